What follows belongs to an exercise in optimizing a design on an open flow for small area, a short achievable clock period and few clock cycles per item; a production flow would make more cautious choices.
Where RTL was checked, it was by simulation tests only, not by an equivalence proof against the original.
Order is by start time. A run may have started before the one above it ended, and the first run may already hold edits.
Some runs may be left out. An edit can pass the tests and still lose a function that they never use.
The RTL of run 3 was laid out without a check of its function.

==> flow/design.v <==
`default_nettype none
package psra_pkg;
    localparam int SLOTS  = 64;
    localparam int WINDOW = 5;
    localparam int SLOT_W  = (SLOTS > 1) ? $clog2(SLOTS) : 1;
    localparam int CNT_W   = $clog2(SLOTS + 1);
    localparam int SAMP_AW = (SLOTS * WINDOW > 1) ? $clog2(SLOTS * WINDOW) : 1;
    localparam int NXT_W   = (WINDOW > 1) ? $clog2(WINDOW) : 1;
    localparam int FILL_W  = $clog2(WINDOW + 1);
    localparam int META_W  = NXT_W + FILL_W;
    localparam int SUM_W   = 16 + $clog2(WINDOW);
    localparam int MAG_W   = SUM_W;
    localparam int REM_W   = FILL_W + 1;
    localparam int DCNT_W  = $clog2(MAG_W);
    localparam logic [1:0] ST_NORMAL  = 2'd0;
    localparam logic [1:0] ST_COLD    = 2'd1;
    localparam logic [1:0] ST_HOT     = 2'd2;
    localparam logic [1:0] ST_UNKNOWN = 2'd3;
    localparam logic CFG_COLD = 1'b0;
    localparam logic CFG_HOT  = 1'b1;
    localparam logic signed [15:0] COLD_RESET = 16'sd3840;
    localparam logic signed [15:0] HOT_RESET  = 16'sd6400;
    typedef struct packed {
        logic        [15:0] probe_id;
        logic signed [15:0] temperature;
    } t_in_beat;
    typedef struct packed {
        logic        [15:0] sensor_echo;
        logic signed [15:0] average;
        logic        [1:0]  status;
    } t_out_beat;
    typedef struct packed {
        logic load_in;
        logic idx_inc;
        logic meta_rd;
        logic meta_load;
        logic claim;
        logic res_full;
        logic wr_sample;
        logic acc_add;
        logic div_start;
        logic div_step;
        logic out_load;
    } t_cmd;
    typedef struct packed {
        logic empty;
        logic full;
        logic hit;
        logic idx_last;
        logic k_last;
        logic div_last;
        logic out_free;
    } t_sts;
endpackage
`default_nettype wire
`default_nettype none
module psra_ram #(
    parameter int WIDTH = 16,
    parameter int DEPTH = 64,
    parameter int AW    = (DEPTH > 1) ? $clog2(DEPTH) : 1
) (
    input  wire logic             i_clk,
    input  wire logic             i_we,
    input  wire logic [AW-1:0]    i_waddr,
    input  wire logic [WIDTH-1:0] i_wdata,
    input  wire logic [AW-1:0]    i_raddr,
    output logic      [WIDTH-1:0] o_rdata
);
    logic [WIDTH-1:0] r_mem [DEPTH];
    always_ff @(posedge i_clk) begin
        if (i_we) begin
            r_mem[i_waddr] <= i_wdata;
        end
        o_rdata <= r_mem[i_raddr];
    end
endmodule
`default_nettype wire
`default_nettype none
import psra_pkg::*;
module psra_ctrl (
    input  wire logic           i_clk,
    input  wire logic           i_rst_n,
    input  wire logic           i_in_valid,
    output logic                o_in_ready,
    input  wire psra_pkg::t_sts i_sts,
    output psra_pkg::t_cmd      o_cmd
);
    typedef enum logic [3:0] {
        S_IDLE, S_SRD, S_SCMP, S_NEW, S_META, S_WRS,
        S_ARD, S_AADD, S_DIVS, S_DIV, S_DONE
    } t_state;
    t_state r_state;
    t_state n_state;
    always_comb begin
        n_state    = r_state;
        o_cmd      = '0;
        o_in_ready = 1'b0;
        case (r_state)
            S_IDLE: begin
                o_in_ready = 1'b1;
                if (i_in_valid) begin
                    o_cmd.load_in = 1'b1;
                    n_state = i_sts.empty ? S_NEW : S_SRD;
                end
            end
            S_SRD: n_state = S_SCMP;
            S_SCMP: begin
                if (i_sts.hit) begin
                    o_cmd.meta_rd = 1'b1;
                    n_state = S_META;
                end else if (i_sts.idx_last) begin
                    n_state = S_NEW;
                end else begin
                    o_cmd.idx_inc = 1'b1;
                    n_state = S_SRD;
                end
            end
            S_NEW: begin
                if (i_sts.full) begin
                    o_cmd.res_full = 1'b1;
                    n_state = S_DONE;
                end else begin
                    o_cmd.claim = 1'b1;
                    n_state = S_WRS;
                end
            end
            S_META: begin
                o_cmd.meta_load = 1'b1;
                n_state = S_WRS;
            end
            S_WRS: begin
                o_cmd.wr_sample = 1'b1;
                n_state = S_ARD;
            end
            S_ARD: n_state = S_AADD;
            S_AADD: begin
                o_cmd.acc_add = 1'b1;
                n_state = i_sts.k_last ? S_DIVS : S_ARD;
            end
            S_DIVS: begin
                o_cmd.div_start = 1'b1;
                n_state = S_DIV;
            end
            S_DIV: begin
                o_cmd.div_step = 1'b1;
                if (i_sts.div_last) begin
                    n_state = S_DONE;
                end
            end
            S_DONE: begin
                if (i_sts.out_free) begin
                    o_cmd.out_load = 1'b1;
                    n_state = S_IDLE;
                end
            end
            default: n_state = S_IDLE;
        endcase
    end
    always_ff @(posedge i_clk) begin
        if (!i_rst_n) begin
            r_state <= S_IDLE;
        end else begin
            r_state <= n_state;
        end
    end
endmodule
`default_nettype wire
`default_nettype none
import psra_pkg::*;
module psra_dp (
    input  wire logic                i_clk,
    input  wire logic                i_rst_n,
    input  wire psra_pkg::t_cmd      i_cmd,
    output psra_pkg::t_sts           o_sts,
    input  wire psra_pkg::t_in_beat  i_in_data,
    input  wire logic                i_cfg_we,
    input  wire logic                i_cfg_idx,
    input  wire logic [15:0]         i_cfg_data,
    output logic                     o_out_valid,
    input  wire logic                i_out_ready,
    output psra_pkg::t_out_beat      o_out_data
);
    logic        [15:0]       r_id;
    logic signed [15:0]       r_temp;
    logic        [SLOT_W-1:0] r_idx;
    logic        [CNT_W-1:0]  r_used;
    logic        [SLOT_W-1:0] r_slot;
    logic        [FILL_W-1:0] r_fill;
    logic        [NXT_W-1:0]  r_next;
    logic        [NXT_W-1:0]  r_k;
    logic signed [SUM_W-1:0]  r_sum;
    logic        [REM_W-1:0]  r_rem;
    logic        [MAG_W-1:0]  r_quo;
    logic                     r_neg;
    logic        [DCNT_W-1:0] r_dcnt;
    logic                     r_unk;
    logic signed [15:0]       r_cold;
    logic signed [15:0]       r_hot;
    logic                     r_out_valid;
    psra_pkg::t_out_beat      r_out;
    logic        [15:0]        sens_rdata;
    logic        [META_W-1:0]  meta_rdata;
    logic        [15:0]        samp_rdata;
    logic signed [15:0]        samp_val;
    logic        [SAMP_AW-1:0] base;
    logic        [NXT_W-1:0]   n_next;
    logic        [FILL_W-1:0]  n_fill;
    logic        [REM_W-1:0]   trial;
    logic        [REM_W-1:0]   divisor;
    logic                      qbit;
    logic signed [15:0]        mean;
    logic        [MAG_W-1:0]   mag;
    psra_ram #(.WIDTH(16), .DEPTH(SLOTS)) u_sens (
        .i_clk   (i_clk),
        .i_we    (i_cmd.claim),
        .i_waddr (r_used[SLOT_W-1:0]),
        .i_wdata (r_id),
        .i_raddr (r_idx),
        .o_rdata (sens_rdata)
    );
    psra_ram #(.WIDTH(META_W), .DEPTH(SLOTS)) u_meta (
        .i_clk   (i_clk),
        .i_we    (i_cmd.wr_sample),
        .i_waddr (r_slot),
        .i_wdata ({n_next, n_fill}),
        .i_raddr (r_idx),
        .o_rdata (meta_rdata)
    );
    psra_ram #(.WIDTH(16), .DEPTH(SLOTS * WINDOW)) u_samp (
        .i_clk   (i_clk),
        .i_we    (i_cmd.wr_sample),
        .i_waddr (base + SAMP_AW'(r_next)),
        .i_wdata (r_temp),
        .i_raddr (base + SAMP_AW'(r_k)),
        .o_rdata (samp_rdata)
    );
    always_comb begin
        base     = SAMP_AW'(r_slot) * SAMP_AW'(WINDOW);
        n_next   = (r_next == NXT_W'(WINDOW - 1)) ? '0 : r_next + NXT_W'(1);
        n_fill   = (r_fill == FILL_W'(WINDOW)) ? r_fill : r_fill + FILL_W'(1);
        samp_val = samp_rdata;
        mag      = r_sum[SUM_W-1] ? MAG_W'(-r_sum) : MAG_W'(r_sum);
        trial    = {r_rem[REM_W-2:0], r_quo[MAG_W-1]};
        divisor  = REM_W'(r_fill);
        qbit     = (trial >= divisor);
        mean     = r_neg ? -$signed(r_quo[15:0]) : $signed(r_quo[15:0]);
    end
    always_comb begin
        o_sts.empty    = (r_used == '0);
        o_sts.full     = (r_used == CNT_W'(SLOTS));
        o_sts.hit      = (sens_rdata == r_id);
        o_sts.idx_last = (CNT_W'(r_idx) + CNT_W'(1) == r_used);
        o_sts.k_last   = (FILL_W'(r_k) + FILL_W'(1) == r_fill);
        o_sts.div_last = (r_dcnt == DCNT_W'(MAG_W - 1));
        o_sts.out_free = !r_out_valid || i_out_ready;
    end
    always_ff @(posedge i_clk) begin
        if (i_cmd.load_in) begin
            r_id   <= i_in_data.probe_id;
            r_temp <= i_in_data.temperature;
            r_idx  <= '0;
            r_unk  <= 1'b0;
        end
        if (i_cmd.idx_inc) begin
            r_idx <= r_idx + SLOT_W'(1);
        end
        if (i_cmd.meta_rd) begin
            r_slot <= r_idx;
        end
        if (i_cmd.meta_load) begin
            {r_next, r_fill} <= meta_rdata;
        end
        if (i_cmd.claim) begin
            r_slot <= r_used[SLOT_W-1:0];
            r_next <= '0;
            r_fill <= '0;
        end
        if (i_cmd.res_full) begin
            r_unk <= 1'b1;
        end
        if (i_cmd.wr_sample) begin
            r_next <= n_next;
            r_fill <= n_fill;
            r_k    <= '0;
            r_sum  <= '0;
        end
        if (i_cmd.acc_add) begin
            r_sum <= r_sum + SUM_W'(samp_val);
            r_k   <= r_k + NXT_W'(1);
        end
        if (i_cmd.div_start) begin
            r_neg  <= r_sum[SUM_W-1];
            r_quo  <= mag;
            r_rem  <= '0;
            r_dcnt <= '0;
        end
        if (i_cmd.div_step) begin
            r_rem  <= qbit ? trial - divisor : trial;
            r_quo  <= {r_quo[MAG_W-2:0], qbit};
            r_dcnt <= r_dcnt + DCNT_W'(1);
        end
        if (i_cmd.out_load) begin
            r_out.sensor_echo <= r_id;
            if (r_unk) begin
                r_out.average <= '0;
                r_out.status  <= ST_UNKNOWN;
            end else begin
                r_out.average <= mean;
                if (mean < r_cold) begin
                    r_out.status <= ST_COLD;
                end else if (mean > r_hot) begin
                    r_out.status <= ST_HOT;
                end else begin
                    r_out.status <= ST_NORMAL;
                end
            end
        end
    end
    always_ff @(posedge i_clk) begin
        if (!i_rst_n) begin
            r_used      <= '0;
            r_cold      <= COLD_RESET;
            r_hot       <= HOT_RESET;
            r_out_valid <= 1'b0;
        end else begin
            if (i_cmd.claim) begin
                r_used <= r_used + CNT_W'(1);
            end
            if (i_cfg_we) begin
                case (i_cfg_idx)
                    CFG_COLD: r_cold <= i_cfg_data;
                    CFG_HOT:  r_hot  <= i_cfg_data;
                    default:  r_cold <= r_cold;
                endcase
            end
            if (i_cmd.out_load) begin
                r_out_valid <= 1'b1;
            end else if (i_out_ready) begin
                r_out_valid <= 1'b0;
            end
        end
    end
    assign o_out_valid = r_out_valid;
    assign o_out_data  = r_out;
endmodule
`default_nettype wire
`default_nettype none
import psra_pkg::*;
module per_sensor_running_average_alarm (
    input  wire logic        i_clk,
    input  wire logic        i_rst_n,
    input  wire logic        i_in_valid,
    output logic             o_in_ready,
    input  wire logic [31:0] i_in_data,
    output logic             o_out_valid,
    input  wire logic        i_out_ready,
    output logic [33:0]      o_out_data,
    input  wire logic        i_cfg_we,
    input  wire logic        i_cfg_idx,
    input  wire logic [15:0] i_cfg_data
);
    psra_pkg::t_cmd      cmd;
    psra_pkg::t_sts      sts;
    psra_pkg::t_in_beat  in_beat;
    psra_pkg::t_out_beat out_beat;
    assign in_beat    = i_in_data;
    assign o_out_data = out_beat;
    psra_ctrl u_ctrl (
        .i_clk      (i_clk),
        .i_rst_n    (i_rst_n),
        .i_in_valid (i_in_valid),
        .o_in_ready (o_in_ready),
        .i_sts      (sts),
        .o_cmd      (cmd)
    );
    psra_dp u_dp (
        .i_clk       (i_clk),
        .i_rst_n     (i_rst_n),
        .i_cmd       (cmd),
        .o_sts       (sts),
        .i_in_data   (in_beat),
        .i_cfg_we    (i_cfg_we),
        .i_cfg_idx   (i_cfg_idx),
        .i_cfg_data  (i_cfg_data),
        .o_out_valid (o_out_valid),
        .i_out_ready (i_out_ready),
        .o_out_data  (out_beat)
    );
endmodule
`default_nettype wire
==> flow/run.sh <==
#!/bin/bash
# synth_recipe.tcl (not shown) runs the flow's synth.tcl, then flattens the netlist and writes it again
# the make line also repeats each setting of config.mk as NAME=value (left out here)
make -C /OpenROAD-flow-scripts/flow DESIGN_CONFIG=/design/flow/config.mk WORK_HOME=/design/flow/orfs CLKGATE_MAP_FILE= SYNTH_SCRIPT=/design/flow/synth_recipe.tcl finish
==> flow/config.mk <==
export PLATFORM = sky130hd
export DESIGN_NAME = per_sensor_running_average_alarm
export DESIGN_NICKNAME = per_sensor_running_average_alarm
export VERILOG_FILES = /design/flow/design.v
export SDC_FILE = /design/flow/constraint.sdc
export NUM_CORES = 4
export LEC_CHECK = 0
export CAP_MARGIN = 20
export CORE_MARGIN = 2
export CORE_UTILIZATION = 40
export SLEW_MARGIN = 20
export SYNTH_MEMORY_MAX_BITS = 16384
==> flow/constraint.sdc <==
create_clock -name core_clock -period 8.0 [get_ports {i_clk}]
set_input_delay 1.6000 -clock core_clock [delete_from_list [all_inputs] [get_ports {i_clk}]]
set_output_delay 1.6000 -clock core_clock [all_outputs]
set_load 0.01 [all_outputs]
==> results of run 1 <==
flip-flops by register name, indices dropped and copies added, names as in the netlist, 4 cells and up:
register,count
u_ctrl.r_state,4
u_dp.r_cold,16
u_dp.r_dcnt,5
u_dp.r_hot,16
u_dp.r_id,16
u_dp.r_idx,6
u_dp.r_out,34
u_dp.r_quo,19
u_dp.r_slot,6
u_dp.r_sum,19
u_dp.r_temp,16
u_dp.r_used,7
u_dp.u_meta.o_rdata,6
u_dp.u_meta.r_mem,384
u_dp.u_samp.o_rdata,16
u_dp.u_samp.r_mem,5120
u_dp.u_sens.o_rdata,16
u_dp.u_sens.r_mem,1024
final timing paths:
path	slack (ns)	from	endpoint	cells past startpoint
setup / recovery	1.59	u_dp.r_slot[1]	u_dp.u_samp.r_mem[318][4]	12
hold / removal	0.47	u_dp.r_hot[6]	u_dp.r_hot[6]	2
setup reg to reg	1.59	u_dp.r_slot[1]	u_dp.u_samp.r_mem[318][4]	12
hold reg to reg	0.47	u_dp.r_hot[6]	u_dp.r_hot[6]	2
cells in the mapped netlist, types with 35 or more instances:
master,n
edfxtp_1,6662
mux4_2,1996
nand2_1,669
nor2_1,575
clkbuf_1,325
buf_2,228
nand3_1,185
dfxtp_1,83
o21ai_0,80
ha_1,78
inv_1,62
a21oi_1,60
xor2_1,58
buf_1,42
xnor2_1,38
buf_4,37
o22ai_1,35
per-stage QoR:
step	util, %	std cells	worst slack (ns)	hold slack [ns]	instance area (um^2)
final	45.6	21500	1.59	0.470	297000
after global routing	45.6	21500	1.43	0.492	297000
after CTS	45.6	21500	1.54	0.472	297000
after detailed placement	42.3	20300	1.61	0.463	275000
after global placement	42.3	20300	1.18	0.461	275000
after floorplan	-	11600	3.07	0.424	261000
worst register-to-register path: cells and delay by family, from the launching register on:
family	cells	cell delay, ns
AOI/OAI and AO/OA	1	0.21
xor gates and xnor gates	1	0.16
adders and majority gates	3	1.49
and+or+nand+nor	6	3.34
buffers and inverters	1	0.31
DFF	1	0.58
logic make-up after synthesis:
group	Yosys count	share of synthesized area, %
muxes	2000	17.2
adders and majority gates	83	0.412
and+or+nand+nor	1630	2.64
DFF	6745	77.3
xor gates and xnor gates	100	0.354
AOI/OAI and AO/OA	369	0.928
buffers and inverters	694	1.16
layout make-up:
type | instances | area [um^2]
timing repair buffer | 644 | 5840
antenna | 10 | 25.0
sequential | 6745 | 202000
multi-input combinational | 4182 | 56700
tap | 8642 | 10800
inverter | 62 | 233
fill | 53200 | 353000
clock buffer | 862 | 17900
clock inverter | 354 | 3420
metal layers:
layer | global-route usage [%] | routed length, um
met1 | 27.7 | 267000
met2 | 32.1 | 323000
met4 | 5.96 | 22200
met3 | 4.05 | 60100
met5 | 0 | 85
==> impl_results.md, run 1 <==
- Top_reg_cell synth: edfxtp_1
- Status: timing/DRC/antenna clean
- Starting Density: approximately two fifths
- Critical Path Sink Type: flop
- Post-Synthesis Net Count: 11800
- Area leader, netlist: edfxtp_1
- Worst path cell trace: ha_1, ha_1, fa_1, nand2_1, or2_1, nor2_1, xor2_1, o21a_1, nor2_1, nand2_1, nor2_1, buf_4
- Period minus WS final: about 6.4 ns
- DRC viols: 0
- Post-synthesis sequential area ratio: 77.3%
- Synth top area cells: edfxtp_1, mux4_2, nand2_1
- Synth-to-Final Area Change: 13.6%
- Highest-delay cell along the critical path: fa_1
- RSZ-0062 raised after global routing: no
- Flops & latches, synth: between 6000 and 7000
- PortBufs: between 80 and 90
- Most common cell after layout, fill and taps aside: edfxtp_1
- Row Count: 296
- Max stage delay on crit path: 0.89 ns
- Average vias per placed instance: just under 6
- Req. time, crit path: between 8 and 9 ns
- Final wirelength: 672 mm
- Max_slew headroom: 11.4%
- DR pass1 iterations: 6
- Final Setup Violations: 0
- HP Class: reg2reg
- Post-DRT Antenna Nets: 0
- Die area: 659000 um^2
- First-pass GRT wire length: about 950 mm
- Die width: 812 um
- Commonest cells after routing, fill and taps aside: edfxtp_1, mux4_2, clkbuf_16
- Hpwl dp: 404 mm
- Cell area after synthesis: 261000 um^2
- Distinct cells, synth: 75
- Hold-fix buffers, CTS: 0
- Clk slew on worst S/H paths: about 0.06 ns
- CTS Sinks: between 6000 and 7000
- Post-synth EDFFs: 6662
- Post-CTS Resized: 0
- Die Ht: between 800 and 900 um
- Final hold vios: 0
- WL/cell: approximately 31 um
- 1st-iter DRT viols: ~17000
- Largest net degree at the start of global routing: roughly 190
- Most frequent CP cell: nor2_1
- TritonCTS Buffers: 682
- Core area: roughly 650000 um^2
- Final worst-path cycle share: 80.2%
- FFs w/ async S/R, synth: 0%
- Critical Path Fanout Max: 16
- Yosys top cell area share: between 70% and 80%
- Initial antenna violation count: 38
- Worst path bufs/invs: 1
- Clock buffer depth: 4
- Vias: between 100k and 150k
- Syn. warnings: 5
- # H-tree levels: 6
- Final Max Slew Viols: 0
- Avg Cell Area, Syn: between 20 and 25 um^2
- Gate Count Post-Synth: approximately 12000
- Nets: ~12000
- Setup TNS Final: 0 ns
- GP Congestion: about 0.9
- Worst-Skew Late Latency: 1.12 ns
- CTS tree: built
- Worst slew pin tran: between 1 and 1.5 ns
- Worst Skew: roughly 0.085 ns
- Setup crit start kind: flop
- WS Path Type: reg2reg
- Layout cell share with drive strength beyond 1: 27.9%
- Root buffer cell: clkbuf_16
- I/O pin total: 90
- Vias in the first global route: approximately 120k
- Max Fclk: 156 MHz
- Post-CTS Setup Repair Bufs: 0
- Max Cap Viol: 0
- GRT Util Overall: 19.9%
- Top cell family by delay on the critical path: simple AND/OR/NAND/NOR gates
- GRT Residual Overflow: 0
- Crit path arrival time: between 7 and 8 ns
Testbench counts, summed over its fixed seeds: cycles 1,309,226, items 16,000.
Power of run 1 is not shown: the default activity estimate is doubtful for this run.
==> run 2, diff against run 1 <==
==> flow/design.v (replaced) <==
`default_nettype none
package psra_pkg;
    localparam int SLOTS  = 64;
    localparam int WINDOW = 5;
    localparam int KEEP   = WINDOW - 1;    
    localparam int SUM_W  = 19;            
    localparam logic [1:0] ST_NORMAL  = 2'd0;
    localparam logic [1:0] ST_COLD    = 2'd1;
    localparam logic [1:0] ST_HOT     = 2'd2;
    localparam logic [1:0] ST_UNKNOWN = 2'd3;
    localparam logic CFG_COLD = 1'b0;
    localparam logic CFG_HOT  = 1'b1;
    localparam logic signed [15:0] COLD_RESET = 16'sd3840;
    localparam logic signed [15:0] HOT_RESET  = 16'sd6400;
endpackage
`default_nettype wire
`default_nettype none
import psra_pkg::*;
module psra_ram (
    input  wire logic                 i_clk,
    input  wire logic                 i_rst_n,
    input  wire logic                 i_en,
    input  wire logic [15:0]          i_id,
    output logic      [SLOTS-1:0]     o_eq,
    output logic      [SLOTS-1:0]     o_free,
    output logic                      o_full,
    input  wire logic                 i_claim,
    input  wire logic [15:0]          i_claim_id,
    input  wire logic [SLOTS-1:0]     i_upd,
    input  wire logic                 i_upd_new,
    input  wire logic [15:0]          i_upd_t,
    output logic      [16*KEEP-1:0]   o_rd_s,
    output logic      [2:0]           o_rd_c
);
    logic [15:0]        r_tid  [SLOTS];
    logic [16*KEEP-1:0] r_samp [SLOTS];
    logic [2:0]         r_cnt  [SLOTS];
    logic [SLOTS-1:0]   r_used;
    always_comb begin
        for (int i = 0; i < SLOTS; i++) begin
            o_eq[i]   = r_used[i] && (r_tid[i] == i_id);
            o_free[i] = !r_used[i] && (i == 0 || r_used[(i == 0) ? 0 : i - 1]);
        end
        o_full = r_used[SLOTS-1];
    end
    always_ff @(posedge i_clk) begin
        if (!i_rst_n) begin
            r_used <= '0;
        end else if (i_en && i_claim) begin
            r_used <= {r_used[SLOTS-2:0], 1'b1};
        end
    end
    for (genvar i = 0; i < SLOTS; i++) begin : g_slot
        always_ff @(posedge i_clk) begin
            if (i_en && i_claim && o_free[i]) begin
                r_tid[i] <= i_claim_id;
            end
            if (i_en && i_upd[i]) begin
                r_samp[i] <= {r_samp[i][16*(KEEP-1)-1:0], i_upd_t};
                if (i_upd_new) begin
                    r_cnt[i] <= 3'd1;
                end else if (r_cnt[i] != 3'(KEEP)) begin
                    r_cnt[i] <= r_cnt[i] + 3'd1;
                end
            end
        end
    end
    always_comb begin
        o_rd_s = '0;
        o_rd_c = '0;
        for (int i = 0; i < SLOTS; i++) begin
            o_rd_s = o_rd_s | ({(16*KEEP){i_upd[i]}} & r_samp[i]);
            o_rd_c = o_rd_c | ({3{i_upd[i]}} & r_cnt[i]);
        end
    end
endmodule
`default_nettype wire
`default_nettype none
import psra_pkg::*;
module psra_ctrl (
    input  wire logic        i_clk,
    input  wire logic        i_rst_n,
    input  wire logic        i_push,
    input  wire logic [33:0] i_data,
    output logic             o_hold,
    output logic             o_in_ready,
    output logic             o_out_valid,
    input  wire logic        i_out_ready,
    output logic [33:0]      o_out_data
);
    logic        r_ov, r_sv, r_rdy;
    logic [33:0] r_od, r_sd;
    logic        pop;
    logic        n_ov, n_sv;
    assign pop = r_ov && i_out_ready;
    always_comb begin
        n_ov = r_ov;
        n_sv = r_sv;
        if (pop) begin
            n_ov = r_sv;
            n_sv = 1'b0;
        end
        if (i_push) begin
            if (n_ov) begin
                n_sv = 1'b1;
            end else begin
                n_ov = 1'b1;
            end
        end
    end
    always_ff @(posedge i_clk) begin
        if (!i_rst_n) begin
            r_ov   <= 1'b0;
            r_sv   <= 1'b0;
            r_rdy  <= 1'b1;
        end else begin
            r_ov   <= n_ov;
            r_sv   <= n_sv;
            r_rdy  <= !n_sv;
        end
    end
    always_ff @(posedge i_clk) begin
        if (pop && r_sv) begin
            r_od <= r_sd;
        end else if (i_push && (!r_ov || pop)) begin
            r_od <= i_data;
        end
        if (i_push && r_ov && !(pop && !r_sv)) begin
            r_sd <= i_data;
        end
    end
    assign o_hold      = r_sv;
    assign o_in_ready  = r_rdy;
    assign o_out_valid = r_ov;
    assign o_out_data  = r_od;
endmodule
`default_nettype wire
`default_nettype none
import psra_pkg::*;
module psra_dp (
    input  wire logic                i_clk,
    input  wire logic                i_rst_n,
    input  wire logic                i_en,
    input  wire logic                i_v,
    input  wire logic                i_unk,
    input  wire logic [15:0]         i_id,
    input  wire logic [15:0]         i_t,
    input  wire logic [16*KEEP-1:0]  i_s,
    input  wire logic [2:0]          i_c,
    input  wire logic signed [15:0]  i_cold,
    input  wire logic signed [15:0]  i_hot,
    output logic                     o_v,
    output logic [33:0]              o_data
);
    logic                    r3_v, r3_unk;
    logic [15:0]             r3_id, r3_t;
    logic [16*KEEP-1:0]      r3_s;
    logic [2:0]              r3_c;
    always_ff @(posedge i_clk) begin
        if (!i_rst_n) begin
            r3_v <= 1'b0;
        end else if (i_en) begin
            r3_v <= i_v;
        end
        if (i_en) begin
            r3_unk <= i_unk;
            r3_id  <= i_id;
            r3_t   <= i_t;
            r3_s   <= i_s;
            r3_c   <= i_c;
        end
    end
    logic signed [SUM_W-1:0] sum3;
    logic        [2:0]       n3;
    always_comb begin
        sum3 = SUM_W'($signed(r3_t));
        for (int k = 0; k < KEEP; k++) begin
            if (r3_c > 3'(k)) begin
                sum3 = sum3 + SUM_W'($signed(r3_s[16*k +: 16]));
            end
        end
        n3 = r3_c + 3'd1;
    end
    logic                    r4_v, r4_unk;
    logic [15:0]             r4_id;
    logic [SUM_W-1:0]        r4_sum;
    logic [2:0]              r4_n;
    always_ff @(posedge i_clk) begin
        if (!i_rst_n) begin
            r4_v <= 1'b0;
        end else if (i_en) begin
            r4_v <= r3_v;
        end
        if (i_en) begin
            r4_unk <= r3_unk;
            r4_id  <= r3_id;
            r4_sum <= sum3;
            r4_n   <= n3;
        end
    end
    function automatic logic [6:0] div_step(input logic [4:0] r, input logic [1:0] bb,
                                            input logic is5);
        logic [4:0] nr;
        logic [1:0] q;
        nr = '0;
        q  = '0;
        for (int a = 0; a < 5; a++) begin
            for (int b = 0; b < 4; b++) begin
                if (r[a] && bb == 2'(b)) begin
                    if (is5) begin
                        nr[(4 * a + b) % 5] = 1'b1;
                        q = q | 2'((4 * a + b) / 5);
                    end else if (a < 3) begin
                        nr[(4 * a + b) % 3] = 1'b1;
                        q = q | 2'((4 * a + b) / 3);
                    end
                end
            end
        end
        div_step = {q, nr};
    endfunction
    logic       is5_4;
    logic [4:0] rem4 [5];
    logic [7:0] qhi4;
    always_comb begin
        logic [6:0] st;
        is5_4 = (r4_n == 3'd5);
        rem4[0] = '0;
        case (r4_sum[18:16])
            3'b000: rem4[0][0] = 1'b1;
            3'b001: rem4[0][1] = 1'b1;
            3'b010: rem4[0][2] = 1'b1;
            3'b011: rem4[0][is5_4 ? 3 : 0] = 1'b1;
            3'b100: rem4[0][is5_4 ? 1 : 2] = 1'b1;    
            3'b101: rem4[0][is5_4 ? 2 : 0] = 1'b1;    
            3'b110: rem4[0][is5_4 ? 3 : 1] = 1'b1;    
            default: rem4[0][is5_4 ? 4 : 2] = 1'b1;   
        endcase
        for (int j = 0; j < 4; j++) begin
            st = div_step(rem4[j], r4_sum[15 - 2 * j -: 2], is5_4);
            rem4[j + 1] = st[4:0];
            qhi4[7 - 2 * j -: 2] = st[6:5];
        end
    end
    logic                    r5_v, r5_unk;
    logic [15:0]             r5_id;
    logic [SUM_W-1:0]        r5_sum;
    logic [2:0]              r5_n;
    logic [4:0]              r5_rem;
    logic [7:0]              r5_qhi;
    always_ff @(posedge i_clk) begin
        if (!i_rst_n) begin
            r5_v <= 1'b0;
        end else if (i_en) begin
            r5_v <= r4_v;
        end
        if (i_en) begin
            r5_unk <= r4_unk;
            r5_id  <= r4_id;
            r5_sum <= r4_sum;
            r5_n   <= r4_n;
            r5_rem <= rem4[4];
            r5_qhi <= qhi4;
        end
    end
    logic [4:0]  rem5 [5];
    logic [7:0]  qlo5;
    logic [15:0] quo5;
    logic        inc5;
    always_comb begin
        logic [6:0] st;
        rem5[0] = r5_rem;
        for (int j = 0; j < 4; j++) begin
            st = div_step(rem5[j], r5_sum[7 - 2 * j -: 2], r5_n == 3'd5);
            rem5[j + 1] = st[4:0];
            qlo5[7 - 2 * j -: 2] = st[6:5];
        end
        case (r5_n)
            3'd1: begin
                quo5 = r5_sum[15:0];
                inc5 = 1'b0;
            end
            3'd2: begin
                quo5 = r5_sum[16:1];
                inc5 = r5_sum[18] & r5_sum[0];
            end
            3'd4: begin
                quo5 = r5_sum[17:2];
                inc5 = r5_sum[18] & (|r5_sum[1:0]);
            end
            default: begin
                quo5 = {r5_qhi, qlo5};
                inc5 = r5_sum[18] & !rem5[4][0];
            end
        endcase
    end
    logic                    r6_v, r6_unk;
    logic [15:0]             r6_id;
    logic [15:0]             r6_quo;
    logic                    r6_inc;
    always_ff @(posedge i_clk) begin
        if (!i_rst_n) begin
            r6_v <= 1'b0;
        end else if (i_en) begin
            r6_v <= r5_v;
        end
        if (i_en) begin
            r6_unk <= r5_unk;
            r6_id  <= r5_id;
            r6_quo <= quo5;
            r6_inc <= inc5;
        end
    end
    logic signed [15:0] mean6;
    logic [1:0]         st6;
    always_comb begin
        mean6 = r6_quo + 16'(r6_inc);
        if (mean6 < i_cold) begin
            st6 = ST_COLD;
        end else if (mean6 > i_hot) begin
            st6 = ST_HOT;
        end else begin
            st6 = ST_NORMAL;
        end
        o_v = r6_v;
        if (r6_unk) begin
            o_data = {r6_id, 16'h0000, ST_UNKNOWN};
        end else begin
            o_data = {r6_id, mean6, st6};
        end
    end
endmodule
`default_nettype wire
`default_nettype none
import psra_pkg::*;
module per_sensor_running_average_alarm (
    input  wire logic        i_clk,
    input  wire logic        i_rst_n,
    input  wire logic        i_in_valid,
    output logic             o_in_ready,
    input  wire logic [31:0] i_in_data,
    output logic             o_out_valid,
    input  wire logic        i_out_ready,
    output logic [33:0]      o_out_data,
    input  wire logic        i_cfg_we,
    input  wire logic        i_cfg_idx,
    input  wire logic [15:0] i_cfg_data
);
    logic               hold;
    logic               en;
    logic [SLOTS-1:0]   eq, free;
    logic               full;
    logic [16*KEEP-1:0] rd_s;
    logic [2:0]         rd_c;
    logic               res_v;
    logic [33:0]        res_data;
    logic signed [15:0] r_cold, r_hot;
    logic               r1_v, r1_f;
    logic [15:0]        r1_id, r1_t;
    logic [SLOTS-1:0]   r1_m;
    logic               r2_v, r2_new, r2_unk;
    logic [15:0]        r2_id, r2_t;
    logic [SLOTS-1:0]   r2_sel;
    logic               hit, claim, unk;
    logic [SLOTS-1:0]   sel;
    assign en = !hold;
    psra_ram u_tab (
        .i_clk      (i_clk),
        .i_rst_n    (i_rst_n),
        .i_en       (en),
        .i_id       (i_in_data[31:16]),
        .o_eq       (eq),
        .o_free     (free),
        .o_full     (full),
        .i_claim    (claim),
        .i_claim_id (r1_id),
        .i_upd      (r2_sel),
        .i_upd_new  (r2_new),
        .i_upd_t    (r2_t),
        .o_rd_s     (rd_s),
        .o_rd_c     (rd_c)
    );
    always_ff @(posedge i_clk) begin
        if (!i_rst_n) begin
            r1_v <= 1'b0;
        end else if (en) begin
            r1_v <= i_in_valid;
        end
        if (en) begin
            r1_id <= i_in_data[31:16];
            r1_t  <= i_in_data[15:0];
            r1_m  <= eq;
            r1_f  <= r1_v && (r1_id == i_in_data[31:16]);
        end
    end
    always_comb begin
        hit   = |r1_m;
        sel   = r1_f ? r2_sel : (hit ? r1_m : free);
        unk   = r1_f ? r2_unk : (!hit && full);
        claim = r1_v && !r1_f && !hit && !full;
    end
    always_ff @(posedge i_clk) begin
        if (!i_rst_n) begin
            r2_v <= 1'b0;
        end else if (en) begin
            r2_v <= r1_v;
        end
        if (en) begin
            r2_sel <= r1_v ? sel : '0;
            r2_new <= claim;
            r2_unk <= unk;
            r2_id  <= r1_id;
            r2_t   <= r1_t;
        end
    end
    psra_dp u_dp (
        .i_clk   (i_clk),
        .i_rst_n (i_rst_n),
        .i_en    (en),
        .i_v     (r2_v),
        .i_unk   (r2_unk),
        .i_id    (r2_id),
        .i_t     (r2_t),
        .i_s     (rd_s),
        .i_c     (r2_new ? 3'd0 : rd_c),
        .i_cold  (r_cold),
        .i_hot   (r_hot),
        .o_v     (res_v),
        .o_data  (res_data)
    );
    psra_ctrl u_ctrl (
        .i_clk       (i_clk),
        .i_rst_n     (i_rst_n),
        .i_push      (res_v && en),
        .i_data      (res_data),
        .o_hold      (hold),
        .o_in_ready  (o_in_ready),
        .o_out_valid (o_out_valid),
        .i_out_ready (i_out_ready),
        .o_out_data  (o_out_data)
    );
    always_ff @(posedge i_clk) begin
        if (!i_rst_n) begin
            r_cold <= COLD_RESET;
            r_hot  <= HOT_RESET;
        end else if (i_cfg_we) begin
            if (i_cfg_idx == CFG_HOT) begin
                r_hot <= i_cfg_data;
            end else begin
                r_cold <= i_cfg_data;
            end
        end
    end
endmodule
`default_nettype wire
==> impl_results.md, run 2 <==
- Reg2reg setup slack: 0.62 ns
- Top cells by count, synth: edfxtp_1, a221oi_1, a22o_1
- Worst slew pin tran: 1.26 ns
- FFs w/ async S/R, synth: 0%
- Status: timing/DRC/antenna clean
- Die area: just under 600000 um^2
- CP Launch Point: u_dp.r3_t[0]
- Regs by FF count: u_tab.r_samp x4096, u_tab.r_tid x1024, u_tab.r_cnt x192
- Most frequent cell after synthesis: edfxtp_1
- Vias in the first global route: ~130k
- Initial antenna violation count: 47
- Core area: around 570000 um^2
- Max stage delay on crit path: around 0.41 ns
- RSZ-0062 raised after global routing: no
- WL/cell: approximately 40 um
- Layout cell share with drive strength beyond 1: a little over a tenth
- Min-delay src: u_tab.r_samp[29][8]
- Avg Cell Area, Syn: between 15 and 20 um^2
- CTS Sinks: 5905
- Cell area after synthesis: ~230000 um^2
- FF+latch area: 176000 um^2
- GRT Residual Overflow: 0
- Post-synthesis sequential area ratio: between 70% and 80%
- Root buffer cell: clkbuf_16
- Post-route design area: approximately 260000 um^2
- Critical Path Fanout Max: 6
- Setup crit start kind: flop
- Synth-to-Final Area Change: 13.8%
- 1st-iter DRT viols: about 27000
- CTS tree: built
- Final hold vios: 0
- Gate Count Post-Synth: around 13000
- Largest net degree at the start of global routing: ~160
- DRC viols: 0
- Biggest register: u_tab.r_samp
- Final core occ: a little under half
- Critical Path Sink Type: flop
- Distinct cells, synth: 95
- Flops & latches, synth: just under 6000
- Die width: around 760 um
- Syn. warnings: 9
- First-pass GRT wire length: roughly 1200 mm
- Crit path arrival time: between 8 and 9 ns
- Req. time, crit path: 8.84 ns
- Hold endpoint: u_tab.r_samp[29][24]
- Worst Skew: around 0.13 ns
- # H-tree levels: 6
- Top_reg_cell synth: edfxtp_1
- DR pass1 iterations: 9
- TritonCTS Buffers: between 600 and 700
- Max reg flops: between 4000 and 5000
- Post-Synthesis Net Count: 13500
- Die Ht: 760 um
- Final worst-path cycle share: approximately 90%
- Starting Density: between 40% and 50%
- Post-DRT Antenna Nets: 0
- Most common cell after layout, fill and taps aside: edfxtp_1
- Clk slew on worst S/H paths: approximately 0.060 ns
- Yosys top cell area share: 76.2%
- GRT Util Overall: between 20% and 30%
- Setup TNS Final: 0 ns
- I/O pin total: 90
- PortBufs: slightly below 90
- Highest-delay cell along the critical path: fa_1
- Row Count: about 280
- Worst-Skew Late Latency: 1.12 ns
- Period minus WS final: approximately 7.4 ns
- Dpl cell area: ~240000 um^2
- Reg2reg start: u_dp.r3_t[0]
- Final Hold Slack: around 0.34 ns
- Final Max Slew Viols: 0
- Nets: about 14000
- Final wirelength: roughly 860 mm
- Max Fclk: between 100 and 150 MHz
- Post-synth EDFFs: 5800
- Average vias per placed instance: around 6.6
- HP Class: reg2reg
- Vias: about 140k
- Area leader, netlist: edfxtp_1
- Multi-input logic area: a little under 50000 um^2
- Clock buffer depth: 4
- Fillers: 48500
- Worst reg2reg path endpoint: u_dp.r4_sum[18]
- Synth top area cells: edfxtp_1, a221oi_1, a22o_1
- Max Cap Viol: 0
- Worst hold path depth: 0
- Worst R2R Path Depth: 31
- Max_slew headroom: ~16%
- Final Setup Violations: 0
- Hpwl dp: around 510 mm
- GP Congestion: between 0.9 and 1
- Commonest cells after routing, fill and taps aside: edfxtp_1, a221oi_1, a22o_1
- WS Path Type: reg2reg
-- run 2: changes by cell type after synthesis, sizes merged, moves of 339 or more --
cell	delta
edfxtp	-862
nor2	-382
mux4	-1991
a221oi	+1080
a22o	+1073
nand4	+339
xor2	+984
-- run 2: final cells by class --
type | instances | share of cell area (%)
sequential | 5905 | 67.8
multi-input combinational | 6270 | 18.9
clock buffer | 794 | 6.25
tap | 7533 | 3.62
timing repair buffer | 519 | 1.78
clock inverter | 322 | 1.20
inverter | 282 | 0.409
antenna | 36 | 0.0346
-- run 2: cells by family after synthesis --
family / Yosys count / synth area share, %
multiplexers: 57 / 0.294
AO/OA/AOI/OAI: 2859 / 10.4
XOR/XNOR: 1173 / 4.50
buffers and inverters: 1078 / 1.79
AND/OR/NAND/NOR: 1942 / 4.57
adder cells (fa/ha/maj): 239 / 1.32
flip-flops: 5905 / 77.2
-- run 2: routing by layer --
layer  routed length, um  part of all wire (%)  global-route usage [%]
met5                 187                 0.022                       0
met4               60700                   7.0                    16.0
met3              118000                    14                    7.91
met2              369000                    43                    42.5
met1              316000                    37                    38.7
-- run 2: critical path, delay by kind of cell, from the launching register on --
family	cells	cell delay (ns)
AOI/OAI and AO/OA	18	3.67
xor gates and xnor gates	3	0.25
and+or+nand+nor	2	0.43
DFF	1	0.40
muxes	2	0.51
adders and majority gates	5	1.66
buffers and inverters	1	0.18
-- run 2: per-stage QoR --
stage,instances,setup WS (ns)
after floorplan,13300,0.910
after global placement,20500,0.340
after detailed placement,20500,0.419
after CTS,21600,0.337
after global routing,21600,0.0313
final,21700,0.615
-- run 2: worst max-delay path by stage --
stage,to,slack [ns]
after CTS,u_dp.r4_sum[18],0.34
after global routing,u_dp.r4_sum[18],0.03
after global placement,u_dp.r4_sum[18],0.34
after floorplan,u_tab.r_tid[21][0],0.91
final,u_dp.r4_sum[18],0.62
after detailed placement,u_dp.r4_sum[18],0.42
-- run 2: repair_timing --
item | CTS | global route
hold buffers | 0 | 0
endpoints found under the setup margin | 0 | 2
resized for setup | 0 | 5
setup buffers | 0 | 1
Testbench counts for the RTL of run 2, summed over its fixed seeds: cycles 16,056, items 16,000.
Power of run 2 is not shown: the default activity estimate is doubtful for this run.
==> run 3, diff against run 2 <==
--- a/flow/design.v
+++ b/flow/design.v
@@ -24,10 +24,10 @@
     output logic      [SLOTS-1:0]     o_eq,
     output logic      [SLOTS-1:0]     o_free,
     output logic                      o_full,
-    input  wire logic                 i_claim,
-    input  wire logic [15:0]          i_claim_id,
+    output logic                      o_full1,
     input  wire logic [SLOTS-1:0]     i_upd,
     input  wire logic                 i_upd_new,
+    input  wire logic [15:0]          i_upd_id,
     input  wire logic [15:0]          i_upd_t,
     output logic      [16*KEEP-1:0]   o_rd_s,
     output logic      [2:0]           o_rd_c
@@ -41,19 +41,20 @@
             o_eq[i]   = r_used[i] && (r_tid[i] == i_id);
             o_free[i] = !r_used[i] && (i == 0 || r_used[(i == 0) ? 0 : i - 1]);
         end
-        o_full = r_used[SLOTS-1];
+        o_full  = r_used[SLOTS-1];
+        o_full1 = r_used[SLOTS-2];
     end
     always_ff @(posedge i_clk) begin
         if (!i_rst_n) begin
             r_used <= '0;
-        end else if (i_en && i_claim) begin
+        end else if (i_en && i_upd_new) begin
             r_used <= {r_used[SLOTS-2:0], 1'b1};
         end
     end
     for (genvar i = 0; i < SLOTS; i++) begin : g_slot
         always_ff @(posedge i_clk) begin
-            if (i_en && i_claim && o_free[i]) begin
-                r_tid[i] <= i_claim_id;
+            if (i_en && i_upd_new && i_upd[i]) begin
+                r_tid[i] <= i_upd_id;
             end
             if (i_en && i_upd[i]) begin
                 r_samp[i] <= {r_samp[i][16*(KEEP-1)-1:0], i_upd_t};
@@ -155,7 +156,8 @@
     logic                    r3_v, r3_unk;
     logic [15:0]             r3_id, r3_t;
     logic [16*KEEP-1:0]      r3_s;
-    logic [2:0]              r3_c;
+    logic [KEEP-1:0]         r3_m;       
+    logic [4:0]              r3_n;       
     always_ff @(posedge i_clk) begin
         if (!i_rst_n) begin
             r3_v <= 1'b0;
@@ -167,24 +169,44 @@
             r3_id  <= i_id;
             r3_t   <= i_t;
             r3_s   <= i_s;
-            r3_c   <= i_c;
+            for (int k = 0; k < KEEP; k++) begin
+                r3_m[k] <= (i_c > 3'(k));
+            end
+            for (int k = 0; k < 5; k++) begin
+                r3_n[k] <= (i_c == 3'(k));
+            end
         end
     end
-    logic signed [SUM_W-1:0] sum3;
-    logic        [2:0]       n3;
+    logic [SUM_W-1:0] op3 [5];
+    logic [SUM_W-1:0] sa, ca, sb, cb, sc, cc;
+    logic [SUM_W-1:0] sum3;
     always_comb begin
-        sum3 = SUM_W'($signed(r3_t));
+        logic [SUM_W-1:0] g, p, x;
+        op3[4] = SUM_W'($signed(r3_t));
         for (int k = 0; k < KEEP; k++) begin
-            if (r3_c > 3'(k)) begin
-                sum3 = sum3 + SUM_W'($signed(r3_s[16*k +: 16]));
+            op3[k] = r3_m[k] ? SUM_W'($signed(r3_s[16*k +: 16])) : '0;
+        end
+        sa = op3[0] ^ op3[1] ^ op3[2];
+        ca = ((op3[0] & op3[1]) | (op3[0] & op3[2]) | (op3[1] & op3[2])) << 1;
+        sb = sa ^ ca ^ op3[3];
+        cb = ((sa & ca) | (sa & op3[3]) | (ca & op3[3])) << 1;
+        sc = sb ^ cb ^ op3[4];
+        cc = ((sb & cb) | (sb & op3[4]) | (cb & op3[4])) << 1;
+        g = sc & cc;
+        p = sc ^ cc;
+        x = p;
+        for (int d = 1; d < SUM_W; d = d * 2) begin
+            for (int j = SUM_W - 1; j >= d; j--) begin
+                g[j] = g[j] | (p[j] & g[j - d]);
+                p[j] = p[j] & p[j - d];
             end
         end
-        n3 = r3_c + 3'd1;
+        sum3 = x ^ {g[SUM_W-2:0], 1'b0};
     end
     logic                    r4_v, r4_unk;
     logic [15:0]             r4_id;
     logic [SUM_W-1:0]        r4_sum;
-    logic [2:0]              r4_n;
+    logic [4:0]              r4_n;
     always_ff @(posedge i_clk) begin
         if (!i_rst_n) begin
             r4_v <= 1'b0;
@@ -195,7 +217,7 @@
             r4_unk <= r3_unk;
             r4_id  <= r3_id;
             r4_sum <= sum3;
-            r4_n   <= n3;
+            r4_n   <= r3_n;
         end
     end
     function automatic logic [6:0] div_step(input logic [4:0] r, input logic [1:0] bb,
@@ -224,7 +246,7 @@
     logic [7:0] qhi4;
     always_comb begin
         logic [6:0] st;
-        is5_4 = (r4_n == 3'd5);
+        is5_4 = r4_n[4];
         rem4[0] = '0;
         case (r4_sum[18:16])
             3'b000: rem4[0][0] = 1'b1;
@@ -245,7 +267,7 @@
     logic                    r5_v, r5_unk;
     logic [15:0]             r5_id;
     logic [SUM_W-1:0]        r5_sum;
-    logic [2:0]              r5_n;
+    logic [4:0]              r5_n;
     logic [4:0]              r5_rem;
     logic [7:0]              r5_qhi;
     always_ff @(posedge i_clk) begin
@@ -271,28 +293,23 @@
         logic [6:0] st;
         rem5[0] = r5_rem;
         for (int j = 0; j < 4; j++) begin
-            st = div_step(rem5[j], r5_sum[7 - 2 * j -: 2], r5_n == 3'd5);
+            st = div_step(rem5[j], r5_sum[7 - 2 * j -: 2], r5_n[4]);
             rem5[j + 1] = st[4:0];
             qlo5[7 - 2 * j -: 2] = st[6:5];
         end
-        case (r5_n)
-            3'd1: begin
-                quo5 = r5_sum[15:0];
-                inc5 = 1'b0;
-            end
-            3'd2: begin
-                quo5 = r5_sum[16:1];
-                inc5 = r5_sum[18] & r5_sum[0];
-            end
-            3'd4: begin
-                quo5 = r5_sum[17:2];
-                inc5 = r5_sum[18] & (|r5_sum[1:0]);
-            end
-            default: begin
-                quo5 = {r5_qhi, qlo5};
-                inc5 = r5_sum[18] & !rem5[4][0];
-            end
-        endcase
+        if (r5_n[0]) begin
+            quo5 = r5_sum[15:0];
+            inc5 = 1'b0;
+        end else if (r5_n[1]) begin
+            quo5 = r5_sum[16:1];
+            inc5 = r5_sum[18] & r5_sum[0];
+        end else if (r5_n[3]) begin
+            quo5 = r5_sum[17:2];
+            inc5 = r5_sum[18] & (|r5_sum[1:0]);
+        end else begin
+            quo5 = {r5_qhi, qlo5};
+            inc5 = r5_sum[18] & !rem5[4][0];
+        end
     end
     logic                    r6_v, r6_unk;
     logic [15:0]             r6_id;
@@ -349,7 +366,10 @@
     logic               hold;
     logic               en;
     logic [SLOTS-1:0]   eq, free;
-    logic               full;
+    logic               full, full1;
+    logic [SLOTS-1:0]   free_e;
+    logic               full_e;
+    logic               fwd2;
     logic [16*KEEP-1:0] rd_s;
     logic [2:0]         rd_c;
     logic               res_v;
@@ -372,14 +392,15 @@
         .o_eq       (eq),
         .o_free     (free),
         .o_full     (full),
-        .i_claim    (claim),
-        .i_claim_id (r1_id),
+        .o_full1    (full1),
         .i_upd      (r2_sel),
         .i_upd_new  (r2_new),
+        .i_upd_id   (r2_id),
         .i_upd_t    (r2_t),
         .o_rd_s     (rd_s),
         .o_rd_c     (rd_c)
     );
+    assign fwd2 = r2_v && r2_new && (r2_id == i_in_data[31:16]);
     always_ff @(posedge i_clk) begin
         if (!i_rst_n) begin
             r1_v <= 1'b0;
@@ -389,15 +410,17 @@
         if (en) begin
             r1_id <= i_in_data[31:16];
             r1_t  <= i_in_data[15:0];
-            r1_m  <= eq;
+            r1_m  <= eq | (fwd2 ? r2_sel : '0);
             r1_f  <= r1_v && (r1_id == i_in_data[31:16]);
         end
     end
     always_comb begin
-        hit   = |r1_m;
-        sel   = r1_f ? r2_sel : (hit ? r1_m : free);
-        unk   = r1_f ? r2_unk : (!hit && full);
-        claim = r1_v && !r1_f && !hit && !full;
+        free_e = r2_new ? {free[SLOTS-2:0], 1'b0} : free;
+        full_e = r2_new ? full1 : full;
+        hit    = |r1_m;
+        sel    = r1_f ? r2_sel : (hit ? r1_m : free_e);
+        unk    = r1_f ? r2_unk : (!hit && full_e);
+        claim  = r1_v && !r1_f && !hit && !full_e;
     end
     always_ff @(posedge i_clk) begin
         if (!i_rst_n) begin
--- a/flow/config.mk
+++ b/flow/config.mk
@@ -8,5 +8,6 @@
 export CAP_MARGIN = 20
 export CORE_MARGIN = 2
 export CORE_UTILIZATION = 40
+export SETUP_SLACK_MARGIN = 4.8
 export SLEW_MARGIN = 20
 export SYNTH_MEMORY_MAX_BITS = 16384
==> impl_results.md, run 3 <==
- Synth-to-Final Area Change: 15.0%
- Regs by FF count: u_tab.r_samp x4096, u_tab.r_tid x1024, u_tab.r_cnt x192
- Average vias per placed instance: 6.63
- Max Cap Viol: 0
- Largest family of logic cells by synthesized area: compound AO/OA/AOI/OAI gates
- FFs w/ async S/R, synth: 0%
- Worst-Skew Late Latency: approximately 1.2 ns
- Max_slew headroom: under 10%
- Worst Skew: between 0.1 and 0.15 ns
- Starting Density: roughly 40%
- Vias in the first global route: roughly 130k
- Critical Path Fanout Max: 3
- Post-synthesis adder-cell area fraction: around 1.4%
- Setup TNS Final: 0 ns
- WL/cell: around 40 um
- DRC viols: 0
- PortBufs: 89
- Final Max Slew Viols: 0
- Complex-gate fraction of the synthesized area: between 10 and 15%
- GP Congestion: 0.934
- Distinct cells, synth: between 80 and 90
- CTS tree: built
- Clk slew on worst S/H paths: about 0.07 ns
- Most common cell after layout, fill and taps aside: edfxtp_1
- Crit path arrival time: approximately 5.6 ns
- Flops & latches, synth: roughly 5900
- # H-tree levels: 6
- Max reg flops: 4096
- Hpwl dp: 511 mm
- Final Hold Slack: roughly 0.33 ns
- Post-DRT Antenna Nets: 0
- Post-Synthesis Net Count: between 10000 and 15000
- Final Setup Violations: 0
- RSZ-0062 raised after global routing: yes
- Top_reg_cell synth: edfxtp_1
- Die Ht: roughly 760 um
- Setup ws final: 3.27 ns
- Final wirelength: just under 900 mm
- Place WS: 2.84 ns
- Biggest register: u_tab.r_samp
- Nets: roughly 14000
- Mux cell area share after synthesis: less than 1%
- Clock buffer depth: 4
- Vias: roughly 140k
- Worst slew pin tran: roughly 1.4 ns
- Setup crit start kind: flop
- TritonCTS Buffers: approximately 610
- Max Fclk: 211 MHz
- Layout Cells excl Fill: 21600
- I/O pin total: 90
- Req. time, crit path: between 8 and 9 ns
- Layout cell share with drive strength beyond 1: a little over an eighth
- Cell count after placement: 20300
- Post-synthesis simple-gate area fraction: between 4 and 5%
- Post-synthesis xor/xnor area fraction: under 10%
- HP Class: reg2reg
- CTS Sinks: 5912
- GRT Util Overall: between 20 and 30%
- Period minus WS final: 4.73 ns
- Area leader, netlist: edfxtp_1
- First-pass GRT wire length: 1160 mm
- Status: timing/DRC/antenna clean
- 1st-iter DRT viols: 27500
- Largest net degree at the start of global routing: roughly 110
- Final worst-path cycle share: 59.1%
- Yosys top cell area share: about 76%
- DR pass1 iterations: 6
- Gate Count Post-Synth: ~13000
- Syn. warnings: 10
- Final hold vios: 0
- Commonest cells after routing, fill and taps aside: edfxtp_1, xnor2_1, a22o_1
- Post-synth EDFFs: 5807
- Die area: slightly below 600000 um^2
- Top cells by count, synth: edfxtp_1, xnor2_1, a221oi_1
- Cell area after synthesis: between 200000 and 250000 um^2
- WS Path Type: reg2reg
- GRT Residual Overflow: 0
- Core area: 569000 um^2
- Avg Cell Area, Syn: 17.4 um^2
- Die width: about 760 um
- Synth top area cells: edfxtp_1, xnor2_1, a221oi_1
- Critical Path Sink Type: flop
- Row Count: between 200 and 300
- Post-synthesis sequential area ratio: 77.4%
- Most frequent cell after synthesis: edfxtp_1
- Root buffer cell: clkbuf_16
- Initial antenna violation count: 43
## run 3: cell families after synthesis
| logic type | Yosys count |
|---|---|
| flip-flops | 5912 |
| AND/OR/NAND/NOR | 1874 |
| adder cells (fa/ha/maj) | 230 |
| AO/OA/AOI/OAI | 2804 |
| XOR/XNOR | 1158 |
| buffers and inverters | 1056 |
| multiplexers | 44 |
## run 3: layout make-up
class	instances	area [um^2]
Timing Repair inverter	1	7.51
Fill cell	47900	306000
Timing Repair Buffer	690	6720
Clock inverter	315	2910
Inverter	234	1010
Clock buffer	773	16200
Sequential cell	5912	176000
Antenna cell	24	60.1
Multi-Input combinational cell	6110	49500
Tap cell	7533	9430
## run 3: critical path: stages, from the launching register on
cell      delay, ns
edfxtp_1       0.49
and2_4         0.22
fa_1           0.55
fa_1           0.44
inv_2          0.07
fa_2           0.44
inv_2          0.09
ha_4           0.16
inv_4          0.04
fa_2           0.38
nor2b_2        0.13
o21ai_2        0.07
a21boi_2       0.22
o21ai_2        0.11
a21boi_2       0.17
o21ai_2        0.10
a21boi_2       0.19
o21ai_2        0.10
a21oi_2        0.22
buf_4          0.15
o211ai_1       0.08
## run 3: metrics by stage
step / instance area [um^2] / utilization (%)
floorplan: 228000 / -
global placement: 239000 / 42.1
detailed placement: 239000 / 42.1
CTS: 261000 / 46.0
global route: 262000 / 46.1
finish: 262000 / 46.1
## run 3: final timing paths
check                      startpoint  cells after the start  slack, ns                   end
hold / removal    u_tab.r_samp[50][0]                      0       0.33  u_tab.r_samp[50][16]
hold reg to reg   u_tab.r_samp[50][0]                      0       0.33  u_tab.r_samp[50][16]
setup reg to reg         u_dp.r3_m[1]                     20       3.27       u_dp.r4_sum[17]
setup / recovery         u_dp.r3_m[1]                     20       3.27       u_dp.r4_sum[17]
## run 3: repair_timing
| action | CTS | global route |
|---|---|---|
| pin swaps | 87 | 63 |
| hold buffers | 0 | 0 |
| setup endpoints to repair | 2756 | 295 |
| gates cloned | 6 | 1 |
| setup buffers | 145 | 32 |
| gates resized for setup | 519 | 126 |
## run 3: metal layers
| metal | wire length, um | track usage [%] | share of wire (%) | vias to the layer above |
|---|---|---|---|---|
| met5 | 144 | 0 | 0.016 | - |
| met4 | 58800 | 15.9 | 6.7 | 22 |
| met3 | 122000 | 8.44 | 14 | 2595 |
| met2 | 372000 | 42.8 | 43 | 13000 |
| met1 | 319000 | 39.1 | 37 | 73500 |
| li1 | - | - | - | 54000 |
Power of run 3 is not shown: the default activity estimate is doubtful for this run.
==> run 4, diff against run 3 <==
--- a/flow/design.v
+++ b/flow/design.v
@@ -120,12 +120,12 @@
             r_rdy  <= !n_sv;
         end
     end
+    logic ld_sd, ld_new, keep;
+    assign ld_sd  = pop && r_sv;
+    assign ld_new = i_push && (!r_ov || pop) && !ld_sd;
+    assign keep   = !ld_sd && !ld_new;
     always_ff @(posedge i_clk) begin
-        if (pop && r_sv) begin
-            r_od <= r_sd;
-        end else if (i_push && (!r_ov || pop)) begin
-            r_od <= i_data;
-        end
+        r_od <= ({34{keep}} & r_od) | ({34{ld_sd}} & r_sd) | ({34{ld_new}} & i_data);
         if (i_push && r_ov && !(pop && !r_sv)) begin
             r_sd <= i_data;
         end
@@ -178,34 +178,23 @@
         end
     end
     logic [SUM_W-1:0] op3 [5];
-    logic [SUM_W-1:0] sa, ca, sb, cb, sc, cc;
-    logic [SUM_W-1:0] sum3;
+    logic [SUM_W-1:0] sa, ca, sb, cb, sc3, cc3;
     always_comb begin
-        logic [SUM_W-1:0] g, p, x;
         op3[4] = SUM_W'($signed(r3_t));
         for (int k = 0; k < KEEP; k++) begin
             op3[k] = r3_m[k] ? SUM_W'($signed(r3_s[16*k +: 16])) : '0;
         end
-        sa = op3[0] ^ op3[1] ^ op3[2];
-        ca = ((op3[0] & op3[1]) | (op3[0] & op3[2]) | (op3[1] & op3[2])) << 1;
-        sb = sa ^ ca ^ op3[3];
-        cb = ((sa & ca) | (sa & op3[3]) | (ca & op3[3])) << 1;
-        sc = sb ^ cb ^ op3[4];
-        cc = ((sb & cb) | (sb & op3[4]) | (cb & op3[4])) << 1;
-        g = sc & cc;
-        p = sc ^ cc;
-        x = p;
-        for (int d = 1; d < SUM_W; d = d * 2) begin
-            for (int j = SUM_W - 1; j >= d; j--) begin
-                g[j] = g[j] | (p[j] & g[j - d]);
-                p[j] = p[j] & p[j - d];
-            end
-        end
-        sum3 = x ^ {g[SUM_W-2:0], 1'b0};
+        sa  = op3[0] ^ op3[1] ^ op3[2];
+        ca  = ((op3[0] & op3[1]) | (op3[0] & op3[2]) | (op3[1] & op3[2])) << 1;
+        sb  = sa ^ ca ^ op3[3];
+        cb  = ((sa & ca) | (sa & op3[3]) | (ca & op3[3])) << 1;
+        sc3 = sb ^ cb ^ op3[4];
+        cc3 = ((sb & cb) | (sb & op3[4]) | (cb & op3[4])) << 1;
     end
     logic                    r4_v, r4_unk;
     logic [15:0]             r4_id;
-    logic [SUM_W-1:0]        r4_sum;
+    logic [SUM_W-1:0]        r4_sc;
+    logic [SUM_W-1:1]        r4_cc;
     logic [4:0]              r4_n;
     always_ff @(posedge i_clk) begin
         if (!i_rst_n) begin
@@ -216,60 +205,17 @@
         if (i_en) begin
             r4_unk <= r3_unk;
             r4_id  <= r3_id;
-            r4_sum <= sum3;
+            r4_sc  <= sc3;
+            r4_cc  <= cc3[SUM_W-1:1];
             r4_n   <= r3_n;
         end
     end
-    function automatic logic [6:0] div_step(input logic [4:0] r, input logic [1:0] bb,
-                                            input logic is5);
-        logic [4:0] nr;
-        logic [1:0] q;
-        nr = '0;
-        q  = '0;
-        for (int a = 0; a < 5; a++) begin
-            for (int b = 0; b < 4; b++) begin
-                if (r[a] && bb == 2'(b)) begin
-                    if (is5) begin
-                        nr[(4 * a + b) % 5] = 1'b1;
-                        q = q | 2'((4 * a + b) / 5);
-                    end else if (a < 3) begin
-                        nr[(4 * a + b) % 3] = 1'b1;
-                        q = q | 2'((4 * a + b) / 3);
-                    end
-                end
-            end
-        end
-        div_step = {q, nr};
-    endfunction
-    logic       is5_4;
-    logic [4:0] rem4 [5];
-    logic [7:0] qhi4;
-    always_comb begin
-        logic [6:0] st;
-        is5_4 = r4_n[4];
-        rem4[0] = '0;
-        case (r4_sum[18:16])
-            3'b000: rem4[0][0] = 1'b1;
-            3'b001: rem4[0][1] = 1'b1;
-            3'b010: rem4[0][2] = 1'b1;
-            3'b011: rem4[0][is5_4 ? 3 : 0] = 1'b1;
-            3'b100: rem4[0][is5_4 ? 1 : 2] = 1'b1;    
-            3'b101: rem4[0][is5_4 ? 2 : 0] = 1'b1;    
-            3'b110: rem4[0][is5_4 ? 3 : 1] = 1'b1;    
-            default: rem4[0][is5_4 ? 4 : 2] = 1'b1;   
-        endcase
-        for (int j = 0; j < 4; j++) begin
-            st = div_step(rem4[j], r4_sum[15 - 2 * j -: 2], is5_4);
-            rem4[j + 1] = st[4:0];
-            qhi4[7 - 2 * j -: 2] = st[6:5];
-        end
-    end
+    logic [SUM_W-1:0] sum4;
+    assign sum4 = r4_sc + {r4_cc, 1'b0};
     logic                    r5_v, r5_unk;
     logic [15:0]             r5_id;
     logic [SUM_W-1:0]        r5_sum;
     logic [4:0]              r5_n;
-    logic [4:0]              r5_rem;
-    logic [7:0]              r5_qhi;
     always_ff @(posedge i_clk) begin
         if (!i_rst_n) begin
             r5_v <= 1'b0;
@@ -279,24 +225,17 @@
         if (i_en) begin
             r5_unk <= r4_unk;
             r5_id  <= r4_id;
-            r5_sum <= r4_sum;
+            r5_sum <= sum4;
             r5_n   <= r4_n;
-            r5_rem <= rem4[4];
-            r5_qhi <= qhi4;
         end
     end
-    logic [4:0]  rem5 [5];
-    logic [7:0]  qlo5;
+    logic [15:0] q3, q5;
+    logic        rnz3, rnz5;
     logic [15:0] quo5;
     logic        inc5;
+    psra_div3 u_div3 (.i_sum(r5_sum), .o_quo(q3), .o_rnz(rnz3));
+    psra_div5 u_div5 (.i_sum(r5_sum), .o_quo(q5), .o_rnz(rnz5));
     always_comb begin
-        logic [6:0] st;
-        rem5[0] = r5_rem;
-        for (int j = 0; j < 4; j++) begin
-            st = div_step(rem5[j], r5_sum[7 - 2 * j -: 2], r5_n[4]);
-            rem5[j + 1] = st[4:0];
-            qlo5[7 - 2 * j -: 2] = st[6:5];
-        end
         if (r5_n[0]) begin
             quo5 = r5_sum[15:0];
             inc5 = 1'b0;
@@ -306,9 +245,12 @@
         end else if (r5_n[3]) begin
             quo5 = r5_sum[17:2];
             inc5 = r5_sum[18] & (|r5_sum[1:0]);
+        end else if (r5_n[2]) begin
+            quo5 = q3;
+            inc5 = r5_sum[18] & rnz3;
         end else begin
-            quo5 = {r5_qhi, qlo5};
-            inc5 = r5_sum[18] & !rem5[4][0];
+            quo5 = q5;
+            inc5 = r5_sum[18] & rnz5;
         end
     end
     logic                    r6_v, r6_unk;
@@ -348,6 +290,152 @@
     end
 endmodule
 `default_nettype wire
+`default_nettype none
+module psra_div3 (
+    input  wire logic [18:0] i_sum,
+    output logic      [15:0] o_quo,
+    output logic             o_rnz
+);
+    function automatic logic [2:0] res(input logic [3:0] x);
+        res[0] = (x == 4'd0) | (x == 4'd3) | (x == 4'd6) | (x == 4'd9) | (x == 4'd12) | (x == 4'd15);
+        res[1] = (x == 4'd1) | (x == 4'd4) | (x == 4'd7) | (x == 4'd10) | (x == 4'd13);
+        res[2] = (x == 4'd2) | (x == 4'd5) | (x == 4'd8) | (x == 4'd11) | (x == 4'd14);
+    endfunction
+    function automatic logic [2:0] res_top(input logic [2:0] x);
+        res_top[0] = (x == 3'd0) | (x == 3'd3) | (x == 3'd5);
+        res_top[1] = (x == 3'd1) | (x == 3'd6);
+        res_top[2] = (x == 3'd2) | (x == 3'd4) | (x == 3'd7);
+    endfunction
+    function automatic logic [2:0] madd(input logic [2:0] a, input logic [2:0] b);
+        madd[0] = (a[0] & b[0]) | (a[1] & b[2]) | (a[2] & b[1]);
+        madd[1] = (a[0] & b[1]) | (a[1] & b[0]) | (a[2] & b[2]);
+        madd[2] = (a[0] & b[2]) | (a[1] & b[1]) | (a[2] & b[0]);
+    endfunction
+    function automatic logic [3:0] qd0(input logic [3:0] x);
+        qd0[0] = (x == 4'd3) | (x == 4'd4) | (x == 4'd5) | (x == 4'd9) | (x == 4'd10) | (x == 4'd11) | (x == 4'd15);
+        qd0[1] = (x == 4'd6) | (x == 4'd7) | (x == 4'd8) | (x == 4'd9) | (x == 4'd10) | (x == 4'd11);
+        qd0[2] = (x == 4'd12) | (x == 4'd13) | (x == 4'd14) | (x == 4'd15);
+        qd0[3] = 1'b0;
+    endfunction
+    function automatic logic [3:0] qd1(input logic [3:0] x);
+        qd1[0] = (x == 4'd0) | (x == 4'd1) | (x == 4'd5) | (x == 4'd6) | (x == 4'd7) | (x == 4'd11) | (x == 4'd12) | (x == 4'd13);
+        qd1[1] = (x == 4'd2) | (x == 4'd3) | (x == 4'd4) | (x == 4'd5) | (x == 4'd6) | (x == 4'd7) | (x == 4'd14) | (x == 4'd15);
+        qd1[2] = (x == 4'd0) | (x == 4'd1) | (x == 4'd2) | (x == 4'd3) | (x == 4'd4) | (x == 4'd5) | (x == 4'd6) | (x == 4'd7);
+        qd1[3] = (x == 4'd8) | (x == 4'd9) | (x == 4'd10) | (x == 4'd11) | (x == 4'd12) | (x == 4'd13) | (x == 4'd14) | (x == 4'd15);
+    endfunction
+    function automatic logic [3:0] qd2(input logic [3:0] x);
+        qd2[0] = (x == 4'd1) | (x == 4'd2) | (x == 4'd3) | (x == 4'd7) | (x == 4'd8) | (x == 4'd9) | (x == 4'd13) | (x == 4'd14) | (x == 4'd15);
+        qd2[1] = (x == 4'd0) | (x == 4'd1) | (x == 4'd2) | (x == 4'd3) | (x == 4'd10) | (x == 4'd11) | (x == 4'd12) | (x == 4'd13) | (x == 4'd14) | (x == 4'd15);
+        qd2[2] = (x == 4'd4) | (x == 4'd5) | (x == 4'd6) | (x == 4'd7) | (x == 4'd8) | (x == 4'd9) | (x == 4'd10) | (x == 4'd11) | (x == 4'd12) | (x == 4'd13) | (x == 4'd14) | (x == 4'd15);
+        qd2[3] = (x == 4'd0) | (x == 4'd1) | (x == 4'd2) | (x == 4'd3) | (x == 4'd4) | (x == 4'd5) | (x == 4'd6) | (x == 4'd7) | (x == 4'd8) | (x == 4'd9) | (x == 4'd10) | (x == 4'd11) | (x == 4'd12) | (x == 4'd13) | (x == 4'd14) | (x == 4'd15);
+    endfunction
+    function automatic logic [3:0] qd(input logic [2:0] r, input logic [3:0] x);
+        qd = ({4{r[0]}} & qd0(x))
+           | ({4{r[1]}} & qd1(x))
+           | ({4{r[2]}} & qd2(x));
+    endfunction
+    logic [2:0] rd0, rd1, rd2, rd3, rdt, pa, pb, rin0, rin1, rin2, rf;
+    always_comb begin
+        rd0  = res(i_sum[3:0]);
+        rd1  = res(i_sum[7:4]);
+        rd2  = res(i_sum[11:8]);
+        rd3  = res(i_sum[15:12]);
+        rdt  = res_top(i_sum[18:16]);
+        pa   = madd(rd3, rd2);
+        pb   = madd(rd1, rd0);
+        rin2 = madd(rdt, rd3);
+        rin1 = madd(rdt, pa);
+        rin0 = madd(rin1, rd1);
+        rf   = madd(rin1, pb);
+        o_quo = {qd(rdt, i_sum[15:12]), qd(rin2, i_sum[11:8]),
+                 qd(rin1, i_sum[7:4]), qd(rin0, i_sum[3:0])};
+        o_rnz = !rf[0];
+    end
+endmodule
+`default_nettype wire
+`default_nettype none
+module psra_div5 (
+    input  wire logic [18:0] i_sum,
+    output logic      [15:0] o_quo,
+    output logic             o_rnz
+);
+    function automatic logic [4:0] res(input logic [3:0] x);
+        res[0] = (x == 4'd0) | (x == 4'd5) | (x == 4'd10) | (x == 4'd15);
+        res[1] = (x == 4'd1) | (x == 4'd6) | (x == 4'd11);
+        res[2] = (x == 4'd2) | (x == 4'd7) | (x == 4'd12);
+        res[3] = (x == 4'd3) | (x == 4'd8) | (x == 4'd13);
+        res[4] = (x == 4'd4) | (x == 4'd9) | (x == 4'd14);
+    endfunction
+    function automatic logic [4:0] res_top(input logic [2:0] x);
+        res_top[0] = (x == 3'd0);
+        res_top[1] = (x == 3'd1) | (x == 3'd4);
+        res_top[2] = (x == 3'd2) | (x == 3'd5);
+        res_top[3] = (x == 3'd3) | (x == 3'd6);
+        res_top[4] = (x == 3'd7);
+    endfunction
+    function automatic logic [4:0] madd(input logic [4:0] a, input logic [4:0] b);
+        madd[0] = (a[0] & b[0]) | (a[1] & b[4]) | (a[2] & b[3]) | (a[3] & b[2]) | (a[4] & b[1]);
+        madd[1] = (a[0] & b[1]) | (a[1] & b[0]) | (a[2] & b[4]) | (a[3] & b[3]) | (a[4] & b[2]);
+        madd[2] = (a[0] & b[2]) | (a[1] & b[1]) | (a[2] & b[0]) | (a[3] & b[4]) | (a[4] & b[3]);
+        madd[3] = (a[0] & b[3]) | (a[1] & b[2]) | (a[2] & b[1]) | (a[3] & b[0]) | (a[4] & b[4]);
+        madd[4] = (a[0] & b[4]) | (a[1] & b[3]) | (a[2] & b[2]) | (a[3] & b[1]) | (a[4] & b[0]);
+    endfunction
+    function automatic logic [3:0] qd0(input logic [3:0] x);
+        qd0[0] = (x == 4'd5) | (x == 4'd6) | (x == 4'd7) | (x == 4'd8) | (x == 4'd9) | (x == 4'd15);
+        qd0[1] = (x == 4'd10) | (x == 4'd11) | (x == 4'd12) | (x == 4'd13) | (x == 4'd14) | (x == 4'd15);
+        qd0[2] = 1'b0;
+        qd0[3] = 1'b0;
+    endfunction
+    function automatic logic [3:0] qd1(input logic [3:0] x);
+        qd1[0] = (x == 4'd0) | (x == 4'd1) | (x == 4'd2) | (x == 4'd3) | (x == 4'd9) | (x == 4'd10) | (x == 4'd11) | (x == 4'd12) | (x == 4'd13);
+        qd1[1] = (x == 4'd0) | (x == 4'd1) | (x == 4'd2) | (x == 4'd3) | (x == 4'd14) | (x == 4'd15);
+        qd1[2] = (x == 4'd4) | (x == 4'd5) | (x == 4'd6) | (x == 4'd7) | (x == 4'd8) | (x == 4'd9) | (x == 4'd10) | (x == 4'd11) | (x == 4'd12) | (x == 4'd13) | (x == 4'd14) | (x == 4'd15);
+        qd1[3] = 1'b0;
+    endfunction
+    function automatic logic [3:0] qd2(input logic [3:0] x);
+        qd2[0] = (x == 4'd3) | (x == 4'd4) | (x == 4'd5) | (x == 4'd6) | (x == 4'd7) | (x == 4'd13) | (x == 4'd14) | (x == 4'd15);
+        qd2[1] = (x == 4'd0) | (x == 4'd1) | (x == 4'd2) | (x == 4'd3) | (x == 4'd4) | (x == 4'd5) | (x == 4'd6) | (x == 4'd7);
+        qd2[2] = (x == 4'd0) | (x == 4'd1) | (x == 4'd2) | (x == 4'd3) | (x == 4'd4) | (x == 4'd5) | (x == 4'd6) | (x == 4'd7);
+        qd2[3] = (x == 4'd8) | (x == 4'd9) | (x == 4'd10) | (x == 4'd11) | (x == 4'd12) | (x == 4'd13) | (x == 4'd14) | (x == 4'd15);
+    endfunction
+    function automatic logic [3:0] qd3(input logic [3:0] x);
+        qd3[0] = (x == 4'd0) | (x == 4'd1) | (x == 4'd7) | (x == 4'd8) | (x == 4'd9) | (x == 4'd10) | (x == 4'd11);
+        qd3[1] = (x == 4'd2) | (x == 4'd3) | (x == 4'd4) | (x == 4'd5) | (x == 4'd6) | (x == 4'd7) | (x == 4'd8) | (x == 4'd9) | (x == 4'd10) | (x == 4'd11);
+        qd3[2] = (x == 4'd12) | (x == 4'd13) | (x == 4'd14) | (x == 4'd15);
+        qd3[3] = (x == 4'd0) | (x == 4'd1) | (x == 4'd2) | (x == 4'd3) | (x == 4'd4) | (x == 4'd5) | (x == 4'd6) | (x == 4'd7) | (x == 4'd8) | (x == 4'd9) | (x == 4'd10) | (x == 4'd11) | (x == 4'd12) | (x == 4'd13) | (x == 4'd14) | (x == 4'd15);
+    endfunction
+    function automatic logic [3:0] qd4(input logic [3:0] x);
+        qd4[0] = (x == 4'd1) | (x == 4'd2) | (x == 4'd3) | (x == 4'd4) | (x == 4'd5) | (x == 4'd11) | (x == 4'd12) | (x == 4'd13) | (x == 4'd14) | (x == 4'd15);
+        qd4[1] = (x == 4'd6) | (x == 4'd7) | (x == 4'd8) | (x == 4'd9) | (x == 4'd10) | (x == 4'd11) | (x == 4'd12) | (x == 4'd13) | (x == 4'd14) | (x == 4'd15);
+        qd4[2] = (x == 4'd0) | (x == 4'd1) | (x == 4'd2) | (x == 4'd3) | (x == 4'd4) | (x == 4'd5) | (x == 4'd6) | (x == 4'd7) | (x == 4'd8) | (x == 4'd9) | (x == 4'd10) | (x == 4'd11) | (x == 4'd12) | (x == 4'd13) | (x == 4'd14) | (x == 4'd15);
+        qd4[3] = (x == 4'd0) | (x == 4'd1) | (x == 4'd2) | (x == 4'd3) | (x == 4'd4) | (x == 4'd5) | (x == 4'd6) | (x == 4'd7) | (x == 4'd8) | (x == 4'd9) | (x == 4'd10) | (x == 4'd11) | (x == 4'd12) | (x == 4'd13) | (x == 4'd14) | (x == 4'd15);
+    endfunction
+    function automatic logic [3:0] qd(input logic [4:0] r, input logic [3:0] x);
+        qd = ({4{r[0]}} & qd0(x))
+           | ({4{r[1]}} & qd1(x))
+           | ({4{r[2]}} & qd2(x))
+           | ({4{r[3]}} & qd3(x))
+           | ({4{r[4]}} & qd4(x));
+    endfunction
+    logic [4:0] rd0, rd1, rd2, rd3, rdt, pa, pb, rin0, rin1, rin2, rf;
+    always_comb begin
+        rd0  = res(i_sum[3:0]);
+        rd1  = res(i_sum[7:4]);
+        rd2  = res(i_sum[11:8]);
+        rd3  = res(i_sum[15:12]);
+        rdt  = res_top(i_sum[18:16]);
+        pa   = madd(rd3, rd2);
+        pb   = madd(rd1, rd0);
+        rin2 = madd(rdt, rd3);
+        rin1 = madd(rdt, pa);
+        rin0 = madd(rin1, rd1);
+        rf   = madd(rin1, pb);
+        o_quo = {qd(rdt, i_sum[15:12]), qd(rin2, i_sum[11:8]),
+                 qd(rin1, i_sum[7:4]), qd(rin0, i_sum[3:0])};
+        o_rnz = !rf[0];
+    end
+endmodule
+`default_nettype wire
 `default_nettype none
 import psra_pkg::*;
 module per_sensor_running_average_alarm (
--- a/flow/config.mk
+++ b/flow/config.mk
@@ -7,7 +7,10 @@
 export LEC_CHECK = 0
 export CAP_MARGIN = 20
 export CORE_MARGIN = 2
-export CORE_UTILIZATION = 40
+export CORE_UTILIZATION = 50
+export CTS_CLUSTER_DIAMETER = 70
+export CTS_CLUSTER_SIZE = 28
+export PLACE_DENSITY = 0.65
 export SETUP_SLACK_MARGIN = 4.8
 export SLEW_MARGIN = 20
 export SYNTH_MEMORY_MAX_BITS = 16384
==> impl_results.md, run 4 <==
- 1st-iter DRT viols: just under 30000
- Hold endpoint: u_dp.r5_sum[0]
- Die area: ~470000 um^2
- Largest net degree at the start of global routing: 135
- DRC viols: 0
- Post-synth EDFFs: slightly below 6000
- Reg2reg setup slack: 3.62 ns
- Average vias per placed instance: just over 7
- Crit path arrival time: between 5 and 6 ns
- Die width: roughly 700 um
- Syn. warnings: 10
- Max Cap Viol: 0
- Biggest register: u_tab.r_samp
- Layout cell share with drive strength beyond 1: approximately 11%
- Max reg flops: between 4000 and 5000
- Setup TNS Final: 0 ns
- Min-delay src: u_dp.r4_sc[0]
- Root buffer cell: clkbuf_16
- Req. time, crit path: roughly 8.7 ns
- Max_slew headroom: 10.9%
- PortBufs: between 80 and 90
- Synth-to-Final Area Change: 10.7%
- Final Setup Violations: 0
- Failed Checks: antenna rules
- First-pass GRT wire length: 1140 mm
- Vias: ~150k
- GP Congestion: approximately 0.97
- WL/cell: 42.4 um
- Post-Synthesis Net Count: between 10000 and 15000
- CTS tree: built
- Post-DRT Antenna Nets: 1
- Worst R2R Path Depth: 15
- Worst reg2reg path endpoint: u_dp.r6_quo[1]
- Worst-Skew Late Latency: 1.03 ns
- GRT Util Overall: between 30 and 40%
- Cell area after synthesis: approximately 230000 um^2
- Area leader, netlist: edfxtp_1
- Yosys top cell area share: approximately 75%
- Max Fclk: around 230 MHz
- Avg Cell Area, Syn: ~17 um^2
- Vias in the first global route: between 100k and 150k
- Hpwl dp: 497 mm
- Final Max Slew Viols: 0
- Critical Path Sink Type: flop
- DR pass1 iterations: 10
- Most frequent cell after synthesis: edfxtp_1
- Gate Count Post-Synth: 13500
- Nets: 13900
- RSZ-0062 raised after global routing: yes
- Worst slew pin tran: 1.34 ns
- Worst hold path depth: 0
- Setup crit start kind: flop
- Critical Path Fanout Max: 6
- Initial antenna violation count: 43
- Top cells by count, synth: edfxtp_1, xnor2_1, a221oi_1
- Starting Density: 50.3%
- GRT Residual Overflow: 0
- Worst Skew: 0.0612 ns
- Final worst-path cycle share: between 50% and 60%
- Post-synthesis sequential area ratio: between 70% and 80%
- I/O pin total: 90
- Regs by FF count: u_tab.r_samp x4096, u_tab.r_tid x1024, u_tab.r_cnt x192
- Place WS: between 2 and 3 ns
- CTS Sinks: 5916
- Flops & latches, synth: between 5000 and 6000
- Top_reg_cell synth: edfxtp_1
- Distinct cells, synth: 92
- HP Class: reg2reg
- Reg2reg start: u_dp.r5_sum[9]
- Synth top area cells: edfxtp_1, xnor2_1, a221oi_1
- Clock buffer depth: 4
- Setup ws final: about 3.6 ns
- Core area: about 460000 um^2
- Final hold vios: 0
- Final wirelength: approximately 850 mm
- WS Path Type: reg2reg
- FFs w/ async S/R, synth: 0%
- Row Count: about 250
- TritonCTS Buffers: 324
- # H-tree levels: 5
- Commonest cells after routing, fill and taps aside: edfxtp_1, xnor2_1, a22o_1
- Status: failed layout checks
- CP Launch Point: u_dp.r5_sum[9]
- Period minus WS final: between 4 and 5 ns
- Die Ht: about 680 um
- Clk slew on worst S/H paths: 0.10 ns
- Most common cell after layout, fill and taps aside: edfxtp_1
[run 4: layout make-up]
| class | count | area [um^2] |
|---|---|---|
| Fill cell | 34800 | 203000 |
| Sequential cell | 5916 | 176000 |
| Multi-Input combinational cell | 6439 | 51100 |
| Clock buffer | 352 | 8430 |
| Tap cell | 6125 | 7660 |
| Timing Repair Buffer | 683 | 6610 |
| Clock inverter | 220 | 2950 |
| Inverter | 253 | 1130 |
| Antenna cell | 54 | 135 |
| Timing Repair inverter | 1 | 7.51 |
[run 4: worst max path at each step]
stage	depth (start not counted)	endpoint	slack (ns)
2_1_floorplan	5	u_tab.r_tid[41][0]	4.15
3_3_place_gp	13	u_dp.r6_inc	2.71
3_5_place_dp	13	u_dp.r6_quo[1]	2.72
4_1_cts	16	u_dp.r6_quo[1]	3.70
5_1_grt	14	u_dp.r6_quo[1]	3.51
6_report	15	u_dp.r6_quo[1]	3.62
[run 4: timing repair]
item	CTS	global route
cloned	6	0
gates resized for setup	610	108
hold buffers	0	0
setup endpoints to repair	2503	348
setup buffers	150	24
hold endpoints to repair	0	0
pin swaps	115	52
[run 4: kinds of logic (layout without fill, tap and decap cells)]
group,count (synthesis),in the layout,share of synthesized area (%)
flops,5916,5916,76.7
compound gates,3055,3056,10.9
simple gates,1964,1964,4.58
xor+xnor,1162,1162,4.45
buf+inv,1112,1509,1.86
fa+ha+maj,232,232,1.42
mux,25,25,0.131
other cells,0,54,0
[run 4: worst max-delay path, stage by stage, from the launching register on]
cell	delay, ns
edfxtp_1	0.55
buf_12	0.21
xor2_4	0.22
buf_4	0.16
nor2_1	0.04
a221oi_2	0.25
nand3b_1	0.13
a311o_2	0.47
mux2i_4	0.23
o211a_4	0.24
o2bb2ai_2	0.06
a211o_1	0.37
a221oi_2	0.27
nor2_1	0.10
or4_4	0.43
a221o_1	0.33
[run 4: metrics by stage]
stage	cells	hold WS, ns	utilization, %	area, um^2
2_1_floorplan	13500	0.400	-	230000
3_3_place_gp	19200	0.401	52.3	239000
3_5_place_dp	19200	0.405	52.3	239000
4_1_cts	20000	0.417	55.5	254000
5_1_grt	20000	0.422	55.6	254000
6_report	20000	0.419	55.6	254000
[run 4: metal layers]
| layer | part of all wire, % | GRT usage, % | vias to the layer above |
|---|---|---|---|
| met5 | 0.021 | 0 | - |
| met3 | 15 | 10.2 | 2697 |
| met2 | 43 | 52.6 | 14500 |
| met1 | 35 | 48.6 | 73500 |
| met4 | 7.0 | 18.8 | 18 |
| li1 | - | - | 54500 |
Testbench counts for the RTL of run 4, summed over its fixed seeds: cycles 16,056, items 16,000.
Power of run 4 is not shown: the default activity estimate is doubtful for this run.
==> run 5, diff against run 4 <==
--- a/flow/design.v
+++ b/flow/design.v
@@ -30,25 +30,25 @@
     input  wire logic [15:0]          i_upd_id,
     input  wire logic [15:0]          i_upd_t,
     output logic      [16*KEEP-1:0]   o_rd_s,
-    output logic      [2:0]           o_rd_c
+    output logic      [1:0]           o_rd_c
 );
     logic [15:0]        r_tid  [SLOTS];
     logic [16*KEEP-1:0] r_samp [SLOTS];
-    logic [2:0]         r_cnt  [SLOTS];
-    logic [SLOTS-1:0]   r_used;
+    logic [1:0]         r_cnt  [SLOTS];
+    logic [6:0]         r_nused;
     always_comb begin
         for (int i = 0; i < SLOTS; i++) begin
-            o_eq[i]   = r_used[i] && (r_tid[i] == i_id);
-            o_free[i] = !r_used[i] && (i == 0 || r_used[(i == 0) ? 0 : i - 1]);
+            o_eq[i]   = (r_nused > 7'(i)) && (r_tid[i] == i_id);
+            o_free[i] = (r_nused == 7'(i));
         end
-        o_full  = r_used[SLOTS-1];
-        o_full1 = r_used[SLOTS-2];
+        o_full  = r_nused[6];
+        o_full1 = (r_nused >= 7'(SLOTS - 1));
     end
     always_ff @(posedge i_clk) begin
         if (!i_rst_n) begin
-            r_used <= '0;
+            r_nused <= '0;
         end else if (i_en && i_upd_new) begin
-            r_used <= {r_used[SLOTS-2:0], 1'b1};
+            r_nused <= r_nused + 7'd1;
         end
     end
     for (genvar i = 0; i < SLOTS; i++) begin : g_slot
@@ -59,9 +59,9 @@
             if (i_en && i_upd[i]) begin
                 r_samp[i] <= {r_samp[i][16*(KEEP-1)-1:0], i_upd_t};
                 if (i_upd_new) begin
-                    r_cnt[i] <= 3'd1;
-                end else if (r_cnt[i] != 3'(KEEP)) begin
-                    r_cnt[i] <= r_cnt[i] + 3'd1;
+                    r_cnt[i] <= 2'd0;
+                end else if (r_cnt[i] != 2'd3) begin
+                    r_cnt[i] <= r_cnt[i] + 2'd1;
                 end
             end
         end
@@ -71,7 +71,7 @@
         o_rd_c = '0;
         for (int i = 0; i < SLOTS; i++) begin
             o_rd_s = o_rd_s | ({(16*KEEP){i_upd[i]}} & r_samp[i]);
-            o_rd_c = o_rd_c | ({3{i_upd[i]}} & r_cnt[i]);
+            o_rd_c = o_rd_c | ({2{i_upd[i]}} & r_cnt[i]);
         end
     end
 endmodule
@@ -147,7 +147,8 @@
     input  wire logic [15:0]         i_id,
     input  wire logic [15:0]         i_t,
     input  wire logic [16*KEEP-1:0]  i_s,
-    input  wire logic [2:0]          i_c,
+    input  wire logic                i_old,      
+    input  wire logic [1:0]          i_c,        
     input  wire logic signed [15:0]  i_cold,
     input  wire logic signed [15:0]  i_hot,
     output logic                     o_v,
@@ -169,11 +170,10 @@
             r3_id  <= i_id;
             r3_t   <= i_t;
             r3_s   <= i_s;
+            r3_n[0] <= !i_old;
             for (int k = 0; k < KEEP; k++) begin
-                r3_m[k] <= (i_c > 3'(k));
-            end
-            for (int k = 0; k < 5; k++) begin
-                r3_n[k] <= (i_c == 3'(k));
+                r3_m[k]     <= i_old && (i_c >= 2'(k));
+                r3_n[k + 1] <= i_old && (i_c == 2'(k));
             end
         end
     end
@@ -210,8 +210,18 @@
             r4_n   <= r3_n;
         end
     end
+    localparam int LO_W = 12;
+    localparam int HI_W = SUM_W - LO_W;
+    logic [LO_W:0]    lo4;
+    logic [HI_W-1:0]  hi4_0;
+    logic [HI_W:0]    hi4_1;
     logic [SUM_W-1:0] sum4;
-    assign sum4 = r4_sc + {r4_cc, 1'b0};
+    always_comb begin
+        lo4   = {1'b0, r4_sc[LO_W-1:0]} + {1'b0, r4_cc[LO_W-1:1], 1'b0};
+        hi4_0 = r4_sc[SUM_W-1:LO_W] + r4_cc[SUM_W-1:LO_W];
+        hi4_1 = {r4_sc[SUM_W-1:LO_W], 1'b1} + {r4_cc[SUM_W-1:LO_W], 1'b1};
+        sum4  = {lo4[LO_W] ? hi4_1[HI_W:1] : hi4_0, lo4[LO_W-1:0]};
+    end
     logic                    r5_v, r5_unk;
     logic [15:0]             r5_id;
     logic [SUM_W-1:0]        r5_sum;
@@ -229,72 +239,96 @@
             r5_n   <= r4_n;
         end
     end
+    logic [SUM_W-1:0] sum5;
+    logic [11:0]      rin3_5;
+    logic [19:0]      rin5_5;
+    assign sum5 = r5_sum;
+    psra_rem3 u_rem3 (.i_sum(sum5), .o_rin(rin3_5));
+    psra_rem5 u_rem5 (.i_sum(sum5), .o_rin(rin5_5));
+    logic                    r6_v, r6_unk;
+    logic [15:0]             r6_id;
+    logic [SUM_W-1:0]        r6_sum;
+    logic [11:0]             r6_rin3;
+    logic [19:0]             r6_rin5;
+    logic [4:0]              r6_n;
+    always_ff @(posedge i_clk) begin
+        if (!i_rst_n) begin
+            r6_v <= 1'b0;
+        end else if (i_en) begin
+            r6_v <= r5_v;
+        end
+        if (i_en) begin
+            r6_unk  <= r5_unk;
+            r6_id   <= r5_id;
+            r6_sum  <= sum5;
+            r6_rin3 <= rin3_5;
+            r6_rin5 <= rin5_5;
+            r6_n    <= r5_n;
+        end
+    end
     logic [15:0] q3, q5;
     logic        rnz3, rnz5;
-    logic [15:0] quo5;
-    logic        inc5;
-    psra_div3 u_div3 (.i_sum(r5_sum), .o_quo(q3), .o_rnz(rnz3));
-    psra_div5 u_div5 (.i_sum(r5_sum), .o_quo(q5), .o_rnz(rnz5));
-    always_comb begin
-        if (r5_n[0]) begin
-            quo5 = r5_sum[15:0];
-            inc5 = 1'b0;
-        end else if (r5_n[1]) begin
-            quo5 = r5_sum[16:1];
-            inc5 = r5_sum[18] & r5_sum[0];
-        end else if (r5_n[3]) begin
-            quo5 = r5_sum[17:2];
-            inc5 = r5_sum[18] & (|r5_sum[1:0]);
-        end else if (r5_n[2]) begin
-            quo5 = q3;
-            inc5 = r5_sum[18] & rnz3;
+    logic [15:0] quo6;
+    logic        inc6;
+    logic [15:0] mean6;
+    psra_quo3 u_quo3 (.i_sum(r6_sum[15:0]), .i_rin(r6_rin3), .o_quo(q3), .o_rnz(rnz3));
+    psra_quo5 u_quo5 (.i_sum(r6_sum[15:0]), .i_rin(r6_rin5), .o_quo(q5), .o_rnz(rnz5));
+    always_comb begin
+        if (r6_n[0]) begin
+            quo6 = r6_sum[15:0];
+            inc6 = 1'b0;
+        end else if (r6_n[1]) begin
+            quo6 = r6_sum[16:1];
+            inc6 = r6_sum[18] & r6_sum[0];
+        end else if (r6_n[3]) begin
+            quo6 = r6_sum[17:2];
+            inc6 = r6_sum[18] & (|r6_sum[1:0]);
+        end else if (r6_n[2]) begin
+            quo6 = q3;
+            inc6 = r6_sum[18] & rnz3;
         end else begin
-            quo5 = q5;
-            inc5 = r5_sum[18] & rnz5;
+            quo6 = q5;
+            inc6 = r6_sum[18] & rnz5;
         end
+        mean6 = quo6 + 16'(inc6);
     end
-    logic                    r6_v, r6_unk;
-    logic [15:0]             r6_id;
-    logic [15:0]             r6_quo;
-    logic                    r6_inc;
+    logic                    r7_v, r7_unk;
+    logic [15:0]             r7_id;
+    logic signed [15:0]      r7_mean;
     always_ff @(posedge i_clk) begin
         if (!i_rst_n) begin
-            r6_v <= 1'b0;
+            r7_v <= 1'b0;
         end else if (i_en) begin
-            r6_v <= r5_v;
+            r7_v <= r6_v;
         end
         if (i_en) begin
-            r6_unk <= r5_unk;
-            r6_id  <= r5_id;
-            r6_quo <= quo5;
-            r6_inc <= inc5;
+            r7_unk  <= r6_unk;
+            r7_id   <= r6_id;
+            r7_mean <= mean6;
         end
     end
-    logic signed [15:0] mean6;
-    logic [1:0]         st6;
-    always_comb begin
-        mean6 = r6_quo + 16'(r6_inc);
-        if (mean6 < i_cold) begin
-            st6 = ST_COLD;
-        end else if (mean6 > i_hot) begin
-            st6 = ST_HOT;
+    logic [1:0] st7;
+    always_comb begin
+        if (r7_mean < i_cold) begin
+            st7 = ST_COLD;
+        end else if (r7_mean > i_hot) begin
+            st7 = ST_HOT;
         end else begin
-            st6 = ST_NORMAL;
+            st7 = ST_NORMAL;
         end
-        o_v = r6_v;
-        if (r6_unk) begin
-            o_data = {r6_id, 16'h0000, ST_UNKNOWN};
+        o_v = r7_v;
+        if (r7_unk) begin
+            o_data = {r7_id, 16'h0000, ST_UNKNOWN};
         end else begin
-            o_data = {r6_id, mean6, st6};
+            o_data = {r7_id, r7_mean, st7};
         end
     end
 endmodule
 `default_nettype wire
 `default_nettype none
-module psra_div3 (
+module psra_rem3 (
     input  wire logic [18:0] i_sum,
-    output logic      [15:0] o_quo,
-    output logic             o_rnz
+    output logic      [11:0] o_rin     
 );
     function automatic logic [2:0] res(input logic [3:0] x);
         res[0] = (x == 4'd0) | (x == 4'd3) | (x == 4'd6) | (x == 4'd9) | (x == 4'd12) | (x == 4'd15);
@@ -311,6 +345,80 @@
         madd[1] = (a[0] & b[1]) | (a[1] & b[0]) | (a[2] & b[2]);
         madd[2] = (a[0] & b[2]) | (a[1] & b[1]) | (a[2] & b[0]);
     endfunction
+    logic [2:0] rd1, rd2, rd3, rdt, pa, pb, rin0, rin1, rin2;
+    always_comb begin
+        rd1  = res(i_sum[7:4]);
+        rd2  = res(i_sum[11:8]);
+        rd3  = res(i_sum[15:12]);
+        rdt  = res_top(i_sum[18:16]);
+        pa   = madd(rd3, rd2);
+        pb   = madd(rdt, rd1);
+        rin2 = madd(rdt, rd3);
+        rin1 = madd(rdt, pa);
+        rin0 = madd(pa, pb);
+        o_rin = {rdt, rin2, rin1, rin0};
+    end
+endmodule
+`default_nettype wire
+`default_nettype none
+module psra_rem5 (
+    input  wire logic [18:0] i_sum,
+    output logic      [19:0] o_rin     
+);
+    function automatic logic [4:0] res(input logic [3:0] x);
+        res[0] = (x == 4'd0) | (x == 4'd5) | (x == 4'd10) | (x == 4'd15);
+        res[1] = (x == 4'd1) | (x == 4'd6) | (x == 4'd11);
+        res[2] = (x == 4'd2) | (x == 4'd7) | (x == 4'd12);
+        res[3] = (x == 4'd3) | (x == 4'd8) | (x == 4'd13);
+        res[4] = (x == 4'd4) | (x == 4'd9) | (x == 4'd14);
+    endfunction
+    function automatic logic [4:0] res_top(input logic [2:0] x);
+        res_top[0] = (x == 3'd0);
+        res_top[1] = (x == 3'd1) | (x == 3'd4);
+        res_top[2] = (x == 3'd2) | (x == 3'd5);
+        res_top[3] = (x == 3'd3) | (x == 3'd6);
+        res_top[4] = (x == 3'd7);
+    endfunction
+    function automatic logic [4:0] madd(input logic [4:0] a, input logic [4:0] b);
+        madd[0] = (a[0] & b[0]) | (a[1] & b[4]) | (a[2] & b[3]) | (a[3] & b[2]) | (a[4] & b[1]);
+        madd[1] = (a[0] & b[1]) | (a[1] & b[0]) | (a[2] & b[4]) | (a[3] & b[3]) | (a[4] & b[2]);
+        madd[2] = (a[0] & b[2]) | (a[1] & b[1]) | (a[2] & b[0]) | (a[3] & b[4]) | (a[4] & b[3]);
+        madd[3] = (a[0] & b[3]) | (a[1] & b[2]) | (a[2] & b[1]) | (a[3] & b[0]) | (a[4] & b[4]);
+        madd[4] = (a[0] & b[4]) | (a[1] & b[3]) | (a[2] & b[2]) | (a[3] & b[1]) | (a[4] & b[0]);
+    endfunction
+    logic [4:0] rd1, rd2, rd3, rdt, pa, pb, rin0, rin1, rin2;
+    always_comb begin
+        rd1  = res(i_sum[7:4]);
+        rd2  = res(i_sum[11:8]);
+        rd3  = res(i_sum[15:12]);
+        rdt  = res_top(i_sum[18:16]);
+        pa   = madd(rd3, rd2);
+        pb   = madd(rdt, rd1);
+        rin2 = madd(rdt, rd3);
+        rin1 = madd(rdt, pa);
+        rin0 = madd(pa, pb);
+        o_rin = {rdt, rin2, rin1, rin0};
+    end
+endmodule
+`default_nettype wire
+`default_nettype none
+module psra_quo3 (
+    input  wire logic [15:0] i_sum,
+    input  wire logic [11:0] i_rin,
+    output logic      [15:0] o_quo,
+    output logic             o_rnz
+);
+    function automatic logic [2:0] res(input logic [3:0] x);
+        res[0] = (x == 4'd0) | (x == 4'd3) | (x == 4'd6) | (x == 4'd9) | (x == 4'd12) | (x == 4'd15);
+        res[1] = (x == 4'd1) | (x == 4'd4) | (x == 4'd7) | (x == 4'd10) | (x == 4'd13);
+        res[2] = (x == 4'd2) | (x == 4'd5) | (x == 4'd8) | (x == 4'd11) | (x == 4'd14);
+    endfunction
+    function automatic logic [2:0] madd(input logic [2:0] a, input logic [2:0] b);
+        madd[0] = (a[0] & b[0]) | (a[1] & b[2]) | (a[2] & b[1]);
+        madd[1] = (a[0] & b[1]) | (a[1] & b[0]) | (a[2] & b[2]);
+        madd[2] = (a[0] & b[2]) | (a[1] & b[1]) | (a[2] & b[0]);
+    endfunction
+    logic [2:0] rf;
     function automatic logic [3:0] qd0(input logic [3:0] x);
         qd0[0] = (x == 4'd3) | (x == 4'd4) | (x == 4'd5) | (x == 4'd9) | (x == 4'd10) | (x == 4'd11) | (x == 4'd15);
         qd0[1] = (x == 4'd6) | (x == 4'd7) | (x == 4'd8) | (x == 4'd9) | (x == 4'd10) | (x == 4'd11);
@@ -334,28 +442,19 @@
            | ({4{r[1]}} & qd1(x))
            | ({4{r[2]}} & qd2(x));
     endfunction
-    logic [2:0] rd0, rd1, rd2, rd3, rdt, pa, pb, rin0, rin1, rin2, rf;
     always_comb begin
-        rd0  = res(i_sum[3:0]);
-        rd1  = res(i_sum[7:4]);
-        rd2  = res(i_sum[11:8]);
-        rd3  = res(i_sum[15:12]);
-        rdt  = res_top(i_sum[18:16]);
-        pa   = madd(rd3, rd2);
-        pb   = madd(rd1, rd0);
-        rin2 = madd(rdt, rd3);
-        rin1 = madd(rdt, pa);
-        rin0 = madd(rin1, rd1);
-        rf   = madd(rin1, pb);
-        o_quo = {qd(rdt, i_sum[15:12]), qd(rin2, i_sum[11:8]),
-                 qd(rin1, i_sum[7:4]), qd(rin0, i_sum[3:0])};
+        for (int k = 0; k < 4; k++) begin
+            o_quo[4*k +: 4] = qd(i_rin[3*k +: 3], i_sum[4*k +: 4]);
+        end
+        rf    = madd(i_rin[2:0], res(i_sum[3:0]));
         o_rnz = !rf[0];
     end
 endmodule
 `default_nettype wire
 `default_nettype none
-module psra_div5 (
-    input  wire logic [18:0] i_sum,
+module psra_quo5 (
+    input  wire logic [15:0] i_sum,
+    input  wire logic [19:0] i_rin,
     output logic      [15:0] o_quo,
     output logic             o_rnz
 );
@@ -366,13 +465,6 @@
         res[3] = (x == 4'd3) | (x == 4'd8) | (x == 4'd13);
         res[4] = (x == 4'd4) | (x == 4'd9) | (x == 4'd14);
     endfunction
-    function automatic logic [4:0] res_top(input logic [2:0] x);
-        res_top[0] = (x == 3'd0);
-        res_top[1] = (x == 3'd1) | (x == 3'd4);
-        res_top[2] = (x == 3'd2) | (x == 3'd5);
-        res_top[3] = (x == 3'd3) | (x == 3'd6);
-        res_top[4] = (x == 3'd7);
-    endfunction
     function automatic logic [4:0] madd(input logic [4:0] a, input logic [4:0] b);
         madd[0] = (a[0] & b[0]) | (a[1] & b[4]) | (a[2] & b[3]) | (a[3] & b[2]) | (a[4] & b[1]);
         madd[1] = (a[0] & b[1]) | (a[1] & b[0]) | (a[2] & b[4]) | (a[3] & b[3]) | (a[4] & b[2]);
@@ -380,6 +472,7 @@
         madd[3] = (a[0] & b[3]) | (a[1] & b[2]) | (a[2] & b[1]) | (a[3] & b[0]) | (a[4] & b[4]);
         madd[4] = (a[0] & b[4]) | (a[1] & b[3]) | (a[2] & b[2]) | (a[3] & b[1]) | (a[4] & b[0]);
     endfunction
+    logic [4:0] rf;
     function automatic logic [3:0] qd0(input logic [3:0] x);
         qd0[0] = (x == 4'd5) | (x == 4'd6) | (x == 4'd7) | (x == 4'd8) | (x == 4'd9) | (x == 4'd15);
         qd0[1] = (x == 4'd10) | (x == 4'd11) | (x == 4'd12) | (x == 4'd13) | (x == 4'd14) | (x == 4'd15);
@@ -417,21 +510,11 @@
            | ({4{r[3]}} & qd3(x))
            | ({4{r[4]}} & qd4(x));
     endfunction
-    logic [4:0] rd0, rd1, rd2, rd3, rdt, pa, pb, rin0, rin1, rin2, rf;
     always_comb begin
-        rd0  = res(i_sum[3:0]);
-        rd1  = res(i_sum[7:4]);
-        rd2  = res(i_sum[11:8]);
-        rd3  = res(i_sum[15:12]);
-        rdt  = res_top(i_sum[18:16]);
-        pa   = madd(rd3, rd2);
-        pb   = madd(rd1, rd0);
-        rin2 = madd(rdt, rd3);
-        rin1 = madd(rdt, pa);
-        rin0 = madd(rin1, rd1);
-        rf   = madd(rin1, pb);
-        o_quo = {qd(rdt, i_sum[15:12]), qd(rin2, i_sum[11:8]),
-                 qd(rin1, i_sum[7:4]), qd(rin0, i_sum[3:0])};
+        for (int k = 0; k < 4; k++) begin
+            o_quo[4*k +: 4] = qd(i_rin[5*k +: 5], i_sum[4*k +: 4]);
+        end
+        rf    = madd(i_rin[4:0], res(i_sum[3:0]));
         o_rnz = !rf[0];
     end
 endmodule
@@ -459,7 +542,7 @@
     logic               full_e;
     logic               fwd2;
     logic [16*KEEP-1:0] rd_s;
-    logic [2:0]         rd_c;
+    logic [1:0]         rd_c;
     logic               res_v;
     logic [33:0]        res_data;
     logic signed [15:0] r_cold, r_hot;
@@ -533,7 +616,8 @@
         .i_id    (r2_id),
         .i_t     (r2_t),
         .i_s     (rd_s),
-        .i_c     (r2_new ? 3'd0 : rd_c),
+        .i_old   (!r2_new),
+        .i_c     (rd_c),
         .i_cold  (r_cold),
         .i_hot   (r_hot),
         .o_v     (res_v),
--- a/flow/config.mk
+++ b/flow/config.mk
@@ -7,10 +7,10 @@
 export LEC_CHECK = 0
 export CAP_MARGIN = 20
 export CORE_MARGIN = 2
-export CORE_UTILIZATION = 50
+export CORE_UTILIZATION = 58
 export CTS_CLUSTER_DIAMETER = 70
 export CTS_CLUSTER_SIZE = 28
-export PLACE_DENSITY = 0.65
-export SETUP_SLACK_MARGIN = 4.8
+export PLACE_DENSITY = 0.7
+export SETUP_SLACK_MARGIN = 4.9
 export SLEW_MARGIN = 20
 export SYNTH_MEMORY_MAX_BITS = 16384
==> impl_results.md, run 5 <==
- Status: failed layout checks
- Failed Checks: antenna rules
- Max Fclk: between 200 and 300 MHz
- Area leader, netlist: edfxtp_1
- 1st-iter DRT viols: ~34000
- Min-delay src: u_dp.r5_id[11]
- Initial antenna violation count: 59
- I/O pin total: 90
- Starting Density: between 50% and 60%
- Final Max Slew Viols: 0
- Mux cell area share after synthesis: less than 1%
- GRT Util Overall: 43.5%
- Max_slew headroom: 6.91%
- Complex-gate fraction of the synthesized area: 10.5%
- Commonest cells after routing, fill and taps aside: edfxtp_1, a22o_1, a221oi_1
- Most frequent cell after synthesis: edfxtp_1
- Largest net degree at the start of global routing: 98
- TritonCTS Buffers: between 200 and 300
- Average vias per placed instance: roughly 8
- Crit path arrival time: between 4 and 5 ns
- Clock buffer depth: 4
- Top_reg_cell synth: edfxtp_1
- Cell area after synthesis: 225000 um^2
- Max reg flops: 4096
- Flops & latches, synth: about 5900
- Synth top area cells: edfxtp_1, a22o_1, a221oi_1
- Post-synthesis sequential area ratio: roughly 80%
- Worst hold path depth: 0
- Hpwl dp: 510 mm
- Setup crit start kind: flop
- Worst slew pin tran: 1.40 ns
- Post-Synthesis Net Count: around 13000
- Core area: 386000 um^2
- Worst reg2reg path endpoint: u_dp.r7_mean[14]
- Biggest register: u_tab.r_samp
- Req. time, crit path: 8.69 ns
- GP Congestion: a little under 1
- DR pass1 iterations: 13
- Post-DRT Antenna Nets: 1
- FFs w/ async S/R, synth: 0%
- First-pass GRT wire length: 1150 mm
- # H-tree levels: 5
- Distinct cells, synth: 92
- Reg2reg start: u_dp.r6_sum[7]
- Worst Skew: 0.0683 ns
- Reg2reg setup slack: 4.48 ns
- Die width: 627 um
- Post-synthesis adder-cell area fraction: between 1 and 1.5%
- Period minus WS final: approximately 3.5 ns
- Vias in the first global route: between 100k and 150k
- DRC viols: 0
- Layout cell share with drive strength beyond 1: between 10% and 20%
- Max Cap Viol: 0
- Gate Count Post-Synth: ~13000
- Worst-Skew Late Latency: slightly above 1 ns
- WL/cell: approximately 48 um
- CP Launch Point: u_dp.r6_sum[7]
- Synth-to-Final Area Change: 9.14%
- CTS tree: built
- Syn. warnings: 12
- Root buffer cell: clkbuf_16
- Nets: 13200
- Vias: ~150k
- Avg Cell Area, Syn: ~18 um^2
- Yosys top cell area share: approximately 77%
- Final wirelength: roughly 870 mm
- Largest family of logic cells by synthesized area: compound AO/OA/AOI/OAI gates
- Post-synthesis simple-gate area fraction: roughly 4.5%
- Regs by FF count: u_tab.r_samp x4096, u_tab.r_tid x1024, u_tab.r_cnt x128
- Clk slew on worst S/H paths: about 0.1 ns
- Final hold vios: 0
- Most common cell after layout, fill and taps aside: edfxtp_1
- Post-synth EDFFs: between 5000 and 6000
- WS Path Type: reg2reg
- GRT Residual Overflow: 0
- Final worst-path cycle share: approximately 44%
- Final core occ: between 60% and 70%
- RSZ-0062 raised after global routing: yes
- HP Class: reg2reg
- Critical Path Sink Type: flop
- Post-synthesis xor/xnor area fraction: ~4.3%
- Row Count: approximately 230
- Hold endpoint: u_dp.r6_id[11]
- Die area: just under 400000 um^2
- Die Ht: around 630 um
- CTS Sinks: around 5900
- Critical Path Fanout Max: 13
- Worst R2R Path Depth: 8
- PortBufs: between 80 and 90
- Top cells by count, synth: edfxtp_1, a22o_1, a221oi_1
- Final Setup Violations: 0
==> run 5: cell types whose count changed after synthesis, moves of 44 or more <==
cell      before  now
xnor2_1     1132  691
xor2_1        26  408
nand2_1      497  288
inv_1        245   95
o21ai_0      198  125
nor4_1        92  156
ha_1         180  121
dfxtp_1      139   83
nand3b_1      69   13
and2_1       111  162
nor2b_1      190  236
a32o_1        67   23
==> run 5: kinds of logic after synthesis <==
| kind of cell | Yosys count |
|---|---|
| flip-flops | 5867 |
| AO/OA/AOI/OAI | 2874 |
| AND/OR/NAND/NOR | 1801 |
| XOR/XNOR | 1100 |
| buffers and inverters | 935 |
| adder cells (fa/ha/maj) | 176 |
| multiplexers | 53 |
==> run 5: final cells by class <==
cell class	count	area (um^2)
repair buffers	661	6430
diodes	84	210
inverters	100	387
clock inverters	160	1830
clock buffers	316	7670
multi-input cells	6005	47600
flip-flops and latches	5867	175000
well taps	5175	6470
fillers	26500	140000
==> run 5: worst max path at each step <==
stage / to
6_report: u_dp.r7_mean[14]
3_3_place_gp: r1_m[18]
5_1_grt: u_dp.r7_mean[14]
4_1_cts: u_dp.r7_mean[14]
2_1_floorplan: u_ctrl.r_od[10]
3_5_place_dp: r1_m[20]
==> run 5: metrics by stage <==
stage	TNS, ns	instance area [um^2]	worst slack, ns	std cells	hold slack (ns)
2_1_floorplan	-0.931	226000	-0.0665	12800	0.400
3_3_place_gp	0	234000	3.34	17600	0.401
3_5_place_dp	0	234000	3.40	17700	0.405
4_1_cts	0	245000	4.67	18200	0.415
5_1_grt	0	246000	4.46	18300	0.417
6_report	0	246000	4.48	18400	0.414
==> run 5: metal layers <==
layer	track usage (%)	part of all wire [%]	wire length [um]
met1	57.9	33	287000
met5	0.259	0.070	612
met2	60.0	41	354000
met3	18.1	19	163000
met4	25.3	7.8	67800
==> run 5: worst max-delay path: stages (launching register included) <==
cell       delay, ns
edfxtp_1        0.65
nor2b_1         0.30
a2111oi_2       0.33
nand4_1         0.16
a32oi_1         0.55
o2bb2ai_1       0.30
or4_4           0.63
nor3b_2         0.24
xor2_1          0.10
==> run 5: timing repair <==
| item | in CTS | in global routing |
|---|---|---|
| resized for setup | 427 | 97 |
| hold buffers | 0 | 0 |
| cloned | 1 | 3 |
| setup endpoints to repair | 2445 | 342 |
| setup buffers | 115 | 35 |
| pin swaps | 12 | 17 |
Testbench counts for the RTL of run 5, summed over its fixed seeds: cycles 16,064, items 16,000.
Power of run 5 is not shown: the default activity estimate is doubtful for this run.
==> run 6, diff against run 5 <==
--- a/flow/config.mk
+++ b/flow/config.mk
@@ -7,10 +7,10 @@
 export LEC_CHECK = 0
 export CAP_MARGIN = 20
 export CORE_MARGIN = 2
-export CORE_UTILIZATION = 58
+export CORE_UTILIZATION = 50
 export CTS_CLUSTER_DIAMETER = 70
 export CTS_CLUSTER_SIZE = 28
-export PLACE_DENSITY = 0.7
-export SETUP_SLACK_MARGIN = 4.9
+export PLACE_DENSITY = 0.65
+export SETUP_SLACK_MARGIN = 5.0
 export SLEW_MARGIN = 20
 export SYNTH_MEMORY_MAX_BITS = 16384
==> impl_results.md, run 6 <==
- Status: timing/DRC/antenna clean
- Final worst-path cycle share: a little over two fifths
- Dpl cell area: between 200000 and 250000 um^2
- Critical Path Sink Type: flop
- Top_reg_cell synth: edfxtp_1
- Reg2reg start: u_dp.r6_sum[7]
- Final Max Slew Viols: 0
- Max reg flops: 4096
- DRC viols: 0
- Post-synthesis xor/xnor area fraction: between 4 and 5%
- Post-route design area: roughly 250000 um^2
- Setup crit start kind: flop
- Die Ht: ~680 um
- # H-tree levels: 5
- Crit path to: u_dp.r7_mean[14]
- Clk slew on worst S/H paths: ~0.10 ns
- Avg Cell Area, Syn: ~18 um^2
- WS Path Type: reg2reg
- I/O pin total: 90
- Gate Count Post-Synth: roughly 13000
- Post-synthesis simple-gate area fraction: ~4.5%
- Flops & latches, synth: 5867
- Post-DRT Antenna Nets: 0
- Root buffer cell: clkbuf_16
- Layout cell share with drive strength beyond 1: 10.2%
- Synth-to-Final Area Change: 9.87%
- PortBufs: ~90
- Vias: around 140k
- CTS tree: built
- Top cells by count, synth: edfxtp_1, a22o_1, a221oi_1
- Worst R2R Path Depth: 8
- Final Setup Violations: 0
- Max Fclk: 289 MHz
- Most common cell after layout, fill and taps aside: edfxtp_1
- Most frequent cell after synthesis: edfxtp_1
- Worst slew pin tran: 1.23 ns
- Mux cell area share after synthesis: 0.245%
- Cell area after synthesis: between 200000 and 250000 um^2
- Commonest cells after routing, fill and taps aside: edfxtp_1, a22o_1, a221oi_1
- 1st-iter DRT viols: 32400
- RSZ-0062 raised after global routing: yes
- Grt met2 use: a little over half
- Post-synth EDFFs: approximately 5800
- Req. time, crit path: between 8 and 9 ns
- DR pass1 iterations: 16
- TritonCTS Buffers: 294
- Syn. warnings: 12
- Die width: roughly 680 um
- Nets: 13100
- Final wirelength: approximately 880 mm
- WL/cell: approximately 46 um
- Critical Path Fanout Max: 23
- Area leader, netlist: edfxtp_1
- Final hold vios: 0
- Initial antenna violation count: 57
- FFs w/ async S/R, synth: 0%
- CP Launch Point: u_dp.r6_sum[7]
- Average vias per placed instance: 7.52
- Clock buffer depth: 4
- Max_slew headroom: 17.4%
- Post-Synthesis Net Count: 13000
- Row Count: roughly 250
- HP Class: reg2reg
- Synth top area cells: edfxtp_1, a22o_1, a221oi_1
- GRT Residual Overflow: 0
- Complex-gate fraction of the synthesized area: roughly a tenth
- Max Cap Viol: 0
- GP Congestion: approximately 1
- Met1 usage: 49.9%
- Starting Density: 50.2%
- Distinct cells, synth: 92
- Fillers: ~34000
- Hpwl dp: 502 mm
- M3 GR Usage: 13.4%
- Vias in the first global route: between 100k and 150k
- Core area: between 400000 and 500000 um^2
- Biggest register: u_tab.r_samp
- Post-synthesis sequential area ratio: 77.8%
- GR peak layer: met2
- Die area: between 400000 and 500000 um^2
- Setup TNS Final: 0 ns
- First-pass GRT wire length: roughly 1200 mm
- Largest net degree at the start of global routing: 90
- Period minus WS final: about 3.5 ns
- Worst-Skew Late Latency: about 1.1 ns
- Reg2reg setup slack: around 4.5 ns
- Largest family of logic cells by synthesized area: compound AO/OA/AOI/OAI gates
- Yosys top cell area share: 77.0%
- Crit path arrival time: between 4 and 5 ns
- Worst hold path depth: 0
- Worst reg2reg path endpoint: u_dp.r7_mean[14]
- GRT Util Overall: around 37%
- CTS Sinks: between 5000 and 6000
- Worst Skew: about 0.085 ns
- Final core occ: between 50% and 60%
- Post-synthesis adder-cell area fraction: between 1 and 1.5%
- Regs by FF count: u_tab.r_samp x4096, u_tab.r_tid x1024, u_tab.r_cnt x128
run 6: logic make-up after synthesis:
| group | count (synthesis) |
|---|---|
| buffers and inverters | 935 |
| DFF | 5867 |
| AOI/OAI and AO/OA | 2874 |
| and+or+nand+nor | 1801 |
| xor gates and xnor gates | 1100 |
| adders and majority gates | 176 |
| muxes | 53 |
run 6: routing by layer:
| layer | vias up | share of wire, % |
|---|---|---|
| li1 | 52300 | - |
| met2 | 16100 | 42 |
| met4 | 30 | 7.2 |
| met1 | 72200 | 34 |
| met5 | - | 0.041 |
| met3 | 3133 | 17 |
run 6: worst min-delay path by stage:
stage	slack, ns	endpoint	from
finish	0.38	r2_t[2]	r1_t[2]
global route	0.41	r2_t[2]	r1_t[2]
CTS	0.40	r2_t[2]	r1_t[2]
detailed placement	0.40	r2_t[11]	r1_t[11]
global placement	0.40	u_dp.r4_id[15]	u_dp.r3_id[15]
floorplan	0.40	r2_t[0]	r1_t[0]
run 6: layout make-up:
| cell class | instances | area, um^2 | area share (%) |
|---|---|---|---|
| timing repair inverter | 1 | 5.00 | 0.00202 |
| multi-input combinational | 6004 | 47700 | 19.3 |
| clock buffer | 316 | 7630 | 3.08 |
| clock inverter | 161 | 2150 | 0.867 |
| inverter | 100 | 390 | 0.158 |
| antenna | 69 | 173 | 0.0697 |
| sequential | 5867 | 175000 | 70.8 |
| timing repair buffer | 628 | 6790 | 2.74 |
| tap | 5952 | 7450 | 3.01 |
run 6: what timing repair did:
item,4_1_cts,5_1_grt
gates resized for setup,504,130
hold buffers,0,0
pin swaps,26,17
setup buffers,109,32
setup endpoints to repair,2379,468
cloned,6,2
run 6: stage by stage:
stage	hold slack (ns)	instances	setup slack [ns]
CTS	0.402	19000	4.61
global placement	0.401	18400	3.14
floorplan	0.400	12800	-0.0665
global route	0.413	19000	4.45
detailed placement	0.405	18400	3.16
finish	0.383	19100	4.54
run 6: critical path, cell delays in order (launching register included):
cell and delay, ns:
edfxtp_1 0.87, a2111oi_0 0.25, a311o_1 0.40, a31oi_1 0.39, a31o_2 0.22, a21oi_1 0.09
or4_4 0.65, nor3b_4 0.21, xor2_1 0.09
Power of run 6 is not shown: the default activity estimate is doubtful for this run.
==> run 7, diff against run 6 <==
--- a/flow/design.v
+++ b/flow/design.v
@@ -270,7 +270,6 @@
     logic        rnz3, rnz5;
     logic [15:0] quo6;
     logic        inc6;
-    logic [15:0] mean6;
     psra_quo3 u_quo3 (.i_sum(r6_sum[15:0]), .i_rin(r6_rin3), .o_quo(q3), .o_rnz(rnz3));
     psra_quo5 u_quo5 (.i_sum(r6_sum[15:0]), .i_rin(r6_rin5), .o_quo(q5), .o_rnz(rnz5));
     always_comb begin
@@ -290,11 +289,11 @@
             quo6 = q5;
             inc6 = r6_sum[18] & rnz5;
         end
-        mean6 = quo6 + 16'(inc6);
     end
     logic                    r7_v, r7_unk;
     logic [15:0]             r7_id;
-    logic signed [15:0]      r7_mean;
+    logic [15:0]             r7_quo;
+    logic                    r7_inc;
     always_ff @(posedge i_clk) begin
         if (!i_rst_n) begin
             r7_v <= 1'b0;
@@ -302,16 +301,19 @@
             r7_v <= r6_v;
         end
         if (i_en) begin
-            r7_unk  <= r6_unk;
-            r7_id   <= r6_id;
-            r7_mean <= mean6;
+            r7_unk <= r6_unk;
+            r7_id  <= r6_id;
+            r7_quo <= quo6;
+            r7_inc <= inc6;
         end
     end
-    logic [1:0] st7;
+    logic signed [15:0] mean7;
+    logic [1:0]         st7;
     always_comb begin
-        if (r7_mean < i_cold) begin
+        mean7 = r7_quo + 16'(r7_inc);
+        if (mean7 < i_cold) begin
             st7 = ST_COLD;
-        end else if (r7_mean > i_hot) begin
+        end else if (mean7 > i_hot) begin
             st7 = ST_HOT;
         end else begin
             st7 = ST_NORMAL;
@@ -320,7 +322,7 @@
         if (r7_unk) begin
             o_data = {r7_id, 16'h0000, ST_UNKNOWN};
         end else begin
-            o_data = {r7_id, r7_mean, st7};
+            o_data = {r7_id, mean7, st7};
         end
     end
 endmodule
@@ -594,13 +596,15 @@
         claim  = r1_v && !r1_f && !hit && !full_e;
     end
     always_ff @(posedge i_clk) begin
+        r2_sel <= ({SLOTS{en && r1_v}} & sel) | ({SLOTS{!en}} & r2_sel);
+    end
+    always_ff @(posedge i_clk) begin
         if (!i_rst_n) begin
             r2_v <= 1'b0;
         end else if (en) begin
             r2_v <= r1_v;
         end
         if (en) begin
-            r2_sel <= r1_v ? sel : '0;
             r2_new <= claim;
             r2_unk <= unk;
             r2_id  <= r1_id;
==> impl_results.md, run 7 <==
- Status: timing/DRC/antenna clean
- TritonCTS Buffers: roughly 310
- Most common cell after layout, fill and taps aside: edfxtp_1
- Final worst-path cycle share: 39.9%
- Req. time, crit path: roughly 8.7 ns
- Final Max Slew Viols: 0
- Setup crit start kind: flop
- Yosys top cell area share: between 70% and 80%
- Critical Path Fanout Max: 43
- Post-synthesis sequential area ratio: between 70% and 80%
- I/O pin total: 90
- DRC viols: 0
- Top cells by count, synth: edfxtp_1, a22o_1, a221oi_1
- WS Path Type: reg2reg
- Die width: ~680 um
- Fillers: approximately 34000
- Post-Synthesis Net Count: between 10000 and 15000
- Average vias per placed instance: roughly 7.4
- Initial antenna violation count: 68
- Layout cell share with drive strength beyond 1: 10.8%
- Multi-input logic area: between 40000 and 50000 um^2
- Final Setup Violations: 0
- WL/cell: about 44 um
- CTS Sinks: slightly below 6000
- Final wirelength: approximately 860 mm
- GRT Util Overall: between 30 and 40%
- Worst R2R Path Depth: 4
- Max reg flops: 4096
- Area leader, netlist: edfxtp_1
- DR pass1 iterations: 9
- Distinct cells, synth: 100
- Regs by FF count: u_tab.r_samp x4096, u_tab.r_tid x1024, u_tab.r_cnt x128
- Crit path arrival time: a little under 4 ns
- PortBufs: a little under 90
- Most frequent cell after synthesis: edfxtp_1
- Max Fclk: between 300 and 400 MHz
- 1st-iter DRT viols: ~32000
- Clk slew on worst S/H paths: approximately 0.090 ns
- Worst slew pin tran: about 1.2 ns
- Root buffer cell: clkbuf_16
- Hold-fix buffers, CTS: 0
- Hpwl dp: ~510 mm
- Vias: ~140k
- Top_reg_cell synth: edfxtp_1
- Synth-to-Final Area Change: 10.1%
- Post-DRT Antenna Nets: 0
- First-pass GRT wire length: 1140 mm
- Reg2reg setup slack: roughly 4.8 ns
- Clock buffer depth: 4
- Post-synth EDFFs: 5721
- # H-tree levels: 5
- Flops & latches, synth: ~6000
- FFs w/ async S/R, synth: 0%
- Vias in the first global route: roughly 130k
- Worst-Skew Late Latency: around 1.1 ns
- GP Congestion: 0.993
- Commonest cells after routing, fill and taps aside: edfxtp_1, a22o_1, a221oi_1
- Worst Skew: around 0.074 ns
- Critical Path Sink Type: flop
- GRT Residual Overflow: 0
- Die Ht: 675 um
- Starting Density: ~50%
- RSZ-0062 raised after global routing: yes
- Syn. warnings: 12
- Period minus WS final: ~3.2 ns
- Avg Cell Area, Syn: around 17 um^2
- Biggest register: u_tab.r_samp
- Setup TNS Final: 0 ns
- HP Class: reg2reg
- FF+latch area: about 180000 um^2
- Max Cap Viol: 0
- Gate Count Post-Synth: between 10000 and 15000
- Max_slew headroom: 16.9%
- Worst hold path depth: 0
- Row Count: around 250
- Cell area after synthesis: 225000 um^2
- CTS tree: built
- Synth top area cells: edfxtp_1, a22o_1, a221oi_1
- Largest net degree at the start of global routing: about 200
- Die area: approximately 460000 um^2
- Nets: between 10000 and 15000
- Core area: approximately 450000 um^2
- Final hold vios: 0
## run 7: cell types whose count changed in the layout (fill, tap and decap cells not counted), moves of 34 or more
cell | previous run | this run
o21ai_0 | 111 | 202
buf_6 | 145 | 107
xnor2_1 | 690 | 547
edfxtp_1 | 5784 | 5721
a21oi_1 | 165 | 199
a22oi_1 | 53 | 91
xor2_1 | 408 | 548
nor2b_1 | 170 | 104
nand2_1 | 281 | 357
dfxtp_4 | 2 | 67
## run 7: final cells by class
cell class,count,area share (%)
antenna,42,0.0424
clock buffer,337,3.24
clock inverter,187,1.04
inverter,118,0.192
multi-input combinational,6123,19.4
sequential,5868,70.5
tap,5952,3.00
timing repair buffer,601,2.53
## run 7: stage by stage
stage | setup slack [ns] | instances | utilization, % | hold slack, ns | cell area, um^2
detailed placement | 2.93 | 18500 | 52.2 | 0.405 | 234000
finish | 4.81 | 19200 | 55.3 | 0.397 | 248000
global route | 4.85 | 19200 | 55.3 | 0.420 | 248000
floorplan | 4.61 | 12900 | - | 0.400 | 226000
CTS | 4.85 | 19100 | 55.1 | 0.403 | 247000
global placement | 2.81 | 18500 | 52.2 | 0.401 | 234000
## run 7: kinds of logic (layout without fill, tap and decap cells)
group	after synthesis	in the layout	synth area share, %
buf+inv	953	1243	1.61
other cells	0	42	0
compound gates	2998	2998	10.8
simple gates	1786	1787	4.35
fa+ha+maj	177	177	1.15
mux	51	51	0.236
xor+xnor	1109	1110	4.32
flops	5868	5868	77.6
## run 7: critical path, stage by stage (launching register included)
cell     delay (ns)
dfxtp_4        0.75
buf_6          0.46
nor2b_4        0.25
buf_4          0.58
buf_8          0.54
## run 7: path summary, 6_finish.rpt
path | from | to
hold / removal | r1_t[10] | r2_t[10]
setup reg to reg | r2_sel[1] | u_tab.r_samp[1][31]
hold reg to reg | r1_t[10] | r2_t[10]
setup / recovery | r2_sel[1] | u_tab.r_samp[1][31]
## run 7: metal layers
| layer | vias up | global-route usage, % | wire, um |
|---|---|---|---|
| met1 | 72200 | 48.9 | 293000 |
| li1 | 52700 | - | - |
| met3 | 2929 | 11.9 | 138000 |
| met5 | - | 0.0531 | 416 |
| met4 | 50 | 20.2 | 62500 |
| met2 | 15100 | 53.0 | 361000 |
## run 7: what timing repair did
item,4_1_cts,5_1_grt
resized for setup,475,119
endpoints found under the setup margin,2285,412
cloned,3,3
pin swaps,17,23
setup buffers,85,38
Testbench counts for the RTL of run 7, summed over its fixed seeds: cycles 16,064, items 16,000.
Power of run 7 is not shown: the default activity estimate is doubtful for this run.
==> run 8, diff against run 7 <==
--- a/flow/config.mk
+++ b/flow/config.mk
@@ -7,10 +7,10 @@
 export LEC_CHECK = 0
 export CAP_MARGIN = 20
 export CORE_MARGIN = 2
-export CORE_UTILIZATION = 50
+export CORE_UTILIZATION = 45
 export CTS_CLUSTER_DIAMETER = 70
 export CTS_CLUSTER_SIZE = 28
-export PLACE_DENSITY = 0.65
+export PLACE_DENSITY = 0.62
 export SETUP_SLACK_MARGIN = 5.0
 export SLEW_MARGIN = 20
 export SYNTH_MEMORY_MAX_BITS = 16384
==> impl_results.md, run 8 <==
- Status: timing/DRC/antenna clean
- Core area: about 500000 um^2
- Distinct cells, synth: 100
- Setup TNS Final: 0 ns
- Die Ht: about 710 um
- Synth top area cells: edfxtp_1, a22o_1, a221oi_1
- Max_slew headroom: about 18%
- Nets: ~13000
- Period minus WS final: 3.20 ns
- Final wirelength: between 800 and 900 mm
- Post-synthesis sequential area ratio: between 70 and 80%
- HP Class: reg2reg
- Critical Path Fanout Max: 25
- Crit path arrival time: around 4 ns
- Setup ws final: 4.80 ns
- Average vias per placed instance: 7.03
- Top_reg_cell synth: edfxtp_1
- Largest net degree at the start of global routing: 105
- Commonest cells after routing, fill and taps aside: edfxtp_1, a22o_1, a221oi_1
- Setup crit start kind: flop
- Syn. warnings: 12
- GRT Residual Overflow: 0
- Avg Cell Area, Syn: between 15 and 20 um^2
- Flops & latches, synth: just under 6000
- I/O pin total: 90
- Max Fclk: 313 MHz
- Synth-to-Final Area Change: 10.5%
- Critical Path Sink Type: flop
- Cell area after synthesis: approximately 230000 um^2
- Final Max Slew Viols: 0
- Reg2reg start: r2_sel[20]
- GRT Util Overall: approximately 32%
- Fillers: ~40000
- Clock buffer depth: 4
- Biggest register: u_tab.r_samp
- Row Count: 259
- Area leader, netlist: edfxtp_1
- Root buffer cell: clkbuf_16
- Most common cell after layout, fill and taps aside: edfxtp_1
- First-pass GRT wire length: ~1100 mm
- Post-Synthesis Net Count: 13200
- Gate Count Post-Synth: approximately 13000
- RSZ-0062 raised after global routing: yes
- Final Hold Slack: about 0.4 ns
- Hold-fix buffers, CTS: 0
- DR pass1 iterations: 12
- Die area: 506000 um^2
- CTS tree: built
- PortBufs: slightly below 90
- Min-delay src: r1_t[8]
- Vias: 140000
- Final Setup Violations: 0
- DRC viols: 0
- 1st-iter DRT viols: ~30000
- TritonCTS Buffers: 310
- Final hold vios: 0
- Max Cap Viol: 0
- Vias in the first global route: roughly 130k
- WS Path Type: reg2reg
- Worst slew pin tran: ~1.2 ns
- Max reg flops: slightly above 4000
- FFs w/ async S/R, synth: 0%
- Post-synth EDFFs: around 5700
- Post-DRT Antenna Nets: 0
- Yosys top cell area share: about three quarters
- Final worst-path cycle share: 40.0%
- Die width: ~700 um
- Top cells by count, synth: edfxtp_1, a22o_1, a221oi_1
- Place WS: approximately 3.3 ns
- Layout cell share with drive strength beyond 1: 10.7%
- Initial antenna violation count: 59
- GP Congestion: ~0.96
- Req. time, crit path: 8.77 ns
- # H-tree levels: 5
- CP Launch Point: r2_sel[20]
- Worst Skew: between 0.07 and 0.08 ns
- WL/cell: ~43 um
- Clk slew on worst S/H paths: 0.10 ns
- Regs by FF count: u_tab.r_samp x4096, u_tab.r_tid x1024, u_tab.r_cnt x128
- CTS Sinks: roughly 6000
- Most frequent cell after synthesis: edfxtp_1
- Starting Density: ~45%
- Worst-Skew Late Latency: 1.06 ns
- Hpwl dp: 504 mm
[run 8: critical path, cell delays in order, from the launching register on]
cell and delay (ns):
dfxtp_4 0.41, buf_4 0.33, buf_16 0.35, a22o_1 0.30
a221oi_1 0.44, nand4_1 0.21, or4_1 0.63
[run 8: layout make-up]
cell class	count	area, um^2	area share [%]
antenna	33	82.6	0.0332
clock buffer	334	8020	3.22
clock inverter	192	2640	1.06
inverter	118	475	0.191
multi-input combinational	6121	48300	19.4
sequential	5868	175000	70.3
tap	6655	8330	3.34
timing repair buffer	567	6060	2.43
timing repair inverter	1	16.3	0.00653
[run 8: worst paths after layout]
| kind | cells past startpoint | end | slack (ns) |
|---|---|---|---|
| setup / recovery | 6 | u_dp.r3_s[18] | 4.80 |
| hold / removal | 0 | r2_t[8] | 0.41 |
| setup reg to reg | 6 | u_dp.r3_s[18] | 4.80 |
| hold reg to reg | 0 | r2_t[8] | 0.41 |
[run 8: layer usage]
| layer | vias up | global-route usage, % | share of wire [%] | wire [um] |
|---|---|---|---|---|
| met1 | 71500 | 44.1 | 36 | 307000 |
| met2 | 13400 | 46.4 | 42 | 356000 |
| met5 | - | 0 | 0.045 | 380 |
| met4 | 52 | 16.0 | 6.3 | 52900 |
| met3 | 2305 | 9.79 | 15 | 130000 |
| li1 | 52700 | - | - | - |
[run 8: cells by family after synthesis]
logic type	after synthesis	synth area share, %
DFF	5868	77.6
AOI/OAI and AO/OA	2998	10.8
adders and majority gates	177	1.15
buffers and inverters	953	1.61
muxes	51	0.236
xor gates and xnor gates	1109	4.32
and+or+nand+nor	1786	4.35
[run 8: timing repair]
item,CTS,global route
resized for setup,490,133
endpoints found under the setup margin,2295,497
gates cloned,1,7
pin swaps,15,20
setup buffers,65,39
[run 8: metrics by stage]
step	instances	util, %	instance area, um^2
2_1_floorplan	12900	-	226000
3_3_place_gp	19200	47.2	235000
3_5_place_dp	19200	47.2	235000
4_1_cts	19800	49.7	248000
5_1_grt	19900	50.0	249000
6_report	19900	50.0	249000
Power of run 8 is not shown: the default activity estimate is doubtful for this run.
==> run 9, diff against run 8 <==
--- a/flow/config.mk
+++ b/flow/config.mk
@@ -7,10 +7,11 @@
 export LEC_CHECK = 0
 export CAP_MARGIN = 20
 export CORE_MARGIN = 2
-export CORE_UTILIZATION = 45
+export CORE_UTILIZATION = 50
 export CTS_CLUSTER_DIAMETER = 70
 export CTS_CLUSTER_SIZE = 28
-export PLACE_DENSITY = 0.62
+export PLACE_DENSITY = 0.65
 export SETUP_SLACK_MARGIN = 5.0
 export SLEW_MARGIN = 20
 export SYNTH_MEMORY_MAX_BITS = 16384
+export TNS_END_PERCENT = 100
==> impl_results.md, run 9 <==
- Status: timing/DRC/antenna clean
- Die Ht: around 680 um
- GP Congestion: between 0.9 and 1
- Flops & latches, synth: just under 6000
- Routed metal-1 wire length: about 300 mm
- Vias: approximately 140k
- Final worst-path cycle share: between 30% and 40%
- Top Metal Used: met5
- Max reg flops: roughly 4100
- Max Fclk: approximately 310 MHz
- Req. time, crit path: just under 9 ns
- Most common cell after layout, fill and taps aside: edfxtp_1
- Final hold vios: 0
- FF+latch area: around 180000 um^2
- Layout cell share with drive strength beyond 1: approximately 11%
- Syn. warnings: 12
- Hpwl dp: between 500 and 600 mm
- Setup TNS Final: 0 ns
- Synth top area cells: edfxtp_1, a22o_1, a221oi_1
- Worst hold path depth: 0
- Period minus WS final: 3.19 ns
- Multi-input logic area: about 48000 um^2
- Max Cap Viol: 0
- Die area: between 400000 and 500000 um^2
- Gate Count Post-Synth: 12900
- Biggest register: u_tab.r_samp
- Worst-Skew Late Latency: about 1.1 ns
- Final wirelength: between 800 and 900 mm
- Wire length on met3: ~140 mm
- Clk slew on worst S/H paths: roughly 0.09 ns
- Worst slew pin tran: between 1 and 1.5 ns
- Min-delay src: r1_t[10]
- Hold endpoint: r2_t[10]
- Starting Density: between 50% and 60%
- Nets: roughly 13000
- Reg2reg setup slack: about 4.8 ns
- Regs by FF count: u_tab.r_samp x4096, u_tab.r_tid x1024, u_tab.r_cnt x128
- Post-Synthesis Net Count: about 13000
- Hold-fix buffers, CTS: 0
- Critical Path Fanout Max: 43
- # H-tree levels: 5
- Core area: approximately 450000 um^2
- Vias in the first global route: 133000
- Distinct cells, synth: 100
- Worst Skew: ~0.074 ns
- Post-synthesis sequential area ratio: 77.6%
- Die width: roughly 680 um
- GRT Util Overall: between 30 and 40%
- CTS Sinks: approximately 5900
- Worst R2R Path Depth: 4
- PortBufs: between 80 and 90
- TritonCTS Buffers: ~310
- Initial antenna violation count: 68
- CTS tree: built
- Commonest cells after routing, fill and taps aside: edfxtp_1, a22o_1, a221oi_1
- Row Count: ~250
- Post-DRT Antenna Nets: 0
- Largest net degree at the start of global routing: about 200
- Final Setup Violations: 0
- Area leader, netlist: edfxtp_1
- Reg2reg start: r2_sel[1]
- WS Path Type: reg2reg
- Fillers: 34200
- Top_reg_cell synth: edfxtp_1
- Avg Cell Area, Syn: about 17 um^2
- GRT Residual Overflow: 0
- 1st-iter DRT viols: about 32000
- Yosys top cell area share: 76.3%
- Top cells by count, synth: edfxtp_1, a22o_1, a221oi_1
- Final Max Slew Viols: 0
- FFs w/ async S/R, synth: 0%
- DRC viols: 0
- WL/cell: around 44 um
- Clock buffer depth: 4
- Average vias per placed instance: roughly 7.4
- Setup crit start kind: flop
- Worst reg2reg path endpoint: u_tab.r_samp[1][31]
- WL met2: ~360 mm
- RSZ-0062 raised after global routing: yes
- HP Class: reg2reg
- Post-synth EDFFs: 5721
- Synth-to-Final Area Change: 10.1%
- Root buffer cell: clkbuf_16
- First-pass GRT wire length: approximately 1100 mm
- Most frequent cell after synthesis: edfxtp_1
- DR pass1 iterations: 9
- Max_slew headroom: around 17%
- Cell area after synthesis: 225000 um^2
- Crit path arrival time: between 3 and 4 ns
- Critical Path Sink Type: flop
- I/O pin total: 90
-- run 9: layout make-up --
class / instances / share of cell area, %
Sequential cell: 5868 / 70.5
Inverter: 118 / 0.192
Multi-Input combinational cell: 6123 / 19.4
Tap cell: 5952 / 3.00
Clock inverter: 187 / 1.04
Clock buffer: 337 / 3.24
Timing Repair Buffer: 601 / 2.53
Antenna cell: 42 / 0.0424
-- run 9: cells by family after synthesis --
family,after synthesis,share of synthesized area [%]
flip-flops,5868,77.6
AO/OA/AOI/OAI,2998,10.8
AND/OR/NAND/NOR,1786,4.35
XOR/XNOR,1109,4.32
buffers and inverters,953,1.61
adder cells (fa/ha/maj),177,1.15
multiplexers,51,0.236
-- run 9: worst max-delay path by stage --
stage                                to  slack, ns  cells past startpoint       startpoint
global route             o_out_data[31]       4.85                      1  u_ctrl.r_od[31]
finish              u_tab.r_samp[1][31]       4.81                      4        r2_sel[1]
detailed placement             r1_m[52]       2.93                      9    i_in_data[31]
floorplan                      r1_m[33]       4.61                      8    i_in_data[23]
CTS                      o_out_data[31]       4.85                      1  u_ctrl.r_od[31]
global placement               r1_m[21]       2.81                      9    i_in_data[31]
-- run 9: worst max-delay path: stages, from the launching register on --
cell and delay, ns:
dfxtp_4 0.75, buf_6 0.46, nor2b_4 0.25, buf_4 0.58
buf_8 0.54
-- run 9: routing by layer --
layer / GRT usage [%] / up-vias
met5: 0.0531 / -
met4: 20.2 / 50
met3: 11.9 / 2929
met2: 53.0 / 15100
met1: 48.9 / 72200
li1: - / 52700
-- run 9: what timing repair did --
item	CTS	global route
setup buffers	85	38
setup endpoints to repair	2285	412
pin swaps	17	23
gates cloned	3	3
gates resized for setup	475	119
-- run 9: through the flow --
| step | hold WS (ns) | instances | utilization (%) | cell area (um^2) | setup slack (ns) |
|---|---|---|---|---|---|
| floorplan | 0.400 | 12900 | - | 226000 | 4.61 |
| global placement | 0.401 | 18500 | 52.2 | 234000 | 2.81 |
| detailed placement | 0.405 | 18500 | 52.2 | 234000 | 2.93 |
| CTS | 0.403 | 19100 | 55.1 | 247000 | 4.85 |
| global route | 0.420 | 19200 | 55.3 | 248000 | 4.85 |
| finish | 0.397 | 19200 | 55.3 | 248000 | 4.81 |
Power of run 9 is not shown: the default activity estimate is doubtful for this run.
==> run 10, diff against run 9 <==
--- a/flow/config.mk
+++ b/flow/config.mk
@@ -7,11 +7,9 @@
 export LEC_CHECK = 0
 export CAP_MARGIN = 20
 export CORE_MARGIN = 2
-export CORE_UTILIZATION = 50
+export CORE_UTILIZATION = 40
 export CTS_CLUSTER_DIAMETER = 70
 export CTS_CLUSTER_SIZE = 28
-export PLACE_DENSITY = 0.65
 export SETUP_SLACK_MARGIN = 5.0
 export SLEW_MARGIN = 20
 export SYNTH_MEMORY_MAX_BITS = 16384
-export TNS_END_PERCENT = 100
==> impl_results.md, run 10 <==
- Status: timing/DRC/antenna clean
- Dpl cell area: approximately 240000 um^2
- Post-synthesis adder-cell area fraction: between 1 and 1.5%
- Hpwl dp: slightly above 500 mm
- Top cells by count, synth: edfxtp_1, a22o_1, a221oi_1
- Post-route design area: roughly 250000 um^2
- Post-DRT Antenna Nets: 0
- Yosys top cell area share: roughly 76%
- WL/cell: ~41 um
- Post-Synthesis Net Count: between 10000 and 15000
- Initial antenna violation count: between 60 and 70
- Final wirelength: 859 mm
- Setup crit start kind: flop
- Distinct cells, synth: 100
- Die width: around 750 um
- Max Cap Viol: 0
- Flops & latches, synth: between 5000 and 6000
- HP Class: reg2reg
- Vias in the first global route: roughly 130k
- Req. time, crit path: between 8 and 9 ns
- Largest family of logic cells by synthesized area: compound AO/OA/AOI/OAI gates
- CTS Sinks: ~5900
- Vias: between 100k and 150k
- Row Count: 275
- Die Ht: 754 um
- Final Setup Violations: 0
- WS Path Type: reg2reg
- RSZ-0062 raised after global routing: yes
- Biggest register: u_tab.r_samp
- Worst-Skew Late Latency: approximately 1.1 ns
- Critical Path Sink Type: flop
- Worst slew pin tran: 1.33 ns
- GRT Util Overall: between 20 and 30%
- Post-synth EDFFs: approximately 5700
- Most common cell after layout, fill and taps aside: edfxtp_1
- CTS tree: built
- Synth-to-Final Area Change: 11.4%
- I/O pin total: 90
- Max Fclk: 315 MHz
- Complex-gate fraction of the synthesized area: 10.8%
- Fillers: between 40000 and 50000
- Mux cell area share after synthesis: less than 1%
- FFs w/ async S/R, synth: 0%
- PortBufs: 89
- Post-synthesis sequential area ratio: between 70% and 80%
- TritonCTS Buffers: between 300 and 400
- GP Congestion: around 0.95
- First-pass GRT wire length: between 1000 and 1500 mm
- Root buffer cell: clkbuf_16
- Period minus WS final: 3.17 ns
- Regs by FF count: u_tab.r_samp x4096, u_tab.r_tid x1024, u_tab.r_cnt x128
- Synth top area cells: edfxtp_1, a22o_1, a221oi_1
- Max_slew headroom: between 10% and 20%
- Commonest cells after routing, fill and taps aside: edfxtp_1, a22o_1, a221oi_1
- DR pass1 iterations: 7
- Cell area after synthesis: between 200000 and 250000 um^2
- Layout cell share with drive strength beyond 1: 11.1%
- Average vias per placed instance: 6.74
- Post-synthesis xor/xnor area fraction: under 10%
- Most frequent cell after synthesis: edfxtp_1
- Starting Density: around two fifths
- Largest net degree at the start of global routing: between 100 and 150
- # H-tree levels: 5
- Top_reg_cell synth: edfxtp_1
- DRC viols: 0
- Clk slew on worst S/H paths: 0.11 ns
- Syn. warnings: 12
- Critical Path Fanout Max: 3
- Worst Skew: between 0.09 and 0.1 ns
- Gate Count Post-Synth: about 13000
- Die area: around 570000 um^2
- GRT Residual Overflow: 0
- Post-synthesis simple-gate area fraction: under 10%
- Clock buffer depth: 4
- Core area: around 560000 um^2
- Setup TNS Final: 0 ns
- Nets: around 13000
- Final Max Slew Viols: 0
- 1st-iter DRT viols: between 20000 and 30000
- Area leader, netlist: edfxtp_1
- Max reg flops: about 4100
- Avg Cell Area, Syn: roughly 17 um^2
- Final worst-path cycle share: between 30 and 40%
- Hold-fix buffers, CTS: 0
- Crit path arrival time: roughly 3.8 ns
- Final hold vios: 0
==> run 10: cell type report <==
cell class	count	area, um^2	area share [%]
sequential	5868	175000	69.8
multi-input combinational	6122	48300	19.2
clock buffer	351	8420	3.36
clock inverter	232	3340	1.33
antenna	43	108	0.0429
tap	7479	9360	3.73
inverter	118	475	0.189
timing repair buffer	555	5850	2.33
==> run 10: layer usage <==
metal,vias to the layer above,part of all wire (%),track usage [%]
li1,52700,-,-
met1,71800,36,39.8
met2,13100,42,42.5
met3,2313,15,7.74
met4,54,6.5,14.6
met5,-,0.055,0
==> run 10: logic make-up after synthesis <==
kind of cell | Yosys count
buf+inv | 953
mux | 51
compound gates | 2998
fa+ha+maj | 177
simple gates | 1786
flops | 5868
xor+xnor | 1109
==> run 10: worst max-delay path, cell delays in order (launching register included) <==
cell	delay, ns
edfxtp_1	0.47
ha_4	0.32
nand2_2	0.05
o211ai_1	0.33
nand2_2	0.17
o211ai_1	0.22
a21o_1	0.19
mux2i_2	0.27
or4_1	0.14
nand4_1	0.54
==> run 10: worst paths after layout <==
kind / start / end / slack (ns) / depth (start not counted)
min: u_dp.r4_n[3] / u_dp.r5_n[3] / 0.40 / 0
max reg2reg: u_dp.r4_sc[3] / u_dp.r5_sum[15] / 4.83 / 9
max: u_dp.r4_sc[3] / u_dp.r5_sum[15] / 4.83 / 9
min reg2reg: u_dp.r4_n[3] / u_dp.r5_n[3] / 0.40 / 0
==> run 10: repair_timing <==
action                     4_1_cts  5_1_grt
setup endpoints to repair     2474      371
resized for setup              483      142
pin swaps                       14       25
setup buffers                   65       23
gates cloned                     1        6
==> run 10: stage by stage <==
step | setup WS [ns] | instances | hold WS (ns) | util, %
2_1_floorplan | 4.61 | 12900 | 0.400 | -
3_3_place_gp | 3.10 | 20000 | 0.401 | 42.1
3_5_place_dp | 3.11 | 20000 | 0.405 | 42.1
4_1_cts | 4.77 | 20700 | 0.411 | 44.5
5_1_grt | 4.80 | 20700 | 0.412 | 44.7
6_report | 4.83 | 20800 | 0.396 | 44.7
Power of run 10 is not shown: the default activity estimate is doubtful for this run.

==> separate check: timing with driven ports <==
How much do the figures lean on ideal ports? The routed layouts below were timed once more, with nothing changed but the port constraints. Step 1 assumes that a clkbuf_16 drives the clock port and a buf_2 every other input. Step 2 moves the port delays by t, midway between the first and last clock arrival at a register: inputs arrive t later, outputs are due t later. That takes back most of the time a late clock gives input paths. a / b / c = ideal ports / drivers / drivers and shift; a / b = the first two.
run | t (ns) | slack for setup (ns) | hold slack, ns
run 1 | 1.200 | 1.585 / 1.585 / 1.585 | 0.470 / 0.470 / 0.470
run 2 | 1.152 | 0.615 / 0.615 / 0.615 | 0.342 / 0.342 / 0.342
run 3 | 1.231 | 3.269 / 3.269 / 3.269 | 0.332 / 0.332 / 0.332
run 4 | 1.132 | 3.624 / 3.624 / 3.624 | 0.419 / 0.419 / 0.419
run 5 | 1.095 | 4.485 / 4.485 / 3.921 | 0.414 / 0.414 / 0.414
run 6 | 1.152 | 4.538 / 4.538 / 3.889 | 0.383 / 0.383 / 0.383
run 7 | 1.150 | 4.810 / 4.789 / 3.790 | 0.397 / 0.397 / 0.397
run 8 | 1.151 | 4.802 / 4.753 / 3.746 | 0.406 / 0.406 / 0.406
run 9 | 1.150 | 4.810 / 4.789 / 3.790 | 0.397 / 0.397 / 0.397
run 10 | 1.171 | 4.827 / 4.722 / 3.752 | 0.396 / 0.396 / 0.396
The setup slack of run 10, which loses most, moves by -0.105 ns with the drivers and by -1.075 ns with both steps.
